Source: an optimization exercise on an open RTL-to-GDS flow (aim: small area and a short achievable clock period). Production flows keep margins and buffers that such runs may drop.
Function was checked by simulation only, so behaviour that the tests miss may differ from the original.
Runs are listed by start time; runs that overlapped did not see each other's results, and the first one shown may already differ from the original design.
The series may have gaps, and a smaller design here may also do less where the tests do not look.
Power and IR drop assume default switching activity.

**design/flow/run.sh**
```bash
#!/bin/bash
# synth_recipe.tcl (not shown) runs the flow's synth.tcl, then flattens the netlist and writes it again
# the make line also repeats each setting of config.mk as NAME=value (left out here)
make -C /OpenROAD-flow-scripts/flow DESIGN_CONFIG=/design/flow/config.mk WORK_HOME=/design/flow/orfs CLKGATE_MAP_FILE= SYNTH_SCRIPT=/design/flow/synth_recipe.tcl finish
```
**design/flow/config.mk**
```make
export PLATFORM = sky130hd
export DESIGN_NAME = mips_bard_core
export DESIGN_NICKNAME = mips_bard_core
export VERILOG_FILES = /design/flow/design.v
export SDC_FILE = /design/flow/constraint.sdc
export NUM_CORES = 4
export LEC_CHECK = 0
export CAP_MARGIN = 20
export CORE_MARGIN = 2
export CORE_UTILIZATION = 40
export SLEW_MARGIN = 20
```
**design/flow/constraint.sdc**
```tcl
create_clock -name core_clock -period 10.0 [get_ports {clk}]
set_input_delay 2.0000 -clock core_clock [delete_from_list [all_inputs] [get_ports {clk}]]
set_output_delay 2.0000 -clock core_clock [all_outputs]
set_load 0.01 [all_outputs]
```
**design/flow/design.v**
```verilog
package mips_bard_pkg;
   localparam logic [5:0] OP_RTYPE = 6'h00;
   localparam logic [5:0] OP_J     = 6'h02;
   localparam logic [5:0] OP_JAL   = 6'h03;
   localparam logic [5:0] OP_BEQ   = 6'h04;
   localparam logic [5:0] OP_BNE   = 6'h05;
   localparam logic [5:0] OP_ADDI  = 6'h08;
   localparam logic [5:0] OP_SLTI  = 6'h0A;
   localparam logic [5:0] OP_ANDI  = 6'h0C;
   localparam logic [5:0] OP_ORI   = 6'h0D;
   localparam logic [5:0] OP_LUI   = 6'h0F;
   localparam logic [5:0] OP_LW    = 6'h23;
   localparam logic [5:0] OP_SW    = 6'h2B;
   localparam logic [5:0] FN_SLL = 6'h00;
   localparam logic [5:0] FN_SRL = 6'h02;
   localparam logic [5:0] FN_JR  = 6'h08;
   localparam logic [5:0] FN_ADD = 6'h20;
   localparam logic [5:0] FN_SUB = 6'h22;
   localparam logic [5:0] FN_AND = 6'h24;
   localparam logic [5:0] FN_OR  = 6'h25;
   localparam logic [5:0] FN_SLT = 6'h2A;
   localparam logic [2:0] AluAdd = 3'd0;
   localparam logic [2:0] AluSub = 3'd1;
   localparam logic [2:0] AluAnd = 3'd2;
   localparam logic [2:0] AluOr  = 3'd3;
   localparam logic [2:0] AluSlt = 3'd4;
   localparam logic [2:0] AluSll = 3'd5;
   localparam logic [2:0] AluSrl = 3'd6;
   localparam logic [2:0] AluLui = 3'd7;
   localparam logic [2:0] WbAlu  = 3'd0;
   localparam logic [2:0] WbMem  = 3'd1;
   localparam logic [2:0] WbRt   = 3'd2;
   localparam logic [2:0] WbLink = 3'd3;
   localparam logic [2:0] WbZero = 3'd4;
endpackage
module mips_bard_regfile (
   input  logic        clk_i,
   input  logic        rst_i,
   input  logic        we_i,
   input  logic [4:0]  waddr_i,
   input  logic [31:0] wdata_i,
   input  logic [4:0]  raddr_a_i,
   input  logic [4:0]  raddr_b_i,
   output logic [31:0] rdata_a_o,
   output logic [31:0] rdata_b_o
);
   logic [31:0] regs_q [32];
   always_ff @(posedge clk_i) begin
      if (rst_i) begin
         for (int i = 0; i < 32; i++) regs_q[i] <= '0;
      end else if (we_i && (waddr_i != 5'd0)) begin
         regs_q[waddr_i] <= wdata_i;
      end
   end
   assign rdata_a_o = (raddr_a_i == 5'd0) ? '0 : regs_q[raddr_a_i];
   assign rdata_b_o = (raddr_b_i == 5'd0) ? '0 : regs_q[raddr_b_i];
endmodule
import mips_bard_pkg::*;
module mips_bard_core #(
   parameter logic [31:0] RESET_PC   = 32'h1000_0000,
   parameter int unsigned DMEM_WORDS = 256
) (
   input  logic        clk,
   input  logic        rst,
   input  logic [31:0] instruction,
   output logic [31:0] pc,
   output logic [31:0] data_out
);
   logic [31:0] pc_q, pc_d, data_q, data_d;
   logic [5:0]  opcode, funct;
   logic [4:0]  rs, rt, rd, shamt;
   logic [31:0] imm_sext, imm_zext, rs_val, rt_val, alu_b, alu_res, mem_rdata, pc_plus4;
   logic [2:0]  alu_op;
   logic [2:0]  wb_sel;
   logic        use_imm, zext, rf_we, mem_we, is_beq, is_bne, is_j, is_jr;
   logic [4:0]  rf_waddr;
   assign opcode   = instruction[31:26];
   assign rs       = instruction[25:21];
   assign rt       = instruction[20:16];
   assign rd       = instruction[15:11];
   assign shamt    = instruction[10:6];
   assign funct    = instruction[5:0];
   assign imm_sext = {{16{instruction[15]}}, instruction[15:0]};
   assign imm_zext = {16'h0000, instruction[15:0]};
   assign pc_plus4 = pc_q + 32'd4;
   mips_bard_regfile u_regfile (
      .clk_i     (clk),
      .rst_i     (rst),
      .we_i      (rf_we),
      .waddr_i   (rf_waddr),
      .wdata_i   (data_d),
      .raddr_a_i (rs),
      .raddr_b_i (rt),
      .rdata_a_o (rs_val),
      .rdata_b_o (rt_val)
   );
   always_comb begin
      alu_op   = AluAdd;
      wb_sel   = WbZero;
      use_imm  = 1'b0;
      zext     = 1'b0;
      rf_we    = 1'b0;
      rf_waddr = rd;
      mem_we   = 1'b0;
      is_beq   = 1'b0;
      is_bne   = 1'b0;
      is_j     = 1'b0;
      is_jr    = 1'b0;
      case (opcode)
         OP_RTYPE: begin
            rf_we  = 1'b1;
            wb_sel = WbAlu;
            case (funct)
               FN_ADD:  alu_op = AluAdd;
               FN_SUB:  alu_op = AluSub;
               FN_AND:  alu_op = AluAnd;
               FN_OR:   alu_op = AluOr;
               FN_SLT:  alu_op = AluSlt;
               FN_SLL:  alu_op = AluSll;
               FN_SRL:  alu_op = AluSrl;
               FN_JR: begin
                  is_jr  = 1'b1;
                  rf_we  = 1'b0;
                  wb_sel = WbZero;
               end
               default: begin
                  rf_we  = 1'b0;
                  wb_sel = WbZero;
               end
            endcase
         end
         OP_ADDI, OP_SLTI, OP_ANDI, OP_ORI, OP_LUI: begin
            use_imm  = 1'b1;
            rf_we    = 1'b1;
            rf_waddr = rt;
            wb_sel   = WbAlu;
            case (opcode)
               OP_SLTI: alu_op = AluSlt;
               OP_ANDI: begin alu_op = AluAnd; zext = 1'b1; end
               OP_ORI:  begin alu_op = AluOr;  zext = 1'b1; end
               OP_LUI:  alu_op = AluLui;
               default: alu_op = AluAdd;
            endcase
         end
         OP_BEQ: is_beq = 1'b1;
         OP_BNE: is_bne = 1'b1;
         OP_J:   is_j   = 1'b1;
         OP_JAL: begin
            is_j     = 1'b1;
            rf_we    = 1'b1;
            rf_waddr = 5'd31;
            wb_sel   = WbLink;
         end
         default: ;
      endcase
   end
   function automatic logic [31:0] alu_calc(input logic [2:0] op, input logic [31:0] a,
                                            input logic [31:0] b, input logic [4:0] shamt);
      logic [31:0] res;
      case (op)
         AluAdd:  res = a + b;
         AluSub:  res = a - b;
         AluAnd:  res = a & b;
         AluOr:   res = a | b;
         AluSlt:  res = {31'd0, ($signed(a) < $signed(b))};
         AluSll:  res = b << shamt;
         AluSrl:  res = b >> shamt;
         AluLui:  res = {b[15:0], 16'h0000};
         default: res = '0;
      endcase
      alu_calc = res;
   endfunction
   assign alu_b   = use_imm ? (zext ? imm_zext : imm_sext) : rt_val;
   assign alu_res = alu_calc(alu_op, rs_val, alu_b, shamt);
   assign mem_rdata = '0;
   always_comb begin
      case (wb_sel)
         WbAlu:   data_d = alu_res;
         WbMem:   data_d = mem_rdata;
         WbRt:    data_d = rt_val;
         WbLink:  data_d = pc_plus4;
         default: data_d = '0;
      endcase
   end
   always_comb begin
      pc_d = pc_plus4;
      if ((is_beq && (rs_val == rt_val)) || (is_bne && (rs_val != rt_val))) begin
         pc_d = pc_plus4 + {imm_sext[29:0], 2'b00};
      end else if (is_j) begin
         pc_d = {pc_plus4[31:28], instruction[25:0], 2'b00};
      end else if (is_jr) begin
         pc_d = rs_val;
      end
   end
   always_ff @(posedge clk) begin
      if (rst) begin
         pc_q   <= RESET_PC;
         data_q <= '0;
      end else begin
         pc_q   <= pc_d;
         data_q <= data_d;
      end
   end
   assign pc       = pc_q;
   assign data_out = data_q;
endmodule
```
==> flow_summary.json, run 1 <==
{
  "finalSetupViolCount": 0,
  "htree_levels": 3,
  "drcViolationCount": 0,
  "path_clk_slew_ns": 0.07,
  "cts_tree": "built",
  "synth-simple-area-share_pct": 12.4,
  "total_leakage_power_uw": 0.0267,
  "maxSlewViolCount": 0,
  "synth_async_sr_flop_share_pct": 0,
  "netlist_instances": 5858,
  "seq_power_share_pct": 42.1,
  "dp_hpwl_mm": 223,
  "fp.dieH_um": 415,
  "combPwrFrac_pct": 23.4,
  "grt_pass1_wl_mm": 444,
  "numCtsBuffers": 114,
  "power.share.switching_pct": 32.4,
  "area_growth_pct": 12.6,
  "critical_path_required_ns": 10.45,
  "slowest_stage": "a21boi_0",
  "synth_xor_area_share_pct": 1.50,
  "pin_count": 98,
  "vdd_drop_max_mv": 0.155,
  "drive_gt1_share_pct": 19.9,
  "endpoint_kind": "register",
  "syn_avg_cell_area_um2": 11.5,
  "routed_via_density": 6.96,
  "cts_resized": 0,
  "finalHoldViolations": 0,
  "fin_setup_tns_ns": 0,
  "min_period_ns": 9.08,
  "ff2ff_path_depth": 20,
  "hp-class": "reg2reg",
  "cts_setup_buffers": 0,
  "cp-start-kind": "primary input",
  "grt_max_degree": 75,
  "power_uw": 12400,
  "worstPathCellList": "buf_8 -> buf_12 -> mux4_2 -> mux2_2 -> nand2_1 -> a211oi_1 -> a21boi_0 -> inv_1 -> ha_1 -> nor3_1 -> nand2_1 -> nor3_1 -> nor4bb_1 -> buf_4 -> nor3_1 -> o31ai_1 -> xor2_1 -> nor2_1 -> o31ai_4 -> buf_12 -> nor2_1",
  "power_density_nw_per_um2": 163,
  "cts_num_sinks": 1088,
  "max_freq_mhz": 110,
  "rows": 150,
  "coreArea_um2": 168000,
  "cts_root_buffer": "clkbuf_16",
  "ys_seq_area_share_pct": 47.4,
  "antenna_found_initial": 8,
  "cp_max_fo": 53,
  "cpPeakStageDelay_ns": 1.01,
  "die_w_um": 415,
  "drt-total-wl_mm": 326,
  "rsz0062_at_grt": "false",
  "drtIter0Drc": 9933,
  "synthMuxAreaShare_pct": 20.2,
  "wl_per_cell_um": 39.5,
  "crit_top_cell": "nor3_1",
  "synth-edff-count": 1024,
  "die_area_um2": 172000,
  "syn-cell-area_um2": 67600,
  "grt_usage_pct": 36.8,
  "synth-seq-cells": 1088,
  "holdPathStages": 2,
  "p_switching_uw": 4020,
  "period_share_pct": 90.8,
  "pwr-share-clk_pct": 34.5,
  "initial_core_util_pct": 40.3,
  "portBuffers": 97,
  "critPathBufInv": 5,
  "synth_ff_type": "edfxtp_1",
  "critPathTopFamily": "simple AND/OR/NAND/NOR gates",
  "synth_comb_area_leader": "multiplexers",
  "via_count": 57300,
  "synth_compound_area_share_pct": 11.4,
  "synth_fa_ha_area_share_pct": 2.42,
  "postCtsHoldBufs": 0,
  "worst_pin_slew_ns": 1.28,
  "ant_nets": 0,
  "post-route-util_pct": 45.4,
  "slew_headroom_pct": 14.6,
  "num-nets-final": 6088,
  "arrival_ns": 9.53,
  "yosys_warnings": 2,
  "clockBufferDepth": 3,
  "clk_latency_ns": 0.80,
  "internal_power_uw": 8390,
  "gp_congestion": 1.06,
  "cp.depth": 21,
  "synth_cell_types": 108,
  "crit_type": "in2reg",
  "grt-ovfl-total": 0,
  "first_pass_iters": 6,
  "grt_pass1_vias": 54400,
  "status": "complete, no violations",
  "skew_ns": 0.120,
  "maxCapViolCount": 0
}
-- cell type report --
class	count	area [um^2]
diodes	7	17.5
clock buffers	146	3070
clock inverters	71	624
fillers	15400	91500
inverters	122	458
multi-input cells	4138	33200
flip-flops and latches	1088	32000
well taps	2204	2760
repair buffers	461	4020
-- kinds of logic after synthesis --
kind of cell | count (synthesis)
DFF | 1088
muxes | 807
other | 1
adders and majority gates | 129
AOI/OAI and AO/OA | 1098
xor gates and xnor gates | 116
and+or+nand+nor | 1956
buffers and inverters | 663
-- power groups by stage --
stage | Sequential (uW) | Clock, uW | Combinational [uW]
2_1_floorplan | 5280 | 0 | 1600
3_3_place_gp | 5300 | 0 | 2770
3_5_place_dp | 5310 | 0 | 2760
4_1_cts | 5210 | 4280 | 2770
5_1_grt | 5230 | 4440 | 2960
6_report | 5220 | 4280 | 2910
-- routing by layer --
layer / vias to the layer above / global-route usage, % / share of wire, % / routed length (um)
li1: 22500 / - / - / -
met3: 1118 / 11.1 / 13 / 43800
met5: - / 0 / 0.023 / 74
met1: 28900 / 47.3 / 36 / 117000
met2: 4792 / 54.5 / 43 / 140000
met4: 12 / 22.9 / 7.7 / 25200
-- cells in the final DEF, fill, tap and decap left out, drive strengths merged, types with 83 or more instances in the layout --
| cell | netlist | routed |
|---|---|---|
| nor3 | 184 | 184 |
| mux4 | 444 | 444 |
| ha | 126 | 126 |
| mux2i | 316 | 316 |
| nand3 | 102 | 102 |
| edfxtp | 1024 | 1024 |
| clkdlybuf4s50 | 0 | 83 |
| xnor2 | 84 | 84 |
| a22oi | 143 | 143 |
| a21oi | 235 | 235 |
| nor2 | 1106 | 1106 |
| inv | 120 | 122 |
| buf | 217 | 377 |
| a211oi | 89 | 89 |
| o21ai | 141 | 141 |
| clkbuf | 324 | 147 |
| nand2 | 319 | 319 |
-- metrics by stage --
step                      hold slack [ns]  instance area [um^2]  instances  worst slack, ns
after floorplan                     0.505                 67700       5889             2.63
final                               0.580                 76100       8237            0.919
after detailed placement            0.561                 72400       8013            0.596
after global placement              0.553                 72400       8013            0.587
after CTS                           0.571                 76100       8230             1.30
after global routing                0.595                 76100       8231            0.992
-- sequential cells by signal (all words and copies together) (netlist names) --
| signal | cells |
|---|---|
| data_q | 32 |
| pc_q | 32 |
| u_regfile.regs_q | 1024 |
-- path summary, 6_finish.rpt --
path	start	to	slack [ns]
max reg2reg	u_regfile.regs_q[15][16]$_SDFFCE_PN0P_	u_regfile.regs_q[29][29]$_SDFFCE_PN0P_	2.74
max	instruction[16]	u_regfile.regs_q[29][29]$_SDFFCE_PN0P_	0.92
min reg2reg	pc_q[1]$_SDFFE_PP0P_	pc_q[1]$_SDFFE_PP0P_	0.58
min	pc_q[1]$_SDFFE_PP0P_	pc_q[1]$_SDFFE_PP0P_	0.58
-- synthesized netlist by cell type, types with 14 or more instances --
cell type,number,area share [%]
o22ai_1,52,0.48
nand3_1,101,0.75
inv_1,116,0.64
o221ai_1,17,0.22
nor3_1,183,1.4
nand4_1,30,0.28
o31ai_1,17,0.19
a22o_1,14,0.18
mux4_2,444,15
a221oi_1,52,0.67
nor4_1,21,0.19
or3_1,25,0.23
and3_1,41,0.38
ha_1,126,2.3
mux2_2,34,0.57
clkbuf_1,324,1.8
nor2b_1,27,0.25
and2_1,20,0.19
o211ai_1,37,0.41
nand2b_1,25,0.23
a21o_1,30,0.33
nor2_1,1106,6.1
buf_1,27,0.15
buf_4,33,0.37
o21a_1,20,0.22
a31oi_1,33,0.31
o21ai_1,27,0.20
xor2_1,32,0.41
o21ai_0,113,0.84
xnor2_1,84,1.1
dfxtp_1,64,1.9
buf_6,28,0.47
a21oi_1,235,1.7
o21bai_1,30,0.33
mux2i_1,316,4.7
a22oi_1,141,1.6
buf_2,120,0.89
edfxtp_1,1024,45
nand2_1,318,1.8
a211oi_1,78,0.87
a221o_1,15,0.22
-- worst register-to-register path: stages (launching register included) --
cell      delay [ns]
edfxtp_1        0.37
mux4_2          0.48
a22o_1          0.25
a221oi_1        0.97
nand3_1         0.20
a21oi_1         0.23
buf_4           0.24
inv_1           0.14
ha_1            0.44
nor3_1          0.44
nand2_1         0.25
nor3_1          0.33
nor4bb_1        0.62
buf_4           0.24
nor3_1          0.10
o31ai_1         0.32
xor2_1          0.25
nor2_1          0.13
o31ai_4         0.57
buf_12          0.27
nor2_1          0.07
==> run 2, diff against run 1 <==
==> design/flow/design.v (replaced) <==
package mips_bard_pkg;
   localparam logic [5:0] OP_RTYPE = 6'h00;
   localparam logic [5:0] OP_J     = 6'h02;
   localparam logic [5:0] OP_JAL   = 6'h03;
   localparam logic [5:0] OP_BEQ   = 6'h04;
   localparam logic [5:0] OP_BNE   = 6'h05;
   localparam logic [5:0] OP_ADDI  = 6'h08;
   localparam logic [5:0] OP_SLTI  = 6'h0A;
   localparam logic [5:0] OP_ANDI  = 6'h0C;
   localparam logic [5:0] OP_ORI   = 6'h0D;
   localparam logic [5:0] OP_LUI   = 6'h0F;
   localparam logic [5:0] OP_LW    = 6'h23;
   localparam logic [5:0] OP_SW    = 6'h2B;
   localparam logic [5:0] FN_SLL = 6'h00;
   localparam logic [5:0] FN_SRL = 6'h02;
   localparam logic [5:0] FN_JR  = 6'h08;
   localparam logic [5:0] FN_ADD = 6'h20;
   localparam logic [5:0] FN_SUB = 6'h22;
   localparam logic [5:0] FN_AND = 6'h24;
   localparam logic [5:0] FN_OR  = 6'h25;
   localparam logic [5:0] FN_SLT = 6'h2A;
   localparam logic [2:0] AluAdd = 3'd0;
   localparam logic [2:0] AluSub = 3'd1;
   localparam logic [2:0] AluAnd = 3'd2;
   localparam logic [2:0] AluOr  = 3'd3;
   localparam logic [2:0] AluSlt = 3'd4;
   localparam logic [2:0] AluSll = 3'd5;
   localparam logic [2:0] AluSrl = 3'd6;
   localparam logic [2:0] AluLui = 3'd7;
   localparam logic [2:0] WbAlu  = 3'd0;
   localparam logic [2:0] WbMem  = 3'd1;
   localparam logic [2:0] WbRt   = 3'd2;
   localparam logic [2:0] WbLink = 3'd3;
   localparam logic [2:0] WbZero = 3'd4;
endpackage
module mips_bard_regfile (
   input  logic        clk_i,
   input  logic [31:1] we_i,
   input  logic [31:0] wdata_i,
   input  logic [4:0]  raddr_a_i,
   input  logic [4:0]  raddr_b_i,
   output logic [31:0] rdata_a_o,
   output logic [31:0] rdata_b_o
);
   logic [31:0] regs_q [1:31];
   always_ff @(posedge clk_i) begin
      for (int i = 1; i < 32; i++) begin
         if (we_i[i]) regs_q[i] <= wdata_i;
      end
   end
   always_comb begin
      rdata_a_o = '0;
      rdata_b_o = '0;
      for (int i = 1; i < 32; i++) begin
         rdata_a_o = rdata_a_o | (regs_q[i] & {32{raddr_a_i == 5'(i)}});
         rdata_b_o = rdata_b_o | (regs_q[i] & {32{raddr_b_i == 5'(i)}});
      end
   end
endmodule
import mips_bard_pkg::*;
module mips_bard_core #(
   parameter logic [31:0] RESET_PC = 32'h1000_0000
) (
   input  logic        clk,
   input  logic        rst,
   input  logic [31:0] instruction,
   output logic [31:0] pc,
   output logic [31:0] data_out
);
   logic [31:0] pc_q, pc_d, data_q, data_d, res;
   logic [5:0]  opcode, funct;
   logic [4:0]  rs, rt, rd, shamt, waddr;
   logic [15:0] imm;
   logic [31:0] rs_val, rt_val, b_op, sum, sh_rot, sh_mask, pc_plus4, br_target;
   logic [31:1] rf_we;
   logic        rtype, f_add, f_sub, f_and, f_or, f_slt, f_sll, f_srl, f_jr;
   logic        i_addi, i_slti, i_andi, i_ori, i_lui, i_beq, i_bne, i_j, i_jal;
   logic        use_imm, sub_mode, s_add, s_and, s_or, s_slt, wr_en, lt, eq;
   logic [4:0]  rot_amt;
   assign opcode = instruction[31:26];
   assign rs     = instruction[25:21];
   assign rt     = instruction[20:16];
   assign rd     = instruction[15:11];
   assign shamt  = instruction[10:6];
   assign funct  = instruction[5:0];
   assign imm    = instruction[15:0];
   assign rtype  = (opcode == OP_RTYPE);
   assign f_add  = rtype && (funct == FN_ADD);
   assign f_sub  = rtype && (funct == FN_SUB);
   assign f_and  = rtype && (funct == FN_AND);
   assign f_or   = rtype && (funct == FN_OR);
   assign f_slt  = rtype && (funct == FN_SLT);
   assign f_sll  = rtype && (funct == FN_SLL);
   assign f_srl  = rtype && (funct == FN_SRL);
   assign f_jr   = rtype && (funct == FN_JR);
   assign i_addi = (opcode == OP_ADDI);
   assign i_slti = (opcode == OP_SLTI);
   assign i_andi = (opcode == OP_ANDI);
   assign i_ori  = (opcode == OP_ORI);
   assign i_lui  = (opcode == OP_LUI);
   assign i_beq  = (opcode == OP_BEQ);
   assign i_bne  = (opcode == OP_BNE);
   assign i_j    = (opcode == OP_J);
   assign i_jal  = (opcode == OP_JAL);
   assign use_imm  = i_addi | i_slti | i_andi | i_ori;
   assign sub_mode = f_sub | f_slt | i_slti;
   assign s_add    = f_add | f_sub | i_addi;
   assign s_and    = f_and | i_andi;
   assign s_or     = f_or | i_ori;
   assign s_slt    = f_slt | i_slti;
   assign wr_en    = s_add | s_and | s_or | s_slt | f_sll | f_srl | i_lui | i_jal;
   assign waddr    = i_jal ? 5'd31 : (rtype ? rd : rt);
   always_comb begin
      for (int i = 1; i < 32; i++) rf_we[i] = rst | (wr_en && (waddr == 5'(i)));
   end
   mips_bard_regfile u_regfile (
      .clk_i     (clk),
      .we_i      (rf_we),
      .wdata_i   (data_d),
      .raddr_a_i (rs),
      .raddr_b_i (rt),
      .rdata_a_o (rs_val),
      .rdata_b_o (rt_val)
   );
   assign b_op = use_imm ? ((i_andi | i_ori) ? {16'h0000, imm} : {{16{imm[15]}}, imm}) : rt_val;
   assign sum  = rs_val + (sub_mode ? ~b_op : b_op) + {31'd0, sub_mode};
   assign lt   = (rs_val[31] ^ b_op[31]) ? rs_val[31] : sum[31];
   assign rot_amt = f_sll ? (5'd0 - shamt) : shamt;
   assign sh_rot  = (rt_val >> rot_amt) | (rt_val << (6'd32 - {1'b0, rot_amt}));
   always_comb begin
      for (int j = 0; j < 32; j++)
         sh_mask[j] = (f_srl && (j + shamt < 32)) || (f_sll && (j >= shamt));
   end
   assign pc_plus4 = {pc_q[31:2] + 30'd1, pc_q[1:0]};
   assign res = ({32{s_add}} & sum)
              | ({32{s_and}} & (rs_val & b_op))
              | ({32{s_or}}  & (rs_val | b_op))
              | {31'd0, s_slt & lt}
              | (sh_mask & sh_rot)
              | ({32{i_lui}} & {imm, 16'h0000})
              | ({32{i_jal}} & pc_plus4);
   assign data_d = rst ? 32'd0 : res;
   logic [30:0] br_sum;
   assign br_sum    = {pc_q[31:2], 1'b1} + {{14{imm[15]}}, imm, 1'b1};
   assign br_target = {br_sum[30:1], pc_q[1:0]};
   assign eq        = (rs_val == rt_val);
   always_comb begin
      if (rst)                                   pc_d = RESET_PC;
      else if ((i_beq && eq) || (i_bne && !eq))  pc_d = br_target;
      else if (i_j || i_jal)                     pc_d = {pc_plus4[31:28], instruction[25:0], 2'b00};
      else if (f_jr)                             pc_d = rs_val;
      else                                       pc_d = pc_plus4;
   end
   always_ff @(posedge clk) begin
      pc_q   <= pc_d;
      data_q <= data_d;
   end
   assign pc       = pc_q;
   assign data_out = data_q;
endmodule
==> flow_summary.json, run 2 <==
{
  "gp_congestion": 1.03,
  "synth-edff-count": 992,
  "synth-seq-cells": 1056,
  "drt-total-wl_mm": 317,
  "largest_reg_flops": 992,
  "synth_compound_area_share_pct": 15.2,
  "via_count": 55700,
  "slew_headroom_pct": 8.95,
  "fin_setup_tns_ns": 0,
  "top_regs": "u_regfile.regs_q (992), data_q (32), pc_q (32)",
  "pin_count": 98,
  "fillers": 12900,
  "grt-ovfl-total": 0,
  "synth_cell_types": 93,
  "critPathBufInv": 4,
  "drcViolationCount": 0,
  "rsz0062_at_grt": "false",
  "wl_per_cell_um": 43.1,
  "maxSlewViolCount": 0,
  "holdPathStages": 2,
  "grt_max_degree": 71,
  "cp.depth": 21,
  "drtIter0Drc": 12400,
  "syn-cell-area_um2": 57000,
  "grt_pass1_vias": 50500,
  "worstPathCellList": "clkdlybuf4s50_1 -> buf_4 -> nand3b_1 -> nor2_4 -> buf_4 -> a22oi_1 -> nand3_1 -> or4_1 -> ha_1 -> nor3_1 -> nor2_1 -> a311oi_1 -> o21ai_0 -> buf_4 -> a21o_1 -> a21o_1 -> a21o_1 -> a21oi_1 -> xor2_1 -> o22ai_1 -> a31o_2",
  "vdd_drop_max_mv": 0.157,
  "synth_async_sr_flop_share_pct": 0,
  "coreArea_um2": 141000,
  "drive_gt1_share_pct": 14.0,
  "fin_area_um2": 66300,
  "rows": 138,
  "final_cell_mix": "edfxtp_1 (992), nand3_1 (887), a22oi_1 (345)",
  "post-route-util_pct": 46.9,
  "cts_root_buffer": "clkbuf_16",
  "total_leakage_power_uw": 0.0240,
  "status": "complete, no violations",
  "dp_worst_setup_slack_ns": 0.871,
  "skew_ns": 0.0557,
  "routed_via_density": 7.57,
  "postPlaceCellArea_um2": 62300,
  "cpPeakStageDelay_ns": 1.07,
  "fp.dieH_um": 381,
  "synth.area.top_cells": "edfxtp_1 (52%), nand3_1 (7.8%), a22oi_1 (4.6%)",
  "ant_nets": 0,
  "finalHoldViolations": 0,
  "synth_area_leader_cell": "edfxtp_1",
  "worst_pin_slew_ns": 1.37,
  "clockBufferDepth": 3,
  "cts_num_sinks": 1056,
  "syn_avg_cell_area_um2": 10.8,
  "cts_setup_buffers": 0,
  "max_freq_mhz": 115,
  "yosys-top-cells-count": "edfxtp_1 (992), nand3_1 (887), a22oi_1 (346)",
  "ys_seq_area_share_pct": 54.5,
  "critPathTopFamily": "simple AND/OR/NAND/NOR gates",
  "netlist_instances": 5282,
  "yosys_warnings": 3,
  "cp_max_fo": 32,
  "synth_xor_area_share_pct": 2.31,
  "min_period_ns": 8.68,
  "period_share_pct": 86.8,
  "area_growth_pct": 16.3,
  "cts_resized": 0,
  "finalSetupViolCount": 0,
  "grt_usage_pct": 42.0,
  "final_common_cell": "edfxtp_1",
  "first_pass_iters": 9,
  "endpoint_kind": "register",
  "critical_path_required_ns": 10.45,
  "clk_latency_ns": 0.77,
  "synth_ff_type": "edfxtp_1",
  "antenna_found_initial": 19,
  "cp-start-kind": "primary input",
  "synth_fa_ha_area_share_pct": 1.52,
  "hp-class": "reg2reg",
  "die_area_um2": 145000,
  "fin_ws_ns": 1.32,
  "numCtsBuffers": 112,
  "synthMuxAreaShare_pct": 2.40,
  "synth-simple-area-share_pct": 20.3,
  "num-nets-final": 5460,
  "stdcell_count": 7361,
  "die_w_um": 381,
  "arrival_ns": 9.13,
  "synthMostInstantiatedCell": "edfxtp_1",
  "postCtsHoldBufs": 0,
  "portBuffers": 97,
  "synth_top_area_share_pct": 52.3,
  "synth_comb_area_leader": "simple AND/OR/NAND/NOR gates",
  "ff2ff_path_depth": 20,
  "power_density_nw_per_um2": 176,
  "crit_type": "in2reg",
  "initial_core_util_pct": 40.3,
  "dp_hpwl_mm": 206,
  "maxCapViolCount": 0,
  "dp.cells": 7130,
  "htree_levels": 3,
  "grt_pass1_wl_mm": 425,
  "top_register": "u_regfile.regs_q",
  "slowest_stage": "nor2_4",
  "path_clk_slew_ns": 0.06,
  "cts_tree": "built"
}
[run 2: cells by family (layout without fill, tap and decap cells)]
logic type      Yosys count  count (layout)
simple gates           2191            2191
compound gates         1195            1195
flops                  1056            1056
buf+inv                 523             693
xor+xnor                150             150
mux                      99              99
fa+ha+maj                68              68
other cells               0              19
[run 2: worst paths after layout]
kind                                                         from                                 end  slack (ns)
worst max-delay path                              instruction[24]  u_regfile.regs_q[17][16]$_DFFE_PP_        1.32
worst min-delay path                         pc_q[1]$_SDFFE_PP0P_                pc_q[1]$_SDFFE_PP0P_        0.60
worst max register to register  u_regfile.regs_q[11][3]$_DFFE_PP_    u_regfile.regs_q[9][0]$_DFFE_PP_        4.08
worst min register to register               pc_q[1]$_SDFFE_PP0P_                pc_q[1]$_SDFFE_PP0P_        0.60
[run 2: worst min-delay path: stages (launching register included)]
cell and delay, ns:
dfxtp_1 0.39, nand3_1 0.10, a21oi_1 0.06
[run 2: layer usage]
metal	routed length [um]	GRT usage, %
met5	75	0
met4	30900	32.1
met3	49000	14.7
met2	130000	60.2
met1	107000	51.6
[run 2: report_power, final]
part / internal [uW] / switching (uW)
clock network: 2620 / 1880
logic: 537 / 1450
registers: 5030 / 142
total: 8190 / 3470
[run 2: cell type report]
cell class	instances	area, um^2	area share, %
flip-flops and latches	1056	31100	46.9
repair buffers	448	4080	6.15
diodes	19	47.5	0.0717
well taps	1890	2360	3.57
clock buffers	141	3000	4.53
multi-input cells	3703	24700	37.2
inverters	37	139	0.210
clock inverters	67	906	1.37
[run 2: through the flow]
stage	hold WS [ns]	power, uW
after floorplan	0.500	6140
after global placement	0.586	7120
after CTS	0.589	11500
after global routing	0.645	11800
after detailed placement	0.577	7110
final	0.597	11700
==> run 3, diff against run 2 <==
--- a/design/flow/design.v
+++ b/design/flow/design.v
@@ -37,25 +37,435 @@
    input  logic        clk_i,
    input  logic [31:1] we_i,
    input  logic [31:0] wdata_i,
+   input  logic [31:1] pend_i,      
+   input  logic [4:0]  pend_addr_i,   
+   input  logic [31:0] byp_i,       
    input  logic [4:0]  raddr_a_i,
    input  logic [4:0]  raddr_b_i,
    output logic [31:0] rdata_a_o,
    output logic [31:0] rdata_b_o
 );
    logic [31:0] regs_q [1:31];
+   logic [32:1] sel_a, sel_b;
    always_ff @(posedge clk_i) begin
       for (int i = 1; i < 32; i++) begin
          if (we_i[i]) regs_q[i] <= wdata_i;
       end
    end
-   always_comb begin
-      rdata_a_o = '0;
-      rdata_b_o = '0;
-      for (int i = 1; i < 32; i++) begin
-         rdata_a_o = rdata_a_o | (regs_q[i] & {32{raddr_a_i == 5'(i)}});
-         rdata_b_o = rdata_b_o | (regs_q[i] & {32{raddr_b_i == 5'(i)}});
+   mips_bard_rdec u_dec_a (.addr_i(raddr_a_i), .pend_i(pend_i), .pend_addr_i(pend_addr_i), .sel_o(sel_a));
+   mips_bard_rdec u_dec_b (.addr_i(raddr_b_i), .pend_i(pend_i), .pend_addr_i(pend_addr_i), .sel_o(sel_b));
+   for (genvar j = 0; j < 32; j++) begin : g_bit
+      logic [32:1] col;
+      for (genvar i = 1; i < 32; i++) begin : g_col
+         assign col[i] = regs_q[i][j];
       end
+      assign col[32] = byp_i[j];
+      mips_bard_rdbit u_rd_a (.d_i(col), .sel_i(sel_a), .q_o(rdata_a_o[j]));
+      mips_bard_rdbit u_rd_b (.d_i(col), .sel_i(sel_b), .q_o(rdata_b_o[j]));
+   end
+endmodule
+module mips_bard_rdec (
+   input  logic [4:0]  addr_i,
+   input  logic [31:1] pend_i,
+   input  logic [4:0]  pend_addr_i,
+   output logic [32:1] sel_o
+);
+   logic [31:1] hit;
+   for (genvar i = 1; i < 32; i++) begin : g_sel
+      assign hit[i]   = (addr_i == 5'(i));
+      assign sel_o[i] = hit[i] & ~pend_i[i];
+   end
+   assign sel_o[32] = (addr_i == pend_addr_i) && (pend_addr_i != 5'd0);
+endmodule
+module mips_bard_rdbit (
+   input  logic [32:1] d_i,
+   input  logic [32:1] sel_i,
+   output logic        q_o
+);
+   logic [10:0] n;
+   for (genvar g = 0; g < 10; g++) begin : g_aoi
+      mips_bard_aoi222 u_aoi (
+         .a1(d_i[3*g+1]), .a2(sel_i[3*g+1]),
+         .b1(d_i[3*g+2]), .b2(sel_i[3*g+2]),
+         .c1(d_i[3*g+3]), .c2(sel_i[3*g+3]),
+         .y (n[g])
+      );
    end
+   assign n[10] = ~((d_i[31] & sel_i[31]) | (d_i[32] & sel_i[32]));
+   assign q_o = ~(n[0] & n[1] & n[2] & n[3]) | ~(n[4] & n[5] & n[6] & n[7]) | ~(n[8] & n[9] & n[10]);
+endmodule
+module mips_bard_aoi222 (
+   input  logic a1, a2, b1, b2, c1, c2,
+   output logic y
+);
+   assign y = ~((a1 & a2) | (b1 & b2) | (c1 & c2));
+endmodule
+module mips_bard_add32 (
+   input  logic [31:0] a,
+   input  logic [31:0] b,
+   input  logic cin,
+   output logic [31:0] s,
+   output logic c_top
+);
+   logic g0_0, p0_0, g0_1, p0_1, g0_2, p0_2, g0_3, p0_3, g0_4, p0_4, g0_5, p0_5, g0_6, p0_6, g0_7, p0_7, g0_8, p0_8, g0_9, p0_9, g0_10, p0_10, g0_11, p0_11, g0_12, p0_12, g0_13, p0_13, g0_14, p0_14, g0_15, p0_15, g0_16, p0_16, g0_17, p0_17, g0_18, p0_18, g0_19, p0_19, g0_20, p0_20, g0_21, p0_21, g0_22, p0_22, g0_23, p0_23, g0_24, p0_24, g0_25, p0_25, g0_26, p0_26, g0_27, p0_27, g0_28, p0_28, g0_29, p0_29, g0_30, p0_30, g0_31, p0_31, g1_1, p1_1, g1_2, p1_2, g1_3, p1_3, g1_4, p1_4, g1_5, p1_5, g1_6, p1_6, g1_7, p1_7, g1_8, p1_8, g1_9, p1_9, g1_10, p1_10, g1_11, p1_11, g1_12, p1_12, g1_13, p1_13, g1_14, p1_14, g1_15, p1_15, g1_16, p1_16, g1_17, p1_17, g1_18, p1_18, g1_19, p1_19, g1_20, p1_20, g1_21, p1_21, g1_22, p1_22, g1_23, p1_23, g1_24, p1_24, g1_25, p1_25, g1_26, p1_26, g1_27, p1_27, g1_28, p1_28, g1_29, p1_29, g1_30, p1_30, g1_31, p1_31, g2_2, p2_2, g2_3, p2_3, g2_4, p2_4, g2_5, p2_5, g2_6, p2_6, g2_7, p2_7, g2_8, p2_8, g2_9, p2_9, g2_10, p2_10, g2_11, p2_11, g2_12, p2_12, g2_13, p2_13, g2_14, p2_14, g2_15, p2_15, g2_16, p2_16, g2_17, p2_17, g2_18, p2_18, g2_19, p2_19, g2_20, p2_20, g2_21, p2_21, g2_22, p2_22, g2_23, p2_23, g2_24, p2_24, g2_25, p2_25, g2_26, p2_26, g2_27, p2_27, g2_28, p2_28, g2_29, p2_29, g2_30, p2_30, g2_31, p2_31, g3_4, p3_4, g3_5, p3_5, g3_6, p3_6, g3_7, p3_7, g3_8, p3_8, g3_9, p3_9, g3_10, p3_10, g3_11, p3_11, g3_12, p3_12, g3_13, p3_13, g3_14, p3_14, g3_15, p3_15, g3_16, p3_16, g3_17, p3_17, g3_18, p3_18, g3_19, p3_19, g3_20, p3_20, g3_21, p3_21, g3_22, p3_22, g3_23, p3_23, g3_24, p3_24, g3_25, p3_25, g3_26, p3_26, g3_27, p3_27, g3_28, p3_28, g3_29, p3_29, g3_30, p3_30, g3_31, p3_31, g4_8, p4_8, g4_9, p4_9, g4_10, p4_10, g4_11, p4_11, g4_12, p4_12, g4_13, p4_13, g4_14, p4_14, g4_15, p4_15, g4_16, p4_16, g4_17, p4_17, g4_18, p4_18, g4_19, p4_19, g4_20, p4_20, g4_21, p4_21, g4_22, p4_22, g4_23, p4_23, g4_24, p4_24, g4_25, p4_25, g4_26, p4_26, g4_27, p4_27, g4_28, p4_28, g4_29, p4_29, g4_30, p4_30, g4_31, p4_31, g5_16, p5_16, g5_17, p5_17, g5_18, p5_18, g5_19, p5_19, g5_20, p5_20, g5_21, p5_21, g5_22, p5_22, g5_23, p5_23, g5_24, p5_24, g5_25, p5_25, g5_26, p5_26, g5_27, p5_27, g5_28, p5_28, g5_29, p5_29, g5_30, p5_30, g5_31, p5_31;
+   logic [31:0] p, g;
+   assign p = a ^ b;
+   assign g = a & b;
+   assign g0_0 = g[0] | (p[0] & cin);
+   assign p0_0 = p[0];
+   assign g0_1 = g[1];
+   assign p0_1 = p[1];
+   assign g0_2 = g[2];
+   assign p0_2 = p[2];
+   assign g0_3 = g[3];
+   assign p0_3 = p[3];
+   assign g0_4 = g[4];
+   assign p0_4 = p[4];
+   assign g0_5 = g[5];
+   assign p0_5 = p[5];
+   assign g0_6 = g[6];
+   assign p0_6 = p[6];
+   assign g0_7 = g[7];
+   assign p0_7 = p[7];
+   assign g0_8 = g[8];
+   assign p0_8 = p[8];
+   assign g0_9 = g[9];
+   assign p0_9 = p[9];
+   assign g0_10 = g[10];
+   assign p0_10 = p[10];
+   assign g0_11 = g[11];
+   assign p0_11 = p[11];
+   assign g0_12 = g[12];
+   assign p0_12 = p[12];
+   assign g0_13 = g[13];
+   assign p0_13 = p[13];
+   assign g0_14 = g[14];
+   assign p0_14 = p[14];
+   assign g0_15 = g[15];
+   assign p0_15 = p[15];
+   assign g0_16 = g[16];
+   assign p0_16 = p[16];
+   assign g0_17 = g[17];
+   assign p0_17 = p[17];
+   assign g0_18 = g[18];
+   assign p0_18 = p[18];
+   assign g0_19 = g[19];
+   assign p0_19 = p[19];
+   assign g0_20 = g[20];
+   assign p0_20 = p[20];
+   assign g0_21 = g[21];
+   assign p0_21 = p[21];
+   assign g0_22 = g[22];
+   assign p0_22 = p[22];
+   assign g0_23 = g[23];
+   assign p0_23 = p[23];
+   assign g0_24 = g[24];
+   assign p0_24 = p[24];
+   assign g0_25 = g[25];
+   assign p0_25 = p[25];
+   assign g0_26 = g[26];
+   assign p0_26 = p[26];
+   assign g0_27 = g[27];
+   assign p0_27 = p[27];
+   assign g0_28 = g[28];
+   assign p0_28 = p[28];
+   assign g0_29 = g[29];
+   assign p0_29 = p[29];
+   assign g0_30 = g[30];
+   assign p0_30 = p[30];
+   assign g0_31 = g[31];
+   assign p0_31 = p[31];
+   assign g1_1 = g0_1 | (p0_1 & g0_0);
+   assign p1_1 = 1'b0;
+   assign g1_2 = g0_2 | (p0_2 & g0_1);
+   assign p1_2 = p0_2 & p0_1;
+   assign g1_3 = g0_3 | (p0_3 & g0_2);
+   assign p1_3 = p0_3 & p0_2;
+   assign g1_4 = g0_4 | (p0_4 & g0_3);
+   assign p1_4 = p0_4 & p0_3;
+   assign g1_5 = g0_5 | (p0_5 & g0_4);
+   assign p1_5 = p0_5 & p0_4;
+   assign g1_6 = g0_6 | (p0_6 & g0_5);
+   assign p1_6 = p0_6 & p0_5;
+   assign g1_7 = g0_7 | (p0_7 & g0_6);
+   assign p1_7 = p0_7 & p0_6;
+   assign g1_8 = g0_8 | (p0_8 & g0_7);
+   assign p1_8 = p0_8 & p0_7;
+   assign g1_9 = g0_9 | (p0_9 & g0_8);
+   assign p1_9 = p0_9 & p0_8;
+   assign g1_10 = g0_10 | (p0_10 & g0_9);
+   assign p1_10 = p0_10 & p0_9;
+   assign g1_11 = g0_11 | (p0_11 & g0_10);
+   assign p1_11 = p0_11 & p0_10;
+   assign g1_12 = g0_12 | (p0_12 & g0_11);
+   assign p1_12 = p0_12 & p0_11;
+   assign g1_13 = g0_13 | (p0_13 & g0_12);
+   assign p1_13 = p0_13 & p0_12;
+   assign g1_14 = g0_14 | (p0_14 & g0_13);
+   assign p1_14 = p0_14 & p0_13;
+   assign g1_15 = g0_15 | (p0_15 & g0_14);
+   assign p1_15 = p0_15 & p0_14;
+   assign g1_16 = g0_16 | (p0_16 & g0_15);
+   assign p1_16 = p0_16 & p0_15;
+   assign g1_17 = g0_17 | (p0_17 & g0_16);
+   assign p1_17 = p0_17 & p0_16;
+   assign g1_18 = g0_18 | (p0_18 & g0_17);
+   assign p1_18 = p0_18 & p0_17;
+   assign g1_19 = g0_19 | (p0_19 & g0_18);
+   assign p1_19 = p0_19 & p0_18;
+   assign g1_20 = g0_20 | (p0_20 & g0_19);
+   assign p1_20 = p0_20 & p0_19;
+   assign g1_21 = g0_21 | (p0_21 & g0_20);
+   assign p1_21 = p0_21 & p0_20;
+   assign g1_22 = g0_22 | (p0_22 & g0_21);
+   assign p1_22 = p0_22 & p0_21;
+   assign g1_23 = g0_23 | (p0_23 & g0_22);
+   assign p1_23 = p0_23 & p0_22;
+   assign g1_24 = g0_24 | (p0_24 & g0_23);
+   assign p1_24 = p0_24 & p0_23;
+   assign g1_25 = g0_25 | (p0_25 & g0_24);
+   assign p1_25 = p0_25 & p0_24;
+   assign g1_26 = g0_26 | (p0_26 & g0_25);
+   assign p1_26 = p0_26 & p0_25;
+   assign g1_27 = g0_27 | (p0_27 & g0_26);
+   assign p1_27 = p0_27 & p0_26;
+   assign g1_28 = g0_28 | (p0_28 & g0_27);
+   assign p1_28 = p0_28 & p0_27;
+   assign g1_29 = g0_29 | (p0_29 & g0_28);
+   assign p1_29 = p0_29 & p0_28;
+   assign g1_30 = g0_30 | (p0_30 & g0_29);
+   assign p1_30 = p0_30 & p0_29;
+   assign g1_31 = g0_31 | (p0_31 & g0_30);
+   assign p1_31 = p0_31 & p0_30;
+   assign g2_2 = g1_2 | (p1_2 & g0_0);
+   assign p2_2 = 1'b0;
+   assign g2_3 = g1_3 | (p1_3 & g1_1);
+   assign p2_3 = 1'b0;
+   assign g2_4 = g1_4 | (p1_4 & g1_2);
+   assign p2_4 = p1_4 & p1_2;
+   assign g2_5 = g1_5 | (p1_5 & g1_3);
+   assign p2_5 = p1_5 & p1_3;
+   assign g2_6 = g1_6 | (p1_6 & g1_4);
+   assign p2_6 = p1_6 & p1_4;
+   assign g2_7 = g1_7 | (p1_7 & g1_5);
+   assign p2_7 = p1_7 & p1_5;
+   assign g2_8 = g1_8 | (p1_8 & g1_6);
+   assign p2_8 = p1_8 & p1_6;
+   assign g2_9 = g1_9 | (p1_9 & g1_7);
+   assign p2_9 = p1_9 & p1_7;
+   assign g2_10 = g1_10 | (p1_10 & g1_8);
+   assign p2_10 = p1_10 & p1_8;
+   assign g2_11 = g1_11 | (p1_11 & g1_9);
+   assign p2_11 = p1_11 & p1_9;
+   assign g2_12 = g1_12 | (p1_12 & g1_10);
+   assign p2_12 = p1_12 & p1_10;
+   assign g2_13 = g1_13 | (p1_13 & g1_11);
+   assign p2_13 = p1_13 & p1_11;
+   assign g2_14 = g1_14 | (p1_14 & g1_12);
+   assign p2_14 = p1_14 & p1_12;
+   assign g2_15 = g1_15 | (p1_15 & g1_13);
+   assign p2_15 = p1_15 & p1_13;
+   assign g2_16 = g1_16 | (p1_16 & g1_14);
+   assign p2_16 = p1_16 & p1_14;
+   assign g2_17 = g1_17 | (p1_17 & g1_15);
+   assign p2_17 = p1_17 & p1_15;
+   assign g2_18 = g1_18 | (p1_18 & g1_16);
+   assign p2_18 = p1_18 & p1_16;
+   assign g2_19 = g1_19 | (p1_19 & g1_17);
+   assign p2_19 = p1_19 & p1_17;
+   assign g2_20 = g1_20 | (p1_20 & g1_18);
+   assign p2_20 = p1_20 & p1_18;
+   assign g2_21 = g1_21 | (p1_21 & g1_19);
+   assign p2_21 = p1_21 & p1_19;
+   assign g2_22 = g1_22 | (p1_22 & g1_20);
+   assign p2_22 = p1_22 & p1_20;
+   assign g2_23 = g1_23 | (p1_23 & g1_21);
+   assign p2_23 = p1_23 & p1_21;
+   assign g2_24 = g1_24 | (p1_24 & g1_22);
+   assign p2_24 = p1_24 & p1_22;
+   assign g2_25 = g1_25 | (p1_25 & g1_23);
+   assign p2_25 = p1_25 & p1_23;
+   assign g2_26 = g1_26 | (p1_26 & g1_24);
+   assign p2_26 = p1_26 & p1_24;
+   assign g2_27 = g1_27 | (p1_27 & g1_25);
+   assign p2_27 = p1_27 & p1_25;
+   assign g2_28 = g1_28 | (p1_28 & g1_26);
+   assign p2_28 = p1_28 & p1_26;
+   assign g2_29 = g1_29 | (p1_29 & g1_27);
+   assign p2_29 = p1_29 & p1_27;
+   assign g2_30 = g1_30 | (p1_30 & g1_28);
+   assign p2_30 = p1_30 & p1_28;
+   assign g2_31 = g1_31 | (p1_31 & g1_29);
+   assign p2_31 = p1_31 & p1_29;
+   assign g3_4 = g2_4 | (p2_4 & g0_0);
+   assign p3_4 = 1'b0;
+   assign g3_5 = g2_5 | (p2_5 & g1_1);
+   assign p3_5 = 1'b0;
+   assign g3_6 = g2_6 | (p2_6 & g2_2);
+   assign p3_6 = 1'b0;
+   assign g3_7 = g2_7 | (p2_7 & g2_3);
+   assign p3_7 = 1'b0;
+   assign g3_8 = g2_8 | (p2_8 & g2_4);
+   assign p3_8 = p2_8 & p2_4;
+   assign g3_9 = g2_9 | (p2_9 & g2_5);
+   assign p3_9 = p2_9 & p2_5;
+   assign g3_10 = g2_10 | (p2_10 & g2_6);
+   assign p3_10 = p2_10 & p2_6;
+   assign g3_11 = g2_11 | (p2_11 & g2_7);
+   assign p3_11 = p2_11 & p2_7;
+   assign g3_12 = g2_12 | (p2_12 & g2_8);
+   assign p3_12 = p2_12 & p2_8;
+   assign g3_13 = g2_13 | (p2_13 & g2_9);
+   assign p3_13 = p2_13 & p2_9;
+   assign g3_14 = g2_14 | (p2_14 & g2_10);
+   assign p3_14 = p2_14 & p2_10;
+   assign g3_15 = g2_15 | (p2_15 & g2_11);
+   assign p3_15 = p2_15 & p2_11;
+   assign g3_16 = g2_16 | (p2_16 & g2_12);
+   assign p3_16 = p2_16 & p2_12;
+   assign g3_17 = g2_17 | (p2_17 & g2_13);
+   assign p3_17 = p2_17 & p2_13;
+   assign g3_18 = g2_18 | (p2_18 & g2_14);
+   assign p3_18 = p2_18 & p2_14;
+   assign g3_19 = g2_19 | (p2_19 & g2_15);
+   assign p3_19 = p2_19 & p2_15;
+   assign g3_20 = g2_20 | (p2_20 & g2_16);
+   assign p3_20 = p2_20 & p2_16;
+   assign g3_21 = g2_21 | (p2_21 & g2_17);
+   assign p3_21 = p2_21 & p2_17;
+   assign g3_22 = g2_22 | (p2_22 & g2_18);
+   assign p3_22 = p2_22 & p2_18;
+   assign g3_23 = g2_23 | (p2_23 & g2_19);
+   assign p3_23 = p2_23 & p2_19;
+   assign g3_24 = g2_24 | (p2_24 & g2_20);
+   assign p3_24 = p2_24 & p2_20;
+   assign g3_25 = g2_25 | (p2_25 & g2_21);
+   assign p3_25 = p2_25 & p2_21;
+   assign g3_26 = g2_26 | (p2_26 & g2_22);
+   assign p3_26 = p2_26 & p2_22;
+   assign g3_27 = g2_27 | (p2_27 & g2_23);
+   assign p3_27 = p2_27 & p2_23;
+   assign g3_28 = g2_28 | (p2_28 & g2_24);
+   assign p3_28 = p2_28 & p2_24;
+   assign g3_29 = g2_29 | (p2_29 & g2_25);
+   assign p3_29 = p2_29 & p2_25;
+   assign g3_30 = g2_30 | (p2_30 & g2_26);
+   assign p3_30 = p2_30 & p2_26;
+   assign g3_31 = g2_31 | (p2_31 & g2_27);
+   assign p3_31 = p2_31 & p2_27;
+   assign g4_8 = g3_8 | (p3_8 & g0_0);
+   assign p4_8 = 1'b0;
+   assign g4_9 = g3_9 | (p3_9 & g1_1);
+   assign p4_9 = 1'b0;
+   assign g4_10 = g3_10 | (p3_10 & g2_2);
+   assign p4_10 = 1'b0;
+   assign g4_11 = g3_11 | (p3_11 & g2_3);
+   assign p4_11 = 1'b0;
+   assign g4_12 = g3_12 | (p3_12 & g3_4);
+   assign p4_12 = 1'b0;
+   assign g4_13 = g3_13 | (p3_13 & g3_5);
+   assign p4_13 = 1'b0;
+   assign g4_14 = g3_14 | (p3_14 & g3_6);
+   assign p4_14 = 1'b0;
+   assign g4_15 = g3_15 | (p3_15 & g3_7);
+   assign p4_15 = 1'b0;
+   assign g4_16 = g3_16 | (p3_16 & g3_8);
+   assign p4_16 = p3_16 & p3_8;
+   assign g4_17 = g3_17 | (p3_17 & g3_9);
+   assign p4_17 = p3_17 & p3_9;
+   assign g4_18 = g3_18 | (p3_18 & g3_10);
+   assign p4_18 = p3_18 & p3_10;
+   assign g4_19 = g3_19 | (p3_19 & g3_11);
+   assign p4_19 = p3_19 & p3_11;
+   assign g4_20 = g3_20 | (p3_20 & g3_12);
+   assign p4_20 = p3_20 & p3_12;
+   assign g4_21 = g3_21 | (p3_21 & g3_13);
+   assign p4_21 = p3_21 & p3_13;
+   assign g4_22 = g3_22 | (p3_22 & g3_14);
+   assign p4_22 = p3_22 & p3_14;
+   assign g4_23 = g3_23 | (p3_23 & g3_15);
+   assign p4_23 = p3_23 & p3_15;
+   assign g4_24 = g3_24 | (p3_24 & g3_16);
+   assign p4_24 = p3_24 & p3_16;
+   assign g4_25 = g3_25 | (p3_25 & g3_17);
+   assign p4_25 = p3_25 & p3_17;
+   assign g4_26 = g3_26 | (p3_26 & g3_18);
+   assign p4_26 = p3_26 & p3_18;
+   assign g4_27 = g3_27 | (p3_27 & g3_19);
+   assign p4_27 = p3_27 & p3_19;
+   assign g4_28 = g3_28 | (p3_28 & g3_20);
+   assign p4_28 = p3_28 & p3_20;
+   assign g4_29 = g3_29 | (p3_29 & g3_21);
+   assign p4_29 = p3_29 & p3_21;
+   assign g4_30 = g3_30 | (p3_30 & g3_22);
+   assign p4_30 = p3_30 & p3_22;
+   assign g4_31 = g3_31 | (p3_31 & g3_23);
+   assign p4_31 = p3_31 & p3_23;
+   assign g5_16 = g4_16 | (p4_16 & g0_0);
+   assign p5_16 = 1'b0;
+   assign g5_17 = g4_17 | (p4_17 & g1_1);
+   assign p5_17 = 1'b0;
+   assign g5_18 = g4_18 | (p4_18 & g2_2);
+   assign p5_18 = 1'b0;
+   assign g5_19 = g4_19 | (p4_19 & g2_3);
+   assign p5_19 = 1'b0;
+   assign g5_20 = g4_20 | (p4_20 & g3_4);
+   assign p5_20 = 1'b0;
+   assign g5_21 = g4_21 | (p4_21 & g3_5);
+   assign p5_21 = 1'b0;
+   assign g5_22 = g4_22 | (p4_22 & g3_6);
+   assign p5_22 = 1'b0;
+   assign g5_23 = g4_23 | (p4_23 & g3_7);
+   assign p5_23 = 1'b0;
+   assign g5_24 = g4_24 | (p4_24 & g4_8);
+   assign p5_24 = 1'b0;
+   assign g5_25 = g4_25 | (p4_25 & g4_9);
+   assign p5_25 = 1'b0;
+   assign g5_26 = g4_26 | (p4_26 & g4_10);
+   assign p5_26 = 1'b0;
+   assign g5_27 = g4_27 | (p4_27 & g4_11);
+   assign p5_27 = 1'b0;
+   assign g5_28 = g4_28 | (p4_28 & g4_12);
+   assign p5_28 = 1'b0;
+   assign g5_29 = g4_29 | (p4_29 & g4_13);
+   assign p5_29 = 1'b0;
+   assign g5_30 = g4_30 | (p4_30 & g4_14);
+   assign p5_30 = 1'b0;
+   assign g5_31 = g4_31 | (p4_31 & g4_15);
+   assign p5_31 = 1'b0;
+   assign s[0] = p[0] ^ cin;
+   assign s[1] = p[1] ^ g0_0;
+   assign s[2] = p[2] ^ g1_1;
+   assign s[3] = p[3] ^ g2_2;
+   assign s[4] = p[4] ^ g2_3;
+   assign s[5] = p[5] ^ g3_4;
+   assign s[6] = p[6] ^ g3_5;
+   assign s[7] = p[7] ^ g3_6;
+   assign s[8] = p[8] ^ g3_7;
+   assign s[9] = p[9] ^ g4_8;
+   assign s[10] = p[10] ^ g4_9;
+   assign s[11] = p[11] ^ g4_10;
+   assign s[12] = p[12] ^ g4_11;
+   assign s[13] = p[13] ^ g4_12;
+   assign s[14] = p[14] ^ g4_13;
+   assign s[15] = p[15] ^ g4_14;
+   assign s[16] = p[16] ^ g4_15;
+   assign s[17] = p[17] ^ g5_16;
+   assign s[18] = p[18] ^ g5_17;
+   assign s[19] = p[19] ^ g5_18;
+   assign s[20] = p[20] ^ g5_19;
+   assign s[21] = p[21] ^ g5_20;
+   assign s[22] = p[22] ^ g5_21;
+   assign s[23] = p[23] ^ g5_22;
+   assign s[24] = p[24] ^ g5_23;
+   assign s[25] = p[25] ^ g5_24;
+   assign s[26] = p[26] ^ g5_25;
+   assign s[27] = p[27] ^ g5_26;
+   assign s[28] = p[28] ^ g5_27;
+   assign s[29] = p[29] ^ g5_28;
+   assign s[30] = p[30] ^ g5_29;
+   assign s[31] = p[31] ^ g5_30;
+   assign c_top = g5_30;
 endmodule
 import mips_bard_pkg::*;
 module mips_bard_core #(
@@ -67,16 +477,15 @@
    output logic [31:0] pc,
    output logic [31:0] data_out
 );
-   logic [31:0] pc_q, pc_d, data_q, data_d, res;
+   logic [31:0] pc_q, pc_d, data_q, data_d, res_other;
    logic [5:0]  opcode, funct;
    logic [4:0]  rs, rt, rd, shamt, waddr;
    logic [15:0] imm;
-   logic [31:0] rs_val, rt_val, b_op, sum, sh_rot, sh_mask, pc_plus4, br_target;
+   logic [31:0] rs_val, rt_val, b_x, sum, sh_out, pc_plus4, br_target, pc_seq;
    logic [31:1] rf_we;
    logic        rtype, f_add, f_sub, f_and, f_or, f_slt, f_sll, f_srl, f_jr;
    logic        i_addi, i_slti, i_andi, i_ori, i_lui, i_beq, i_bne, i_j, i_jal;
-   logic        use_imm, sub_mode, s_add, s_and, s_or, s_slt, wr_en, lt, eq;
-   logic [4:0]  rot_amt;
+   logic        use_imm, sub_mode, s_add, s_and, s_or, s_slt, wr_en, c_top, lt, eq, take;
    assign opcode = instruction[31:26];
    assign rs     = instruction[25:21];
    assign rt     = instruction[20:16];
@@ -110,47 +519,73 @@
    assign s_slt    = f_slt | i_slti;
    assign wr_en    = s_add | s_and | s_or | s_slt | f_sll | f_srl | i_lui | i_jal;
    assign waddr    = i_jal ? 5'd31 : (rtype ? rd : rt);
+   logic [4:0]  wb_addr_q;
+   logic [31:1] pend;
+   always_ff @(posedge clk) begin
+      wb_addr_q <= (rst || !wr_en) ? 5'd0 : waddr;
+   end
    always_comb begin
-      for (int i = 1; i < 32; i++) rf_we[i] = rst | (wr_en && (waddr == 5'(i)));
+      for (int i = 1; i < 32; i++) begin
+         pend[i]  = (wb_addr_q == 5'(i));
+         rf_we[i] = rst | pend[i];
+      end
    end
    mips_bard_regfile u_regfile (
-      .clk_i     (clk),
-      .we_i      (rf_we),
-      .wdata_i   (data_d),
-      .raddr_a_i (rs),
-      .raddr_b_i (rt),
-      .rdata_a_o (rs_val),
-      .rdata_b_o (rt_val)
+      .clk_i       (clk),
+      .we_i        (rf_we),
+      .wdata_i     (rst ? 32'd0 : data_q),
+      .pend_i      (pend),
+      .pend_addr_i (wb_addr_q),
+      .byp_i       (data_q),
+      .raddr_a_i   (rs),
+      .raddr_b_i   (rt),
+      .rdata_a_o   (rs_val),
+      .rdata_b_o   (rt_val)
+   );
+   assign b_x = use_imm ? ({{16{imm[15] & ~(i_andi | i_ori)}}, imm} ^ {32{sub_mode}})
+                        : (rt_val ^ {32{sub_mode}});
+   mips_bard_add32 u_add (
+      .a     (rs_val),
+      .b     (b_x),
+      .cin   (sub_mode),
+      .s     (sum),
+      .c_top (c_top)
+   );
+   assign lt = (rs_val[31] ^ b_x[31]) ? ~c_top : rs_val[31];
+   mips_bard_shift u_shift (
+      .b_i   (rt_val),
+      .sh_i  (shamt),
+      .sll_i (f_sll),
+      .srl_i (f_srl),
+      .y_o   (sh_out)
    );
-   assign b_op = use_imm ? ((i_andi | i_ori) ? {16'h0000, imm} : {{16{imm[15]}}, imm}) : rt_val;
-   assign sum  = rs_val + (sub_mode ? ~b_op : b_op) + {31'd0, sub_mode};
-   assign lt   = (rs_val[31] ^ b_op[31]) ? rs_val[31] : sum[31];
-   assign rot_amt = f_sll ? (5'd0 - shamt) : shamt;
-   assign sh_rot  = (rt_val >> rot_amt) | (rt_val << (6'd32 - {1'b0, rot_amt}));
-   always_comb begin
-      for (int j = 0; j < 32; j++)
-         sh_mask[j] = (f_srl && (j + shamt < 32)) || (f_sll && (j >= shamt));
-   end
    assign pc_plus4 = {pc_q[31:2] + 30'd1, pc_q[1:0]};
-   assign res = ({32{s_add}} & sum)
-              | ({32{s_and}} & (rs_val & b_op))
-              | ({32{s_or}}  & (rs_val | b_op))
-              | {31'd0, s_slt & lt}
-              | (sh_mask & sh_rot)
-              | ({32{i_lui}} & {imm, 16'h0000})
-              | ({32{i_jal}} & pc_plus4);
-   assign data_d = rst ? 32'd0 : res;
+   assign res_other = ({32{s_and}} & (rs_val & b_x))
+                    | ({32{s_or}}  & (rs_val | b_x))
+                    | {31'd0, s_slt & lt}
+                    | sh_out
+                    | ({32{i_lui}} & {imm, 16'h0000})
+                    | ({32{i_jal}} & pc_plus4);
+   for (genvar j = 0; j < 32; j++) begin : g_res
+      mips_bard_ao21 u_res (
+         .a1 (sum[j]),
+         .a2 (s_add & ~rst),
+         .b1 (res_other[j] & ~rst),
+         .x  (data_d[j])
+      );
+   end
    logic [30:0] br_sum;
    assign br_sum    = {pc_q[31:2], 1'b1} + {{14{imm[15]}}, imm, 1'b1};
    assign br_target = {br_sum[30:1], pc_q[1:0]};
    assign eq        = (rs_val == rt_val);
+   assign take      = ((i_beq & ~rst) & eq) | ((i_bne & ~rst) & ~eq);
    always_comb begin
-      if (rst)                                   pc_d = RESET_PC;
-      else if ((i_beq && eq) || (i_bne && !eq))  pc_d = br_target;
-      else if (i_j || i_jal)                     pc_d = {pc_plus4[31:28], instruction[25:0], 2'b00};
-      else if (f_jr)                             pc_d = rs_val;
-      else                                       pc_d = pc_plus4;
+      if (rst)                 pc_seq = RESET_PC;
+      else if (i_j || i_jal)   pc_seq = {pc_plus4[31:28], instruction[25:0], 2'b00};
+      else if (f_jr)           pc_seq = rs_val;
+      else                     pc_seq = pc_plus4;
    end
+   assign pc_d = take ? br_target : pc_seq;
    always_ff @(posedge clk) begin
       pc_q   <= pc_d;
       data_q <= data_d;
@@ -158,3 +593,39 @@
    assign pc       = pc_q;
    assign data_out = data_q;
 endmodule
+module mips_bard_shift (
+   input  logic [31:0] b_i,
+   input  logic [4:0]  sh_i,
+   input  logic        sll_i,
+   input  logic        srl_i,
+   output logic [31:0] y_o
+);
+   logic [4:0]  rot;
+   logic [31:0] x0, x1, x2, x3, x4, x5, mask;
+   assign rot = sll_i ? (5'd0 - sh_i) : sh_i;
+   assign x0 = b_i;
+   for (genvar j = 0; j < 32; j++) begin : g_rot
+      mips_bard_mux2i u_l0 (.a0(x0[j]), .a1(x0[(j + 1)  % 32]), .s(rot[0]), .y(x1[j]));
+      mips_bard_mux2i u_l1 (.a0(x1[j]), .a1(x1[(j + 2)  % 32]), .s(rot[1]), .y(x2[j]));
+      mips_bard_mux2i u_l2 (.a0(x2[j]), .a1(x2[(j + 4)  % 32]), .s(rot[2]), .y(x3[j]));
+      mips_bard_mux2i u_l3 (.a0(x3[j]), .a1(x3[(j + 8)  % 32]), .s(rot[3]), .y(x4[j]));
+      mips_bard_mux2i u_l4 (.a0(x4[j]), .a1(x4[(j + 16) % 32]), .s(rot[4]), .y(x5[j]));
+   end
+   always_comb begin
+      for (int j = 0; j < 32; j++)
+         mask[j] = (srl_i && (j + sh_i < 32)) || (sll_i && (j >= sh_i));
+   end
+   assign y_o = ~x5 & mask;
+endmodule
+module mips_bard_mux2i (
+   input  logic a0, a1, s,
+   output logic y
+);
+   assign y = ~(s ? a1 : a0);
+endmodule
+module mips_bard_ao21 (
+   input  logic a1, a2, b1,
+   output logic x
+);
+   assign x = (a1 & a2) | b1;
+endmodule
--- a/design/flow/config.mk
+++ b/design/flow/config.mk
@@ -7,5 +7,9 @@
 export LEC_CHECK = 0
 export CAP_MARGIN = 20
 export CORE_MARGIN = 2
-export CORE_UTILIZATION = 40
+export CORE_UTILIZATION = 55
+export SETUP_SLACK_MARGIN = 5.0
 export SLEW_MARGIN = 20
+export SYNTH_HIERARCHICAL = 1
+export SYNTH_MINIMUM_KEEP_SIZE = 0
+export TNS_END_PERCENT = 5
==> flow_summary.json, run 3 <==
{
  "cp-startpoint": "instruction[20]",
  "r2r_setup_slack_ns": 3.72,
  "synth_cell_types": 103,
  "skew_ns": 0.0487,
  "synth-edff-count": 994,
  "seq_power_share_pct": 47.6,
  "grt_usage_pct": 46.1,
  "cp-start-kind": "primary input",
  "antenna_found_initial": 6,
  "cp_max_fo": 12,
  "synth-seq-cells": 1061,
  "pwr-share-clk_pct": 37.6,
  "ant_nets": 0,
  "synth_area_leader_cell": "edfxtp_1",
  "yosys-top-cells-count": "edfxtp_1 (994), a222oi_1 (640), nand2_1 (199)",
  "rr_startpoint": "wb_addr_q[1]$_SDFF_PP0_",
  "hp-class": "reg2reg",
  "routed_via_density": 8.24,
  "ys_seq_area_share_pct": 60.8,
  "grt-ovfl-total": 0,
  "drtIter0Drc": 12500,
  "dp_hpwl_mm": 139,
  "vdd_drop_max_mv": 0.186,
  "netlist_instances": 3644,
  "ff2ff_path_depth": 19,
  "period_share_pct": 63.9,
  "worst_pin_slew_ns": 1.28,
  "synth_ff_type": "edfxtp_1",
  "pin_count": 98,
  "synth_async_sr_flop_share_pct": 0,
  "numCtsBuffers": 107,
  "arrival_ns": 6.98,
  "maxSlewViolCount": 0,
  "cts_tree": "built",
  "clockBufferDepth": 3,
  "power_density_nw_per_um2": 175,
  "total_leakage_power_uw": 0.0222,
  "critical_path_required_ns": 10.59,
  "synth_top_area_share_pct": 58.2,
  "syn_avg_cell_area_um2": 14.1,
  "drive_gt1_share_pct": 19.6,
  "fin_setup_tns_ns": 0,
  "final_cell_mix": "edfxtp_1 (994), a222oi_1 (640), nand2_1 (194)",
  "combPwrFrac_pct": 14.8,
  "via_count": 44300,
  "clk_latency_ns": 0.74,
  "drcViolationCount": 0,
  "status": "complete, no violations",
  "maxCapViolCount": 0,
  "syn-cell-area_um2": 51300,
  "grt_pass1_vias": 41300,
  "synth.area.top_cells": "edfxtp_1 (58%), a222oi_1 (12%), mux2i_1 (3.7%)",
  "route.met3.wl_mm": 38.2,
  "dp_worst_setup_slack_ns": 1.49,
  "finalSetupViolCount": 0,
  "cts_num_sinks": 1061,
  "min_period_ns": 6.39,
  "grt_max_degree": 81,
  "num-nets-final": 4135,
  "largest_reg_flops": 992,
  "crit_type": "in2reg",
  "area_growth_pct": 20.3,
  "cts_root_buffer": "clkbuf_16",
  "synthMostInstantiatedCell": "edfxtp_1",
  "crit_end": "data_q[18]$_DFF_P_",
  "wl_per_cell_um": 41.9,
  "highest_layer": "met5",
  "fp.dieH_um": 309,
  "postCtsHoldBufs": 0,
  "die_w_um": 309,
  "dr_wl_met2_mm": 92.6,
  "coreArea_um2": 92900,
  "max_freq_mhz": 157,
  "grt_pass1_wl_mm": 311,
  "portBuffers": 97,
  "finalHoldViolations": 0,
  "fillers": 6616,
  "top_register": "u_regfile.regs_q",
  "path_clk_slew_ns": 0.07,
  "fin_ws_ns": 3.61,
  "internal_power_uw": 7830,
  "power.share.switching_pct": 27.4,
  "yosys_warnings": 10,
  "endpoint_kind": "register",
  "gp_congestion": 1.08,
  "slew_headroom_pct": 14.7,
  "rows": 112,
  "die_area_um2": 95800,
  "met1_length_mm": 75.7,
  "initial_core_util_pct": 55.2,
  "p_switching_uw": 2960,
  "top_regs": "u_regfile.regs_q (992), data_q (32), pc_q (32)",
  "first_pass_iters": 14,
  "drt-total-wl_mm": 226,
  "htree_levels": 3,
  "rsz0062_at_grt": "true",
  "final_common_cell": "edfxtp_1",
  "r2r_end": "data_q[18]$_DFF_P_"
}
-- run 3: cell families after synthesis --
kind of cell	count (synthesis)	synth area share, %
adder cells (fa/ha/maj)	68	1.70
flip-flops	1061	60.8
buffers and inverters	119	1.26
XOR/XNOR	160	2.73
AND/OR/NAND/NOR	877	10.0
multiplexers	190	3.71
AO/OA/AOI/OAI	1169	19.8
-- run 3: cell type report --
type	count	area (um^2)	area share [%]
antenna	4	10.0	0.0162
inverter	19	71.3	0.116
sequential	1061	31200	50.5
clock buffer	117	2730	4.41
multi-input combinational	2464	21200	34.3
timing repair buffer	380	4170	6.75
clock inverter	84	806	1.31
tap	1254	1570	2.54
-- run 3: modules after synthesis, one instance, submodules excluded --
module	cells	area, um^2	copies in the design
mips_bard_shift	166	908	1
mips_bard_regfile	992	29800	1
mips_bard_add32	242	1850	1
mips_bard_ao21	1	7.51	32
mips_bard_aoi222	1	10.0	640
mips_bard_core	972	7330	1
mips_bard_mux2i	1	10.0	160
mips_bard_rdbit	5	36.3	64
mips_bard_rdec	60	438	2
-- run 3: timing repair --
item,CTS,global route
pin swaps,84,51
gates resized for setup,214,88
setup endpoints to repair,64,62
setup buffers,115,30
endpoints found under the hold margin,0,0
cloned,14,0
-- run 3: how the worst min path moves through the flow --
stage / startpoint / endpoint / slack [ns] / cells past startpoint
global placement: pc_q[0]$_SDFFCE_PP0P_ / data_q[0]$_DFF_P_ / 0.78 / 3
detailed placement: pc_q[0]$_SDFFCE_PP0P_ / data_q[0]$_DFF_P_ / 0.76 / 3
floorplan: pc_q[0]$_SDFFCE_PP0P_ / data_q[0]$_DFF_P_ / 0.69 / 3
finish: pc_q[0]$_SDFFCE_PP0P_ / data_q[0]$_DFF_P_ / 0.81 / 3
CTS: pc_q[0]$_SDFFCE_PP0P_ / data_q[0]$_DFF_P_ / 0.78 / 3
global route: pc_q[0]$_SDFFCE_PP0P_ / data_q[0]$_DFF_P_ / 0.82 / 3
-- run 3: metal layers --
layer / up-vias / GRT usage (%)
met5: - / 0
met4: 4 / 30.6
met3: 948 / 15.7
met2: 4789 / 65.3
met1: 21400 / 60.3
li1: 17200 / -
-- run 3: through the flow --
stage               power [uW]  hold slack (ns)  std cells  util [%]  area (um^2)
floorplan                 5990            0.688       3644         -        51800
global placement          6520            0.778       5016      59.3        55100
detailed placement        6540            0.763       5018      59.4        55100
CTS                      10600            0.782       5348      65.5        60800
global route             11000            0.822       5379      66.4        61700
finish                   10800            0.810       5383      66.4        61700
-- run 3: worst max-delay path: stages --
cell and delay (ns):
buf_16 0.12, nand3b_1 0.15, buf_4 0.13, nor4_4 0.06, buf_12 0.17, buf_12 0.14, a222oi_1 0.45, nand4_1 0.59
or4_4 0.81, mux2i_4 0.28, mux2i_1 0.16, mux2i_1 0.24, mux2i_1 0.16, mux2i_2 0.25, nand3b_1 0.16, o32ai_2 0.14
a221o_1 0.29, a21oi_1 0.17, a31oi_2 0.17, a21o_1 0.31
-- run 3: power groups by stage --
stage | Combinational, uW | Sequential, uW | Clock (uW)
finish | 1600 | 5130 | 4060
floorplan | 809 | 5180 | 0
detailed placement | 1330 | 5220 | 0
global placement | 1320 | 5200 | 0
CTS | 1430 | 5120 | 4050
global route | 1620 | 5140 | 4240
==> run 4, diff against run 3 <==
==> design/flow/design.v (replaced) <==
package mips_bard_pkg;
   localparam logic [5:0] OP_RTYPE = 6'h00;
   localparam logic [5:0] OP_J     = 6'h02;
   localparam logic [5:0] OP_JAL   = 6'h03;
   localparam logic [5:0] OP_BEQ   = 6'h04;
   localparam logic [5:0] OP_BNE   = 6'h05;
   localparam logic [5:0] OP_ADDI  = 6'h08;
   localparam logic [5:0] OP_SLTI  = 6'h0A;
   localparam logic [5:0] OP_ANDI  = 6'h0C;
   localparam logic [5:0] OP_ORI   = 6'h0D;
   localparam logic [5:0] OP_LUI   = 6'h0F;
   localparam logic [5:0] OP_LW    = 6'h23;
   localparam logic [5:0] OP_SW    = 6'h2B;
   localparam logic [5:0] FN_SLL = 6'h00;
   localparam logic [5:0] FN_SRL = 6'h02;
   localparam logic [5:0] FN_JR  = 6'h08;
   localparam logic [5:0] FN_ADD = 6'h20;
   localparam logic [5:0] FN_SUB = 6'h22;
   localparam logic [5:0] FN_AND = 6'h24;
   localparam logic [5:0] FN_OR  = 6'h25;
   localparam logic [5:0] FN_SLT = 6'h2A;
   localparam logic [2:0] AluAdd = 3'd0;
   localparam logic [2:0] AluSub = 3'd1;
   localparam logic [2:0] AluAnd = 3'd2;
   localparam logic [2:0] AluOr  = 3'd3;
   localparam logic [2:0] AluSlt = 3'd4;
   localparam logic [2:0] AluSll = 3'd5;
   localparam logic [2:0] AluSrl = 3'd6;
   localparam logic [2:0] AluLui = 3'd7;
   localparam logic [2:0] WbAlu  = 3'd0;
   localparam logic [2:0] WbMem  = 3'd1;
   localparam logic [2:0] WbRt   = 3'd2;
   localparam logic [2:0] WbLink = 3'd3;
   localparam logic [2:0] WbZero = 3'd4;
endpackage
module mips_bard_inv   (input logic a, output logic y);                 assign y = ~a;                      endmodule
module mips_bard_nand2 (input logic a, b, output logic y);              assign y = ~(a & b);                endmodule
module mips_bard_nor2  (input logic a, b, output logic y);              assign y = ~(a | b);                endmodule
module mips_bard_nor2b (input logic a, b_n, output logic y);            assign y = ~a & b_n;                endmodule
module mips_bard_nand3 (input logic a, b, c, output logic y);           assign y = ~(a & b & c);            endmodule
module mips_bard_nand4 (input logic a, b, c, d, output logic y);        assign y = ~(a & b & c & d);        endmodule
module mips_bard_nor3  (input logic a, b, c, output logic y);           assign y = ~(a | b | c);            endmodule
module mips_bard_xor2  (input logic a, b, output logic y);              assign y = a ^ b;                   endmodule
module mips_bard_xnor2 (input logic a, b, output logic y);              assign y = ~(a ^ b);                endmodule
module mips_bard_a21o  (input logic a1, a2, b1, output logic y);        assign y = (a1 & a2) | b1;          endmodule
module mips_bard_aoi21 (input logic a1, a2, b1, output logic y);        assign y = ~((a1 & a2) | b1);       endmodule
module mips_bard_oai21 (input logic a1, a2, b1, output logic y);        assign y = ~((a1 | a2) & b1);       endmodule
module mips_bard_aoi22 (input logic a1, a2, b1, b2, output logic y);    assign y = ~((a1 & a2) | (b1 & b2)); endmodule
module mips_bard_mux2i (input logic a0, a1, s, output logic y);         assign y = ~(s ? a1 : a0);          endmodule
module mips_bard_aoi222 (input logic a1, a2, b1, b2, c1, c2, output logic y);
   assign y = ~((a1 & a2) | (b1 & b2) | (c1 & c2));
endmodule
module mips_bard_a221o (input logic a1, a2, b1, b2, c1, output logic y);
   assign y = (a1 & a2) | (b1 & b2) | c1;
endmodule
module mips_bard_nor4  (input logic a, b, c, d, output logic y);        assign y = ~(a | b | c | d);        endmodule
module mips_bard_mux2  (input logic a0, a1, s, output logic y);         assign y = s ? a1 : a0;             endmodule
module mips_bard_regfile (
   input  logic        clk_i,
   input  logic [31:1] we_i,
   input  logic [31:0] wdata_i,
   input  logic [31:1] pend_i,        
   input  logic [4:0]  pend_addr_i,   
   input  logic [31:0] byp_i,         
   input  logic [4:0]  raddr_a_i,
   input  logic [4:0]  raddr_b_i,
   output logic [31:0] rdata_a_n_o,
   output logic [31:0] rdata_b_n_o
);
   logic [31:0] regs_q [1:31];
   logic [32:1] sel_a, sel_b;
   always_ff @(posedge clk_i) begin
      for (int i = 1; i < 32; i++) begin
         if (we_i[i]) regs_q[i] <= wdata_i;
      end
   end
   mips_bard_rdec u_dec_a (.addr_i(raddr_a_i), .pend_i(pend_i),
                           .pend_addr_i(pend_addr_i), .sel_o(sel_a));
   mips_bard_rdec u_dec_b (.addr_i(raddr_b_i), .pend_i(pend_i),
                           .pend_addr_i(pend_addr_i), .sel_o(sel_b));
   for (genvar j = 0; j < 32; j++) begin : g_bit
      logic [32:1] col;
      for (genvar i = 1; i < 32; i++) begin : g_col
         assign col[i] = regs_q[i][j];
      end
      assign col[32] = byp_i[j];
      mips_bard_rdbit u_rd_a (.d_i(col), .sel_i(sel_a), .q_n_o(rdata_a_n_o[j]));
      mips_bard_rdbit u_rd_b (.d_i(col), .sel_i(sel_b), .q_n_o(rdata_b_n_o[j]));
   end
endmodule
module mips_bard_rdec (
   input  logic [4:0]  addr_i,
   input  logic [31:1] pend_i,
   input  logic [4:0]  pend_addr_i,
   output logic [32:1] sel_o
);
   for (genvar i = 1; i < 32; i++) begin : g_sel
      assign sel_o[i] = (addr_i == 5'(i)) & ~pend_i[i];
   end
   assign sel_o[32] = (addr_i == pend_addr_i) & (pend_addr_i != 5'd0);
endmodule
module mips_bard_rdbit (
   input  logic [32:1] d_i,
   input  logic [32:1] sel_i,
   output logic        q_n_o
);
   logic [10:0] n;
   logic [2:0]  m;
   for (genvar g = 0; g < 10; g++) begin : g_aoi
      mips_bard_aoi222 u_aoi (
         .a1(d_i[3*g+1]), .a2(sel_i[3*g+1]),
         .b1(d_i[3*g+2]), .b2(sel_i[3*g+2]),
         .c1(d_i[3*g+3]), .c2(sel_i[3*g+3]),
         .y (n[g])
      );
   end
   mips_bard_aoi22 u_aoi_l (.a1(d_i[31]), .a2(sel_i[31]), .b1(d_i[32]), .b2(sel_i[32]), .y(n[10]));
   mips_bard_nand4 u_m0 (.a(n[0]), .b(n[1]), .c(n[2]), .d(n[3]), .y(m[0]));
   mips_bard_nand4 u_m1 (.a(n[4]), .b(n[5]), .c(n[6]), .d(n[7]), .y(m[1]));
   mips_bard_nand3 u_m2 (.a(n[8]), .b(n[9]), .c(n[10]), .y(m[2]));
   mips_bard_nor3  u_q  (.a(m[0]), .b(m[1]), .c(m[2]), .y(q_n_o));
endmodule
module mips_bard_add32 (
   input  logic [31:0] a_n,    
   input  logic [31:0] b,
   input  logic        cin,
   output logic [31:0] s,
   output logic [31:0] p,      
   output logic [31:0] g,      
   output logic        c_top_n   
);
   logic pp0, gg0, pp1, gg1, pp2, gg2, pp3, gg3, pp4, gg4, pp5, gg5, pp6, gg6, pp7, gg7, pp8, gg8, pp9, gg9, pp10, gg10, pp11, gg11, pp12, gg12, pp13, gg13, pp14, gg14, pp15, gg15, pp16, gg16, pp17, gg17, pp18, gg18, pp19, gg19, pp20, gg20, pp21, gg21, pp22, gg22, pp23, gg23, pp24, gg24, pp25, gg25, pp26, gg26, pp27, gg27, pp28, gg28, pp29, gg29, pp30, gg30, pp31, gg31, G0_0, G1_1, G1_2, P1_2, G1_3, P1_3, G1_4, P1_4, G1_5, P1_5, G1_6, P1_6, G1_7, P1_7, G1_8, P1_8, G1_9, P1_9, G1_10, P1_10, G1_11, P1_11, G1_12, P1_12, G1_13, P1_13, G1_14, P1_14, G1_15, P1_15, G1_16, P1_16, G1_17, P1_17, G1_18, P1_18, G1_19, P1_19, G1_20, P1_20, G1_21, P1_21, G1_22, P1_22, G1_23, P1_23, G1_24, P1_24, G1_25, P1_25, G1_26, P1_26, G1_27, P1_27, G1_28, P1_28, G1_29, P1_29, G1_30, P1_30, G1_31, P1_31, G0_0_i, G2_2, G2_3, G2_4, P2_4, G2_5, P2_5, G2_6, P2_6, G2_7, P2_7, G2_8, P2_8, G2_9, P2_9, G2_10, P2_10, G2_11, P2_11, G2_12, P2_12, G2_13, P2_13, G2_14, P2_14, G2_15, P2_15, G2_16, P2_16, G2_17, P2_17, G2_18, P2_18, G2_19, P2_19, G2_20, P2_20, G2_21, P2_21, G2_22, P2_22, G2_23, P2_23, G2_24, P2_24, G2_25, P2_25, G2_26, P2_26, G2_27, P2_27, G2_28, P2_28, G2_29, P2_29, G2_30, P2_30, G2_31, P2_31, G3_4, G1_1_i, G3_5, G3_6, G3_7, G3_8, P3_8, G3_9, P3_9, G3_10, P3_10, G3_11, P3_11, G3_12, P3_12, G3_13, P3_13, G3_14, P3_14, G3_15, P3_15, G3_16, P3_16, G3_17, P3_17, G3_18, P3_18, G3_19, P3_19, G3_20, P3_20, G3_21, P3_21, G3_22, P3_22, G3_23, P3_23, G3_24, P3_24, G3_25, P3_25, G3_26, P3_26, G3_27, P3_27, G3_28, P3_28, G3_29, P3_29, G3_30, P3_30, G3_31, P3_31, G4_8, G4_9, G2_2_i, G4_10, G2_3_i, G4_11, G4_12, G4_13, G4_14, G4_15, G4_16, P4_16, G4_17, P4_17, G4_18, P4_18, G4_19, P4_19, G4_20, P4_20, G4_21, P4_21, G4_22, P4_22, G4_23, P4_23, G4_24, P4_24, G4_25, P4_25, G4_26, P4_26, G4_27, P4_27, G4_28, P4_28, G4_29, P4_29, G4_30, P4_30, G4_31, P4_31, G5_16, G5_17, G5_18, G5_19, G3_4_i, G5_20, G3_5_i, G5_21, G3_6_i, G5_22, G3_7_i, G5_23, G5_24, G5_25, G5_26, G5_27, G5_28, G5_29, G5_30, G5_31, ss1, ss2, ss3, ss4, ss5, ss6, ss7, ss8, ss9, ss10, ss11, ss12, ss13, ss14, ss15, ss16, ss17, ss18, ss19, ss20, ss21, ss22, ss23, ss24, ss25, ss26, ss27, ss28, ss29, ss30, ss31;
   mips_bard_xnor2 u_xnor2_0 (.a(a_n[0]), .b(b[0]), .y(pp0));
   mips_bard_nor2b u_nor2b_0 (.a(a_n[0]), .b_n(b[0]), .y(gg0));
   assign p[0] = pp0;
   assign g[0] = gg0;
   mips_bard_xnor2 u_xnor2_1 (.a(a_n[1]), .b(b[1]), .y(pp1));
   mips_bard_nor2b u_nor2b_1 (.a(a_n[1]), .b_n(b[1]), .y(gg1));
   assign p[1] = pp1;
   assign g[1] = gg1;
   mips_bard_xnor2 u_xnor2_2 (.a(a_n[2]), .b(b[2]), .y(pp2));
   mips_bard_nor2b u_nor2b_2 (.a(a_n[2]), .b_n(b[2]), .y(gg2));
   assign p[2] = pp2;
   assign g[2] = gg2;
   mips_bard_xnor2 u_xnor2_3 (.a(a_n[3]), .b(b[3]), .y(pp3));
   mips_bard_nor2b u_nor2b_3 (.a(a_n[3]), .b_n(b[3]), .y(gg3));
   assign p[3] = pp3;
   assign g[3] = gg3;
   mips_bard_xnor2 u_xnor2_4 (.a(a_n[4]), .b(b[4]), .y(pp4));
   mips_bard_nor2b u_nor2b_4 (.a(a_n[4]), .b_n(b[4]), .y(gg4));
   assign p[4] = pp4;
   assign g[4] = gg4;
   mips_bard_xnor2 u_xnor2_5 (.a(a_n[5]), .b(b[5]), .y(pp5));
   mips_bard_nor2b u_nor2b_5 (.a(a_n[5]), .b_n(b[5]), .y(gg5));
   assign p[5] = pp5;
   assign g[5] = gg5;
   mips_bard_xnor2 u_xnor2_6 (.a(a_n[6]), .b(b[6]), .y(pp6));
   mips_bard_nor2b u_nor2b_6 (.a(a_n[6]), .b_n(b[6]), .y(gg6));
   assign p[6] = pp6;
   assign g[6] = gg6;
   mips_bard_xnor2 u_xnor2_7 (.a(a_n[7]), .b(b[7]), .y(pp7));
   mips_bard_nor2b u_nor2b_7 (.a(a_n[7]), .b_n(b[7]), .y(gg7));
   assign p[7] = pp7;
   assign g[7] = gg7;
   mips_bard_xnor2 u_xnor2_8 (.a(a_n[8]), .b(b[8]), .y(pp8));
   mips_bard_nor2b u_nor2b_8 (.a(a_n[8]), .b_n(b[8]), .y(gg8));
   assign p[8] = pp8;
   assign g[8] = gg8;
   mips_bard_xnor2 u_xnor2_9 (.a(a_n[9]), .b(b[9]), .y(pp9));
   mips_bard_nor2b u_nor2b_9 (.a(a_n[9]), .b_n(b[9]), .y(gg9));
   assign p[9] = pp9;
   assign g[9] = gg9;
   mips_bard_xnor2 u_xnor2_10 (.a(a_n[10]), .b(b[10]), .y(pp10));
   mips_bard_nor2b u_nor2b_10 (.a(a_n[10]), .b_n(b[10]), .y(gg10));
   assign p[10] = pp10;
   assign g[10] = gg10;
   mips_bard_xnor2 u_xnor2_11 (.a(a_n[11]), .b(b[11]), .y(pp11));
   mips_bard_nor2b u_nor2b_11 (.a(a_n[11]), .b_n(b[11]), .y(gg11));
   assign p[11] = pp11;
   assign g[11] = gg11;
   mips_bard_xnor2 u_xnor2_12 (.a(a_n[12]), .b(b[12]), .y(pp12));
   mips_bard_nor2b u_nor2b_12 (.a(a_n[12]), .b_n(b[12]), .y(gg12));
   assign p[12] = pp12;
   assign g[12] = gg12;
   mips_bard_xnor2 u_xnor2_13 (.a(a_n[13]), .b(b[13]), .y(pp13));
   mips_bard_nor2b u_nor2b_13 (.a(a_n[13]), .b_n(b[13]), .y(gg13));
   assign p[13] = pp13;
   assign g[13] = gg13;
   mips_bard_xnor2 u_xnor2_14 (.a(a_n[14]), .b(b[14]), .y(pp14));
   mips_bard_nor2b u_nor2b_14 (.a(a_n[14]), .b_n(b[14]), .y(gg14));
   assign p[14] = pp14;
   assign g[14] = gg14;
   mips_bard_xnor2 u_xnor2_15 (.a(a_n[15]), .b(b[15]), .y(pp15));
   mips_bard_nor2b u_nor2b_15 (.a(a_n[15]), .b_n(b[15]), .y(gg15));
   assign p[15] = pp15;
   assign g[15] = gg15;
   mips_bard_xnor2 u_xnor2_16 (.a(a_n[16]), .b(b[16]), .y(pp16));
   mips_bard_nor2b u_nor2b_16 (.a(a_n[16]), .b_n(b[16]), .y(gg16));
   assign p[16] = pp16;
   assign g[16] = gg16;
   mips_bard_xnor2 u_xnor2_17 (.a(a_n[17]), .b(b[17]), .y(pp17));
   mips_bard_nor2b u_nor2b_17 (.a(a_n[17]), .b_n(b[17]), .y(gg17));
   assign p[17] = pp17;
   assign g[17] = gg17;
   mips_bard_xnor2 u_xnor2_18 (.a(a_n[18]), .b(b[18]), .y(pp18));
   mips_bard_nor2b u_nor2b_18 (.a(a_n[18]), .b_n(b[18]), .y(gg18));
   assign p[18] = pp18;
   assign g[18] = gg18;
   mips_bard_xnor2 u_xnor2_19 (.a(a_n[19]), .b(b[19]), .y(pp19));
   mips_bard_nor2b u_nor2b_19 (.a(a_n[19]), .b_n(b[19]), .y(gg19));
   assign p[19] = pp19;
   assign g[19] = gg19;
   mips_bard_xnor2 u_xnor2_20 (.a(a_n[20]), .b(b[20]), .y(pp20));
   mips_bard_nor2b u_nor2b_20 (.a(a_n[20]), .b_n(b[20]), .y(gg20));
   assign p[20] = pp20;
   assign g[20] = gg20;
   mips_bard_xnor2 u_xnor2_21 (.a(a_n[21]), .b(b[21]), .y(pp21));
   mips_bard_nor2b u_nor2b_21 (.a(a_n[21]), .b_n(b[21]), .y(gg21));
   assign p[21] = pp21;
   assign g[21] = gg21;
   mips_bard_xnor2 u_xnor2_22 (.a(a_n[22]), .b(b[22]), .y(pp22));
   mips_bard_nor2b u_nor2b_22 (.a(a_n[22]), .b_n(b[22]), .y(gg22));
   assign p[22] = pp22;
   assign g[22] = gg22;
   mips_bard_xnor2 u_xnor2_23 (.a(a_n[23]), .b(b[23]), .y(pp23));
   mips_bard_nor2b u_nor2b_23 (.a(a_n[23]), .b_n(b[23]), .y(gg23));
   assign p[23] = pp23;
   assign g[23] = gg23;
   mips_bard_xnor2 u_xnor2_24 (.a(a_n[24]), .b(b[24]), .y(pp24));
   mips_bard_nor2b u_nor2b_24 (.a(a_n[24]), .b_n(b[24]), .y(gg24));
   assign p[24] = pp24;
   assign g[24] = gg24;
   mips_bard_xnor2 u_xnor2_25 (.a(a_n[25]), .b(b[25]), .y(pp25));
   mips_bard_nor2b u_nor2b_25 (.a(a_n[25]), .b_n(b[25]), .y(gg25));
   assign p[25] = pp25;
   assign g[25] = gg25;
   mips_bard_xnor2 u_xnor2_26 (.a(a_n[26]), .b(b[26]), .y(pp26));
   mips_bard_nor2b u_nor2b_26 (.a(a_n[26]), .b_n(b[26]), .y(gg26));
   assign p[26] = pp26;
   assign g[26] = gg26;
   mips_bard_xnor2 u_xnor2_27 (.a(a_n[27]), .b(b[27]), .y(pp27));
   mips_bard_nor2b u_nor2b_27 (.a(a_n[27]), .b_n(b[27]), .y(gg27));
   assign p[27] = pp27;
   assign g[27] = gg27;
   mips_bard_xnor2 u_xnor2_28 (.a(a_n[28]), .b(b[28]), .y(pp28));
   mips_bard_nor2b u_nor2b_28 (.a(a_n[28]), .b_n(b[28]), .y(gg28));
   assign p[28] = pp28;
   assign g[28] = gg28;
   mips_bard_xnor2 u_xnor2_29 (.a(a_n[29]), .b(b[29]), .y(pp29));
   mips_bard_nor2b u_nor2b_29 (.a(a_n[29]), .b_n(b[29]), .y(gg29));
   assign p[29] = pp29;
   assign g[29] = gg29;
   mips_bard_xnor2 u_xnor2_30 (.a(a_n[30]), .b(b[30]), .y(pp30));
   mips_bard_nor2b u_nor2b_30 (.a(a_n[30]), .b_n(b[30]), .y(gg30));
   assign p[30] = pp30;
   assign g[30] = gg30;
   mips_bard_xnor2 u_xnor2_31 (.a(a_n[31]), .b(b[31]), .y(pp31));
   mips_bard_nor2b u_nor2b_31 (.a(a_n[31]), .b_n(b[31]), .y(gg31));
   assign p[31] = pp31;
   assign g[31] = gg31;
   mips_bard_a21o u_a21o_0 (.a1(pp0), .a2(cin), .b1(gg0), .y(G0_0));
   mips_bard_aoi21 u_aoi21_0 (.a1(pp1), .a2(G0_0), .b1(gg1), .y(G1_1));
   mips_bard_aoi21 u_aoi21_1 (.a1(pp2), .a2(gg1), .b1(gg2), .y(G1_2));
   mips_bard_nand2 u_nand2_0 (.a(pp2), .b(pp1), .y(P1_2));
   mips_bard_aoi21 u_aoi21_2 (.a1(pp3), .a2(gg2), .b1(gg3), .y(G1_3));
   mips_bard_nand2 u_nand2_1 (.a(pp3), .b(pp2), .y(P1_3));
   mips_bard_aoi21 u_aoi21_3 (.a1(pp4), .a2(gg3), .b1(gg4), .y(G1_4));
   mips_bard_nand2 u_nand2_2 (.a(pp4), .b(pp3), .y(P1_4));
   mips_bard_aoi21 u_aoi21_4 (.a1(pp5), .a2(gg4), .b1(gg5), .y(G1_5));
   mips_bard_nand2 u_nand2_3 (.a(pp5), .b(pp4), .y(P1_5));
   mips_bard_aoi21 u_aoi21_5 (.a1(pp6), .a2(gg5), .b1(gg6), .y(G1_6));
   mips_bard_nand2 u_nand2_4 (.a(pp6), .b(pp5), .y(P1_6));
   mips_bard_aoi21 u_aoi21_6 (.a1(pp7), .a2(gg6), .b1(gg7), .y(G1_7));
   mips_bard_nand2 u_nand2_5 (.a(pp7), .b(pp6), .y(P1_7));
   mips_bard_aoi21 u_aoi21_7 (.a1(pp8), .a2(gg7), .b1(gg8), .y(G1_8));
   mips_bard_nand2 u_nand2_6 (.a(pp8), .b(pp7), .y(P1_8));
   mips_bard_aoi21 u_aoi21_8 (.a1(pp9), .a2(gg8), .b1(gg9), .y(G1_9));
   mips_bard_nand2 u_nand2_7 (.a(pp9), .b(pp8), .y(P1_9));
   mips_bard_aoi21 u_aoi21_9 (.a1(pp10), .a2(gg9), .b1(gg10), .y(G1_10));
   mips_bard_nand2 u_nand2_8 (.a(pp10), .b(pp9), .y(P1_10));
   mips_bard_aoi21 u_aoi21_10 (.a1(pp11), .a2(gg10), .b1(gg11), .y(G1_11));
   mips_bard_nand2 u_nand2_9 (.a(pp11), .b(pp10), .y(P1_11));
   mips_bard_aoi21 u_aoi21_11 (.a1(pp12), .a2(gg11), .b1(gg12), .y(G1_12));
   mips_bard_nand2 u_nand2_10 (.a(pp12), .b(pp11), .y(P1_12));
   mips_bard_aoi21 u_aoi21_12 (.a1(pp13), .a2(gg12), .b1(gg13), .y(G1_13));
   mips_bard_nand2 u_nand2_11 (.a(pp13), .b(pp12), .y(P1_13));
   mips_bard_aoi21 u_aoi21_13 (.a1(pp14), .a2(gg13), .b1(gg14), .y(G1_14));
   mips_bard_nand2 u_nand2_12 (.a(pp14), .b(pp13), .y(P1_14));
   mips_bard_aoi21 u_aoi21_14 (.a1(pp15), .a2(gg14), .b1(gg15), .y(G1_15));
   mips_bard_nand2 u_nand2_13 (.a(pp15), .b(pp14), .y(P1_15));
   mips_bard_aoi21 u_aoi21_15 (.a1(pp16), .a2(gg15), .b1(gg16), .y(G1_16));
   mips_bard_nand2 u_nand2_14 (.a(pp16), .b(pp15), .y(P1_16));
   mips_bard_aoi21 u_aoi21_16 (.a1(pp17), .a2(gg16), .b1(gg17), .y(G1_17));
   mips_bard_nand2 u_nand2_15 (.a(pp17), .b(pp16), .y(P1_17));
   mips_bard_aoi21 u_aoi21_17 (.a1(pp18), .a2(gg17), .b1(gg18), .y(G1_18));
   mips_bard_nand2 u_nand2_16 (.a(pp18), .b(pp17), .y(P1_18));
   mips_bard_aoi21 u_aoi21_18 (.a1(pp19), .a2(gg18), .b1(gg19), .y(G1_19));
   mips_bard_nand2 u_nand2_17 (.a(pp19), .b(pp18), .y(P1_19));
   mips_bard_aoi21 u_aoi21_19 (.a1(pp20), .a2(gg19), .b1(gg20), .y(G1_20));
   mips_bard_nand2 u_nand2_18 (.a(pp20), .b(pp19), .y(P1_20));
   mips_bard_aoi21 u_aoi21_20 (.a1(pp21), .a2(gg20), .b1(gg21), .y(G1_21));
   mips_bard_nand2 u_nand2_19 (.a(pp21), .b(pp20), .y(P1_21));
   mips_bard_aoi21 u_aoi21_21 (.a1(pp22), .a2(gg21), .b1(gg22), .y(G1_22));
   mips_bard_nand2 u_nand2_20 (.a(pp22), .b(pp21), .y(P1_22));
   mips_bard_aoi21 u_aoi21_22 (.a1(pp23), .a2(gg22), .b1(gg23), .y(G1_23));
   mips_bard_nand2 u_nand2_21 (.a(pp23), .b(pp22), .y(P1_23));
   mips_bard_aoi21 u_aoi21_23 (.a1(pp24), .a2(gg23), .b1(gg24), .y(G1_24));
   mips_bard_nand2 u_nand2_22 (.a(pp24), .b(pp23), .y(P1_24));
   mips_bard_aoi21 u_aoi21_24 (.a1(pp25), .a2(gg24), .b1(gg25), .y(G1_25));
   mips_bard_nand2 u_nand2_23 (.a(pp25), .b(pp24), .y(P1_25));
   mips_bard_aoi21 u_aoi21_25 (.a1(pp26), .a2(gg25), .b1(gg26), .y(G1_26));
   mips_bard_nand2 u_nand2_24 (.a(pp26), .b(pp25), .y(P1_26));
   mips_bard_aoi21 u_aoi21_26 (.a1(pp27), .a2(gg26), .b1(gg27), .y(G1_27));
   mips_bard_nand2 u_nand2_25 (.a(pp27), .b(pp26), .y(P1_27));
   mips_bard_aoi21 u_aoi21_27 (.a1(pp28), .a2(gg27), .b1(gg28), .y(G1_28));
   mips_bard_nand2 u_nand2_26 (.a(pp28), .b(pp27), .y(P1_28));
   mips_bard_aoi21 u_aoi21_28 (.a1(pp29), .a2(gg28), .b1(gg29), .y(G1_29));
   mips_bard_nand2 u_nand2_27 (.a(pp29), .b(pp28), .y(P1_29));
   mips_bard_aoi21 u_aoi21_29 (.a1(pp30), .a2(gg29), .b1(gg30), .y(G1_30));
   mips_bard_nand2 u_nand2_28 (.a(pp30), .b(pp29), .y(P1_30));
   mips_bard_aoi21 u_aoi21_30 (.a1(pp31), .a2(gg30), .b1(gg31), .y(G1_31));
   mips_bard_nand2 u_nand2_29 (.a(pp31), .b(pp30), .y(P1_31));
   mips_bard_inv u_inv_0 (.a(G0_0), .y(G0_0_i));
   mips_bard_oai21 u_oai21_0 (.a1(P1_2), .a2(G0_0_i), .b1(G1_2), .y(G2_2));
   mips_bard_oai21 u_oai21_1 (.a1(P1_3), .a2(G1_1), .b1(G1_3), .y(G2_3));
   mips_bard_oai21 u_oai21_2 (.a1(P1_4), .a2(G1_2), .b1(G1_4), .y(G2_4));
   mips_bard_nor2 u_nor2_0 (.a(P1_4), .b(P1_2), .y(P2_4));
   mips_bard_oai21 u_oai21_3 (.a1(P1_5), .a2(G1_3), .b1(G1_5), .y(G2_5));
   mips_bard_nor2 u_nor2_1 (.a(P1_5), .b(P1_3), .y(P2_5));
   mips_bard_oai21 u_oai21_4 (.a1(P1_6), .a2(G1_4), .b1(G1_6), .y(G2_6));
   mips_bard_nor2 u_nor2_2 (.a(P1_6), .b(P1_4), .y(P2_6));
   mips_bard_oai21 u_oai21_5 (.a1(P1_7), .a2(G1_5), .b1(G1_7), .y(G2_7));
   mips_bard_nor2 u_nor2_3 (.a(P1_7), .b(P1_5), .y(P2_7));
   mips_bard_oai21 u_oai21_6 (.a1(P1_8), .a2(G1_6), .b1(G1_8), .y(G2_8));
   mips_bard_nor2 u_nor2_4 (.a(P1_8), .b(P1_6), .y(P2_8));
   mips_bard_oai21 u_oai21_7 (.a1(P1_9), .a2(G1_7), .b1(G1_9), .y(G2_9));
   mips_bard_nor2 u_nor2_5 (.a(P1_9), .b(P1_7), .y(P2_9));
   mips_bard_oai21 u_oai21_8 (.a1(P1_10), .a2(G1_8), .b1(G1_10), .y(G2_10));
   mips_bard_nor2 u_nor2_6 (.a(P1_10), .b(P1_8), .y(P2_10));
   mips_bard_oai21 u_oai21_9 (.a1(P1_11), .a2(G1_9), .b1(G1_11), .y(G2_11));
   mips_bard_nor2 u_nor2_7 (.a(P1_11), .b(P1_9), .y(P2_11));
   mips_bard_oai21 u_oai21_10 (.a1(P1_12), .a2(G1_10), .b1(G1_12), .y(G2_12));
   mips_bard_nor2 u_nor2_8 (.a(P1_12), .b(P1_10), .y(P2_12));
   mips_bard_oai21 u_oai21_11 (.a1(P1_13), .a2(G1_11), .b1(G1_13), .y(G2_13));
   mips_bard_nor2 u_nor2_9 (.a(P1_13), .b(P1_11), .y(P2_13));
   mips_bard_oai21 u_oai21_12 (.a1(P1_14), .a2(G1_12), .b1(G1_14), .y(G2_14));
   mips_bard_nor2 u_nor2_10 (.a(P1_14), .b(P1_12), .y(P2_14));
   mips_bard_oai21 u_oai21_13 (.a1(P1_15), .a2(G1_13), .b1(G1_15), .y(G2_15));
   mips_bard_nor2 u_nor2_11 (.a(P1_15), .b(P1_13), .y(P2_15));
   mips_bard_oai21 u_oai21_14 (.a1(P1_16), .a2(G1_14), .b1(G1_16), .y(G2_16));
   mips_bard_nor2 u_nor2_12 (.a(P1_16), .b(P1_14), .y(P2_16));
   mips_bard_oai21 u_oai21_15 (.a1(P1_17), .a2(G1_15), .b1(G1_17), .y(G2_17));
   mips_bard_nor2 u_nor2_13 (.a(P1_17), .b(P1_15), .y(P2_17));
   mips_bard_oai21 u_oai21_16 (.a1(P1_18), .a2(G1_16), .b1(G1_18), .y(G2_18));
   mips_bard_nor2 u_nor2_14 (.a(P1_18), .b(P1_16), .y(P2_18));
   mips_bard_oai21 u_oai21_17 (.a1(P1_19), .a2(G1_17), .b1(G1_19), .y(G2_19));
   mips_bard_nor2 u_nor2_15 (.a(P1_19), .b(P1_17), .y(P2_19));
   mips_bard_oai21 u_oai21_18 (.a1(P1_20), .a2(G1_18), .b1(G1_20), .y(G2_20));
   mips_bard_nor2 u_nor2_16 (.a(P1_20), .b(P1_18), .y(P2_20));
   mips_bard_oai21 u_oai21_19 (.a1(P1_21), .a2(G1_19), .b1(G1_21), .y(G2_21));
   mips_bard_nor2 u_nor2_17 (.a(P1_21), .b(P1_19), .y(P2_21));
   mips_bard_oai21 u_oai21_20 (.a1(P1_22), .a2(G1_20), .b1(G1_22), .y(G2_22));
   mips_bard_nor2 u_nor2_18 (.a(P1_22), .b(P1_20), .y(P2_22));
   mips_bard_oai21 u_oai21_21 (.a1(P1_23), .a2(G1_21), .b1(G1_23), .y(G2_23));
   mips_bard_nor2 u_nor2_19 (.a(P1_23), .b(P1_21), .y(P2_23));
   mips_bard_oai21 u_oai21_22 (.a1(P1_24), .a2(G1_22), .b1(G1_24), .y(G2_24));
   mips_bard_nor2 u_nor2_20 (.a(P1_24), .b(P1_22), .y(P2_24));
   mips_bard_oai21 u_oai21_23 (.a1(P1_25), .a2(G1_23), .b1(G1_25), .y(G2_25));
   mips_bard_nor2 u_nor2_21 (.a(P1_25), .b(P1_23), .y(P2_25));
   mips_bard_oai21 u_oai21_24 (.a1(P1_26), .a2(G1_24), .b1(G1_26), .y(G2_26));
   mips_bard_nor2 u_nor2_22 (.a(P1_26), .b(P1_24), .y(P2_26));
   mips_bard_oai21 u_oai21_25 (.a1(P1_27), .a2(G1_25), .b1(G1_27), .y(G2_27));
   mips_bard_nor2 u_nor2_23 (.a(P1_27), .b(P1_25), .y(P2_27));
   mips_bard_oai21 u_oai21_26 (.a1(P1_28), .a2(G1_26), .b1(G1_28), .y(G2_28));
   mips_bard_nor2 u_nor2_24 (.a(P1_28), .b(P1_26), .y(P2_28));
   mips_bard_oai21 u_oai21_27 (.a1(P1_29), .a2(G1_27), .b1(G1_29), .y(G2_29));
   mips_bard_nor2 u_nor2_25 (.a(P1_29), .b(P1_27), .y(P2_29));
   mips_bard_oai21 u_oai21_28 (.a1(P1_30), .a2(G1_28), .b1(G1_30), .y(G2_30));
   mips_bard_nor2 u_nor2_26 (.a(P1_30), .b(P1_28), .y(P2_30));
   mips_bard_oai21 u_oai21_29 (.a1(P1_31), .a2(G1_29), .b1(G1_31), .y(G2_31));
   mips_bard_nor2 u_nor2_27 (.a(P1_31), .b(P1_29), .y(P2_31));
   mips_bard_aoi21 u_aoi21_31 (.a1(P2_4), .a2(G0_0), .b1(G2_4), .y(G3_4));
   mips_bard_inv u_inv_1 (.a(G1_1), .y(G1_1_i));
   mips_bard_aoi21 u_aoi21_32 (.a1(P2_5), .a2(G1_1_i), .b1(G2_5), .y(G3_5));
   mips_bard_aoi21 u_aoi21_33 (.a1(P2_6), .a2(G2_2), .b1(G2_6), .y(G3_6));
   mips_bard_aoi21 u_aoi21_34 (.a1(P2_7), .a2(G2_3), .b1(G2_7), .y(G3_7));
   mips_bard_aoi21 u_aoi21_35 (.a1(P2_8), .a2(G2_4), .b1(G2_8), .y(G3_8));
   mips_bard_nand2 u_nand2_30 (.a(P2_8), .b(P2_4), .y(P3_8));
   mips_bard_aoi21 u_aoi21_36 (.a1(P2_9), .a2(G2_5), .b1(G2_9), .y(G3_9));
   mips_bard_nand2 u_nand2_31 (.a(P2_9), .b(P2_5), .y(P3_9));
   mips_bard_aoi21 u_aoi21_37 (.a1(P2_10), .a2(G2_6), .b1(G2_10), .y(G3_10));
   mips_bard_nand2 u_nand2_32 (.a(P2_10), .b(P2_6), .y(P3_10));
   mips_bard_aoi21 u_aoi21_38 (.a1(P2_11), .a2(G2_7), .b1(G2_11), .y(G3_11));
   mips_bard_nand2 u_nand2_33 (.a(P2_11), .b(P2_7), .y(P3_11));
   mips_bard_aoi21 u_aoi21_39 (.a1(P2_12), .a2(G2_8), .b1(G2_12), .y(G3_12));
   mips_bard_nand2 u_nand2_34 (.a(P2_12), .b(P2_8), .y(P3_12));
   mips_bard_aoi21 u_aoi21_40 (.a1(P2_13), .a2(G2_9), .b1(G2_13), .y(G3_13));
   mips_bard_nand2 u_nand2_35 (.a(P2_13), .b(P2_9), .y(P3_13));
   mips_bard_aoi21 u_aoi21_41 (.a1(P2_14), .a2(G2_10), .b1(G2_14), .y(G3_14));
   mips_bard_nand2 u_nand2_36 (.a(P2_14), .b(P2_10), .y(P3_14));
   mips_bard_aoi21 u_aoi21_42 (.a1(P2_15), .a2(G2_11), .b1(G2_15), .y(G3_15));
   mips_bard_nand2 u_nand2_37 (.a(P2_15), .b(P2_11), .y(P3_15));
   mips_bard_aoi21 u_aoi21_43 (.a1(P2_16), .a2(G2_12), .b1(G2_16), .y(G3_16));
   mips_bard_nand2 u_nand2_38 (.a(P2_16), .b(P2_12), .y(P3_16));
   mips_bard_aoi21 u_aoi21_44 (.a1(P2_17), .a2(G2_13), .b1(G2_17), .y(G3_17));
   mips_bard_nand2 u_nand2_39 (.a(P2_17), .b(P2_13), .y(P3_17));
   mips_bard_aoi21 u_aoi21_45 (.a1(P2_18), .a2(G2_14), .b1(G2_18), .y(G3_18));
   mips_bard_nand2 u_nand2_40 (.a(P2_18), .b(P2_14), .y(P3_18));
   mips_bard_aoi21 u_aoi21_46 (.a1(P2_19), .a2(G2_15), .b1(G2_19), .y(G3_19));
   mips_bard_nand2 u_nand2_41 (.a(P2_19), .b(P2_15), .y(P3_19));
   mips_bard_aoi21 u_aoi21_47 (.a1(P2_20), .a2(G2_16), .b1(G2_20), .y(G3_20));
   mips_bard_nand2 u_nand2_42 (.a(P2_20), .b(P2_16), .y(P3_20));
   mips_bard_aoi21 u_aoi21_48 (.a1(P2_21), .a2(G2_17), .b1(G2_21), .y(G3_21));
   mips_bard_nand2 u_nand2_43 (.a(P2_21), .b(P2_17), .y(P3_21));
   mips_bard_aoi21 u_aoi21_49 (.a1(P2_22), .a2(G2_18), .b1(G2_22), .y(G3_22));
   mips_bard_nand2 u_nand2_44 (.a(P2_22), .b(P2_18), .y(P3_22));
   mips_bard_aoi21 u_aoi21_50 (.a1(P2_23), .a2(G2_19), .b1(G2_23), .y(G3_23));
   mips_bard_nand2 u_nand2_45 (.a(P2_23), .b(P2_19), .y(P3_23));
   mips_bard_aoi21 u_aoi21_51 (.a1(P2_24), .a2(G2_20), .b1(G2_24), .y(G3_24));
   mips_bard_nand2 u_nand2_46 (.a(P2_24), .b(P2_20), .y(P3_24));
   mips_bard_aoi21 u_aoi21_52 (.a1(P2_25), .a2(G2_21), .b1(G2_25), .y(G3_25));
   mips_bard_nand2 u_nand2_47 (.a(P2_25), .b(P2_21), .y(P3_25));
   mips_bard_aoi21 u_aoi21_53 (.a1(P2_26), .a2(G2_22), .b1(G2_26), .y(G3_26));
   mips_bard_nand2 u_nand2_48 (.a(P2_26), .b(P2_22), .y(P3_26));
   mips_bard_aoi21 u_aoi21_54 (.a1(P2_27), .a2(G2_23), .b1(G2_27), .y(G3_27));
   mips_bard_nand2 u_nand2_49 (.a(P2_27), .b(P2_23), .y(P3_27));
   mips_bard_aoi21 u_aoi21_55 (.a1(P2_28), .a2(G2_24), .b1(G2_28), .y(G3_28));
   mips_bard_nand2 u_nand2_50 (.a(P2_28), .b(P2_24), .y(P3_28));
   mips_bard_aoi21 u_aoi21_56 (.a1(P2_29), .a2(G2_25), .b1(G2_29), .y(G3_29));
   mips_bard_nand2 u_nand2_51 (.a(P2_29), .b(P2_25), .y(P3_29));
   mips_bard_aoi21 u_aoi21_57 (.a1(P2_30), .a2(G2_26), .b1(G2_30), .y(G3_30));
   mips_bard_nand2 u_nand2_52 (.a(P2_30), .b(P2_26), .y(P3_30));
   mips_bard_aoi21 u_aoi21_58 (.a1(P2_31), .a2(G2_27), .b1(G2_31), .y(G3_31));
   mips_bard_nand2 u_nand2_53 (.a(P2_31), .b(P2_27), .y(P3_31));
   mips_bard_oai21 u_oai21_30 (.a1(P3_8), .a2(G0_0_i), .b1(G3_8), .y(G4_8));
   mips_bard_oai21 u_oai21_31 (.a1(P3_9), .a2(G1_1), .b1(G3_9), .y(G4_9));
   mips_bard_inv u_inv_2 (.a(G2_2), .y(G2_2_i));
   mips_bard_oai21 u_oai21_32 (.a1(P3_10), .a2(G2_2_i), .b1(G3_10), .y(G4_10));
   mips_bard_inv u_inv_3 (.a(G2_3), .y(G2_3_i));
   mips_bard_oai21 u_oai21_33 (.a1(P3_11), .a2(G2_3_i), .b1(G3_11), .y(G4_11));
   mips_bard_oai21 u_oai21_34 (.a1(P3_12), .a2(G3_4), .b1(G3_12), .y(G4_12));
   mips_bard_oai21 u_oai21_35 (.a1(P3_13), .a2(G3_5), .b1(G3_13), .y(G4_13));
   mips_bard_oai21 u_oai21_36 (.a1(P3_14), .a2(G3_6), .b1(G3_14), .y(G4_14));
   mips_bard_oai21 u_oai21_37 (.a1(P3_15), .a2(G3_7), .b1(G3_15), .y(G4_15));
   mips_bard_oai21 u_oai21_38 (.a1(P3_16), .a2(G3_8), .b1(G3_16), .y(G4_16));
   mips_bard_nor2 u_nor2_28 (.a(P3_16), .b(P3_8), .y(P4_16));
   mips_bard_oai21 u_oai21_39 (.a1(P3_17), .a2(G3_9), .b1(G3_17), .y(G4_17));
   mips_bard_nor2 u_nor2_29 (.a(P3_17), .b(P3_9), .y(P4_17));
   mips_bard_oai21 u_oai21_40 (.a1(P3_18), .a2(G3_10), .b1(G3_18), .y(G4_18));
   mips_bard_nor2 u_nor2_30 (.a(P3_18), .b(P3_10), .y(P4_18));
   mips_bard_oai21 u_oai21_41 (.a1(P3_19), .a2(G3_11), .b1(G3_19), .y(G4_19));
   mips_bard_nor2 u_nor2_31 (.a(P3_19), .b(P3_11), .y(P4_19));
   mips_bard_oai21 u_oai21_42 (.a1(P3_20), .a2(G3_12), .b1(G3_20), .y(G4_20));
   mips_bard_nor2 u_nor2_32 (.a(P3_20), .b(P3_12), .y(P4_20));
   mips_bard_oai21 u_oai21_43 (.a1(P3_21), .a2(G3_13), .b1(G3_21), .y(G4_21));
   mips_bard_nor2 u_nor2_33 (.a(P3_21), .b(P3_13), .y(P4_21));
   mips_bard_oai21 u_oai21_44 (.a1(P3_22), .a2(G3_14), .b1(G3_22), .y(G4_22));
   mips_bard_nor2 u_nor2_34 (.a(P3_22), .b(P3_14), .y(P4_22));
   mips_bard_oai21 u_oai21_45 (.a1(P3_23), .a2(G3_15), .b1(G3_23), .y(G4_23));
   mips_bard_nor2 u_nor2_35 (.a(P3_23), .b(P3_15), .y(P4_23));
   mips_bard_oai21 u_oai21_46 (.a1(P3_24), .a2(G3_16), .b1(G3_24), .y(G4_24));
   mips_bard_nor2 u_nor2_36 (.a(P3_24), .b(P3_16), .y(P4_24));
   mips_bard_oai21 u_oai21_47 (.a1(P3_25), .a2(G3_17), .b1(G3_25), .y(G4_25));
   mips_bard_nor2 u_nor2_37 (.a(P3_25), .b(P3_17), .y(P4_25));
   mips_bard_oai21 u_oai21_48 (.a1(P3_26), .a2(G3_18), .b1(G3_26), .y(G4_26));
   mips_bard_nor2 u_nor2_38 (.a(P3_26), .b(P3_18), .y(P4_26));
   mips_bard_oai21 u_oai21_49 (.a1(P3_27), .a2(G3_19), .b1(G3_27), .y(G4_27));
   mips_bard_nor2 u_nor2_39 (.a(P3_27), .b(P3_19), .y(P4_27));
   mips_bard_oai21 u_oai21_50 (.a1(P3_28), .a2(G3_20), .b1(G3_28), .y(G4_28));
   mips_bard_nor2 u_nor2_40 (.a(P3_28), .b(P3_20), .y(P4_28));
   mips_bard_oai21 u_oai21_51 (.a1(P3_29), .a2(G3_21), .b1(G3_29), .y(G4_29));
   mips_bard_nor2 u_nor2_41 (.a(P3_29), .b(P3_21), .y(P4_29));
   mips_bard_oai21 u_oai21_52 (.a1(P3_30), .a2(G3_22), .b1(G3_30), .y(G4_30));
   mips_bard_nor2 u_nor2_42 (.a(P3_30), .b(P3_22), .y(P4_30));
   mips_bard_oai21 u_oai21_53 (.a1(P3_31), .a2(G3_23), .b1(G3_31), .y(G4_31));
   mips_bard_nor2 u_nor2_43 (.a(P3_31), .b(P3_23), .y(P4_31));
   mips_bard_aoi21 u_aoi21_59 (.a1(P4_16), .a2(G0_0), .b1(G4_16), .y(G5_16));
   mips_bard_aoi21 u_aoi21_60 (.a1(P4_17), .a2(G1_1_i), .b1(G4_17), .y(G5_17));
   mips_bard_aoi21 u_aoi21_61 (.a1(P4_18), .a2(G2_2), .b1(G4_18), .y(G5_18));
   mips_bard_aoi21 u_aoi21_62 (.a1(P4_19), .a2(G2_3), .b1(G4_19), .y(G5_19));
   mips_bard_inv u_inv_4 (.a(G3_4), .y(G3_4_i));
   mips_bard_aoi21 u_aoi21_63 (.a1(P4_20), .a2(G3_4_i), .b1(G4_20), .y(G5_20));
   mips_bard_inv u_inv_5 (.a(G3_5), .y(G3_5_i));
   mips_bard_aoi21 u_aoi21_64 (.a1(P4_21), .a2(G3_5_i), .b1(G4_21), .y(G5_21));
   mips_bard_inv u_inv_6 (.a(G3_6), .y(G3_6_i));
   mips_bard_aoi21 u_aoi21_65 (.a1(P4_22), .a2(G3_6_i), .b1(G4_22), .y(G5_22));
   mips_bard_inv u_inv_7 (.a(G3_7), .y(G3_7_i));
   mips_bard_aoi21 u_aoi21_66 (.a1(P4_23), .a2(G3_7_i), .b1(G4_23), .y(G5_23));
   mips_bard_aoi21 u_aoi21_67 (.a1(P4_24), .a2(G4_8), .b1(G4_24), .y(G5_24));
   mips_bard_aoi21 u_aoi21_68 (.a1(P4_25), .a2(G4_9), .b1(G4_25), .y(G5_25));
   mips_bard_aoi21 u_aoi21_69 (.a1(P4_26), .a2(G4_10), .b1(G4_26), .y(G5_26));
   mips_bard_aoi21 u_aoi21_70 (.a1(P4_27), .a2(G4_11), .b1(G4_27), .y(G5_27));
   mips_bard_aoi21 u_aoi21_71 (.a1(P4_28), .a2(G4_12), .b1(G4_28), .y(G5_28));
   mips_bard_aoi21 u_aoi21_72 (.a1(P4_29), .a2(G4_13), .b1(G4_29), .y(G5_29));
   mips_bard_aoi21 u_aoi21_73 (.a1(P4_30), .a2(G4_14), .b1(G4_30), .y(G5_30));
   mips_bard_aoi21 u_aoi21_74 (.a1(P4_31), .a2(G4_15), .b1(G4_31), .y(G5_31));
   assign s[0] = pp0 ^ cin;
   mips_bard_xor2 u_xor2_0 (.a(pp1), .b(G0_0), .y(ss1));
   assign s[1] = ss1;
   mips_bard_xnor2 u_xnor2_32 (.a(pp2), .b(G1_1), .y(ss2));
   assign s[2] = ss2;
   mips_bard_xor2 u_xor2_1 (.a(pp3), .b(G2_2), .y(ss3));
   assign s[3] = ss3;
   mips_bard_xor2 u_xor2_2 (.a(pp4), .b(G2_3), .y(ss4));
   assign s[4] = ss4;
   mips_bard_xnor2 u_xnor2_33 (.a(pp5), .b(G3_4), .y(ss5));
   assign s[5] = ss5;
   mips_bard_xnor2 u_xnor2_34 (.a(pp6), .b(G3_5), .y(ss6));
   assign s[6] = ss6;
   mips_bard_xnor2 u_xnor2_35 (.a(pp7), .b(G3_6), .y(ss7));
   assign s[7] = ss7;
   mips_bard_xnor2 u_xnor2_36 (.a(pp8), .b(G3_7), .y(ss8));
   assign s[8] = ss8;
   mips_bard_xor2 u_xor2_3 (.a(pp9), .b(G4_8), .y(ss9));
   assign s[9] = ss9;
   mips_bard_xor2 u_xor2_4 (.a(pp10), .b(G4_9), .y(ss10));
   assign s[10] = ss10;
   mips_bard_xor2 u_xor2_5 (.a(pp11), .b(G4_10), .y(ss11));
   assign s[11] = ss11;
   mips_bard_xor2 u_xor2_6 (.a(pp12), .b(G4_11), .y(ss12));
   assign s[12] = ss12;
   mips_bard_xor2 u_xor2_7 (.a(pp13), .b(G4_12), .y(ss13));
   assign s[13] = ss13;
   mips_bard_xor2 u_xor2_8 (.a(pp14), .b(G4_13), .y(ss14));
   assign s[14] = ss14;
   mips_bard_xor2 u_xor2_9 (.a(pp15), .b(G4_14), .y(ss15));
   assign s[15] = ss15;
   mips_bard_xor2 u_xor2_10 (.a(pp16), .b(G4_15), .y(ss16));
   assign s[16] = ss16;
   mips_bard_xnor2 u_xnor2_37 (.a(pp17), .b(G5_16), .y(ss17));
   assign s[17] = ss17;
   mips_bard_xnor2 u_xnor2_38 (.a(pp18), .b(G5_17), .y(ss18));
   assign s[18] = ss18;
   mips_bard_xnor2 u_xnor2_39 (.a(pp19), .b(G5_18), .y(ss19));
   assign s[19] = ss19;
   mips_bard_xnor2 u_xnor2_40 (.a(pp20), .b(G5_19), .y(ss20));
   assign s[20] = ss20;
   mips_bard_xnor2 u_xnor2_41 (.a(pp21), .b(G5_20), .y(ss21));
   assign s[21] = ss21;
   mips_bard_xnor2 u_xnor2_42 (.a(pp22), .b(G5_21), .y(ss22));
   assign s[22] = ss22;
   mips_bard_xnor2 u_xnor2_43 (.a(pp23), .b(G5_22), .y(ss23));
   assign s[23] = ss23;
   mips_bard_xnor2 u_xnor2_44 (.a(pp24), .b(G5_23), .y(ss24));
   assign s[24] = ss24;
   mips_bard_xnor2 u_xnor2_45 (.a(pp25), .b(G5_24), .y(ss25));
   assign s[25] = ss25;
   mips_bard_xnor2 u_xnor2_46 (.a(pp26), .b(G5_25), .y(ss26));
   assign s[26] = ss26;
   mips_bard_xnor2 u_xnor2_47 (.a(pp27), .b(G5_26), .y(ss27));
   assign s[27] = ss27;
   mips_bard_xnor2 u_xnor2_48 (.a(pp28), .b(G5_27), .y(ss28));
   assign s[28] = ss28;
   mips_bard_xnor2 u_xnor2_49 (.a(pp29), .b(G5_28), .y(ss29));
   assign s[29] = ss29;
   mips_bard_xnor2 u_xnor2_50 (.a(pp30), .b(G5_29), .y(ss30));
   assign s[30] = ss30;
   mips_bard_xnor2 u_xnor2_51 (.a(pp31), .b(G5_30), .y(ss31));
   assign s[31] = ss31;
   assign c_top_n = G5_30;
endmodule
import mips_bard_pkg::*;
module mips_bard_core #(
   parameter logic [31:0] RESET_PC = 32'h1000_0000
) (
   input  logic        clk,
   input  logic        rst,
   input  logic [31:0] instruction,
   output logic [31:0] pc,
   output logic [31:0] data_out
);
   logic [31:0] pc_q, pc_d, data_q, data_d, res_other;
   logic [5:0]  opcode, funct;
   logic [4:0]  rs, rt, rd, shamt, waddr;
   logic [15:0] imm;
   logic [31:0] rs_n, rt_n, rs_val, b_x, sum, p, g, rot, sh_mask;
   logic [31:0] pc_plus4, br_target, pc_seq;
   logic [31:1] rf_we;
   logic        rtype, f_add, f_sub, f_and, f_or, f_slt, f_sll, f_srl, f_jr;
   logic        i_addi, i_slti, i_andi, i_ori, i_lui, i_beq, i_bne, i_j, i_jal;
   logic        use_imm, sub_mode, s_add, s_and, s_or, s_slt, wr_en, c_top_n, eq;
   assign opcode = instruction[31:26];
   assign rs     = instruction[25:21];
   assign rt     = instruction[20:16];
   assign rd     = instruction[15:11];
   assign shamt  = instruction[10:6];
   assign funct  = instruction[5:0];
   assign imm    = instruction[15:0];
   assign rtype  = (opcode == OP_RTYPE);
   assign f_add  = rtype && (funct == FN_ADD);
   assign f_sub  = rtype && (funct == FN_SUB);
   assign f_and  = rtype && (funct == FN_AND);
   assign f_or   = rtype && (funct == FN_OR);
   assign f_slt  = rtype && (funct == FN_SLT);
   assign f_sll  = rtype && (funct == FN_SLL);
   assign f_srl  = rtype && (funct == FN_SRL);
   assign f_jr   = rtype && (funct == FN_JR);
   assign i_addi = (opcode == OP_ADDI);
   assign i_slti = (opcode == OP_SLTI);
   assign i_andi = (opcode == OP_ANDI);
   assign i_ori  = (opcode == OP_ORI);
   assign i_lui  = (opcode == OP_LUI);
   assign i_beq  = (opcode == OP_BEQ);
   assign i_bne  = (opcode == OP_BNE);
   assign i_j    = (opcode == OP_J);
   assign i_jal  = (opcode == OP_JAL);
   assign use_imm  = i_addi | i_slti | i_andi | i_ori;
   assign sub_mode = f_sub | f_slt | i_slti;
   assign s_add    = f_add | f_sub | i_addi;
   assign s_and    = f_and | i_andi;
   assign s_or     = f_or | i_ori;
   assign s_slt    = f_slt | i_slti;
   assign wr_en    = s_add | s_and | s_or | s_slt | f_sll | f_srl | i_lui | i_jal;
   assign waddr    = i_jal ? 5'd31 : (rtype ? rd : rt);
   logic [4:0]  wb_addr_q;
   logic [31:1] pend;
   always_ff @(posedge clk) begin
      wb_addr_q <= (rst || !wr_en) ? 5'd0 : waddr;
   end
   always_comb begin
      for (int i = 1; i < 32; i++) begin
         pend[i]  = (wb_addr_q == 5'(i));
         rf_we[i] = rst | pend[i];
      end
   end
   mips_bard_regfile u_regfile (
      .clk_i       (clk),
      .we_i        (rf_we),
      .wdata_i     (rst ? 32'd0 : data_q),
      .pend_i      (pend),
      .pend_addr_i (wb_addr_q),
      .byp_i       (data_q),
      .raddr_a_i   (rs),
      .raddr_b_i   (rt),
      .rdata_a_n_o (rs_n),
      .rdata_b_n_o (rt_n)
   );
   assign rs_val = ~rs_n;
   logic [31:0] b_k, b_if1, b_if0;
   assign b_k   = {{16{imm[15] & ~(i_andi | i_ori)}}, imm} ^ {32{sub_mode}};
   assign b_if1 = use_imm ? b_k : {32{~sub_mode}};    
   assign b_if0 = use_imm ? b_k : {32{sub_mode}};     
   for (genvar j = 0; j < 32; j++) begin : g_bx
      mips_bard_mux2i u_bx (.a0(~b_if1[j]), .a1(~b_if0[j]), .s(rt_n[j]), .y(b_x[j]));
   end
   mips_bard_add32 u_add (
      .a_n     (rs_n),
      .b       (b_x),
      .cin     (sub_mode),
      .s       (sum),
      .p       (p),
      .g       (g),
      .c_top_n (c_top_n)
   );
   mips_bard_rot u_rot (
      .b_n_i (rt_n),
      .sh_i  (shamt),
      .sll_i (f_sll),
      .y_o   (rot)
   );
   always_comb begin
      for (int j = 0; j < 32; j++)
         sh_mask[j] = ~rst && ((f_srl && (j + shamt < 32)) || (f_sll && (j >= shamt)));
   end
   assign pc_plus4 = {pc_q[31:2] + 30'd1, pc_q[1:0]};
   assign res_other = ~rst ? (({32{s_and}} & g)
                            | ({32{s_or}}  & (p | g))
                            | ({32{i_lui}} & {imm, 16'h0000})
                            | ({32{i_jal}} & pc_plus4)) : 32'd0;
   logic slt_c, slt_o, res0_o;
   assign slt_c = ~rst & s_slt & p[31];
   assign slt_o = res_other[0] | (~rst & s_slt & ~p[31] & rs_val[31]);
   mips_bard_a21o u_slt (.a1(c_top_n), .a2(slt_c), .b1(slt_o), .y(res0_o));
   for (genvar j = 0; j < 32; j++) begin : g_res
      mips_bard_a221o u_res (
         .a1 (sum[j]),
         .a2 (s_add & ~rst),
         .b1 (rot[j]),
         .b2 (sh_mask[j]),
         .c1 (j == 0 ? res0_o : res_other[j]),
         .y  (data_d[j])
      );
   end
   logic [30:0] br_sum;
   logic [31:0] pc_if_eq, pc_if_ne;
   logic [7:0]  z4;
   logic [1:0]  nz16;
   assign br_sum    = {pc_q[31:2], 1'b1} + {{14{imm[15]}}, imm, 1'b1};
   assign br_target = {br_sum[30:1], pc_q[1:0]};
   always_comb begin
      if (rst)                 pc_seq = RESET_PC;
      else if (i_j || i_jal)   pc_seq = {pc_plus4[31:28], instruction[25:0], 2'b00};
      else if (f_jr)           pc_seq = rs_val;
      else                     pc_seq = pc_plus4;
   end
   assign pc_if_eq = (i_beq & ~rst) ? br_target : pc_seq;
   assign pc_if_ne = (i_bne & ~rst) ? br_target : pc_seq;
   logic [31:0] ne;
   for (genvar j = 0; j < 32; j++) begin : g_ne
      mips_bard_xor2 u_ne (.a(rs_n[j]), .b(rt_n[j]), .y(ne[j]));
   end
   for (genvar k = 0; k < 8; k++) begin : g_z4
      mips_bard_nor4 u_z (.a(ne[4*k]), .b(ne[4*k+1]), .c(ne[4*k+2]), .d(ne[4*k+3]), .y(z4[k]));
   end
   mips_bard_nand4 u_nz0 (.a(z4[0]), .b(z4[1]), .c(z4[2]), .d(z4[3]), .y(nz16[0]));
   mips_bard_nand4 u_nz1 (.a(z4[4]), .b(z4[5]), .c(z4[6]), .d(z4[7]), .y(nz16[1]));
   mips_bard_nor2  u_eq  (.a(nz16[0]), .b(nz16[1]), .y(eq));
   for (genvar j = 0; j < 32; j++) begin : g_pc
      mips_bard_mux2 u_pc (.a0(pc_if_ne[j]), .a1(pc_if_eq[j]), .s(eq), .y(pc_d[j]));
   end
   always_ff @(posedge clk) begin
      pc_q   <= pc_d;
      data_q <= data_d;
   end
   assign pc       = pc_q;
   assign data_out = data_q;
endmodule
module mips_bard_rot (
   input  logic [31:0] b_n_i,
   input  logic [4:0]  sh_i,
   input  logic        sll_i,
   output logic [31:0] y_o
);
   logic [4:0]  rot;
   logic [31:0] x0, x1, x2, x3, x4, x5;
   assign rot = sll_i ? (5'd0 - sh_i) : sh_i;
   assign x0 = b_n_i;
   for (genvar j = 0; j < 32; j++) begin : g_rot
      mips_bard_mux2i u_l0 (.a0(x0[j]), .a1(x0[(j + 1)  % 32]), .s(rot[0]), .y(x1[j]));
      mips_bard_mux2i u_l1 (.a0(x1[j]), .a1(x1[(j + 2)  % 32]), .s(rot[1]), .y(x2[j]));
      mips_bard_mux2i u_l2 (.a0(x2[j]), .a1(x2[(j + 4)  % 32]), .s(rot[2]), .y(x3[j]));
      mips_bard_mux2i u_l3 (.a0(x3[j]), .a1(x3[(j + 8)  % 32]), .s(rot[3]), .y(x4[j]));
      mips_bard_mux2i u_l4 (.a0(x4[j]), .a1(x4[(j + 16) % 32]), .s(rot[4]), .y(x5[j]));
   end
   assign y_o = x5;
endmodule
--- a/design/flow/config.mk
+++ b/design/flow/config.mk
@@ -7,7 +7,8 @@
 export LEC_CHECK = 0
 export CAP_MARGIN = 20
 export CORE_MARGIN = 2
-export CORE_UTILIZATION = 55
+export CORE_UTILIZATION = 40
+export CTS_BUF_LIST = sky130_fd_sc_hd__clkbuf_8
 export SETUP_SLACK_MARGIN = 5.0
 export SLEW_MARGIN = 20
 export SYNTH_HIERARCHICAL = 1
==> flow_summary.json, run 4 <==
{
  "htree_levels": 4,
  "drive_gt1_share_pct": 28.4,
  "regArea_um2": 31200,
  "endpoint_kind": "register",
  "first_pass_iters": 14,
  "finalHoldViolations": 0,
  "dp.cells": 5846,
  "final_cell_mix": "edfxtp_1 (992), a222oi_1 (640), buf_4 (343)",
  "slew_headroom_pct": 21.8,
  "num-nets-final": 4585,
  "cp_max_fo": 32,
  "grt_usage_pct": 33.1,
  "r2r_end": "data_q[20]$_DFF_P_",
  "synth-seq-cells": 1061,
  "vdd_drop_max_mv": 0.155,
  "rsz0062_at_grt": "true",
  "highest_layer": "met5",
  "critical_path_required_ns": 10.81,
  "rows": 134,
  "synth_area_leader_cell": "edfxtp_1",
  "cp-startpoint": "instruction[19]",
  "ys_seq_area_share_pct": 57.9,
  "power_uw": 10800,
  "status": "complete, no violations",
  "coreArea_um2": 134000,
  "largest_reg_flops": 992,
  "worst_pin_slew_ns": 1.17,
  "holdPathStages": 1,
  "fp.dieH_um": 371,
  "ff2ff_path_depth": 17,
  "path_clk_slew_ns": 0.06,
  "pin_count": 98,
  "drtIter0Drc": 11500,
  "maxCapViolCount": 0,
  "postPlaceCellArea_um2": 58400,
  "grt_max_degree": 49,
  "arrival_ns": 6.20,
  "rr_startpoint": "wb_addr_q[0]$_SDFF_PP0_",
  "syn_avg_cell_area_um2": 13.4,
  "fillers": 11500,
  "cp-start-kind": "primary input",
  "finalSetupViolCount": 0,
  "stdcell_count": 6439,
  "fin_setup_tns_ns": 0,
  "synth_async_sr_flop_share_pct": 0,
  "skew_ns": 0.0480,
  "r2r_setup_slack_ns": 4.66,
  "drcViolationCount": 0,
  "initial_core_util_pct": 40.3,
  "maxSlewViolCount": 0,
  "yosys_warnings": 9,
  "ant_nets": 0,
  "min_period_ns": 5.39,
  "dr_wl_met2_mm": 100,
  "grt-ovfl-total": 0,
  "postCtsHoldBufs": 0,
  "area_growth_pct": 22.9,
  "numCtsBuffers": 178,
  "power_density_nw_per_um2": 164,
  "grt_pass1_wl_mm": 324,
  "yosys-top-cells-count": "edfxtp_1 (992), a222oi_1 (640), nor2_1 (229)",
  "hp-class": "reg2reg",
  "synth.area.top_cells": "edfxtp_1 (55%), a222oi_1 (12%), mux2i_1 (3.9%)",
  "fin_ws_ns": 4.61,
  "synthMostInstantiatedCell": "edfxtp_1",
  "final_common_cell": "edfxtp_1",
  "fin_area_um2": 66200,
  "die_w_um": 371,
  "via_count": 46400,
  "multi_input_area_um2": 24200,
  "drt-total-wl_mm": 236,
  "cts_root_buffer": "clkbuf_8",
  "synth_cell_types": 86,
  "period_share_pct": 53.9,
  "cts_tree": "built",
  "syn-cell-area_um2": 53900,
  "antenna_found_initial": 14,
  "total_leakage_power_uw": 0.0230,
  "route.met3.wl_mm": 38.6,
  "grt_pass1_vias": 43000,
  "gp_congestion": 1.04,
  "top_regs": "u_regfile.regs_q (992), data_q (32), pc_q (32)",
  "crit_type": "in2reg",
  "clockBufferDepth": 3,
  "die_area_um2": 138000,
  "min_from": "data_q[2]$_DFF_P_",
  "synth-edff-count": 992,
  "hold_path_end": "u_regfile.regs_q[30][2]$_DFFE_PP_",
  "synth_top_area_share_pct": 55.3,
  "routed_via_density": 7.20,
  "netlist_instances": 4006,
  "clk_latency_ns": 0.94,
  "portBuffers": 97,
  "met1_length_mm": 85.4,
  "cts_num_sinks": 1061,
  "dp_hpwl_mm": 146,
  "synth_ff_type": "edfxtp_1",
  "max_freq_mhz": 185,
  "top_register": "u_regfile.regs_q",
  "dp_worst_setup_slack_ns": 1.67,
  "wl_per_cell_um": 36.7
}
-- run 4: layer usage --
layer	up-vias	global-route usage, %
met3	620	11.3
met2	4105	48.2
met5	-	0
met4	4	14.7
met1	23200	44.6
li1	18500	-
-- run 4: critical path, cell delays in order --
cell and delay (ns):
buf_16 0.12, buf_12 0.13, nand3b_1 0.12, buf_4 0.16, nor3_4 0.04, buf_6 0.23
a222oi_1 0.33, nand4_1 0.64, nor3_4 0.35, buf_4 0.21, mux2i_2 0.30, xnor2_2 0.19
a21oi_2 0.31, o21ai_2 0.13, a21oi_2 0.16, o21ai_1 0.10, a21oi_2 0.14, xnor2_1 0.09
a221o_1 0.37
-- run 4: logic make-up (layout without fill, tap and decap cells) --
family,count (synthesis),count (layout),share of synthesized area [%]
fa+ha+maj,32,32,0.757
simple gates,1008,1008,10.9
mux,256,256,5.09
xor+xnor,178,178,2.89
flops,1061,1061,57.9
compound gates,1245,1245,20.2
buf+inv,226,885,2.39
other cells,0,6,0
-- run 4: how the worst max path moves through the flow --
| stage | end | slack (ns) | depth (start not counted) |
|---|---|---|---|
| 2_1_floorplan | data_q[0]$_DFF_P_ | 3.88 | 8 |
| 3_3_place_gp | data_q[31]$_DFF_P_ | 1.74 | 17 |
| 3_5_place_dp | data_q[31]$_DFF_P_ | 1.67 | 17 |
| 4_1_cts | data_q[22]$_DFF_P_ | 4.97 | 18 |
| 5_1_grt | data_q[20]$_DFF_P_ | 4.57 | 20 |
| 6_report | data_q[20]$_DFF_P_ | 4.61 | 19 |
-- run 4: power by group --
group | total, uW | switching (uW) | leakage, uW | internal [uW]
clock network | 3780 | 1880 | 0.00196 | 1900
registers | 5120 | 102 | 0.0108 | 5010
logic | 1950 | 1250 | 0.0103 | 702
total | 10800 | 3240 | 0.0230 | 7610
-- run 4: what timing repair did --
| item | in CTS | in global routing |
|---|---|---|
| setup endpoints to repair | 64 | 64 |
| gates resized for setup | 416 | 37 |
| cloned | 5 | 5 |
| setup buffers | 221 | 28 |
| pin swaps | 183 | 38 |
-- run 4: Yosys stat by module (local to each module, per instance), a selection --
module,flip-flops and latches,copies in the design
mips_bard_a221o,0,32
mips_bard_aoi21,0,72
mips_bard_aoi222,0,640
mips_bard_mux2,0,32
mips_bard_mux2i,0,192
mips_bard_nand2,0,52
mips_bard_nor4,0,8
mips_bard_oai21,0,52
mips_bard_rot,0,1
-- run 4: layout make-up --
type,count,area share [%]
antenna,6,0.0227
clock buffer,183,3.80
clock inverter,143,1.29
inverter,30,0.172
multi-input combinational,2719,36.5
sequential,1061,47.1
tap,1768,3.34
timing repair buffer,529,7.76
-- run 4: metrics by stage --
step / hold slack [ns] / utilization [%]
after CTS: 0.856 / 49.1
after detailed placement: 0.847 / 43.7
after global routing: 0.865 / 49.5
after floorplan: 0.645 / -
final: 0.842 / 49.5
after global placement: 0.847 / 43.7
==> run 5, diff against run 4 <==
--- a/design/flow/config.mk
+++ b/design/flow/config.mk
@@ -7,8 +7,7 @@
 export LEC_CHECK = 0
 export CAP_MARGIN = 20
 export CORE_MARGIN = 2
-export CORE_UTILIZATION = 40
-export CTS_BUF_LIST = sky130_fd_sc_hd__clkbuf_8
+export CORE_UTILIZATION = 45
 export SETUP_SLACK_MARGIN = 5.0
 export SLEW_MARGIN = 20
 export SYNTH_HIERARCHICAL = 1
==> flow_summary.json, run 5 <==
{
  "status": "complete, no violations",
  "max_freq_mhz": 182,
  "hp-class": "reg2reg",
  "endpoint_kind": "register",
  "initial_core_util_pct": 45.5,
  "pin_count": 98,
  "syn-cell-area_um2": 53900,
  "critical_path_required_ns": 10.64,
  "fillers": 9544,
  "skew_ns": 0.0611,
  "dp_hpwl_mm": 149,
  "path_clk_slew_ns": 0.07,
  "first_pass_iters": 17,
  "cp_max_fo": 8,
  "grt_pass1_wl_mm": 324,
  "synthMostInstantiatedCell": "edfxtp_1",
  "cts_tree": "built",
  "dp_worst_setup_slack_ns": 1.82,
  "coreArea_um2": 118000,
  "synth.area.top_cells": "edfxtp_1 (55%), a222oi_1 (12%), mux2i_1 (3.9%)",
  "cts_num_sinks": 1061,
  "die_w_um": 350,
  "gp_congestion": 0.978,
  "numCtsBuffers": 111,
  "synth_async_sr_flop_share_pct": 0,
  "power_uw": 11200,
  "min_period_ns": 5.49,
  "grt_max_degree": 49,
  "synth-seq-cells": 1061,
  "finalSetupViolCount": 0,
  "dp.cells": 5702,
  "vdd_drop_max_mv": 0.156,
  "rsz0062_at_grt": "true",
  "routed_via_density": 7.41,
  "arrival_ns": 6.13,
  "cts_root_buffer": "clkbuf_16",
  "cp-start-kind": "primary input",
  "power_density_nw_per_um2": 169,
  "finalHoldViolations": 0,
  "fin_setup_tns_ns": 0,
  "clk_latency_ns": 0.76,
  "grt_usage_pct": 37.4,
  "antenna_found_initial": 3,
  "synth_top_area_share_pct": 55.3,
  "largest_reg_flops": 992,
  "die_area_um2": 123000,
  "wl_per_cell_um": 38.5,
  "final_common_cell": "edfxtp_1",
  "drtIter0Drc": 11400,
  "drcViolationCount": 0,
  "crit_type": "in2reg",
  "portBuffers": 97,
  "synth_cell_types": 86,
  "area_growth_pct": 23.0,
  "top_regs": "u_regfile.regs_q (992), data_q (32), pc_q (32)",
  "ys_seq_area_share_pct": 57.9,
  "clockBufferDepth": 3,
  "drt-total-wl_mm": 236,
  "fin_ws_ns": 4.51,
  "top_register": "u_regfile.regs_q",
  "rows": 126,
  "synth_ff_type": "edfxtp_1",
  "htree_levels": 3,
  "final_cell_mix": "edfxtp_1 (992), a222oi_1 (640), buf_4 (335)",
  "worst_pin_slew_ns": 1.08,
  "syn_avg_cell_area_um2": 13.4,
  "drive_gt1_share_pct": 27.3,
  "netlist_instances": 4006,
  "ant_nets": 0,
  "slew_headroom_pct": 27.7,
  "maxSlewViolCount": 0,
  "via_count": 45500,
  "stdcell_count": 6145,
  "fp.dieH_um": 350,
  "yosys-top-cells-count": "edfxtp_1 (992), a222oi_1 (640), nor2_1 (229)",
  "synth-edff-count": 992,
  "num-nets-final": 4516,
  "synth_area_leader_cell": "edfxtp_1",
  "maxCapViolCount": 0,
  "total_leakage_power_uw": 0.0228,
  "grt-ovfl-total": 0,
  "grt_pass1_vias": 41800,
  "holdWs_ns": 0.741,
  "period_share_pct": 54.9,
  "yosys_warnings": 9
}
run 5: through the flow:
stage               util, %  instance area [um^2]
floorplan                 -                 54500
global placement       49.3                 58400
detailed placement     49.3                 58400
CTS                    55.8                 66000
global route           56.0                 66300
finish                 56.0                 66300
run 5: worst paths after layout:
check,to,cells after the start,from,slack [ns]
worst min register to register,u_regfile.regs_q[31][11]$_DFFE_PP_,1,data_q[11]$_DFF_P_,0.74
worst max-delay path,data_q[29]$_DFF_P_,20,instruction[18],4.51
worst max register to register,data_q[15]$_DFF_P_,17,wb_addr_q[4]$_SDFF_PP0_,4.63
worst min-delay path,u_regfile.regs_q[31][11]$_DFFE_PP_,1,data_q[11]$_DFF_P_,0.74
run 5: cell type report:
type	instances	area, um^2	share of cell area [%]
antenna	2	5.00	0.00755
inverter	30	114	0.172
tap	1600	2000	3.02
timing repair buffer	527	5180	7.82
clock inverter	67	658	0.993
multi-input combinational	2719	24200	36.5
sequential	1061	31200	47.0
clock buffer	139	2920	4.41
run 5: Yosys stat by module (local to each module, per instance), a selection:
module           cells inside  copies in the design
mips_bard_nor2b             1                    32
mips_bard_nand4             1                   130
mips_bard_inv               1                     8
mips_bard_oai21             1                    52
mips_bard_xnor2             1                    52
mips_bard_nand2             1                    52
mips_bard_aoi21             1                    72
mips_bard_nor2              1                    43
mips_bard_mux2i             1                   192
mips_bard_add32            96                     1
run 5: per-layer routing:
| layer | GRT usage (%) | wire (um) | vias to the layer above |
|---|---|---|---|
| met2 | 54.3 | 100000 | 3946 |
| met4 | 16.7 | 13300 | 0 |
| met5 | 0 | 0 | - |
| met3 | 12.5 | 37000 | 600 |
| li1 | - | - | 18300 |
| met1 | 50.7 | 86200 | 22700 |
run 5: report_power, final:
part | switching, uW | internal [uW]
clock network | 1830 | 2290
registers | 105 | 5010
logic | 1250 | 679
total | 3190 | 7980
run 5: what timing repair did:
item,in CTS,in global routing
setup endpoints to repair,64,64
pin swaps,251,18
gates resized for setup,469,13
hold buffers,0,0
cloned,11,2
setup buffers,209,13
run 5: cells by family (layout without fill, tap and decap cells):
logic type	count (synthesis)	in the layout	share of synthesized area, %
fa+ha+maj	32	32	0.757
flops	1061	1061	57.9
buf+inv	226	763	2.39
xor+xnor	178	178	2.89
mux	256	256	5.09
other cells	0	2	0
compound gates	1245	1245	20.2
simple gates	1008	1008	10.9
run 5: critical path, stage by stage:
cell	delay, ns
buf_16	0.12
nand2b_4	0.14
buf_6	0.11
buf_12	0.10
nor3_4	0.06
buf_12	0.18
buf_4	0.14
a222oi_1	0.38
nand4_1	0.57
nor3_4	0.49
mux2i_4	0.36
nor2b_4	0.26
a21oi_2	0.09
buf_4	0.16
o21ai_4	0.18
a21oi_2	0.10
o21ai_1	0.15
a21oi_2	0.05
xnor2_1	0.13
a221o_1	0.34
==> run 6, diff against run 5 <==
--- a/design/flow/config.mk
+++ b/design/flow/config.mk
@@ -7,7 +7,10 @@
 export LEC_CHECK = 0
 export CAP_MARGIN = 20
 export CORE_MARGIN = 2
-export CORE_UTILIZATION = 45
+export CORE_UTILIZATION = 40
+export CTS_BUF_LIST = sky130_fd_sc_hd__clkbuf_8
+export CTS_CLUSTER_DIAMETER = 60
+export CTS_CLUSTER_SIZE = 15
 export SETUP_SLACK_MARGIN = 5.0
 export SLEW_MARGIN = 20
 export SYNTH_HIERARCHICAL = 1
==> flow_summary.json, run 6 <==
{
  "hp-class": "reg2reg",
  "maxSlewViolCount": 0,
  "grt-ovfl-total": 0,
  "drcViolationCount": 0,
  "max_freq_mhz": 184,
  "worst_pin_slew_ns": 1.17,
  "grt_usage_pct": 33.0,
  "slew_headroom_pct": 22.1,
  "finalSetupViolCount": 0,
  "fin_area_um2": 64900,
  "cts_num_sinks": 1061,
  "regArea_um2": 31200,
  "r2r_end": "data_q[26]$_DFF_P_",
  "synth-edff-count": 992,
  "coreArea_um2": 134000,
  "grt_max_degree": 49,
  "syn-cell-area_um2": 53900,
  "postPlaceCellArea_um2": 58400,
  "die_w_um": 371,
  "postCtsHoldBufs": 0,
  "netlist_instances": 4006,
  "r2r_setup_slack_ns": 4.62,
  "numCtsBuffers": 98,
  "antenna_found_initial": 17,
  "endpoint_kind": "register",
  "min_period_ns": 5.43,
  "fin_ws_ns": 4.57,
  "crit_end": "data_q[26]$_DFF_P_",
  "wl_per_cell_um": 37.4,
  "htree_levels": 3,
  "fillers": 11400,
  "total_leakage_power_uw": 0.0221,
  "grt_pass1_wl_mm": 323,
  "drive_gt1_share_pct": 27.4,
  "synth_cell_types": 86,
  "holdWs_ns": 0.835,
  "final_common_cell": "edfxtp_1",
  "skew_ns": 0.0691,
  "crit_type": "in2reg",
  "synth.area.top_cells": "edfxtp_1 (55%), a222oi_1 (12%), mux2i_1 (3.9%)",
  "synthMostInstantiatedCell": "edfxtp_1",
  "ys_seq_area_share_pct": 57.9,
  "drtIter0Drc": 11300,
  "cpPeakStageDelay_ns": 0.63,
  "pin_count": 98,
  "finalHoldViolations": 0,
  "gp_congestion": 1.04,
  "power_density_nw_per_um2": 151,
  "portBuffers": 97,
  "synth_async_sr_flop_share_pct": 0,
  "critPathTopFamily": "simple AND/OR/NAND/NOR gates",
  "cp.depth": 18,
  "fp.dieH_um": 371,
  "top_regs": "u_regfile.regs_q (992), data_q (32), pc_q (32)",
  "synth-seq-cells": 1061,
  "ff2ff_path_depth": 20,
  "cts_root_buffer": "clkbuf_8",
  "cp-startpoint": "instruction[23]",
  "cp-start-kind": "primary input",
  "synth_area_leader_cell": "edfxtp_1",
  "synth_ff_type": "edfxtp_1",
  "largest_reg_flops": 992,
  "rows": 134,
  "period_share_pct": 54.3,
  "slowest_stage": "nand4_1",
  "cp_max_fo": 20,
  "yosys_warnings": 9,
  "area_growth_pct": 20.5,
  "path_clk_slew_ns": 0.10,
  "multi_input_area_um2": 24300,
  "critical_path_required_ns": 10.75,
  "status": "complete, no violations",
  "dp_worst_setup_slack_ns": 1.67,
  "final_cell_mix": "edfxtp_1 (992), a222oi_1 (640), buf_4 (344)",
  "clk_latency_ns": 0.87,
  "worstPathCellList": "buf_4 -> nand2b_4 -> or2_4 -> nor3_4 -> buf_4 -> a222oi_1 -> nand4_1 -> nor3_4 -> buf_12 -> buf_4 -> nor2b_4 -> a21oi_2 -> o21ai_2 -> a21oi_2 -> o21ai_1 -> a21oi_2 -> xnor2_1 -> a221o_1",
  "routed_via_density": 7.27,
  "ant_nets": 0,
  "first_pass_iters": 14,
  "top_register": "u_regfile.regs_q",
  "rr_startpoint": "wb_addr_q[0]$_SDFF_PP0_",
  "via_count": 45500,
  "num-nets-final": 4510,
  "syn_avg_cell_area_um2": 13.4,
  "yosys-top-cells-count": "edfxtp_1 (992), a222oi_1 (640), nor2_1 (229)",
  "cts_tree": "built",
  "dp_hpwl_mm": 146,
  "drt-total-wl_mm": 235,
  "grt_pass1_vias": 42300,
  "clockBufferDepth": 3,
  "maxCapViolCount": 0,
  "rsz0062_at_grt": "true",
  "die_area_um2": 138000,
  "initial_core_util_pct": 40.3,
  "arrival_ns": 6.18,
  "fin_setup_tns_ns": 0,
  "synth_top_area_share_pct": 55.3,
  "vdd_drop_max_mv": 0.129,
  "critPathBufInv": 4,
  "power_uw": 9820
}
## run 6: cell counts after synthesis
No cell type changed its count.
## run 6: layout make-up
| class | instances | area share [%] |
|---|---|---|
| flip-flops and latches | 1061 | 48.0 |
| well taps | 1768 | 3.41 |
| diodes | 3 | 0.0116 |
| clock buffers | 99 | 2.10 |
| multi-input cells | 2720 | 37.4 |
| clock inverters | 53 | 0.879 |
| repair buffers | 533 | 7.98 |
| inverters | 30 | 0.175 |
## run 6: routing by layer
metal	wire length (um)	share of wire (%)	up-vias	track usage [%]
li1	-	-	18200	-
met1	85000	36	22800	44.4
met2	98600	42	3914	47.6
met3	38800	17	594	12.0
met4	12200	5.2	8	14.3
met5	46	0.020	-	0
## run 6: logic make-up after synthesis
| family | count (synthesis) | synth area share, % |
|---|---|---|
| adders and majority gates | 32 | 0.757 |
| DFF | 1061 | 57.9 |
| xor gates and xnor gates | 178 | 2.89 |
| and+or+nand+nor | 1008 | 10.9 |
| AOI/OAI and AO/OA | 1245 | 20.2 |
| buffers and inverters | 226 | 2.39 |
| muxes | 256 | 5.09 |
## run 6: per-stage QoR
stage	util, %	instances
global placement	43.7	5846
CTS	48.2	6238
finish	48.6	6267
global route	48.6	6267
floorplan	-	4006
detailed placement	43.7	5846
## run 6: repair_timing
| item | 4_1_cts | 5_1_grt |
|---|---|---|
| cloned | 9 | 2 |
| hold endpoints to repair | 0 | 0 |
| pin swaps | 203 | 40 |
| setup endpoints to repair | 64 | 64 |
| setup buffers | 231 | 22 |
| resized for setup | 427 | 51 |
## run 6: per-module statistics from Yosys (local to each module, per instance), excerpt
module	area, um^2	flops+latches
mips_bard_nand3	5.00	0
mips_bard_aoi222	10.0	0
mips_bard_oai21	5.00	0
mips_bard_rot	104	0
mips_bard_aoi21	8.76	0
mips_bard_nor4	12.5	0
mips_bard_xnor2	8.76	0
mips_bard_nor2	3.75	0
mips_bard_rdec	458	0
mips_bard_a21o	7.51	0
mips_bard_regfile	29800	992
mips_bard_nor3	10.0	0
mips_bard_nand2	3.75	0
mips_bard_add32	722	0
## run 6: worst min path at each step
stage	cells after the start	end	start	slack, ns
finish	1	u_regfile.regs_q[28][4]$_DFFE_PP_	data_q[4]$_DFF_P_	0.84
global route	1	u_regfile.regs_q[31][13]$_DFFE_PP_	data_q[13]$_DFF_P_	0.83
CTS	1	u_regfile.regs_q[30][4]$_DFFE_PP_	data_q[4]$_DFF_P_	0.85
detailed placement	1	u_regfile.regs_q[28][4]$_DFFE_PP_	data_q[4]$_DFF_P_	0.85
global placement	1	u_regfile.regs_q[31][4]$_DFFE_PP_	data_q[4]$_DFF_P_	0.85
floorplan	3	data_q[1]$_DFF_P_	pc_q[1]$_DFF_P_	0.64
## run 6: report_power, final
part	leakage, uW	switching, uW	total (uW)	internal, uW
combinational	0.0103	1260	1960	704
clock	0.000995	1650	2750	1100
sequential	0.0108	102	5110	5000
==> run 7, diff against run 6 <==
==> design/flow/design.v (replaced) <==
package mips_bard_pkg;
   localparam logic [5:0] OP_RTYPE = 6'h00;
   localparam logic [5:0] OP_J     = 6'h02;
   localparam logic [5:0] OP_JAL   = 6'h03;
   localparam logic [5:0] OP_BEQ   = 6'h04;
   localparam logic [5:0] OP_BNE   = 6'h05;
   localparam logic [5:0] OP_ADDI  = 6'h08;
   localparam logic [5:0] OP_SLTI  = 6'h0A;
   localparam logic [5:0] OP_ANDI  = 6'h0C;
   localparam logic [5:0] OP_ORI   = 6'h0D;
   localparam logic [5:0] OP_LUI   = 6'h0F;
   localparam logic [5:0] OP_LW    = 6'h23;
   localparam logic [5:0] OP_SW    = 6'h2B;
   localparam logic [5:0] FN_SLL = 6'h00;
   localparam logic [5:0] FN_SRL = 6'h02;
   localparam logic [5:0] FN_JR  = 6'h08;
   localparam logic [5:0] FN_ADD = 6'h20;
   localparam logic [5:0] FN_SUB = 6'h22;
   localparam logic [5:0] FN_AND = 6'h24;
   localparam logic [5:0] FN_OR  = 6'h25;
   localparam logic [5:0] FN_SLT = 6'h2A;
   localparam logic [2:0] AluAdd = 3'd0;
   localparam logic [2:0] AluSub = 3'd1;
   localparam logic [2:0] AluAnd = 3'd2;
   localparam logic [2:0] AluOr  = 3'd3;
   localparam logic [2:0] AluSlt = 3'd4;
   localparam logic [2:0] AluSll = 3'd5;
   localparam logic [2:0] AluSrl = 3'd6;
   localparam logic [2:0] AluLui = 3'd7;
   localparam logic [2:0] WbAlu  = 3'd0;
   localparam logic [2:0] WbMem  = 3'd1;
   localparam logic [2:0] WbRt   = 3'd2;
   localparam logic [2:0] WbLink = 3'd3;
   localparam logic [2:0] WbZero = 3'd4;
endpackage
module mips_bard_inv   (input logic a, output logic y);                 assign y = ~a;                      endmodule
module mips_bard_nand2 (input logic a, b, output logic y);              assign y = ~(a & b);                endmodule
module mips_bard_nor2  (input logic a, b, output logic y);              assign y = ~(a | b);                endmodule
module mips_bard_nor2b (input logic a, b_n, output logic y);            assign y = ~a & b_n;                endmodule
module mips_bard_nand3 (input logic a, b, c, output logic y);           assign y = ~(a & b & c);            endmodule
module mips_bard_nand4 (input logic a, b, c, d, output logic y);        assign y = ~(a & b & c & d);        endmodule
module mips_bard_nor3  (input logic a, b, c, output logic y);           assign y = ~(a | b | c);            endmodule
module mips_bard_xor2  (input logic a, b, output logic y);              assign y = a ^ b;                   endmodule
module mips_bard_xnor2 (input logic a, b, output logic y);              assign y = ~(a ^ b);                endmodule
module mips_bard_a21o  (input logic a1, a2, b1, output logic y);        assign y = (a1 & a2) | b1;          endmodule
module mips_bard_aoi21 (input logic a1, a2, b1, output logic y);        assign y = ~((a1 & a2) | b1);       endmodule
module mips_bard_oai21 (input logic a1, a2, b1, output logic y);        assign y = ~((a1 | a2) & b1);       endmodule
module mips_bard_aoi22 (input logic a1, a2, b1, b2, output logic y);    assign y = ~((a1 & a2) | (b1 & b2)); endmodule
module mips_bard_mux2i (input logic a0, a1, s, output logic y);         assign y = ~(s ? a1 : a0);          endmodule
module mips_bard_aoi222 (input logic a1, a2, b1, b2, c1, c2, output logic y);
   assign y = ~((a1 & a2) | (b1 & b2) | (c1 & c2));
endmodule
module mips_bard_a221o (input logic a1, a2, b1, b2, c1, output logic y);
   assign y = (a1 & a2) | (b1 & b2) | c1;
endmodule
module mips_bard_nor4  (input logic a, b, c, d, output logic y);        assign y = ~(a | b | c | d);        endmodule
module mips_bard_mux2  (input logic a0, a1, s, output logic y);         assign y = s ? a1 : a0;             endmodule
module mips_bard_regfile (
   input  logic        clk_i,
   input  logic [31:1] we_i,
   input  logic [31:0] wdata_i,
   input  logic [31:1] pend_i,        
   input  logic [4:0]  pend_addr_i,   
   input  logic [31:0] byp_i,         
   input  logic [4:0]  raddr_a_i,
   input  logic [4:0]  raddr_b_i,
   output logic [31:0] rdata_a_o,
   output logic [31:0] rdata_b_o
);
   logic [31:0] regs_q [1:31];
   logic [32:1] sel_a, sel_b;
   always_ff @(posedge clk_i) begin
      for (int i = 1; i < 32; i++) begin
         if (we_i[i]) regs_q[i] <= wdata_i;
      end
   end
   mips_bard_rdec u_dec_a (.addr_i(raddr_a_i), .pend_i(pend_i),
                           .pend_addr_i(pend_addr_i), .sel_o(sel_a));
   mips_bard_rdec u_dec_b (.addr_i(raddr_b_i), .pend_i(pend_i),
                           .pend_addr_i(pend_addr_i), .sel_o(sel_b));
   for (genvar j = 0; j < 32; j++) begin : g_bit
      logic [32:1] col;
      for (genvar i = 1; i < 32; i++) begin : g_col
         assign col[i] = regs_q[i][j];
      end
      assign col[32] = byp_i[j];
      mips_bard_rdbit u_rd_a (.d_i(col), .sel_i(sel_a), .q_o(rdata_a_o[j]));
      mips_bard_rdbit u_rd_b (.d_i(col), .sel_i(sel_b), .q_o(rdata_b_o[j]));
   end
endmodule
module mips_bard_rdec (
   input  logic [4:0]  addr_i,
   input  logic [31:1] pend_i,
   input  logic [4:0]  pend_addr_i,
   output logic [32:1] sel_o
);
   for (genvar i = 1; i < 32; i++) begin : g_sel
      assign sel_o[i] = (addr_i == 5'(i)) & ~pend_i[i];
   end
   assign sel_o[32] = (addr_i == pend_addr_i) & (pend_addr_i != 5'd0);
endmodule
module mips_bard_rdbit (
   input  logic [32:1] d_i,
   input  logic [32:1] sel_i,
   output logic        q_o
);
   logic [11:0] n;
   logic [5:0]  m;
   logic [1:0]  k;
   for (genvar g = 0; g < 10; g++) begin : g_aoi
      mips_bard_aoi222 u_aoi (
         .a1(d_i[3*g+1]), .a2(sel_i[3*g+1]),
         .b1(d_i[3*g+2]), .b2(sel_i[3*g+2]),
         .c1(d_i[3*g+3]), .c2(sel_i[3*g+3]),
         .y (n[g])
      );
   end
   mips_bard_aoi22 u_aoi_l (.a1(d_i[31]), .a2(sel_i[31]), .b1(d_i[32]), .b2(sel_i[32]), .y(n[10]));
   assign n[11] = 1'b1;
   for (genvar g = 0; g < 6; g++) begin : g_m
      mips_bard_nand2 u_m (.a(n[2*g]), .b(n[2*g+1]), .y(m[g]));
   end
   mips_bard_nor3  u_k0 (.a(m[0]), .b(m[1]), .c(m[2]), .y(k[0]));
   mips_bard_nor3  u_k1 (.a(m[3]), .b(m[4]), .c(m[5]), .y(k[1]));
   mips_bard_nand2 u_q  (.a(k[0]), .b(k[1]), .y(q_o));
endmodule
module mips_bard_add32 (
   input  logic [31:0] a,    
   input  logic [31:0] b,
   input  logic        cin,
   output logic [31:0] s,
   output logic [31:0] p,      
   output logic [31:0] g,      
   output logic        c_top_n   
);
   logic pn0, gn0, pn1, gn1, pn2, gn2, pn3, gn3, pn4, gn4, pn5, gn5, pn6, gn6, pn7, gn7, pn8, gn8, pn9, gn9, pn10, gn10, pn11, gn11, pn12, gn12, pn13, gn13, pn14, gn14, pn15, gn15, pn16, gn16, pn17, gn17, pn18, gn18, pn19, gn19, pn20, gn20, pn21, gn21, pn22, gn22, pn23, gn23, pn24, gn24, pn25, gn25, pn26, gn26, pn27, gn27, pn28, gn28, pn29, gn29, pn30, gn30, pn31, gn31, G0_0, G1_1, G1_2, P1_2, G1_3, P1_3, G1_4, P1_4, G1_5, P1_5, G1_6, P1_6, G1_7, P1_7, G1_8, P1_8, G1_9, P1_9, G1_10, P1_10, G1_11, P1_11, G1_12, P1_12, G1_13, P1_13, G1_14, P1_14, G1_15, P1_15, G1_16, P1_16, G1_17, P1_17, G1_18, P1_18, G1_19, P1_19, G1_20, P1_20, G1_21, P1_21, G1_22, P1_22, G1_23, P1_23, G1_24, P1_24, G1_25, P1_25, G1_26, P1_26, G1_27, P1_27, G1_28, P1_28, G1_29, P1_29, G1_30, P1_30, G1_31, P1_31, G0_0_i, G2_2, G2_3, G2_4, P2_4, G2_5, P2_5, G2_6, P2_6, G2_7, P2_7, G2_8, P2_8, G2_9, P2_9, G2_10, P2_10, G2_11, P2_11, G2_12, P2_12, G2_13, P2_13, G2_14, P2_14, G2_15, P2_15, G2_16, P2_16, G2_17, P2_17, G2_18, P2_18, G2_19, P2_19, G2_20, P2_20, G2_21, P2_21, G2_22, P2_22, G2_23, P2_23, G2_24, P2_24, G2_25, P2_25, G2_26, P2_26, G2_27, P2_27, G2_28, P2_28, G2_29, P2_29, G2_30, P2_30, G2_31, P2_31, G3_4, G1_1_i, G3_5, G3_6, G3_7, G3_8, P3_8, G3_9, P3_9, G3_10, P3_10, G3_11, P3_11, G3_12, P3_12, G3_13, P3_13, G3_14, P3_14, G3_15, P3_15, G3_16, P3_16, G3_17, P3_17, G3_18, P3_18, G3_19, P3_19, G3_20, P3_20, G3_21, P3_21, G3_22, P3_22, G3_23, P3_23, G3_24, P3_24, G3_25, P3_25, G3_26, P3_26, G3_27, P3_27, G3_28, P3_28, G3_29, P3_29, G3_30, P3_30, G3_31, P3_31, G4_8, G4_9, G2_2_i, G4_10, G2_3_i, G4_11, G4_12, G4_13, G4_14, G4_15, G4_16, P4_16, G4_17, P4_17, G4_18, P4_18, G4_19, P4_19, G4_20, P4_20, G4_21, P4_21, G4_22, P4_22, G4_23, P4_23, G4_24, P4_24, G4_25, P4_25, G4_26, P4_26, G4_27, P4_27, G4_28, P4_28, G4_29, P4_29, G4_30, P4_30, G4_31, P4_31, G5_16, G5_17, G5_18, G5_19, G3_4_i, G5_20, G3_5_i, G5_21, G3_6_i, G5_22, G3_7_i, G5_23, G5_24, G5_25, G5_26, G5_27, G5_28, G5_29, G5_30, G5_31, ss1, ss2, ss3, ss4, ss5, ss6, ss7, ss8, ss9, ss10, ss11, ss12, ss13, ss14, ss15, ss16, ss17, ss18, ss19, ss20, ss21, ss22, ss23, ss24, ss25, ss26, ss27, ss28, ss29, ss30, ss31;
   mips_bard_xnor2 u_xnor2_0 (.a(a[0]), .b(b[0]), .y(pn0));
   mips_bard_nand2 u_nand2_0 (.a(a[0]), .b(b[0]), .y(gn0));
   assign p[0] = ~pn0;
   assign g[0] = ~gn0;
   mips_bard_xnor2 u_xnor2_1 (.a(a[1]), .b(b[1]), .y(pn1));
   mips_bard_nand2 u_nand2_1 (.a(a[1]), .b(b[1]), .y(gn1));
   assign p[1] = ~pn1;
   assign g[1] = ~gn1;
   mips_bard_xnor2 u_xnor2_2 (.a(a[2]), .b(b[2]), .y(pn2));
   mips_bard_nand2 u_nand2_2 (.a(a[2]), .b(b[2]), .y(gn2));
   assign p[2] = ~pn2;
   assign g[2] = ~gn2;
   mips_bard_xnor2 u_xnor2_3 (.a(a[3]), .b(b[3]), .y(pn3));
   mips_bard_nand2 u_nand2_3 (.a(a[3]), .b(b[3]), .y(gn3));
   assign p[3] = ~pn3;
   assign g[3] = ~gn3;
   mips_bard_xnor2 u_xnor2_4 (.a(a[4]), .b(b[4]), .y(pn4));
   mips_bard_nand2 u_nand2_4 (.a(a[4]), .b(b[4]), .y(gn4));
   assign p[4] = ~pn4;
   assign g[4] = ~gn4;
   mips_bard_xnor2 u_xnor2_5 (.a(a[5]), .b(b[5]), .y(pn5));
   mips_bard_nand2 u_nand2_5 (.a(a[5]), .b(b[5]), .y(gn5));
   assign p[5] = ~pn5;
   assign g[5] = ~gn5;
   mips_bard_xnor2 u_xnor2_6 (.a(a[6]), .b(b[6]), .y(pn6));
   mips_bard_nand2 u_nand2_6 (.a(a[6]), .b(b[6]), .y(gn6));
   assign p[6] = ~pn6;
   assign g[6] = ~gn6;
   mips_bard_xnor2 u_xnor2_7 (.a(a[7]), .b(b[7]), .y(pn7));
   mips_bard_nand2 u_nand2_7 (.a(a[7]), .b(b[7]), .y(gn7));
   assign p[7] = ~pn7;
   assign g[7] = ~gn7;
   mips_bard_xnor2 u_xnor2_8 (.a(a[8]), .b(b[8]), .y(pn8));
   mips_bard_nand2 u_nand2_8 (.a(a[8]), .b(b[8]), .y(gn8));
   assign p[8] = ~pn8;
   assign g[8] = ~gn8;
   mips_bard_xnor2 u_xnor2_9 (.a(a[9]), .b(b[9]), .y(pn9));
   mips_bard_nand2 u_nand2_9 (.a(a[9]), .b(b[9]), .y(gn9));
   assign p[9] = ~pn9;
   assign g[9] = ~gn9;
   mips_bard_xnor2 u_xnor2_10 (.a(a[10]), .b(b[10]), .y(pn10));
   mips_bard_nand2 u_nand2_10 (.a(a[10]), .b(b[10]), .y(gn10));
   assign p[10] = ~pn10;
   assign g[10] = ~gn10;
   mips_bard_xnor2 u_xnor2_11 (.a(a[11]), .b(b[11]), .y(pn11));
   mips_bard_nand2 u_nand2_11 (.a(a[11]), .b(b[11]), .y(gn11));
   assign p[11] = ~pn11;
   assign g[11] = ~gn11;
   mips_bard_xnor2 u_xnor2_12 (.a(a[12]), .b(b[12]), .y(pn12));
   mips_bard_nand2 u_nand2_12 (.a(a[12]), .b(b[12]), .y(gn12));
   assign p[12] = ~pn12;
   assign g[12] = ~gn12;
   mips_bard_xnor2 u_xnor2_13 (.a(a[13]), .b(b[13]), .y(pn13));
   mips_bard_nand2 u_nand2_13 (.a(a[13]), .b(b[13]), .y(gn13));
   assign p[13] = ~pn13;
   assign g[13] = ~gn13;
   mips_bard_xnor2 u_xnor2_14 (.a(a[14]), .b(b[14]), .y(pn14));
   mips_bard_nand2 u_nand2_14 (.a(a[14]), .b(b[14]), .y(gn14));
   assign p[14] = ~pn14;
   assign g[14] = ~gn14;
   mips_bard_xnor2 u_xnor2_15 (.a(a[15]), .b(b[15]), .y(pn15));
   mips_bard_nand2 u_nand2_15 (.a(a[15]), .b(b[15]), .y(gn15));
   assign p[15] = ~pn15;
   assign g[15] = ~gn15;
   mips_bard_xnor2 u_xnor2_16 (.a(a[16]), .b(b[16]), .y(pn16));
   mips_bard_nand2 u_nand2_16 (.a(a[16]), .b(b[16]), .y(gn16));
   assign p[16] = ~pn16;
   assign g[16] = ~gn16;
   mips_bard_xnor2 u_xnor2_17 (.a(a[17]), .b(b[17]), .y(pn17));
   mips_bard_nand2 u_nand2_17 (.a(a[17]), .b(b[17]), .y(gn17));
   assign p[17] = ~pn17;
   assign g[17] = ~gn17;
   mips_bard_xnor2 u_xnor2_18 (.a(a[18]), .b(b[18]), .y(pn18));
   mips_bard_nand2 u_nand2_18 (.a(a[18]), .b(b[18]), .y(gn18));
   assign p[18] = ~pn18;
   assign g[18] = ~gn18;
   mips_bard_xnor2 u_xnor2_19 (.a(a[19]), .b(b[19]), .y(pn19));
   mips_bard_nand2 u_nand2_19 (.a(a[19]), .b(b[19]), .y(gn19));
   assign p[19] = ~pn19;
   assign g[19] = ~gn19;
   mips_bard_xnor2 u_xnor2_20 (.a(a[20]), .b(b[20]), .y(pn20));
   mips_bard_nand2 u_nand2_20 (.a(a[20]), .b(b[20]), .y(gn20));
   assign p[20] = ~pn20;
   assign g[20] = ~gn20;
   mips_bard_xnor2 u_xnor2_21 (.a(a[21]), .b(b[21]), .y(pn21));
   mips_bard_nand2 u_nand2_21 (.a(a[21]), .b(b[21]), .y(gn21));
   assign p[21] = ~pn21;
   assign g[21] = ~gn21;
   mips_bard_xnor2 u_xnor2_22 (.a(a[22]), .b(b[22]), .y(pn22));
   mips_bard_nand2 u_nand2_22 (.a(a[22]), .b(b[22]), .y(gn22));
   assign p[22] = ~pn22;
   assign g[22] = ~gn22;
   mips_bard_xnor2 u_xnor2_23 (.a(a[23]), .b(b[23]), .y(pn23));
   mips_bard_nand2 u_nand2_23 (.a(a[23]), .b(b[23]), .y(gn23));
   assign p[23] = ~pn23;
   assign g[23] = ~gn23;
   mips_bard_xnor2 u_xnor2_24 (.a(a[24]), .b(b[24]), .y(pn24));
   mips_bard_nand2 u_nand2_24 (.a(a[24]), .b(b[24]), .y(gn24));
   assign p[24] = ~pn24;
   assign g[24] = ~gn24;
   mips_bard_xnor2 u_xnor2_25 (.a(a[25]), .b(b[25]), .y(pn25));
   mips_bard_nand2 u_nand2_25 (.a(a[25]), .b(b[25]), .y(gn25));
   assign p[25] = ~pn25;
   assign g[25] = ~gn25;
   mips_bard_xnor2 u_xnor2_26 (.a(a[26]), .b(b[26]), .y(pn26));
   mips_bard_nand2 u_nand2_26 (.a(a[26]), .b(b[26]), .y(gn26));
   assign p[26] = ~pn26;
   assign g[26] = ~gn26;
   mips_bard_xnor2 u_xnor2_27 (.a(a[27]), .b(b[27]), .y(pn27));
   mips_bard_nand2 u_nand2_27 (.a(a[27]), .b(b[27]), .y(gn27));
   assign p[27] = ~pn27;
   assign g[27] = ~gn27;
   mips_bard_xnor2 u_xnor2_28 (.a(a[28]), .b(b[28]), .y(pn28));
   mips_bard_nand2 u_nand2_28 (.a(a[28]), .b(b[28]), .y(gn28));
   assign p[28] = ~pn28;
   assign g[28] = ~gn28;
   mips_bard_xnor2 u_xnor2_29 (.a(a[29]), .b(b[29]), .y(pn29));
   mips_bard_nand2 u_nand2_29 (.a(a[29]), .b(b[29]), .y(gn29));
   assign p[29] = ~pn29;
   assign g[29] = ~gn29;
   mips_bard_xnor2 u_xnor2_30 (.a(a[30]), .b(b[30]), .y(pn30));
   mips_bard_nand2 u_nand2_30 (.a(a[30]), .b(b[30]), .y(gn30));
   assign p[30] = ~pn30;
   assign g[30] = ~gn30;
   mips_bard_xnor2 u_xnor2_31 (.a(a[31]), .b(b[31]), .y(pn31));
   mips_bard_nand2 u_nand2_31 (.a(a[31]), .b(b[31]), .y(gn31));
   assign p[31] = ~pn31;
   assign g[31] = ~gn31;
   assign G0_0 = gn0 & (pn0 | ~cin);
   mips_bard_oai21 u_oai21_0 (.a1(pn1), .a2(G0_0), .b1(gn1), .y(G1_1));
   mips_bard_oai21 u_oai21_1 (.a1(pn2), .a2(gn1), .b1(gn2), .y(G1_2));
   mips_bard_nor2 u_nor2_0 (.a(pn2), .b(pn1), .y(P1_2));
   mips_bard_oai21 u_oai21_2 (.a1(pn3), .a2(gn2), .b1(gn3), .y(G1_3));
   mips_bard_nor2 u_nor2_1 (.a(pn3), .b(pn2), .y(P1_3));
   mips_bard_oai21 u_oai21_3 (.a1(pn4), .a2(gn3), .b1(gn4), .y(G1_4));
   mips_bard_nor2 u_nor2_2 (.a(pn4), .b(pn3), .y(P1_4));
   mips_bard_oai21 u_oai21_4 (.a1(pn5), .a2(gn4), .b1(gn5), .y(G1_5));
   mips_bard_nor2 u_nor2_3 (.a(pn5), .b(pn4), .y(P1_5));
   mips_bard_oai21 u_oai21_5 (.a1(pn6), .a2(gn5), .b1(gn6), .y(G1_6));
   mips_bard_nor2 u_nor2_4 (.a(pn6), .b(pn5), .y(P1_6));
   mips_bard_oai21 u_oai21_6 (.a1(pn7), .a2(gn6), .b1(gn7), .y(G1_7));
   mips_bard_nor2 u_nor2_5 (.a(pn7), .b(pn6), .y(P1_7));
   mips_bard_oai21 u_oai21_7 (.a1(pn8), .a2(gn7), .b1(gn8), .y(G1_8));
   mips_bard_nor2 u_nor2_6 (.a(pn8), .b(pn7), .y(P1_8));
   mips_bard_oai21 u_oai21_8 (.a1(pn9), .a2(gn8), .b1(gn9), .y(G1_9));
   mips_bard_nor2 u_nor2_7 (.a(pn9), .b(pn8), .y(P1_9));
   mips_bard_oai21 u_oai21_9 (.a1(pn10), .a2(gn9), .b1(gn10), .y(G1_10));
   mips_bard_nor2 u_nor2_8 (.a(pn10), .b(pn9), .y(P1_10));
   mips_bard_oai21 u_oai21_10 (.a1(pn11), .a2(gn10), .b1(gn11), .y(G1_11));
   mips_bard_nor2 u_nor2_9 (.a(pn11), .b(pn10), .y(P1_11));
   mips_bard_oai21 u_oai21_11 (.a1(pn12), .a2(gn11), .b1(gn12), .y(G1_12));
   mips_bard_nor2 u_nor2_10 (.a(pn12), .b(pn11), .y(P1_12));
   mips_bard_oai21 u_oai21_12 (.a1(pn13), .a2(gn12), .b1(gn13), .y(G1_13));
   mips_bard_nor2 u_nor2_11 (.a(pn13), .b(pn12), .y(P1_13));
   mips_bard_oai21 u_oai21_13 (.a1(pn14), .a2(gn13), .b1(gn14), .y(G1_14));
   mips_bard_nor2 u_nor2_12 (.a(pn14), .b(pn13), .y(P1_14));
   mips_bard_oai21 u_oai21_14 (.a1(pn15), .a2(gn14), .b1(gn15), .y(G1_15));
   mips_bard_nor2 u_nor2_13 (.a(pn15), .b(pn14), .y(P1_15));
   mips_bard_oai21 u_oai21_15 (.a1(pn16), .a2(gn15), .b1(gn16), .y(G1_16));
   mips_bard_nor2 u_nor2_14 (.a(pn16), .b(pn15), .y(P1_16));
   mips_bard_oai21 u_oai21_16 (.a1(pn17), .a2(gn16), .b1(gn17), .y(G1_17));
   mips_bard_nor2 u_nor2_15 (.a(pn17), .b(pn16), .y(P1_17));
   mips_bard_oai21 u_oai21_17 (.a1(pn18), .a2(gn17), .b1(gn18), .y(G1_18));
   mips_bard_nor2 u_nor2_16 (.a(pn18), .b(pn17), .y(P1_18));
   mips_bard_oai21 u_oai21_18 (.a1(pn19), .a2(gn18), .b1(gn19), .y(G1_19));
   mips_bard_nor2 u_nor2_17 (.a(pn19), .b(pn18), .y(P1_19));
   mips_bard_oai21 u_oai21_19 (.a1(pn20), .a2(gn19), .b1(gn20), .y(G1_20));
   mips_bard_nor2 u_nor2_18 (.a(pn20), .b(pn19), .y(P1_20));
   mips_bard_oai21 u_oai21_20 (.a1(pn21), .a2(gn20), .b1(gn21), .y(G1_21));
   mips_bard_nor2 u_nor2_19 (.a(pn21), .b(pn20), .y(P1_21));
   mips_bard_oai21 u_oai21_21 (.a1(pn22), .a2(gn21), .b1(gn22), .y(G1_22));
   mips_bard_nor2 u_nor2_20 (.a(pn22), .b(pn21), .y(P1_22));
   mips_bard_oai21 u_oai21_22 (.a1(pn23), .a2(gn22), .b1(gn23), .y(G1_23));
   mips_bard_nor2 u_nor2_21 (.a(pn23), .b(pn22), .y(P1_23));
   mips_bard_oai21 u_oai21_23 (.a1(pn24), .a2(gn23), .b1(gn24), .y(G1_24));
   mips_bard_nor2 u_nor2_22 (.a(pn24), .b(pn23), .y(P1_24));
   mips_bard_oai21 u_oai21_24 (.a1(pn25), .a2(gn24), .b1(gn25), .y(G1_25));
   mips_bard_nor2 u_nor2_23 (.a(pn25), .b(pn24), .y(P1_25));
   mips_bard_oai21 u_oai21_25 (.a1(pn26), .a2(gn25), .b1(gn26), .y(G1_26));
   mips_bard_nor2 u_nor2_24 (.a(pn26), .b(pn25), .y(P1_26));
   mips_bard_oai21 u_oai21_26 (.a1(pn27), .a2(gn26), .b1(gn27), .y(G1_27));
   mips_bard_nor2 u_nor2_25 (.a(pn27), .b(pn26), .y(P1_27));
   mips_bard_oai21 u_oai21_27 (.a1(pn28), .a2(gn27), .b1(gn28), .y(G1_28));
   mips_bard_nor2 u_nor2_26 (.a(pn28), .b(pn27), .y(P1_28));
   mips_bard_oai21 u_oai21_28 (.a1(pn29), .a2(gn28), .b1(gn29), .y(G1_29));
   mips_bard_nor2 u_nor2_27 (.a(pn29), .b(pn28), .y(P1_29));
   mips_bard_oai21 u_oai21_29 (.a1(pn30), .a2(gn29), .b1(gn30), .y(G1_30));
   mips_bard_nor2 u_nor2_28 (.a(pn30), .b(pn29), .y(P1_30));
   mips_bard_oai21 u_oai21_30 (.a1(pn31), .a2(gn30), .b1(gn31), .y(G1_31));
   mips_bard_nor2 u_nor2_29 (.a(pn31), .b(pn30), .y(P1_31));
   mips_bard_inv u_inv_0 (.a(G0_0), .y(G0_0_i));
   mips_bard_aoi21 u_aoi21_0 (.a1(P1_2), .a2(G0_0_i), .b1(G1_2), .y(G2_2));
   mips_bard_aoi21 u_aoi21_1 (.a1(P1_3), .a2(G1_1), .b1(G1_3), .y(G2_3));
   mips_bard_aoi21 u_aoi21_2 (.a1(P1_4), .a2(G1_2), .b1(G1_4), .y(G2_4));
   mips_bard_nand2 u_nand2_32 (.a(P1_4), .b(P1_2), .y(P2_4));
   mips_bard_aoi21 u_aoi21_3 (.a1(P1_5), .a2(G1_3), .b1(G1_5), .y(G2_5));
   mips_bard_nand2 u_nand2_33 (.a(P1_5), .b(P1_3), .y(P2_5));
   mips_bard_aoi21 u_aoi21_4 (.a1(P1_6), .a2(G1_4), .b1(G1_6), .y(G2_6));
   mips_bard_nand2 u_nand2_34 (.a(P1_6), .b(P1_4), .y(P2_6));
   mips_bard_aoi21 u_aoi21_5 (.a1(P1_7), .a2(G1_5), .b1(G1_7), .y(G2_7));
   mips_bard_nand2 u_nand2_35 (.a(P1_7), .b(P1_5), .y(P2_7));
   mips_bard_aoi21 u_aoi21_6 (.a1(P1_8), .a2(G1_6), .b1(G1_8), .y(G2_8));
   mips_bard_nand2 u_nand2_36 (.a(P1_8), .b(P1_6), .y(P2_8));
   mips_bard_aoi21 u_aoi21_7 (.a1(P1_9), .a2(G1_7), .b1(G1_9), .y(G2_9));
   mips_bard_nand2 u_nand2_37 (.a(P1_9), .b(P1_7), .y(P2_9));
   mips_bard_aoi21 u_aoi21_8 (.a1(P1_10), .a2(G1_8), .b1(G1_10), .y(G2_10));
   mips_bard_nand2 u_nand2_38 (.a(P1_10), .b(P1_8), .y(P2_10));
   mips_bard_aoi21 u_aoi21_9 (.a1(P1_11), .a2(G1_9), .b1(G1_11), .y(G2_11));
   mips_bard_nand2 u_nand2_39 (.a(P1_11), .b(P1_9), .y(P2_11));
   mips_bard_aoi21 u_aoi21_10 (.a1(P1_12), .a2(G1_10), .b1(G1_12), .y(G2_12));
   mips_bard_nand2 u_nand2_40 (.a(P1_12), .b(P1_10), .y(P2_12));
   mips_bard_aoi21 u_aoi21_11 (.a1(P1_13), .a2(G1_11), .b1(G1_13), .y(G2_13));
   mips_bard_nand2 u_nand2_41 (.a(P1_13), .b(P1_11), .y(P2_13));
   mips_bard_aoi21 u_aoi21_12 (.a1(P1_14), .a2(G1_12), .b1(G1_14), .y(G2_14));
   mips_bard_nand2 u_nand2_42 (.a(P1_14), .b(P1_12), .y(P2_14));
   mips_bard_aoi21 u_aoi21_13 (.a1(P1_15), .a2(G1_13), .b1(G1_15), .y(G2_15));
   mips_bard_nand2 u_nand2_43 (.a(P1_15), .b(P1_13), .y(P2_15));
   mips_bard_aoi21 u_aoi21_14 (.a1(P1_16), .a2(G1_14), .b1(G1_16), .y(G2_16));
   mips_bard_nand2 u_nand2_44 (.a(P1_16), .b(P1_14), .y(P2_16));
   mips_bard_aoi21 u_aoi21_15 (.a1(P1_17), .a2(G1_15), .b1(G1_17), .y(G2_17));
   mips_bard_nand2 u_nand2_45 (.a(P1_17), .b(P1_15), .y(P2_17));
   mips_bard_aoi21 u_aoi21_16 (.a1(P1_18), .a2(G1_16), .b1(G1_18), .y(G2_18));
   mips_bard_nand2 u_nand2_46 (.a(P1_18), .b(P1_16), .y(P2_18));
   mips_bard_aoi21 u_aoi21_17 (.a1(P1_19), .a2(G1_17), .b1(G1_19), .y(G2_19));
   mips_bard_nand2 u_nand2_47 (.a(P1_19), .b(P1_17), .y(P2_19));
   mips_bard_aoi21 u_aoi21_18 (.a1(P1_20), .a2(G1_18), .b1(G1_20), .y(G2_20));
   mips_bard_nand2 u_nand2_48 (.a(P1_20), .b(P1_18), .y(P2_20));
   mips_bard_aoi21 u_aoi21_19 (.a1(P1_21), .a2(G1_19), .b1(G1_21), .y(G2_21));
   mips_bard_nand2 u_nand2_49 (.a(P1_21), .b(P1_19), .y(P2_21));
   mips_bard_aoi21 u_aoi21_20 (.a1(P1_22), .a2(G1_20), .b1(G1_22), .y(G2_22));
   mips_bard_nand2 u_nand2_50 (.a(P1_22), .b(P1_20), .y(P2_22));
   mips_bard_aoi21 u_aoi21_21 (.a1(P1_23), .a2(G1_21), .b1(G1_23), .y(G2_23));
   mips_bard_nand2 u_nand2_51 (.a(P1_23), .b(P1_21), .y(P2_23));
   mips_bard_aoi21 u_aoi21_22 (.a1(P1_24), .a2(G1_22), .b1(G1_24), .y(G2_24));
   mips_bard_nand2 u_nand2_52 (.a(P1_24), .b(P1_22), .y(P2_24));
   mips_bard_aoi21 u_aoi21_23 (.a1(P1_25), .a2(G1_23), .b1(G1_25), .y(G2_25));
   mips_bard_nand2 u_nand2_53 (.a(P1_25), .b(P1_23), .y(P2_25));
   mips_bard_aoi21 u_aoi21_24 (.a1(P1_26), .a2(G1_24), .b1(G1_26), .y(G2_26));
   mips_bard_nand2 u_nand2_54 (.a(P1_26), .b(P1_24), .y(P2_26));
   mips_bard_aoi21 u_aoi21_25 (.a1(P1_27), .a2(G1_25), .b1(G1_27), .y(G2_27));
   mips_bard_nand2 u_nand2_55 (.a(P1_27), .b(P1_25), .y(P2_27));
   mips_bard_aoi21 u_aoi21_26 (.a1(P1_28), .a2(G1_26), .b1(G1_28), .y(G2_28));
   mips_bard_nand2 u_nand2_56 (.a(P1_28), .b(P1_26), .y(P2_28));
   mips_bard_aoi21 u_aoi21_27 (.a1(P1_29), .a2(G1_27), .b1(G1_29), .y(G2_29));
   mips_bard_nand2 u_nand2_57 (.a(P1_29), .b(P1_27), .y(P2_29));
   mips_bard_aoi21 u_aoi21_28 (.a1(P1_30), .a2(G1_28), .b1(G1_30), .y(G2_30));
   mips_bard_nand2 u_nand2_58 (.a(P1_30), .b(P1_28), .y(P2_30));
   mips_bard_aoi21 u_aoi21_29 (.a1(P1_31), .a2(G1_29), .b1(G1_31), .y(G2_31));
   mips_bard_nand2 u_nand2_59 (.a(P1_31), .b(P1_29), .y(P2_31));
   mips_bard_oai21 u_oai21_31 (.a1(P2_4), .a2(G0_0), .b1(G2_4), .y(G3_4));
   mips_bard_inv u_inv_1 (.a(G1_1), .y(G1_1_i));
   mips_bard_oai21 u_oai21_32 (.a1(P2_5), .a2(G1_1_i), .b1(G2_5), .y(G3_5));
   mips_bard_oai21 u_oai21_33 (.a1(P2_6), .a2(G2_2), .b1(G2_6), .y(G3_6));
   mips_bard_oai21 u_oai21_34 (.a1(P2_7), .a2(G2_3), .b1(G2_7), .y(G3_7));
   mips_bard_oai21 u_oai21_35 (.a1(P2_8), .a2(G2_4), .b1(G2_8), .y(G3_8));
   mips_bard_nor2 u_nor2_30 (.a(P2_8), .b(P2_4), .y(P3_8));
   mips_bard_oai21 u_oai21_36 (.a1(P2_9), .a2(G2_5), .b1(G2_9), .y(G3_9));
   mips_bard_nor2 u_nor2_31 (.a(P2_9), .b(P2_5), .y(P3_9));
   mips_bard_oai21 u_oai21_37 (.a1(P2_10), .a2(G2_6), .b1(G2_10), .y(G3_10));
   mips_bard_nor2 u_nor2_32 (.a(P2_10), .b(P2_6), .y(P3_10));
   mips_bard_oai21 u_oai21_38 (.a1(P2_11), .a2(G2_7), .b1(G2_11), .y(G3_11));
   mips_bard_nor2 u_nor2_33 (.a(P2_11), .b(P2_7), .y(P3_11));
   mips_bard_oai21 u_oai21_39 (.a1(P2_12), .a2(G2_8), .b1(G2_12), .y(G3_12));
   mips_bard_nor2 u_nor2_34 (.a(P2_12), .b(P2_8), .y(P3_12));
   mips_bard_oai21 u_oai21_40 (.a1(P2_13), .a2(G2_9), .b1(G2_13), .y(G3_13));
   mips_bard_nor2 u_nor2_35 (.a(P2_13), .b(P2_9), .y(P3_13));
   mips_bard_oai21 u_oai21_41 (.a1(P2_14), .a2(G2_10), .b1(G2_14), .y(G3_14));
   mips_bard_nor2 u_nor2_36 (.a(P2_14), .b(P2_10), .y(P3_14));
   mips_bard_oai21 u_oai21_42 (.a1(P2_15), .a2(G2_11), .b1(G2_15), .y(G3_15));
   mips_bard_nor2 u_nor2_37 (.a(P2_15), .b(P2_11), .y(P3_15));
   mips_bard_oai21 u_oai21_43 (.a1(P2_16), .a2(G2_12), .b1(G2_16), .y(G3_16));
   mips_bard_nor2 u_nor2_38 (.a(P2_16), .b(P2_12), .y(P3_16));
   mips_bard_oai21 u_oai21_44 (.a1(P2_17), .a2(G2_13), .b1(G2_17), .y(G3_17));
   mips_bard_nor2 u_nor2_39 (.a(P2_17), .b(P2_13), .y(P3_17));
   mips_bard_oai21 u_oai21_45 (.a1(P2_18), .a2(G2_14), .b1(G2_18), .y(G3_18));
   mips_bard_nor2 u_nor2_40 (.a(P2_18), .b(P2_14), .y(P3_18));
   mips_bard_oai21 u_oai21_46 (.a1(P2_19), .a2(G2_15), .b1(G2_19), .y(G3_19));
   mips_bard_nor2 u_nor2_41 (.a(P2_19), .b(P2_15), .y(P3_19));
   mips_bard_oai21 u_oai21_47 (.a1(P2_20), .a2(G2_16), .b1(G2_20), .y(G3_20));
   mips_bard_nor2 u_nor2_42 (.a(P2_20), .b(P2_16), .y(P3_20));
   mips_bard_oai21 u_oai21_48 (.a1(P2_21), .a2(G2_17), .b1(G2_21), .y(G3_21));
   mips_bard_nor2 u_nor2_43 (.a(P2_21), .b(P2_17), .y(P3_21));
   mips_bard_oai21 u_oai21_49 (.a1(P2_22), .a2(G2_18), .b1(G2_22), .y(G3_22));
   mips_bard_nor2 u_nor2_44 (.a(P2_22), .b(P2_18), .y(P3_22));
   mips_bard_oai21 u_oai21_50 (.a1(P2_23), .a2(G2_19), .b1(G2_23), .y(G3_23));
   mips_bard_nor2 u_nor2_45 (.a(P2_23), .b(P2_19), .y(P3_23));
   mips_bard_oai21 u_oai21_51 (.a1(P2_24), .a2(G2_20), .b1(G2_24), .y(G3_24));
   mips_bard_nor2 u_nor2_46 (.a(P2_24), .b(P2_20), .y(P3_24));
   mips_bard_oai21 u_oai21_52 (.a1(P2_25), .a2(G2_21), .b1(G2_25), .y(G3_25));
   mips_bard_nor2 u_nor2_47 (.a(P2_25), .b(P2_21), .y(P3_25));
   mips_bard_oai21 u_oai21_53 (.a1(P2_26), .a2(G2_22), .b1(G2_26), .y(G3_26));
   mips_bard_nor2 u_nor2_48 (.a(P2_26), .b(P2_22), .y(P3_26));
   mips_bard_oai21 u_oai21_54 (.a1(P2_27), .a2(G2_23), .b1(G2_27), .y(G3_27));
   mips_bard_nor2 u_nor2_49 (.a(P2_27), .b(P2_23), .y(P3_27));
   mips_bard_oai21 u_oai21_55 (.a1(P2_28), .a2(G2_24), .b1(G2_28), .y(G3_28));
   mips_bard_nor2 u_nor2_50 (.a(P2_28), .b(P2_24), .y(P3_28));
   mips_bard_oai21 u_oai21_56 (.a1(P2_29), .a2(G2_25), .b1(G2_29), .y(G3_29));
   mips_bard_nor2 u_nor2_51 (.a(P2_29), .b(P2_25), .y(P3_29));
   mips_bard_oai21 u_oai21_57 (.a1(P2_30), .a2(G2_26), .b1(G2_30), .y(G3_30));
   mips_bard_nor2 u_nor2_52 (.a(P2_30), .b(P2_26), .y(P3_30));
   mips_bard_oai21 u_oai21_58 (.a1(P2_31), .a2(G2_27), .b1(G2_31), .y(G3_31));
   mips_bard_nor2 u_nor2_53 (.a(P2_31), .b(P2_27), .y(P3_31));
   mips_bard_aoi21 u_aoi21_30 (.a1(P3_8), .a2(G0_0_i), .b1(G3_8), .y(G4_8));
   mips_bard_aoi21 u_aoi21_31 (.a1(P3_9), .a2(G1_1), .b1(G3_9), .y(G4_9));
   mips_bard_inv u_inv_2 (.a(G2_2), .y(G2_2_i));
   mips_bard_aoi21 u_aoi21_32 (.a1(P3_10), .a2(G2_2_i), .b1(G3_10), .y(G4_10));
   mips_bard_inv u_inv_3 (.a(G2_3), .y(G2_3_i));
   mips_bard_aoi21 u_aoi21_33 (.a1(P3_11), .a2(G2_3_i), .b1(G3_11), .y(G4_11));
   mips_bard_aoi21 u_aoi21_34 (.a1(P3_12), .a2(G3_4), .b1(G3_12), .y(G4_12));
   mips_bard_aoi21 u_aoi21_35 (.a1(P3_13), .a2(G3_5), .b1(G3_13), .y(G4_13));
   mips_bard_aoi21 u_aoi21_36 (.a1(P3_14), .a2(G3_6), .b1(G3_14), .y(G4_14));
   mips_bard_aoi21 u_aoi21_37 (.a1(P3_15), .a2(G3_7), .b1(G3_15), .y(G4_15));
   mips_bard_aoi21 u_aoi21_38 (.a1(P3_16), .a2(G3_8), .b1(G3_16), .y(G4_16));
   mips_bard_nand2 u_nand2_60 (.a(P3_16), .b(P3_8), .y(P4_16));
   mips_bard_aoi21 u_aoi21_39 (.a1(P3_17), .a2(G3_9), .b1(G3_17), .y(G4_17));
   mips_bard_nand2 u_nand2_61 (.a(P3_17), .b(P3_9), .y(P4_17));
   mips_bard_aoi21 u_aoi21_40 (.a1(P3_18), .a2(G3_10), .b1(G3_18), .y(G4_18));
   mips_bard_nand2 u_nand2_62 (.a(P3_18), .b(P3_10), .y(P4_18));
   mips_bard_aoi21 u_aoi21_41 (.a1(P3_19), .a2(G3_11), .b1(G3_19), .y(G4_19));
   mips_bard_nand2 u_nand2_63 (.a(P3_19), .b(P3_11), .y(P4_19));
   mips_bard_aoi21 u_aoi21_42 (.a1(P3_20), .a2(G3_12), .b1(G3_20), .y(G4_20));
   mips_bard_nand2 u_nand2_64 (.a(P3_20), .b(P3_12), .y(P4_20));
   mips_bard_aoi21 u_aoi21_43 (.a1(P3_21), .a2(G3_13), .b1(G3_21), .y(G4_21));
   mips_bard_nand2 u_nand2_65 (.a(P3_21), .b(P3_13), .y(P4_21));
   mips_bard_aoi21 u_aoi21_44 (.a1(P3_22), .a2(G3_14), .b1(G3_22), .y(G4_22));
   mips_bard_nand2 u_nand2_66 (.a(P3_22), .b(P3_14), .y(P4_22));
   mips_bard_aoi21 u_aoi21_45 (.a1(P3_23), .a2(G3_15), .b1(G3_23), .y(G4_23));
   mips_bard_nand2 u_nand2_67 (.a(P3_23), .b(P3_15), .y(P4_23));
   mips_bard_aoi21 u_aoi21_46 (.a1(P3_24), .a2(G3_16), .b1(G3_24), .y(G4_24));
   mips_bard_nand2 u_nand2_68 (.a(P3_24), .b(P3_16), .y(P4_24));
   mips_bard_aoi21 u_aoi21_47 (.a1(P3_25), .a2(G3_17), .b1(G3_25), .y(G4_25));
   mips_bard_nand2 u_nand2_69 (.a(P3_25), .b(P3_17), .y(P4_25));
   mips_bard_aoi21 u_aoi21_48 (.a1(P3_26), .a2(G3_18), .b1(G3_26), .y(G4_26));
   mips_bard_nand2 u_nand2_70 (.a(P3_26), .b(P3_18), .y(P4_26));
   mips_bard_aoi21 u_aoi21_49 (.a1(P3_27), .a2(G3_19), .b1(G3_27), .y(G4_27));
   mips_bard_nand2 u_nand2_71 (.a(P3_27), .b(P3_19), .y(P4_27));
   mips_bard_aoi21 u_aoi21_50 (.a1(P3_28), .a2(G3_20), .b1(G3_28), .y(G4_28));
   mips_bard_nand2 u_nand2_72 (.a(P3_28), .b(P3_20), .y(P4_28));
   mips_bard_aoi21 u_aoi21_51 (.a1(P3_29), .a2(G3_21), .b1(G3_29), .y(G4_29));
   mips_bard_nand2 u_nand2_73 (.a(P3_29), .b(P3_21), .y(P4_29));
   mips_bard_aoi21 u_aoi21_52 (.a1(P3_30), .a2(G3_22), .b1(G3_30), .y(G4_30));
   mips_bard_nand2 u_nand2_74 (.a(P3_30), .b(P3_22), .y(P4_30));
   mips_bard_aoi21 u_aoi21_53 (.a1(P3_31), .a2(G3_23), .b1(G3_31), .y(G4_31));
   mips_bard_nand2 u_nand2_75 (.a(P3_31), .b(P3_23), .y(P4_31));
   mips_bard_oai21 u_oai21_59 (.a1(P4_16), .a2(G0_0), .b1(G4_16), .y(G5_16));
   mips_bard_oai21 u_oai21_60 (.a1(P4_17), .a2(G1_1_i), .b1(G4_17), .y(G5_17));
   mips_bard_oai21 u_oai21_61 (.a1(P4_18), .a2(G2_2), .b1(G4_18), .y(G5_18));
   mips_bard_oai21 u_oai21_62 (.a1(P4_19), .a2(G2_3), .b1(G4_19), .y(G5_19));
   mips_bard_inv u_inv_4 (.a(G3_4), .y(G3_4_i));
   mips_bard_oai21 u_oai21_63 (.a1(P4_20), .a2(G3_4_i), .b1(G4_20), .y(G5_20));
   mips_bard_inv u_inv_5 (.a(G3_5), .y(G3_5_i));
   mips_bard_oai21 u_oai21_64 (.a1(P4_21), .a2(G3_5_i), .b1(G4_21), .y(G5_21));
   mips_bard_inv u_inv_6 (.a(G3_6), .y(G3_6_i));
   mips_bard_oai21 u_oai21_65 (.a1(P4_22), .a2(G3_6_i), .b1(G4_22), .y(G5_22));
   mips_bard_inv u_inv_7 (.a(G3_7), .y(G3_7_i));
   mips_bard_oai21 u_oai21_66 (.a1(P4_23), .a2(G3_7_i), .b1(G4_23), .y(G5_23));
   mips_bard_oai21 u_oai21_67 (.a1(P4_24), .a2(G4_8), .b1(G4_24), .y(G5_24));
   mips_bard_oai21 u_oai21_68 (.a1(P4_25), .a2(G4_9), .b1(G4_25), .y(G5_25));
   mips_bard_oai21 u_oai21_69 (.a1(P4_26), .a2(G4_10), .b1(G4_26), .y(G5_26));
   mips_bard_oai21 u_oai21_70 (.a1(P4_27), .a2(G4_11), .b1(G4_27), .y(G5_27));
   mips_bard_oai21 u_oai21_71 (.a1(P4_28), .a2(G4_12), .b1(G4_28), .y(G5_28));
   mips_bard_oai21 u_oai21_72 (.a1(P4_29), .a2(G4_13), .b1(G4_29), .y(G5_29));
   mips_bard_oai21 u_oai21_73 (.a1(P4_30), .a2(G4_14), .b1(G4_30), .y(G5_30));
   mips_bard_oai21 u_oai21_74 (.a1(P4_31), .a2(G4_15), .b1(G4_31), .y(G5_31));
   assign s[0] = pn0 ^ ~cin;
   mips_bard_xor2 u_xor2_0 (.a(pn1), .b(G0_0), .y(ss1));
   assign s[1] = ss1;
   mips_bard_xnor2 u_xnor2_32 (.a(pn2), .b(G1_1), .y(ss2));
   assign s[2] = ss2;
   mips_bard_xor2 u_xor2_1 (.a(pn3), .b(G2_2), .y(ss3));
   assign s[3] = ss3;
   mips_bard_xor2 u_xor2_2 (.a(pn4), .b(G2_3), .y(ss4));
   assign s[4] = ss4;
   mips_bard_xnor2 u_xnor2_33 (.a(pn5), .b(G3_4), .y(ss5));
   assign s[5] = ss5;
   mips_bard_xnor2 u_xnor2_34 (.a(pn6), .b(G3_5), .y(ss6));
   assign s[6] = ss6;
   mips_bard_xnor2 u_xnor2_35 (.a(pn7), .b(G3_6), .y(ss7));
   assign s[7] = ss7;
   mips_bard_xnor2 u_xnor2_36 (.a(pn8), .b(G3_7), .y(ss8));
   assign s[8] = ss8;
   mips_bard_xor2 u_xor2_3 (.a(pn9), .b(G4_8), .y(ss9));
   assign s[9] = ss9;
   mips_bard_xor2 u_xor2_4 (.a(pn10), .b(G4_9), .y(ss10));
   assign s[10] = ss10;
   mips_bard_xor2 u_xor2_5 (.a(pn11), .b(G4_10), .y(ss11));
   assign s[11] = ss11;
   mips_bard_xor2 u_xor2_6 (.a(pn12), .b(G4_11), .y(ss12));
   assign s[12] = ss12;
   mips_bard_xor2 u_xor2_7 (.a(pn13), .b(G4_12), .y(ss13));
   assign s[13] = ss13;
   mips_bard_xor2 u_xor2_8 (.a(pn14), .b(G4_13), .y(ss14));
   assign s[14] = ss14;
   mips_bard_xor2 u_xor2_9 (.a(pn15), .b(G4_14), .y(ss15));
   assign s[15] = ss15;
   mips_bard_xor2 u_xor2_10 (.a(pn16), .b(G4_15), .y(ss16));
   assign s[16] = ss16;
   mips_bard_xnor2 u_xnor2_37 (.a(pn17), .b(G5_16), .y(ss17));
   assign s[17] = ss17;
   mips_bard_xnor2 u_xnor2_38 (.a(pn18), .b(G5_17), .y(ss18));
   assign s[18] = ss18;
   mips_bard_xnor2 u_xnor2_39 (.a(pn19), .b(G5_18), .y(ss19));
   assign s[19] = ss19;
   mips_bard_xnor2 u_xnor2_40 (.a(pn20), .b(G5_19), .y(ss20));
   assign s[20] = ss20;
   mips_bard_xnor2 u_xnor2_41 (.a(pn21), .b(G5_20), .y(ss21));
   assign s[21] = ss21;
   mips_bard_xnor2 u_xnor2_42 (.a(pn22), .b(G5_21), .y(ss22));
   assign s[22] = ss22;
   mips_bard_xnor2 u_xnor2_43 (.a(pn23), .b(G5_22), .y(ss23));
   assign s[23] = ss23;
   mips_bard_xnor2 u_xnor2_44 (.a(pn24), .b(G5_23), .y(ss24));
   assign s[24] = ss24;
   mips_bard_xnor2 u_xnor2_45 (.a(pn25), .b(G5_24), .y(ss25));
   assign s[25] = ss25;
   mips_bard_xnor2 u_xnor2_46 (.a(pn26), .b(G5_25), .y(ss26));
   assign s[26] = ss26;
   mips_bard_xnor2 u_xnor2_47 (.a(pn27), .b(G5_26), .y(ss27));
   assign s[27] = ss27;
   mips_bard_xnor2 u_xnor2_48 (.a(pn28), .b(G5_27), .y(ss28));
   assign s[28] = ss28;
   mips_bard_xnor2 u_xnor2_49 (.a(pn29), .b(G5_28), .y(ss29));
   assign s[29] = ss29;
   mips_bard_xnor2 u_xnor2_50 (.a(pn30), .b(G5_29), .y(ss30));
   assign s[30] = ss30;
   mips_bard_xnor2 u_xnor2_51 (.a(pn31), .b(G5_30), .y(ss31));
   assign s[31] = ss31;
   assign c_top_n = ~G5_30;
endmodule
import mips_bard_pkg::*;
module mips_bard_core #(
   parameter logic [31:0] RESET_PC = 32'h1000_0000
) (
   input  logic        clk,
   input  logic        rst,
   input  logic [31:0] instruction,
   output logic [31:0] pc,
   output logic [31:0] data_out
);
   logic [31:0] pc_q, pc_d, data_q, data_d, res_other;
   logic [5:0]  opcode, funct;
   logic [4:0]  rs, rt, rd, shamt, waddr;
   logic [15:0] imm;
   logic [31:0] rs_val, rt_val, b_x, sum, p, g, rot, sh_mask;
   logic [31:0] pc_plus4, br_target, pc_seq;
   logic [31:1] rf_we;
   logic        rtype, f_add, f_sub, f_and, f_or, f_slt, f_sll, f_srl, f_jr;
   logic        i_addi, i_slti, i_andi, i_ori, i_lui, i_beq, i_bne, i_j, i_jal;
   logic        use_imm, sub_mode, s_add, s_and, s_or, s_slt, wr_en, c_top_n, eq;
   assign opcode = instruction[31:26];
   assign rs     = instruction[25:21];
   assign rt     = instruction[20:16];
   assign rd     = instruction[15:11];
   assign shamt  = instruction[10:6];
   assign funct  = instruction[5:0];
   assign imm    = instruction[15:0];
   assign rtype  = (opcode == OP_RTYPE);
   assign f_add  = rtype && (funct == FN_ADD);
   assign f_sub  = rtype && (funct == FN_SUB);
   assign f_and  = rtype && (funct == FN_AND);
   assign f_or   = rtype && (funct == FN_OR);
   assign f_slt  = rtype && (funct == FN_SLT);
   assign f_sll  = rtype && (funct == FN_SLL);
   assign f_srl  = rtype && (funct == FN_SRL);
   assign f_jr   = rtype && (funct == FN_JR);
   assign i_addi = (opcode == OP_ADDI);
   assign i_slti = (opcode == OP_SLTI);
   assign i_andi = (opcode == OP_ANDI);
   assign i_ori  = (opcode == OP_ORI);
   assign i_lui  = (opcode == OP_LUI);
   assign i_beq  = (opcode == OP_BEQ);
   assign i_bne  = (opcode == OP_BNE);
   assign i_j    = (opcode == OP_J);
   assign i_jal  = (opcode == OP_JAL);
   assign use_imm  = i_addi | i_slti | i_andi | i_ori;
   assign sub_mode = f_sub | f_slt | i_slti;
   assign s_add    = f_add | f_sub | i_addi;
   assign s_and    = f_and | i_andi;
   assign s_or     = f_or | i_ori;
   assign s_slt    = f_slt | i_slti;
   assign wr_en    = s_add | s_and | s_or | s_slt | f_sll | f_srl | i_lui | i_jal;
   assign waddr    = i_jal ? 5'd31 : (rtype ? rd : rt);
   logic [4:0]  wb_addr_q;
   logic [31:1] pend;
   always_ff @(posedge clk) begin
      wb_addr_q <= (rst || !wr_en) ? 5'd0 : waddr;
   end
   always_comb begin
      for (int i = 1; i < 32; i++) begin
         pend[i]  = (wb_addr_q == 5'(i));
         rf_we[i] = rst | pend[i];
      end
   end
   mips_bard_regfile u_regfile (
      .clk_i       (clk),
      .we_i        (rf_we),
      .wdata_i     (rst ? 32'd0 : data_q),
      .pend_i      (pend),
      .pend_addr_i (wb_addr_q),
      .byp_i       (data_q),
      .raddr_a_i   (rs),
      .raddr_b_i   (rt),
      .rdata_a_o   (rs_val),
      .rdata_b_o   (rt_val)
   );
   logic [31:0] b_k, b_if1, b_if0;
   assign b_k   = {{16{imm[15] & ~(i_andi | i_ori)}}, imm} ^ {32{sub_mode}};
   assign b_if1 = use_imm ? b_k : {32{~sub_mode}};    
   assign b_if0 = use_imm ? b_k : {32{sub_mode}};     
   for (genvar j = 0; j < 32; j++) begin : g_bx
      mips_bard_mux2i u_bx (.a0(~b_if0[j]), .a1(~b_if1[j]), .s(rt_val[j]), .y(b_x[j]));
   end
   mips_bard_add32 u_add (
      .a       (rs_val),
      .b       (b_x),
      .cin     (sub_mode),
      .s       (sum),
      .p       (p),
      .g       (g),
      .c_top_n (c_top_n)
   );
   mips_bard_rot u_rot (
      .b_n_i (~rt_val),
      .sh_i  (shamt),
      .sll_i (f_sll),
      .y_o   (rot)
   );
   always_comb begin
      for (int j = 0; j < 32; j++)
         sh_mask[j] = ~rst && ((f_srl && (j + shamt < 32)) || (f_sll && (j >= shamt)));
   end
   assign pc_plus4 = {pc_q[31:2] + 30'd1, pc_q[1:0]};
   assign res_other = ~rst ? (({32{s_and}} & g)
                            | ({32{s_or}}  & (p | g))
                            | ({32{i_lui}} & {imm, 16'h0000})
                            | ({32{i_jal}} & pc_plus4)) : 32'd0;
   logic slt_c, slt_o, res0_o;
   assign slt_c = ~rst & s_slt & p[31];
   assign slt_o = res_other[0] | (~rst & s_slt & ~p[31] & rs_val[31]);
   mips_bard_a21o u_slt (.a1(c_top_n), .a2(slt_c), .b1(slt_o), .y(res0_o));
   for (genvar j = 0; j < 32; j++) begin : g_res
      mips_bard_a221o u_res (
         .a1 (sum[j]),
         .a2 (s_add & ~rst),
         .b1 (rot[j]),
         .b2 (sh_mask[j]),
         .c1 (j == 0 ? res0_o : res_other[j]),
         .y  (data_d[j])
      );
   end
   logic [30:0] br_sum;
   logic [31:0] pc_if_eq, pc_if_ne;
   logic [7:0]  z4;
   logic [1:0]  nz16;
   assign br_sum    = {pc_q[31:2], 1'b1} + {{14{imm[15]}}, imm, 1'b1};
   assign br_target = {br_sum[30:1], pc_q[1:0]};
   always_comb begin
      if (rst)                 pc_seq = RESET_PC;
      else if (i_j || i_jal)   pc_seq = {pc_plus4[31:28], instruction[25:0], 2'b00};
      else if (f_jr)           pc_seq = rs_val;
      else                     pc_seq = pc_plus4;
   end
   assign pc_if_eq = (i_beq & ~rst) ? br_target : pc_seq;
   assign pc_if_ne = (i_bne & ~rst) ? br_target : pc_seq;
   logic [31:0] ne;
   for (genvar j = 0; j < 32; j++) begin : g_ne
      mips_bard_xor2 u_ne (.a(rs_val[j]), .b(rt_val[j]), .y(ne[j]));
   end
   for (genvar k = 0; k < 8; k++) begin : g_z4
      mips_bard_nor4 u_z (.a(ne[4*k]), .b(ne[4*k+1]), .c(ne[4*k+2]), .d(ne[4*k+3]), .y(z4[k]));
   end
   mips_bard_nand4 u_nz0 (.a(z4[0]), .b(z4[1]), .c(z4[2]), .d(z4[3]), .y(nz16[0]));
   mips_bard_nand4 u_nz1 (.a(z4[4]), .b(z4[5]), .c(z4[6]), .d(z4[7]), .y(nz16[1]));
   mips_bard_nor2  u_eq  (.a(nz16[0]), .b(nz16[1]), .y(eq));
   for (genvar j = 0; j < 32; j++) begin : g_pc
      mips_bard_mux2 u_pc (.a0(pc_if_ne[j]), .a1(pc_if_eq[j]), .s(eq), .y(pc_d[j]));
   end
   always_ff @(posedge clk) begin
      pc_q   <= pc_d;
      data_q <= data_d;
   end
   assign pc       = pc_q;
   assign data_out = data_q;
endmodule
module mips_bard_rot (
   input  logic [31:0] b_n_i,
   input  logic [4:0]  sh_i,
   input  logic        sll_i,
   output logic [31:0] y_o
);
   logic [4:0]  rot;
   logic [31:0] x0, x1, x2, x3, x4, x5;
   assign rot = sll_i ? (5'd0 - sh_i) : sh_i;
   assign x0 = b_n_i;
   for (genvar j = 0; j < 32; j++) begin : g_rot
      mips_bard_mux2i u_l0 (.a0(x0[j]), .a1(x0[(j + 1)  % 32]), .s(rot[0]), .y(x1[j]));
      mips_bard_mux2i u_l1 (.a0(x1[j]), .a1(x1[(j + 2)  % 32]), .s(rot[1]), .y(x2[j]));
      mips_bard_mux2i u_l2 (.a0(x2[j]), .a1(x2[(j + 4)  % 32]), .s(rot[2]), .y(x3[j]));
      mips_bard_mux2i u_l3 (.a0(x3[j]), .a1(x3[(j + 8)  % 32]), .s(rot[3]), .y(x4[j]));
      mips_bard_mux2i u_l4 (.a0(x4[j]), .a1(x4[(j + 16) % 32]), .s(rot[4]), .y(x5[j]));
   end
   assign y_o = x5;
endmodule
--- a/design/flow/config.mk
+++ b/design/flow/config.mk
@@ -9,8 +9,6 @@
 export CORE_MARGIN = 2
 export CORE_UTILIZATION = 40
 export CTS_BUF_LIST = sky130_fd_sc_hd__clkbuf_8
-export CTS_CLUSTER_DIAMETER = 60
-export CTS_CLUSTER_SIZE = 15
 export SETUP_SLACK_MARGIN = 5.0
 export SLEW_MARGIN = 20
 export SYNTH_HIERARCHICAL = 1
==> flow_summary.json, run 7 <==
{
  "status": "complete, no violations",
  "total_leakage_power_uw": 0.0249,
  "pin_count": 98,
  "synth-seq-cells": 1061,
  "ys_seq_area_share_pct": 56.9,
  "cts_root_buffer": "clkbuf_8",
  "synthMostInstantiatedCell": "edfxtp_1",
  "gp_congestion": 1.07,
  "maxSlewViolCount": 0,
  "slowest_stage": "a222oi_1",
  "dp.cells": 6295,
  "worst_pin_slew_ns": 1.17,
  "grt_max_degree": 51,
  "fin_ws_ns": 4.56,
  "synth-edff-count": 992,
  "max_freq_mhz": 184,
  "clockBufferDepth": 3,
  "path_clk_slew_ns": 0.07,
  "yosys-top-cells-count": "edfxtp_1 (992), nand2_1 (665), a222oi_1 (642)",
  "antenna_found_initial": 14,
  "postCtsHoldBufs": 0,
  "cp-start-kind": "primary input",
  "power_density_nw_per_um2": 157,
  "clk_latency_ns": 0.92,
  "grt-ovfl-total": 0,
  "netlist_instances": 4383,
  "cpPeakStageDelay_ns": 1.00,
  "min_from": "pc_q[1]$_DFF_P_",
  "cp_max_fo": 32,
  "cts_tree": "built",
  "arrival_ns": 6.21,
  "synth_area_leader_cell": "edfxtp_1",
  "area_growth_pct": 22.0,
  "top_register": "u_regfile.regs_q",
  "dp_worst_setup_slack_ns": 1.99,
  "r2r_end": "pc_q[1]$_DFF_P_",
  "portBuffers": 97,
  "fillers": 11900,
  "holdPathStages": 3,
  "final_cell_mix": "edfxtp_1 (992), a222oi_1 (642), nand2_1 (590)",
  "htree_levels": 4,
  "grt_pass1_wl_mm": 328,
  "fin_setup_tns_ns": 0,
  "synth_top_area_share_pct": 54.4,
  "coreArea_um2": 136000,
  "rsz0062_at_grt": "true",
  "drcViolationCount": 0,
  "r2r_setup_slack_ns": 4.74,
  "largest_reg_flops": 992,
  "ff2ff_path_depth": 17,
  "power_uw": 10500,
  "critical_path_required_ns": 10.78,
  "rr_startpoint": "wb_addr_q[0]$_SDFF_PP0_",
  "min_period_ns": 5.44,
  "grt_usage_pct": 32.7,
  "initial_core_util_pct": 40.4,
  "final_common_cell": "edfxtp_1",
  "routed_via_density": 6.93,
  "rows": 135,
  "hold_path_end": "data_q[1]$_DFF_P_",
  "num-nets-final": 4909,
  "stdcell_count": 6763,
  "skew_ns": 0.0508,
  "synth_async_sr_flop_share_pct": 0,
  "die_area_um2": 140000,
  "first_pass_iters": 14,
  "top_regs": "u_regfile.regs_q (992), data_q (32), pc_q (32)",
  "slew_headroom_pct": 21.9,
  "wl_per_cell_um": 34.9,
  "syn-cell-area_um2": 54800,
  "die_w_um": 374,
  "dp_hpwl_mm": 147,
  "via_count": 46900,
  "drive_gt1_share_pct": 24.8,
  "drtIter0Drc": 9937,
  "finalHoldViolations": 0,
  "hp-class": "reg2reg",
  "synth.area.top_cells": "edfxtp_1 (54%), a222oi_1 (12%), nand2_1 (4.6%)",
  "ant_nets": 0,
  "yosys_warnings": 9,
  "cts_num_sinks": 1061,
  "synth_ff_type": "edfxtp_1",
  "period_share_pct": 54.4,
  "crit_type": "in2reg",
  "grt_pass1_vias": 44300,
  "syn_avg_cell_area_um2": 12.5,
  "synth_cell_types": 93,
  "endpoint_kind": "register",
  "numCtsBuffers": 177,
  "vdd_drop_max_mv": 0.144,
  "maxCapViolCount": 0,
  "fp.dieH_um": 374,
  "cp-startpoint": "instruction[22]",
  "worstPathCellList": "buf_2 -> or3_4 -> nor3_4 -> buf_8 -> a222oi_1 -> nand2_1 -> nor3_2 -> nand2_2 -> xnor2_4 -> buf_4 -> o21ai_1 -> a21oi_2 -> o21ai_1 -> a21oi_2 -> o21ai_2 -> xnor2_1 -> a221o_1",
  "multi_input_area_um2": 25800,
  "finalSetupViolCount": 0,
  "drt-total-wl_mm": 236,
  "regArea_um2": 31200
}
-- run 7: cell types whose count changed after synthesis, sizes merged, moves of 52 or more --
cell   change
a21oi     -52
buf       -67
conb      +64
inv       +93
nand2    +455
nand3     -74
nand4    -121
nor3      +71
-- run 7: logic make-up after synthesis --
| family | count (synthesis) | synth area share, % |
|---|---|---|
| AOI/OAI and AO/OA | 1264 | 19.9 |
| xor gates and xnor gates | 187 | 2.99 |
| adders and majority gates | 33 | 0.767 |
| buffers and inverters | 254 | 2.09 |
| DFF | 1061 | 56.9 |
| muxes | 242 | 4.73 |
| other | 64 | 0.439 |
| and+or+nand+nor | 1278 | 12.1 |
-- run 7: per-module statistics from Yosys, one instance, submodules excluded, excerpt --
module,flops+latches,area [um^2],cells,copies in the design
mips_bard_nor2,0,3.75,1,53
mips_bard_a21o,0,7.51,1,1
mips_bard_xor2,0,8.76,1,43
mips_bard_rot,0,104,14,1
mips_bard_rdbit,0,3.75,1,64
mips_bard_oai21,0,5.00,1,72
mips_bard_nand4,0,6.26,1,2
mips_bard_core,69,8060,1194,1
mips_bard_aoi22,0,12.5,1,64
mips_bard_a221o,0,10.0,1,32
mips_bard_aoi21,0,8.76,1,52
mips_bard_aoi222,0,10.0,1,640
mips_bard_mux2i,0,10.0,1,192
mips_bard_inv,0,3.75,1,8
mips_bard_mux2,0,15.0,1,32
mips_bard_rdec,0,458,60,2
-- run 7: per-layer routing --
metal,up-vias,global-route usage [%],routed length (um),share of wire (%)
li1,19200,-,-,-
met4,14,17.5,14000,5.9
met5,-,0.0686,90,0.038
met3,649,10.9,35000,15
met2,3806,47.5,100000,42
met1,23200,43.0,86700,37
-- run 7: what timing repair did --
action | CTS | global route
gates resized for setup | 523 | 48
setup buffers | 135 | 6
gates cloned | 8 | 0
pin swaps | 164 | 46
setup endpoints to repair | 64 | 64
-- run 7: per-stage QoR --
step	utilization [%]	hold WS, ns	cell area (um^2)
floorplan	-	0.644	55500
global placement	44.0	0.708	59700
detailed placement	44.1	0.701	59800
CTS	49.1	0.694	66600
global route	49.3	0.753	66900
finish	49.3	0.697	66900
-- run 7: worst max-delay path, delay by kind of cell --
family	cells	cell delay [ns]
and+or+nand+nor	5	0.90
xor gates and xnor gates	2	0.36
AOI/OAI and AO/OA	7	2.07
buffers and inverters	3	0.82
-- run 7: final cells by class --
cell class	instances	area share [%]
diodes	5	0.0187
clock buffers	182	3.75
clock inverters	132	0.966
inverters	122	0.692
multi-input cells	3069	38.6
flip-flops and latches	1061	46.6
well taps	1781	3.33
repair buffers	411	6.07
-- run 7: how the worst max path moves through the flow --
stage	to	slack, ns	cells past startpoint
floorplan	data_q[31]$_DFF_P_	3.89	21
global placement	pc_q[19]$_DFF_P_	1.96	15
detailed placement	pc_q[31]$_DFF_P_	1.99	15
CTS	data_q[0]$_DFF_P_	5.00	21
global route	data_q[31]$_DFF_P_	4.72	17
finish	data_q[30]$_DFF_P_	4.56	17
-- run 7: report_power, final --
group | switching [uW] | leakage [uW] | internal [uW]
sequential | 109 | 0.0108 | 5020
combinational | 1210 | 0.0123 | 598
clock | 1840 | 0.00181 | 1720
==> run 8, diff against run 7 <==
--- a/design/flow/config.mk
+++ b/design/flow/config.mk
@@ -9,6 +9,8 @@
 export CORE_MARGIN = 2
 export CORE_UTILIZATION = 40
 export CTS_BUF_LIST = sky130_fd_sc_hd__clkbuf_8
+export CTS_CLUSTER_DIAMETER = 60
+export CTS_CLUSTER_SIZE = 15
 export SETUP_SLACK_MARGIN = 5.0
 export SLEW_MARGIN = 20
 export SYNTH_HIERARCHICAL = 1
==> flow_summary.json, run 8 <==
{
  "status": "complete, no violations",
  "grt_pass1_vias": 43400,
  "maxSlewViolCount": 0,
  "finalSetupViolCount": 0,
  "post-route-util_pct": 48.3,
  "maxCapViolCount": 0,
  "ff2ff_path_depth": 19,
  "yosys_warnings": 9,
  "ys_seq_area_share_pct": 56.9,
  "final_cell_mix": "edfxtp_1 (992), a222oi_1 (642), nand2_1 (596)",
  "rows": 135,
  "netlist_instances": 4383,
  "grt_pass1_wl_mm": 324,
  "fin_setup_tns_ns": 0,
  "fillers": 12000,
  "min_period_ns": 5.47,
  "multi_input_area_um2": 25600,
  "pwr-share-clk_pct": 28.4,
  "finalHoldViolations": 0,
  "ant_nets": 0,
  "cp-start-kind": "primary input",
  "postCtsHoldBufs": 0,
  "grt_max_degree": 51,
  "pin_count": 98,
  "die_w_um": 374,
  "r2r_setup_slack_ns": 4.59,
  "clk_latency_ns": 0.88,
  "p_switching_uw": 2900,
  "synth-seq-cells": 1061,
  "initial_core_util_pct": 40.4,
  "period_share_pct": 54.7,
  "syn_avg_cell_area_um2": 12.5,
  "total_leakage_power_uw": 0.0241,
  "endpoint_kind": "register",
  "combPwrFrac_pct": 18.4,
  "synth_top_area_share_pct": 54.4,
  "drtIter0Drc": 9977,
  "synthMostInstantiatedCell": "edfxtp_1",
  "first_pass_iters": 14,
  "regArea_um2": 31200,
  "cts_tree": "built",
  "seq_power_share_pct": 53.3,
  "synth_ff_type": "edfxtp_1",
  "wl_per_cell_um": 35.5,
  "power_density_nw_per_um2": 147,
  "num-nets-final": 4831,
  "largest_reg_flops": 992,
  "rsz0062_at_grt": "true",
  "worst_pin_slew_ns": 1.10,
  "path_clk_slew_ns": 0.08,
  "routed_via_density": 7.01,
  "die_area_um2": 140000,
  "synth_cell_types": 93,
  "yosys-top-cells-count": "edfxtp_1 (992), nand2_1 (665), a222oi_1 (642)",
  "hold_path_end": "data_q[1]$_DFF_P_",
  "slew_headroom_pct": 26.9,
  "holdPathStages": 3,
  "internal_power_uw": 6720,
  "hp-class": "reg2reg",
  "area_growth_pct": 19.6,
  "top_register": "u_regfile.regs_q",
  "gp_congestion": 1.07,
  "syn-cell-area_um2": 54800,
  "holdWs_ns": 0.709,
  "cts_root_buffer": "clkbuf_8",
  "synth.area.top_cells": "edfxtp_1 (54%), a222oi_1 (12%), nand2_1 (4.6%)",
  "drt-total-wl_mm": 234,
  "cts_num_sinks": 1061,
  "vdd_drop_max_mv": 0.128,
  "portBuffers": 97,
  "synth_async_sr_flop_share_pct": 0,
  "r2r_end": "data_q[0]$_DFF_P_",
  "numCtsBuffers": 96,
  "max_freq_mhz": 183,
  "synth-edff-count": 992,
  "drcViolationCount": 0,
  "power.share.switching_pct": 30.2,
  "crit_type": "in2reg",
  "cp_max_fo": 7,
  "top_regs": "u_regfile.regs_q (992), data_q (32), pc_q (32)",
  "htree_levels": 3,
  "dp_hpwl_mm": 147,
  "grt_usage_pct": 32.2,
  "grt-ovfl-total": 0,
  "via_count": 46300,
  "critical_path_required_ns": 10.69,
  "fp.dieH_um": 374,
  "arrival_ns": 6.16,
  "rr_startpoint": "wb_addr_q[0]$_SDFF_PP0_",
  "drive_gt1_share_pct": 24.0,
  "final_common_cell": "edfxtp_1",
  "skew_ns": 0.0722,
  "min_from": "pc_q[1]$_DFF_P_",
  "antenna_found_initial": 10,
  "clockBufferDepth": 3,
  "synth_area_leader_cell": "edfxtp_1",
  "coreArea_um2": 136000
}
-- run 8: worst max-delay path, stage by stage --
cell	delay, ns
buf_6	0.10
buf_12	0.13
buf_12	0.12
nand2b_4	0.07
or2_4	0.17
nor4_4	0.05
buf_4	0.17
buf_6	0.12
buf_12	0.14
buf_4	0.16
a222oi_1	0.32
nand2_1	0.14
nor3_4	0.44
nand2_4	0.16
mux2i_4	0.24
xnor2_4	0.21
nor2_2	0.17
nand2_1	0.13
o21ai_4	0.21
a21oi_2	0.09
o21ai_2	0.24
inv_2	0.09
a21o_1	0.18
a221o_1	0.26
-- run 8: logic make-up (layout without fill, tap and decap cells) --
family	count (synthesis)	count (layout)	synth area share, %
simple gates	1278	1279	12.1
xor+xnor	187	187	2.99
fa+ha+maj	33	33	0.767
other cells	64	69	0.439
compound gates	1264	1264	19.9
mux	242	242	4.73
buf+inv	254	691	2.09
flops	1061	1061	56.9
-- run 8: layout make-up --
cell class                 count  share of cell area, %
antenna                        5                 0.0191
multi-input combinational   3069                   39.0
clock inverter                57                  0.882
inverter                     122                  0.706
sequential                  1061                   47.6
timing repair buffer         414                   6.35
clock buffer                  98                   2.06
tap                         1781                   3.40
-- run 8: per-module statistics from Yosys, one instance, submodules excluded, excerpt --
module	copies in the design	flip-flops and latches	cells inside	cell area [um^2]
mips_bard_rdec	2	0	60	458
mips_bard_nor2	53	0	1	3.75
mips_bard_aoi222	640	0	1	10.0
mips_bard_add32	1	0	98	503
mips_bard_inv	8	0	1	3.75
mips_bard_a21o	1	0	1	7.51
-- run 8: routing by layer --
metal	up-vias	part of all wire [%]	GRT usage, %
met1	23100	37	43.2
met5	-	0.024	0
met3	605	14	9.60
li1	18900	-	-
met4	8	5.8	16.6
met2	3736	43	47.1
-- run 8: per-stage QoR --
stage	setup WS [ns]	cells	instance area, um^2	total power, uW
5_1_grt	4.51	6604	65500	9870
6_report	4.53	6607	65500	9620
2_1_floorplan	3.89	4383	55500	6140
3_5_place_dp	1.99	6295	59800	6630
4_1_cts	4.54	6566	64800	9490
3_3_place_gp	1.96	6294	59700	6610
-- run 8: worst max path at each step --
| stage | cells past startpoint | endpoint | startpoint |
|---|---|---|---|
| after global routing | 22 | data_q[0]$_DFF_P_ | instruction[16] |
| after CTS | 18 | data_q[28]$_DFF_P_ | instruction[27] |
| final | 24 | data_q[0]$_DFF_P_ | instruction[18] |
| after global placement | 15 | pc_q[19]$_DFF_P_ | instruction[23] |
| after detailed placement | 15 | pc_q[31]$_DFF_P_ | instruction[23] |
| after floorplan | 21 | data_q[31]$_DFF_P_ | instruction[18] |
-- run 8: repair_timing --
item | CTS | global route
gates cloned | 12 | 0
setup buffers | 104 | 36
pin swaps | 114 | 86
setup endpoints to repair | 64 | 64
gates resized for setup | 440 | 86
-- run 8: power groups by stage --
stage	Sequential (uW)	Clock, uW	Combinational, uW
2_1_floorplan	5200	0	938
3_3_place_gp	5210	0	1410
3_5_place_dp	5220	0	1410
4_1_cts	5120	2750	1620
5_1_grt	5140	2910	1820
6_report	5120	2730	1770
==> run 9, diff against run 8 <==
--- a/design/flow/design.v
+++ b/design/flow/design.v
@@ -104,9 +104,8 @@
    input  logic [32:1] sel_i,
    output logic        q_o
 );
-   logic [11:0] n;
-   logic [5:0]  m;
-   logic [1:0]  k;
+   logic [10:0] n;
+   logic [2:0]  m, mi;
    for (genvar g = 0; g < 10; g++) begin : g_aoi
       mips_bard_aoi222 u_aoi (
          .a1(d_i[3*g+1]), .a2(sel_i[3*g+1]),
@@ -116,13 +115,13 @@
       );
    end
    mips_bard_aoi22 u_aoi_l (.a1(d_i[31]), .a2(sel_i[31]), .b1(d_i[32]), .b2(sel_i[32]), .y(n[10]));
-   assign n[11] = 1'b1;
-   for (genvar g = 0; g < 6; g++) begin : g_m
-      mips_bard_nand2 u_m (.a(n[2*g]), .b(n[2*g+1]), .y(m[g]));
+   mips_bard_nand4 u_m0 (.a(n[0]), .b(n[1]), .c(n[2]), .d(n[3]), .y(m[0]));
+   mips_bard_nand4 u_m1 (.a(n[4]), .b(n[5]), .c(n[6]), .d(n[7]), .y(m[1]));
+   mips_bard_nand3 u_m2 (.a(n[8]), .b(n[9]), .c(n[10]), .y(m[2]));
+   for (genvar g = 0; g < 3; g++) begin : g_mi
+      mips_bard_inv u_mi (.a(m[g]), .y(mi[g]));
    end
-   mips_bard_nor3  u_k0 (.a(m[0]), .b(m[1]), .c(m[2]), .y(k[0]));
-   mips_bard_nor3  u_k1 (.a(m[3]), .b(m[4]), .c(m[5]), .y(k[1]));
-   mips_bard_nand2 u_q  (.a(k[0]), .b(k[1]), .y(q_o));
+   mips_bard_nand3 u_q (.a(mi[0]), .b(mi[1]), .c(mi[2]), .y(q_o));
 endmodule
 module mips_bard_add32 (
    input  logic [31:0] a,    
==> flow_summary.json, run 9 <==
{
  "synth_area_leader_cell": "edfxtp_1",
  "wl_per_cell_um": 36.7,
  "grt_max_degree": 61,
  "num-nets-final": 4572,
  "hp-class": "reg2reg",
  "slowest_stage": "nand4_1",
  "coreArea_um2": 133000,
  "synth-seq-cells": 1061,
  "crit_type": "in2reg",
  "grt_pass1_wl_mm": 319,
  "synth_cell_types": 92,
  "min_period_ns": 5.62,
  "slew_headroom_pct": 29.6,
  "ant_nets": 0,
  "final_common_cell": "edfxtp_1",
  "syn-cell-area_um2": 53700,
  "drtIter0Drc": 11300,
  "top_register": "u_regfile.regs_q",
  "die_w_um": 371,
  "dp_hpwl_mm": 151,
  "finalHoldViolations": 0,
  "finalSetupViolCount": 0,
  "postCtsHoldBufs": 0,
  "routed_via_density": 7.18,
  "synth_async_sr_flop_share_pct": 0,
  "critPathTopFamily": "compound AO/OA/AOI/OAI gates",
  "vdd_drop_max_mv": 0.133,
  "skew_ns": 0.0563,
  "synth.area.top_cells": "edfxtp_1 (55%), a222oi_1 (12%), mux2i_1 (3.8%)",
  "initial_core_util_pct": 40.3,
  "cp-start-kind": "primary input",
  "grt-ovfl-total": 0,
  "status": "complete, no violations",
  "htree_levels": 3,
  "synth-edff-count": 992,
  "maxSlewViolCount": 0,
  "grt_usage_pct": 32.6,
  "synth_top_area_share_pct": 55.4,
  "cts_tree": "built",
  "worst_pin_slew_ns": 1.05,
  "clockBufferDepth": 3,
  "max_freq_mhz": 178,
  "top_regs": "u_regfile.regs_q (992), data_q (32), pc_q (32)",
  "synthMostInstantiatedCell": "edfxtp_1",
  "maxCapViolCount": 0,
  "numCtsBuffers": 97,
  "fp.dieH_um": 371,
  "clk_latency_ns": 0.89,
  "cp_max_fo": 32,
  "syn_avg_cell_area_um2": 12.8,
  "antenna_found_initial": 13,
  "netlist_instances": 4191,
  "portBuffers": 97,
  "period_share_pct": 56.2,
  "path_clk_slew_ns": 0.09,
  "yosys_warnings": 9,
  "area_growth_pct": 17.6,
  "yosys-top-cells-count": "edfxtp_1 (992), a222oi_1 (642), inv_1 (314)",
  "worstPathCellList": "clkdlybuf4s15_2 -> buf_12 -> nand2b_4 -> or2_4 -> nor3_4 -> buf_8 -> a222oi_1 -> nand4_1 -> inv_1 -> nand3_2 -> mux2i_4 -> xnor2_4 -> o21ai_1 -> a21oi_2 -> o21ai_1 -> a21oi_2 -> o21ai_4 -> xnor2_2 -> a221o_1",
  "via_count": 45400,
  "postPlaceCellArea_um2": 58800,
  "pin_count": 98,
  "critPathBufInv": 4,
  "rows": 134,
  "critical_path_required_ns": 10.74,
  "drcViolationCount": 0,
  "final_cell_mix": "edfxtp_1 (992), a222oi_1 (642), inv_1 (296)",
  "synth_ff_type": "edfxtp_1",
  "endpoint_kind": "register",
  "drt-total-wl_mm": 232,
  "rsz0062_at_grt": "true",
  "largest_reg_flops": 992,
  "cpPeakStageDelay_ns": 0.50,
  "total_leakage_power_uw": 0.0219,
  "fin_setup_tns_ns": 0,
  "arrival_ns": 6.36,
  "die_area_um2": 137000,
  "cts_num_sinks": 1061,
  "ys_seq_area_share_pct": 58.0,
  "cts_root_buffer": "clkbuf_8",
  "grt_pass1_vias": 41900,
  "fin_area_um2": 63200,
  "first_pass_iters": 14,
  "drive_gt1_share_pct": 20.5,
  "gp_congestion": 0.988,
  "power_density_nw_per_um2": 152
}
## run 9: final cells by class
class                   instances  area [um^2]
fillers                     11900        70300
multi-input cells            2684        23400
flip-flops and latches       1061        31200
clock inverters                48          552
clock buffers                 100         1380
diodes                          7         17.5
repair buffers                347         3270
inverters                     314         1180
well taps                    1768         2210
## run 9: timing repair
action,4_1_cts,5_1_grt
pin swaps,60,13
gates cloned,2,0
setup buffers,71,6
gates resized for setup,347,26
endpoints found under the setup margin,64,64
## run 9: path summary, 6_finish.rpt
path	from	end	slack (ns)	cells past startpoint
worst max-delay path	instruction[18]	data_q[22]$_DFF_P_	4.38	19
worst min-delay path	pc_q[1]$_DFF_P_	data_q[1]$_DFF_P_	0.75	3
worst max register to register	wb_addr_q[1]$_SDFF_PP0_	data_q[22]$_DFF_P_	4.60	17
worst min register to register	pc_q[1]$_DFF_P_	data_q[1]$_DFF_P_	0.75	3
## run 9: Yosys stat by module, one instance, submodules excluded, a selection
module / cells / times used
mips_bard_a21o: 1 / 1
mips_bard_inv: 1 / 200
mips_bard_xnor2: 1 / 52
mips_bard_nand4: 1 / 130
mips_bard_mux2i: 1 / 192
mips_bard_rot: 14 / 1
mips_bard_aoi22: 1 / 64
mips_bard_nand2: 1 / 74
mips_bard_rdec: 60 / 2
mips_bard_xor2: 1 / 43
mips_bard_aoi21: 1 / 52
mips_bard_nor4: 1 / 8
mips_bard_a221o: 1 / 32
## run 9: through the flow
step	hold WS [ns]	total power (uW)	cells	utilization, %	worst slack [ns]
3_3_place_gp	0.702	6610	6095	44.0	1.94
4_1_cts	0.724	9500	6316	47.2	4.68
6_report	0.751	9580	6329	47.3	4.38
2_1_floorplan	0.644	6100	4191	-	3.96
5_1_grt	0.776	9810	6328	47.3	4.41
3_5_place_dp	0.722	6620	6095	44.0	1.98
## run 9: tightest hold or removal path, delay by kind of cell, from the launching register on
family	cells	cell delay (ns)
and+or+nand+nor	1	0.08
DFF	1	0.42
AOI/OAI and AO/OA	2	0.21
## run 9: logic make-up after synthesis
kind of cell,share of synthesized area (%)
buffers and inverters,3.47
flip-flops,58.0
AO/OA/AOI/OAI,20.3
AND/OR/NAND/NOR,9.53
multiplexers,4.82
adder cells (fa/ha/maj),0.782
XOR/XNOR,3.05
## run 9: metal layers
| layer | share of wire [%] | track usage, % |
|---|---|---|
| met5 | 0.016 | 0 |
| met2 | 42 | 46.5 |
| met1 | 38 | 45.2 |
| met4 | 4.5 | 13.6 |
| met3 | 15 | 10.7 |
## run 9: report_power, final
group          internal [uW]  switching [uW]
Clock                   1120            1650
Sequential              5000             102
Combinational            524            1180

-- separate check: timing with driven ports --
No port has a modelled driver above. Below, the same layouts with a new extraction and two added sets of constraints. Step 1, drivers: a clkbuf_16 drives clk and a buf_2 each remaining input, both assumed. Step 2 adds t to the input delays and takes it off the output delays; t is the mean of the earliest and latest rising clock arrival at the registers after step 1. Input paths then give back, and output paths get back, about the clock's delay inside the block. a / b / c = no drivers / after step 1 / after step 2; a / b = the first two.
| run | t, ns | slack for setup (ns) | worst data-port slew with drivers (ns) |
|---|---|---|---|
| run 1 | 0.821 | 0.919 / 0.953 / 0.132 | 0.09 |
| run 2 | 0.826 | 1.317 / 1.379 / 0.553 | 0.04 |
| run 3 | 0.790 | 3.614 / 3.578 / 2.788 | 0.17 |
| run 4 | 0.992 | 4.605 / 4.495 / 3.503 | 0.27 |
| run 5 | 0.799 | 4.509 / 4.352 / 3.553 | 0.32 |
| run 6 | 0.922 | 4.569 / 4.508 / 3.585 | 0.26 |
| run 7 | 0.974 | 4.563 / 4.541 / 3.566 | 0.17 |
| run 8 | 0.913 | 4.533 / 4.455 / 3.542 | 0.18 |
| run 9 | 0.929 | 4.383 / 4.350 / 3.420 | 0.12 |
After both steps every run listed still meets setup and hold. The setup slack of run 4, which loses most, moves by -0.110 ns with the drivers and by -1.102 ns with both steps.
